This design comes from an exercise in tuning for small area on the open sky130 flow, not from production work. At most, simulation tests tie the RTL to the original design; equivalence was not proved. The runs stand in the order in which they began. Some may have run side by side, so a run need not build on the results above it, and the first need not be the original design. Not every run is shown, and edits may drop behaviour that the tests do not exercise. The RTL of runs 10, 12, 17, 18, 21 and 22 was laid out without a check of its function. No activity file was given, so power comes from the tool's default toggle rates.

<file path="flow/run.sh">
#!/bin/bash
# synth_recipe.tcl (not shown) runs the flow's synth.tcl, then flattens the netlist and writes it again
# the make line also repeats each setting of config.mk as NAME=value (left out here)
make -C /OpenROAD-flow-scripts/flow DESIGN_CONFIG=/design/flow/config.mk WORK_HOME=/design/flow/orfs CLKGATE_MAP_FILE= SYNTH_SCRIPT=/design/flow/synth_recipe.tcl finish
</file>
<file path="flow/config.mk">
export PLATFORM = sky130hd
export DESIGN_NAME = multicycle_core
export DESIGN_NICKNAME = multicycle_core
export VERILOG_FILES = /design/flow/design.v
export SDC_FILE = /design/flow/constraint.sdc
export NUM_CORES = 4
export LEC_CHECK = 0
export CAP_MARGIN = 20
export CORE_MARGIN = 2
export CORE_UTILIZATION = 30
export PLACE_DENSITY = 0.45
export SLEW_MARGIN = 20
</file>
<file path="flow/constraint.sdc">
create_clock -name core_clock -period 10.0 [get_ports {clk}]
set_input_delay 2.0000 -clock core_clock [delete_from_list [all_inputs] [get_ports {clk}]]
set_output_delay 2.0000 -clock core_clock [all_outputs]
set_load 0.01 [all_outputs]
</file>
<file path="flow/design.v">
package core_pkg;
  localparam logic [5:0] OP_RTYPE = 6'b000000;
  localparam logic [5:0] OP_ADDI  = 6'b001000;
  localparam logic [5:0] OP_LW    = 6'b100011;
  localparam logic [5:0] OP_SW    = 6'b101011;
  localparam logic [5:0] OP_BEQ   = 6'b000100;
  localparam logic [5:0] OP_BNE   = 6'b000101;
  localparam logic [5:0] OP_J     = 6'b000010;
  localparam logic [5:0] FN_ADD   = 6'b100000;
  localparam logic [5:0] FN_SUB   = 6'b100010;
  localparam logic [5:0] FN_AND   = 6'b100100;
  localparam logic [5:0] FN_OR    = 6'b100101;
  localparam logic [5:0] FN_SLT   = 6'b101010;
  localparam logic [5:0] FN_SLL   = 6'b000000;
  localparam logic [5:0] FN_SRL   = 6'b000010;
  typedef enum logic [2:0] {FETCH, DECODE, EXEC, MEM, WB, HALT} state_t;
  typedef enum logic [2:0] {ALU_ADD, ALU_SUB, ALU_AND, ALU_OR, ALU_SLT, ALU_SLL, ALU_SRL} alu_op_t;
endpackage
import core_pkg::*;
module core_alu (
  input  core_pkg::alu_op_t op,
  input  logic [31:0] a,
  input  logic [31:0] b,
  input  logic [4:0]  shamt,
  output logic [31:0] y
);
  always_comb
    y = op == ALU_SUB ? a - b
      : op == ALU_AND ? a & b
      : op == ALU_OR  ? a | b
      : op == ALU_SLT ? {31'd0, $signed(a) < $signed(b)}
      : op == ALU_SLL ? b << shamt
      : op == ALU_SRL ? b >> shamt
      : a + b;
endmodule
import core_pkg::*;
module multicycle_core #(
  parameter int                ADDR_W   = 32,
  parameter logic [ADDR_W-1:0] RESET_PC = '0
) (
  input  logic              clk,
  input  logic              rst,
  output logic              imem_req,
  output logic [ADDR_W-1:0] imem_addr,
  input  logic              imem_ready,
  input  logic [31:0]       imem_rdata,
  output logic              dmem_req,
  output logic              dmem_we,
  output logic [ADDR_W-1:0] dmem_addr,
  output logic [31:0]       dmem_wdata,
  input  logic              dmem_ready,
  input  logic [31:0]       dmem_rdata,
  output logic [ADDR_W-1:0] pc_out,
  output logic [31:0]       alu_result,
  output logic              retire,
  output logic              halted
);
  localparam bit SHIFT_EN = 1'b1;
  core_pkg::state_t state, state_n;
  core_pkg::alu_op_t alu_op;
  logic [31:0] ir, a_q, b_q, mdr, simm, alu_b, alu_y, pc4_w;
  logic [31:0] regs [32];
  logic [ADDR_W-1:0] pc, tgt, pc4, jtgt;
  logic [5:0] op, fn;
  logic [4:0] rs, rt, rd, sh, wa;
  logic is_r, is_br, is_mem, legal, taken;
  assign op = ir[31:26];
  assign rs = ir[25:21];
  assign rt = ir[20:16];
  assign rd = ir[15:11];
  assign sh = ir[10:6];
  assign fn = ir[5:0];
  assign simm = {{16{ir[15]}}, ir[15:0]};
  assign is_r = op == OP_RTYPE;
  assign is_br = op == OP_BEQ || op == OP_BNE || op == OP_J;
  assign is_mem = op == OP_LW || op == OP_SW;
  assign wa = is_r ? rd : rt;
  assign pc4_w = 32'(pc) + 32'd4;
  assign pc4 = ADDR_W'(pc4_w);
  assign jtgt = ADDR_W'({pc4_w[31:28], ir[25:0], 2'b00});
  assign taken = op == OP_BEQ ? a_q == b_q : a_q != b_q;
  assign legal = is_r ? (fn == FN_ADD || fn == FN_SUB || fn == FN_AND || fn == FN_OR || fn == FN_SLT || (SHIFT_EN && (fn == FN_SLL || fn == FN_SRL)))
                      : op == OP_ADDI || op == OP_LW || op == OP_SW || op == OP_BEQ || op == OP_BNE || op == OP_J;
  assign alu_op = !is_r ? ALU_ADD
                : fn == FN_SUB ? ALU_SUB
                : fn == FN_AND ? ALU_AND
                : fn == FN_OR  ? ALU_OR
                : fn == FN_SLT ? ALU_SLT
                : fn == FN_SLL ? ALU_SLL
                : fn == FN_SRL ? ALU_SRL
                : ALU_ADD;
  assign alu_b = is_r ? b_q : simm;
  core_alu u_alu (.op(alu_op), .a(a_q), .b(alu_b), .shamt(sh), .y(alu_y));
  assign imem_req = state == FETCH;
  assign imem_addr = pc;
  assign dmem_req = state == MEM;
  assign dmem_we = state == MEM && op == OP_SW;
  assign dmem_addr = alu_result[ADDR_W-1:0];
  assign dmem_wdata = b_q;
  assign pc_out = pc;
  assign halted = state == HALT;
  always_ff @(posedge clk or negedge rst)
    if (!rst) state <= FETCH;
    else state <= state_n;
  always_comb begin
    state_n = state;
    case (state)
      FETCH:   state_n = imem_ready ? DECODE : FETCH;
      DECODE:  state_n = legal ? EXEC : HALT;
      EXEC:    state_n = is_mem ? MEM : is_br ? FETCH : WB;
      MEM:     state_n = !dmem_ready ? MEM : op == OP_LW ? WB : FETCH;
      WB:      state_n = FETCH;
      default: state_n = state;
    endcase
  end
  always_ff @(posedge clk or negedge rst) begin
    if (!rst) begin
      pc <= RESET_PC;
      ir <= '0;
      a_q <= '0;
      b_q <= '0;
      mdr <= '0;
      tgt <= '0;
      alu_result <= '0;
      retire <= 1'b0;
      for (int i = 0; i < 32; i++) regs[i] <= '0;
    end else begin
      retire <= 1'b0;
      case (state)
        FETCH: if (imem_ready) ir <= imem_rdata;
        DECODE: begin
          a_q <= regs[rs];
          b_q <= regs[rt];
          tgt <= pc4 + ADDR_W'({simm[29:0], 2'b00});
        end
        EXEC: begin
          alu_result <= alu_y;
          if (is_br) begin
            pc <= op == OP_J ? jtgt : taken ? tgt : pc4;
            retire <= 1'b1;
          end
        end
        MEM: if (dmem_ready) begin
          mdr <= dmem_rdata;
          if (op == OP_SW) begin
            pc <= pc4;
            retire <= 1'b1;
          end
        end
        WB: begin
          if (wa != 5'd0) regs[wa] <= op == OP_LW ? mdr : alu_result;
          pc <= pc4;
          retire <= 1'b1;
        end
        default: ;
      endcase
    end
  end
endmodule
</file>
==> impl_metrics.py, run 1 <==
metrics = {
    "outcome": {
        "outcome": "no timing/DRC/antenna violations",
    },
    "critical_path": {
        "critPathArrivalTime_ns": 7.25,
        "path_delay_family": "simple AND/OR/NAND/NOR gates",
        "end_kind": "flip-flop",
        "cp_max_fo": 38,
        "worst_setup_path_start_kind": "flip-flop",
        "cp_data_required_time_ns": 10.78,
        "cp_cell_sequence": "or4_4 > nor2_8 > mux2i_1 > ha_1 > nand2b_1 > a221oi_1 > nor4_1 > o41a_1 > o311ai_0 > o211a_1 > a221oi_1 > o21ai_0 > or4_1 > nand3b_1",
        "critPathMostFrequentCell": "a221oi_1",
        "critical_path_class": "flip-flop to flip-flop",
        "slowest_delay_ns": 0.98,
        "cp_num_buf_inv": 0,
        "crit_slowest_cell": "nor4_1",
    },
    "drt": {
        "dr.pass1.iters": 8,
        "post_drt_via_cell_ratio": 6.36,
        "drc": 0,
        "routed_wl_um": 392000,
        "drt_iter0_markers": 9296,
        "ant_nets": 0,
        "avgRoutedWirePerCell_um": 37.2,
        "vias": 66900,
    },
    "synthesis": {
        "synth_top_area_cell": "dfrtp_1",
        "synthTopCellsByArea": "dfrtp_1 46%, o21ai_0 5.5%, a21oi_1 5.5%, nand2_1 4.6%, a221oi_1 4.5%",
        "synth-seq-cells": 1252,
        "postSynthAreaPerCell_um2": 9.03,
        "synth_area_um2": 68100,
        "syn-instance-count": 7543,
        "yosys_warnings": 3,
        "synth-main-ff-cell": "dfrtp_1",
        "synth_cell_types": 78,
        "yosys.area.top_type_share_pct": 46.0,
        "async_reset_ff_share_pct": 100,
        "synth_edf_count": 0,
        "yosysSeqAreaShare_pct": 46.0,
    },
    "grt": {
        "overflow": 0,
        "antenna_found_initial": 23,
        "grt_max_degree": 163,
        "grt_pass1_wl_um": 536000,
        "grt_util_all_layers_pct": 33.1,
        "first_global_vias": 63600,
    },
    "cells_and_area": {
        "layout_common_cells": "1248 x dfrtp_1, 816 x nand2_1, 749 x o21ai_0",
        "final_nets": 7610,
        "final_common_cell": "dfrtp_1",
        "layout-drive-gt1-share_pct": 10.6,
        "syn2layout_area_growth_pct": 16.6,
    },
    "floorplan": {
        "die_h_um": 481,
        "dieArea_um2": 231000,
        "core-area_um2": 225000,
        "io_pins": 233,
        "rows": 174,
        "die_w_um": 481,
        "initial_core_util_pct": 30.2,
    },
    "sta": {
        "worst_slew_pin_slew_ns": 1.32,
        "fmax_mhz": 154,
        "clock_skew_ns": 0.0376,
        "fin_crit_ns": 6.47,
        "drv_slew": 0,
        "hold_viol": 0,
        "setup_tns_ns": 0,
        "relSlewSlack_pct": 11.7,
        "period_share_pct": 64.7,
        "rsz0062_at_grt": "no",
        "setup_violations": 0,
    },
    "clock_tree": {
        "htreeDepth": 4,
        "cts_hold_buffers": 0,
        "cts_sinks": 1252,
        "cts_resized": 0,
        "post_cts_buffers": 0,
        "cts_max_path_buffers": 3,
        "clock_latency_ns": 0.85,
        "cts_tree": "built",
        "cts_made_buffers": 149,
        "path_clk_slew_ns": 0.06,
        "clock-root-buffer": "clkbuf_16",
    },
    "run": {
        "drv_cap": 0,
    },
    "placed_design": {
        "portBuffers": 232,
        "dpl.hpwl_um": 240000,
        "gp_congestion": 0.992,
    },
    "min_path": {
        "hold_path_class": "flip-flop to flip-flop",
    },
}
## final cells by class
| cell class | instances | area, um^2 |
|---|---|---|
| sequential | 1252 | 31300 |
| multi-input combinational | 5395 | 34200 |
| fill | 22900 | 146000 |
| clock inverter | 66 | 1020 |
| inverter | 115 | 432 |
| antenna | 10 | 25.0 |
| timing repair buffer | 491 | 4440 |
| tap | 2992 | 3740 |
| clock buffer | 209 | 4280 |
## synthesized netlist by cell type (114+ instances only)
cell      number
a21oi_1      743
clkbuf_1     647
dfrtp_1     1252
nand4_1      145
inv_1        114
o21ai_0      749
a22o_1       322
nor2_1       759
nand2_1      834
ha_1         135
a221oi_1     351
a22oi_1      329
## cell families after synthesis
family                     Yosys count  synth area share (%)
and+or+nand+nor                   2045                  12.7
DFF                               1252                  46.0
adders and majority gates          138                  2.57
AOI/OAI and AO/OA                 2860                  27.5
muxes                              215                  4.05
xor gates and xnor gates           137                  1.76
buffers and inverters              896                  5.38
## path summary, 6_finish.rpt
| check | startpoint | to | slack [ns] | cells past startpoint |
|---|---|---|---|---|
| setup / recovery | ir[29]$_DFFE_PN0P_ | alu_result[28]$_DFFE_PN0P_ | 3.53 | 14 |
| hold / removal | regs[0][8]$_DFFE_PN0P_ | regs[0][8]$_DFFE_PN0P_ | 0.40 | 0 |
| setup reg to reg | ir[29]$_DFFE_PN0P_ | alu_result[28]$_DFFE_PN0P_ | 3.53 | 14 |
| hold reg to reg | regs[0][8]$_DFFE_PN0P_ | regs[0][8]$_DFFE_PN0P_ | 0.40 | 0 |
| max in group asynchronous | rst | regs[24][19]$_DFFE_PN0P_ | 6.55 | 3 |
| min in group asynchronous | rst | retire$_DFF_PN0_ | 1.08 | 1 |
## metal layers
metal  routed length, um  global-route usage, %  vias up
met5                 196                  0.186        -
met1              153000                   41.7    33300
li1                    -                      -    27400
met2              168000                   49.4     4711
met4               28100                   19.3       22
met3               43100                   10.5     1468
## per-stage QoR
stage / instance area [um^2] / util (%) / hold slack (ns) / cells / setup slack (ns)
floorplan: 68100 / - / 0.439 / 7543 / 4.90
global placement: 73900 / 32.8 / 0.388 / 10200 / 3.56
detailed placement: 74100 / 32.9 / 0.393 / 10200 / 3.64
finish: 79500 / 35.3 / 0.404 / 10500 / 3.53
CTS: 79400 / 35.2 / 0.405 / 10500 / 3.65
global route: 79400 / 35.3 / 0.413 / 10500 / 3.28
## flip-flops by register name, summed over array words and instances (netlist names)
name and flops:
regs 1024, retire 1, alu_result 32, b_q 32, ir 32, mdr 32
a_q 32, pc 32, tgt 32, state 3
Power of run 1 is not shown: the default activity estimate is doubtful for this run.
==> inputs of run 2 (changes only) <==
==> flow/design.v (replaced) <==
package core_pkg;
  localparam logic [5:0] OP_RTYPE = 6'b000000;
  localparam logic [5:0] OP_ADDI  = 6'b001000;
  localparam logic [5:0] OP_LW    = 6'b100011;
  localparam logic [5:0] OP_SW    = 6'b101011;
  localparam logic [5:0] OP_BEQ   = 6'b000100;
  localparam logic [5:0] OP_BNE   = 6'b000101;
  localparam logic [5:0] OP_J     = 6'b000010;
  localparam logic [5:0] FN_ADD   = 6'b100000;
  localparam logic [5:0] FN_SUB   = 6'b100010;
  localparam logic [5:0] FN_AND   = 6'b100100;
  localparam logic [5:0] FN_OR    = 6'b100101;
  localparam logic [5:0] FN_SLT   = 6'b101010;
  localparam logic [5:0] FN_SLL   = 6'b000000;
  localparam logic [5:0] FN_SRL   = 6'b000010;
  localparam logic [3:0] S_INIT   = 4'd0;   
  localparam logic [3:0] S_FETCH  = 4'd1;   
  localparam logic [3:0] S_WAIT   = 4'd2;   
  localparam logic [3:0] S_RDT    = 4'd3;   
  localparam logic [3:0] S_SHQ    = 4'd4;   
  localparam logic [3:0] S_EXEC   = 4'd5;   
  localparam logic [3:0] S_P2     = 4'd6;   
  localparam logic [3:0] S_MEM    = 4'd7;   
  localparam logic [3:0] S_WAITWB = 4'd8;   
  localparam logic [3:0] S_HALT   = 4'd9;
endpackage
module core_alu (
  input  logic [3:0] a,
  input  logic [3:0] b,
  input  logic       cin,
  input  logic       sub,
  input  logic       lop,    
  input  logic       lor,    
  output logic [3:0] y,
  output logic       cout
);
  logic [3:0] bb, s;
  logic [4:0] c;
  assign bb = b ^ {4{sub}};
  assign c[0] = cin;
  for (genvar i = 0; i < 4; i++) begin : g_fa
    assign s[i]   = a[i] ^ bb[i] ^ c[i];
    assign c[i+1] = (a[i] & bb[i]) | (a[i] & c[i]) | (bb[i] & c[i]);
  end
  assign cout = c[4];
  assign y = !lop ? s : lor ? (a | b) : (a & b);
endmodule
import core_pkg::*;
module multicycle_core #(
  parameter int                ADDR_W   = 32,
  parameter logic [ADDR_W-1:0] RESET_PC = '0
) (
  input  logic              clk,
  input  logic              rst,
  output logic              imem_req,
  output logic [ADDR_W-1:0] imem_addr,
  input  logic              imem_ready,
  input  logic [31:0]       imem_rdata,
  output logic              dmem_req,
  output logic              dmem_we,
  output logic [ADDR_W-1:0] dmem_addr,
  output logic [31:0]       dmem_wdata,
  input  logic              dmem_ready,
  input  logic [31:0]       dmem_rdata,
  output logic [ADDR_W-1:0] pc_out,
  output logic [31:0]       alu_result,
  output logic              retire,
  output logic              halted
);
  logic [3:0]   state, state_n;
  logic [2:0]   ph;
  logic [31:0]  ir, ar, wd;
  logic [31:0]  pc;            
  logic         c, cp;
  logic [991:0] rf;            
  logic [5:0] op, fn;
  logic [4:0] rs, rt, rd, sh, dest, rsel;
  assign op = ir[31:26];
  assign fn = ir[5:0];
  assign rs = ir[25:21];
  assign rt = ir[20:16];
  assign rd = ir[15:11];
  assign sh = ir[10:6];
  logic is_r, is_mem, is_sw, is_addi, is_br, is_j, is_slt, is_sh, writes, need_rt;
  assign is_mem  = op[5];
  assign is_sw   = op[5] & op[3];
  assign is_addi = !op[5] & op[3];
  assign is_br   = !op[5] & op[2];
  assign is_j    = !op[5] & op[1];
  assign is_r    = !op[5] & !op[3] & !op[2] & !op[1];
  assign is_slt  = is_r & fn[3];
  assign is_sh   = is_r & !fn[5];
  assign writes  = is_r | is_addi | (is_mem & !is_sw);
  assign need_rt = is_r | is_sw | is_br;
  assign dest    = is_r ? rd : rt;
  function automatic logic legal_f(input logic [31:0] w);
    logic [5:0] o, f;
    o = w[31:26];
    f = w[5:0];
    if (o == OP_RTYPE)
      legal_f = f == FN_ADD || f == FN_SUB || f == FN_AND || f == FN_OR || f == FN_SLT ||
                f == FN_SLL || f == FN_SRL;
    else
      legal_f = o == OP_ADDI || o == OP_LW || o == OP_SW || o == OP_BEQ || o == OP_BNE || o == OP_J;
  endfunction
  logic ph0, ph7;
  assign ph0 = ph == 3'd0;
  assign ph7 = ph == 3'd7;
  logic st_init, st_fetch, st_rdt, st_shq, st_exec, st_p2, st_mem;
  assign st_init  = state == S_INIT;
  assign st_fetch = state == S_FETCH;
  assign st_rdt   = state == S_RDT;
  assign st_shq   = state == S_SHQ;
  assign st_exec  = state == S_EXEC;
  assign st_p2    = state == S_P2;
  assign st_mem   = state == S_MEM;
  logic [127:0] taps;
  logic [3:0]   rq;
  always_comb begin
    taps[3:0] = 4'b0000;
    for (int i = 1; i < 32; i++) taps[4*i +: 4] = rf[32*(i-1) +: 4];
  end
  assign rsel = st_rdt ? rt : rs;
  assign rq   = taps[{rsel, 2'b00} +: 4];
  logic [3:0] irq, immq;
  assign irq  = ir[{ph, 2'b00} +: 4];
  assign immq = ph[2] ? {4{ir[15]}} : irq;
  logic [3:0] alu_y;
  logic       alu_c, sub, lt, eq, taken;
  assign sub = is_r & fn[5] & fn[1];
  core_alu u_alu (
    .a(rq), .b(is_r ? wd[3:0] : immq), .cin(ph0 ? sub : c), .sub(sub),
    .lop(is_r & fn[2]), .lor(fn[0]), .y(alu_y), .cout(alu_c)
  );
  assign lt    = (rq[3] ^ wd[3]) ? rq[3] : alu_y[3];
  assign eq    = c & (rq == wd[3:0]);
  assign taken = eq ^ op[0];
  logic [2:0] nrot;
  logic [3:0] shq;
  logic [5:0] jb [4];
  assign nrot = fn[1] ? sh[4:2] : 3'd0 - sh[4:2];
  always_comb
    for (int b = 0; b < 4; b++) begin
      jb[b] = {1'b0, ph, 2'b00} + 6'(b);
      shq[b] = (fn[1] ? wd[5'(b) + 5'(sh[1:0])] : wd[5'(b) - 5'(sh[1:0])]) &
               (fn[1] ? !(jb[b] + {1'b0, sh} > 6'd31) : !(jb[b] < {1'b0, sh}));
    end
  logic [3:0] exres, p2res;
  assign exres = is_sh ? shq : alu_y;
  assign p2res = is_r ? {3'b000, c & ph0} : wd[3:0];
  logic       pc_shift, pcin, pc_c;
  logic [3:0] pc_s, pc_in;
  assign pc_shift = st_init || st_exec || (st_p2 && is_br);
  assign pcin = (st_exec & ph0) | (cp & !ph0);
  assign {pc_c, pc_s} = {1'b0, pc[3:0]} + {1'b0, st_p2 ? immq : 4'b0000} + {4'b0000, pcin};
  always_comb begin
    pc_in = pc_s;
    if (st_init) pc_in = 4'b0000;
    else if (st_exec && is_j) begin
      if (ph < 3'd6) pc_in = irq;
      else if (ph == 3'd6) pc_in[1:0] = irq[1:0];
    end
  end
  logic [3:0] first;
  assign imem_req   = st_fetch;
  assign imem_addr  = ADDR_W'({pc[29:0], 2'b00});
  assign dmem_req   = st_mem;
  assign dmem_we    = st_mem && is_sw;
  assign dmem_addr  = ADDR_W'(ar);
  assign dmem_wdata = wd;
  assign alu_result = ar;
  assign pc_out     = ADDR_W'({pc[29:0], 2'b00});
  assign halted     = state == S_HALT;
  assign first      = need_rt ? S_RDT : S_EXEC;
  always_comb begin
    state_n = state;
    case (state)
      S_INIT:   if (ph7) state_n = S_FETCH;
      S_FETCH:  if (imem_ready) state_n = !legal_f(imem_rdata) ? S_HALT : ph7 ? S_WAIT : S_WAIT;
      S_WAIT:   if (ph7) state_n = first;
      S_RDT:    if (ph7) state_n = is_sh ? S_SHQ : S_EXEC;
      S_SHQ:    if (ph7) state_n = S_EXEC;
      S_EXEC:   if (ph7) state_n = is_mem ? S_MEM : (is_slt || (is_br && taken)) ? S_P2 : S_FETCH;
      S_P2:     if (ph7) state_n = S_FETCH;
      S_MEM:    if (dmem_ready) state_n = is_sw ? S_FETCH : ph7 ? S_P2 : S_WAITWB;
      S_WAITWB: if (ph7) state_n = S_P2;
      default:  ;
    endcase
  end
  always_ff @(posedge clk or negedge rst)
    if (!rst) begin
      state  <= S_INIT;
      ph     <= 3'd0;
      retire <= 1'b0;
    end else begin
      state  <= state_n;
      ph     <= ph + 3'd1;
      retire <= (st_exec && ph7 && !is_mem && !is_slt && !(is_br && taken))
             || (st_p2 && ph7 && !is_mem)
             || (st_mem && dmem_ready);
    end
  logic       wen;
  logic [3:0] wbits;
  assign wen   = (st_exec || st_p2) && writes && dest != 5'd0;
  assign wbits = st_init ? 4'b0000 : st_exec ? exres : p2res;
  always_ff @(posedge clk) begin
    if (st_fetch) ir <= imem_rdata;
    if (pc_shift) begin
      pc <= {pc_in, pc[31:4]};
      cp <= pc_c;
    end
    if (st_exec) c <= is_br ? (ph0 | c) & (rq == wd[3:0]) : (ph7 & is_slt) ? lt : alu_c;
    if (st_exec || st_p2) ar <= {st_exec ? exres : p2res, ar[31:4]};
    if (st_rdt) wd <= {rq, wd[31:4]};
    else if (st_exec || st_p2 || (st_shq && ph < nrot)) wd <= {wd[3:0], wd[31:4]};
    else if (st_mem && !is_sw) wd <= dmem_rdata;
    for (int i = 1; i < 32; i++)
      rf[32*(i-1) +: 32] <= {(st_init || (wen && dest == 5'(i))) ? wbits : rf[32*(i-1) +: 4],
                             rf[32*(i-1) + 4 +: 28]};
  end
endmodule
--- a/flow/config.mk
+++ b/flow/config.mk
@@ -5,6 +5,7 @@
 export SDC_FILE = /design/flow/constraint.sdc
 export NUM_CORES = 4
 export LEC_CHECK = 0
+export ABC_AREA = 1
 export CAP_MARGIN = 20
 export CORE_MARGIN = 2
 export CORE_UTILIZATION = 30
==> run 2 against run 1 <==
  * Routed wire length decreased by 82%
  * Via count down 74%
  * First-iteration DRC count shrank 87%
  * Clock-buffer cell count shrank 45
  * Sequential share of layout area up 24 points
  * Clock skew fell by 0.0039 ns
  * Sequential cell count down 122
  * Critical endpoint is now dmem_we
==> impl_metrics.py, run 2 <==
metrics = {
    "outcome": {
        "outcome": "no timing/DRC/antenna violations",
    },
    "drt": {
        "drc": 0,
        "vias": 17300,
        "avgRoutedWirePerCell_um": 17.2,
        "post_drt_via_cell_ratio": 4.13,
        "ant_nets": 0,
        "dr.pass1.iters": 5,
        "drt_iter0_markers": 1180,
        "routed_wl_um": 71900,
    },
    "synthesis": {
        "synth_area_um2": 30800,
        "async_reset_ff_share_pct": 0.708,
        "synth-seq-cells": 1130,
        "syn-instance-count": 2521,
        "synth_edf_count": 130,
        "yosysSeqAreaShare_pct": 77.7,
        "yosysMostFrequentCell": "dfxtp_1",
        "yosys.area.top_type_share_pct": 64.4,
        "postSynthAreaPerCell_um2": 12.2,
        "synthTopCellsByArea": "dfxtp_1 64%, edfxtp_1 13%, nand2_1 5.7%, nand3_1 3.0%, buf_4 2.5%",
        "yosys_warnings": 2,
        "synth_cell_types": 50,
        "synth_top_area_cell": "dfxtp_1",
        "synth-main-ff-cell": "dfxtp_1",
        "yosys-top-cells-count": "992 x dfxtp_1, 471 x nand2_1, 183 x nand3_1",
    },
    "grt": {
        "met1_usage_pct": 18.1,
        "grt_use_met2_pct": 21.4,
        "grt_max_degree": 58,
        "overflow": 0,
        "grt_pass1_wl_um": 109000,
        "gr-usage-met3_pct": 3.09,
        "antenna_found_initial": 1,
        "first_global_vias": 17200,
        "grt_most_used_layer": "met2",
        "grt_util_all_layers_pct": 13.6,
    },
    "sta": {
        "rsz0062_at_grt": "no",
        "fin_crit_ns": 5.05,
        "fin_ws_ns": 4.95,
        "fmax_mhz": 198,
        "period_share_pct": 50.5,
        "worst_slew_pin_slew_ns": 1.10,
        "setup_violations": 0,
        "clock_skew_ns": 0.0337,
        "relSlewSlack_pct": 26.4,
        "setup_tns_ns": 0,
        "hold_viol": 0,
        "drv_slew": 0,
    },
    "critical_path": {
        "slowest_delay_ns": 0.62,
        "cp_data_required_time_ns": 8.00,
        "path_delay_family": "buffers and inverters",
        "r2r_slack_ns": 5.01,
        "end_kind": "output pin",
        "cp_cell_sequence": "inv_1 > nor2_1 > inv_1 > nor2_1 > inv_1 > nor2_1 > clkdlybuf4s50_1",
        "critPathArrivalTime_ns": 3.05,
        "worst_setup_path_start_kind": "flip-flop",
        "ff2ff_path_depth": 20,
        "reg2reg_to": "rf[991]$_DFF_P_",
        "r2r_start": "state[3]$_DFFE_PN0P_",
        "crit_slowest_cell": "clkdlybuf4s50_1",
        "cp_num_buf_inv": 4,
        "critical_path_class": "flip-flop to output pin",
        "cp_max_fo": 5,
    },
    "cells_and_area": {
        "layout_common_cells": "992 x dfxtp_1, 471 x nand2_1, 228 x clkdlybuf4s50_1",
        "layout-drive-gt1-share_pct": 8.97,
        "largest_register_ffs": 992,
        "final_common_cell": "dfxtp_1",
        "syn2layout_area_growth_pct": 22.2,
        "final_nets": 2812,
        "regArea_um2": 24000,
        "multi_input_area_um2": 5270,
        "fill_cells": 9911,
        "regMostFlops": "rf",
    },
    "placed_design": {
        "place_ws_ns": 4.71,
        "dpl.hpwl_um": 49200,
        "portBuffers": 228,
        "gp_congestion": 0.897,
    },
    "min_path": {
        "hp-start": "rf[568]$_DFF_P_",
        "hold_path_class": "flip-flop to flip-flop",
        "min_to": "rf[564]$_DFF_P_",
        "holdPathStages": 0,
    },
    "pwr": {
        "p_per_area_nw_per_um2": 333,
        "p_leak_nw": 15.0,
        "irDropWorstVdd_mv": 0.147,
    },
    "clock_tree": {
        "clock-root-buffer": "clkbuf_16",
        "cts_tree": "built",
        "post_cts_buffers": 0,
        "cts_hold_buffers": 0,
        "path_clk_slew_ns": 0.07,
        "cts_resized": 0,
        "cts_max_path_buffers": 3,
        "cts_made_buffers": 108,
        "htreeDepth": 3,
        "cts_sinks": 1130,
        "clock_latency_ns": 0.68,
    },
    "floorplan": {
        "rows": 117,
        "dieArea_um2": 105000,
        "io_pins": 233,
        "die_w_um": 325,
        "core-area_um2": 102000,
        "die_h_um": 325,
        "initial_core_util_pct": 30.3,
    },
    "run": {
        "drv_cap": 0,
    },
}
-- run 2: cell count changes in the layout (fill, tap and decap cells not counted), moves of 130 or more --
cell / delta
dfrtp_1: -1240
dfxtp_1: +992
a21oi_1: -682
o21ai_0: -674
nor2_1: -603
a221oi_1: -350
nand2_1: -345
a22oi_1: -327
a22o_1: -322
buf_4: -232
nand4_1: -143
edfxtp_1: +130
-- run 2: where the power goes --
part           switching [W]  internal (W)  leakage (nW)
sequential          0.000550       0.00621          9.38
clock                0.00167       0.00250          1.86
combinational        0.00108      0.000550          3.78
total                0.00329       0.00926          15.0
-- run 2: layout make-up --
type / count / area share (%)
sequential: 1130 / 63.6
inverter: 160 / 1.61
timing repair buffer: 242 / 6.33
tap: 1368 / 4.54
antenna: 1 / 0.00664
multi-input combinational: 1078 / 14.0
clock buffer: 164 / 8.92
clock inverter: 34 / 1.06
-- run 2: how the worst max path moves through the flow --
stage / start / endpoint / cells after the start
2_1_floorplan: state[3]$_DFFE_PN0P_ / imem_req / 3
3_3_place_gp: state[1]$_DFFE_PN0P_ / rf[991]$_DFF_P_ / 26
3_5_place_dp: state[1]$_DFFE_PN0P_ / rf[991]$_DFF_P_ / 26
4_1_cts: state[1]$_DFFE_PN0P_ / rf[991]$_DFF_P_ / 26
5_1_grt: state[1]$_DFFE_PN0P_ / rf[991]$_DFF_P_ / 26
6_report: state[2]$_DFFE_PN0P_ / dmem_we / 7
-- run 2: kinds of logic after synthesis --
family / Yosys count / synth area share, %
buf+inv: 316 / 5.40
simple gates: 757 / 10.3
fa+ha+maj: 25 / 1.13
xor+xnor: 7 / 0.199
flops: 1130 / 77.7
compound gates: 285 / 5.29
other cells: 1 / 0.0122
-- run 2: through the flow --
step           utilization [%]  cell area [um^2]  total power (W)  hold slack, ns  instances
2_1_floorplan                -             30900          0.00766           0.310       2524
3_3_place_gp              33.3             33900          0.00849           0.310       3978
3_5_place_dp              33.3             33900          0.00851           0.312       3978
4_1_cts                   37.0             37700           0.0128           0.310       4176
5_1_grt                   37.0             37700           0.0132           0.316       4176
6_report                  37.0             37700           0.0126           0.312       4177
-- run 2: routing by layer --
metal,share of wire [%],vias up
met5,0,-
met4,3.6,0
met3,5.4,149
met2,44,521
met1,47,8143
li1,-,8453
-- run 2: worst reg2reg max path, stage by stage, from the launching register on --
cell and delay [ns]:
dfrtp_1 0.43, nor2_4 0.25, nand2_8 0.15, o21ai_4 0.87, nand3_1 0.18, nand3_1 0.19
nand3_1 0.11, nand3_1 0.24, nand2_1 0.19, inv_2 0.11, fa_1 0.19, inv_1 0.05
fa_1 0.37, fa_1 0.49, o21a_1 0.15, o21ai_1 0.06, nand2_1 0.08, nand2_1 0.06
nand2_1 0.06, buf_4 0.46, o21ai_0 0.17
==> inputs of run 3 (changes only) <==
--- a/flow/config.mk
+++ b/flow/config.mk
@@ -9,5 +9,6 @@
 export CAP_MARGIN = 20
 export CORE_MARGIN = 2
 export CORE_UTILIZATION = 30
+export CTS_BUF_LIST = sky130_fd_sc_hd__clkbuf_4
 export PLACE_DENSITY = 0.45
 export SLEW_MARGIN = 20
==> run 3 against run 2 <==
  * Die area unchanged
  * Sequential power about the same
  * Worst setup slack got worse by 0.36 ns
  * First-iteration DRC count down 6.3%
  * Non-clock buffer count unchanged
  * Routed wire length up 2.7%
  * Critical path type unchanged
  * Critical endpoint unchanged
==> impl_metrics.py, run 3 <==
metrics = {
    "sta": {
        "drv_slew": 0,
        "clock_skew_ns": 0.101,
        "fmax_mhz": 185,
        "hold_viol": 0,
        "relSlewSlack_pct": 25.2,
        "holdWs_ns": 0.241,
        "worst_slew_pin_slew_ns": 1.12,
        "fin_ws_ns": 4.59,
        "period_share_pct": 54.1,
        "setup_violations": 0,
        "rsz0062_at_grt": "no",
        "fin_crit_ns": 5.41,
        "setup_tns_ns": 0,
    },
    "placed_design": {
        "post-place-cells": 3978,
        "gp_congestion": 0.897,
        "portBuffers": 228,
        "place_ws_ns": 4.71,
        "dpl.hpwl_um": 49200,
    },
    "min_path": {
        "hp-start": "rf[261]$_DFF_P_",
        "hold_path_class": "flip-flop to flip-flop",
        "min_to": "rf[257]$_DFF_P_",
        "holdPathStages": 0,
    },
    "grt": {
        "gr-usage-met3_pct": 4.15,
        "met1_usage_pct": 17.9,
        "first_global_vias": 19000,
        "grt_util_all_layers_pct": 14.1,
        "grt_pass1_wl_um": 114000,
        "antenna_found_initial": 3,
        "grt_most_used_layer": "met2",
        "grt_max_degree": 58,
        "grt_use_met2_pct": 21.9,
        "overflow": 0,
    },
    "synthesis": {
        "async_reset_ff_share_pct": 0.708,
        "yosys-top-cells-count": "992 x dfxtp_1, 471 x nand2_1, 183 x nand3_1",
        "yosysSeqAreaShare_pct": 77.7,
        "yosys.area.top_type_share_pct": 64.4,
        "yosys_warnings": 2,
        "postSynthAreaPerCell_um2": 12.2,
        "syn-instance-count": 2521,
        "synth_top_area_cell": "dfxtp_1",
        "synthTopCellsByArea": "dfxtp_1 64%, edfxtp_1 13%, nand2_1 5.7%, nand3_1 3.0%, buf_4 2.5%",
        "synth_cell_types": 50,
        "synth-seq-cells": 1130,
        "synth-main-ff-cell": "dfxtp_1",
        "synth_edf_count": 130,
        "synth_area_um2": 30800,
        "yosysMostFrequentCell": "dfxtp_1",
    },
    "floorplan": {
        "die_w_um": 325,
        "rows": 117,
        "io_pins": 233,
        "core-area_um2": 102000,
        "dieArea_um2": 105000,
        "die_h_um": 325,
        "initial_core_util_pct": 30.3,
    },
    "drt": {
        "routed_wl_um": 73900,
        "ant_nets": 0,
        "drc": 0,
        "avgRoutedWirePerCell_um": 16.5,
        "dr.pass1.iters": 6,
        "post_drt_via_cell_ratio": 4.12,
        "vias": 18500,
        "drt_iter0_markers": 1106,
    },
    "clock_tree": {
        "clock_latency_ns": 1.11,
        "cts_tree": "built",
        "cts_sinks": 1130,
        "cts_max_path_buffers": 4,
        "cts_resized": 0,
        "post_cts_buffers": 0,
        "cts_hold_buffers": 0,
        "clock-root-buffer": "clkbuf_4",
        "cts_made_buffers": 300,
        "htreeDepth": 5,
        "path_clk_slew_ns": 0.07,
    },
    "cells_and_area": {
        "layout-drive-gt1-share_pct": 16.7,
        "syn2layout_area_growth_pct": 21.6,
        "final_common_cell": "dfxtp_1",
        "final_nets": 3004,
        "stdcell_count": 4480,
        "layout_common_cells": "992 x dfxtp_1, 471 x nand2_1, 423 x clkbuf_4",
        "largest_register_ffs": 992,
        "regMostFlops": "rf",
    },
    "outcome": {
        "outcome": "no timing/DRC/antenna violations",
    },
    "critical_path": {
        "r2r_slack_ns": 4.96,
        "cp_max_fo": 5,
        "reg2reg_to": "rf[991]$_DFF_P_",
        "cp_data_required_time_ns": 8.00,
        "critPathArrivalTime_ns": 3.41,
        "end_kind": "output pin",
        "r2r_start": "state[3]$_DFFE_PN0P_",
        "ff2ff_path_depth": 22,
        "worst_setup_path_start_kind": "flip-flop",
        "critical_path_class": "flip-flop to output pin",
    },
    "pwr": {
        "p_per_area_nw_per_um2": 324,
        "p_leak_nw": 15.3,
        "irDropWorstVdd_mv": 0.0882,
    },
    "run": {
        "drv_cap": 0,
    },
}
run 3: how the worst max path moves through the flow:
stage                              start         endpoint  slack [ns]  depth (start not counted)
global route        state[2]$_DFFE_PN0P_          dmem_we        4.33                          7
finish              state[2]$_DFFE_PN0P_          dmem_we        4.59                          7
detailed placement  state[1]$_DFFE_PN0P_  rf[991]$_DFF_P_        4.71                         26
CTS                 state[2]$_DFFE_PN0P_          dmem_we        4.53                          7
global placement    state[1]$_DFFE_PN0P_  rf[991]$_DFF_P_        4.85                         26
floorplan           state[3]$_DFFE_PN0P_         imem_req        5.86                          3
run 3: logic make-up (layout without fill, tap and decap cells):
kind of cell	Yosys count	count (layout)	synth area share (%)
simple gates	757	757	10.3
xor+xnor	7	7	0.199
other cells	1	13	0.0122
compound gates	285	285	5.29
flops	1130	1130	77.7
fa+ha+maj	25	25	1.13
buf+inv	316	895	5.40
run 3: worst max-delay path, cell delays in order (launching register included):
cell and delay, ns:
dfrtp_1 0.45, inv_1 0.08, nor2_1 0.15, inv_1 0.13, nor2_1 0.36, inv_1 0.21
nor2_1 0.35, clkdlybuf4s50_1 0.61
run 3: power breakdown:
group / total (W) / internal, W / switching [W]
Combinational: 0.00163 / 0.000549 / 0.00108
Sequential: 0.00676 / 0.00621 / 0.000552
Clock: 0.00376 / 0.00204 / 0.00172
Total: 0.0122 / 0.00880 / 0.00335
run 3: per-stage QoR:
step / utilization [%] / area, um^2 / power, W
2_1_floorplan: - / 30900 / 0.00766
5_1_grt: 36.8 / 37500 / 0.0129
3_3_place_gp: 33.3 / 33900 / 0.00849
4_1_cts: 36.8 / 37500 / 0.0124
3_5_place_dp: 33.3 / 33900 / 0.00851
6_report: 36.8 / 37500 / 0.0122
run 3: cell type report:
class,count,area [um^2]
clock buffer,423,3180
tap,1368,1710
multi-input combinational,1078,5270
sequential,1130,24000
antenna,9,22.5
clock inverter,70,387
timing repair buffer,242,2390
fill,10200,64400
inverter,160,606
run 3: metal layers:
layer	routed length [um]	share of wire [%]
met1	34000	46
met2	33200	45
met3	4220	5.7
met4	2410	3.3
met5	0	0
==> inputs of run 4 (changes only) <==
==> flow/flow/run.sh (new file) <==
#!/bin/bash
# Standard ORFS layout, with the smallest buffer on the ports and a clock tree without dummy loads.
set -euo pipefail
export BUFFER_PORTS_ARGS="-buffer_cell sky130_fd_sc_hd__buf_1"
export CTS_ARGS="-sink_clustering_enable -repair_clock_nets -dont_use_dummy_load -buf_list {sky130_fd_sc_hd__clkbuf_4 sky130_fd_sc_hd__clkbuf_8}"
bash standard.sh > standard.log 2>&1
==> flow/standard.sh (new file) <==
#!/bin/bash
# synth_recipe.tcl (not shown) runs the flow's synth.tcl, then flattens the netlist and writes it again
# the make line also repeats each setting of config.mk as NAME=value (left out here)
make -C /OpenROAD-flow-scripts/flow DESIGN_CONFIG=/design/flow/config.mk WORK_HOME=/design/flow/orfs CLKGATE_MAP_FILE= SYNTH_SCRIPT=/design/flow/synth_recipe.tcl "${@:-finish}"
--- a/flow/config.mk
+++ b/flow/config.mk
@@ -9,6 +9,5 @@
 export CAP_MARGIN = 20
 export CORE_MARGIN = 2
 export CORE_UTILIZATION = 30
-export CTS_BUF_LIST = sky130_fd_sc_hd__clkbuf_4
 export PLACE_DENSITY = 0.45
 export SLEW_MARGIN = 20
removed: flow/run.sh
==> run 4 against run 3 <==
  * Still clean
  * Global-route usage decreased by 0.75 points
  * Synthesized cell count is the same
  * Largest cell class unchanged
  * Highest routed layer unchanged
  * Critical path type is now flip-flop to flip-flop
  * Die area stayed put
  * Critical endpoint is now rf[991]$_DFF_P_
  * Synthesized area unchanged
  * Non-clock buffer count is 3 higher
==> impl_metrics.py, run 4 <==
metrics = {
    "outcome": {
        "outcome": "no timing/DRC/antenna violations",
    },
    "synthesis": {
        "synth_cell_types": 50,
        "synth_comb_area_leader": "simple AND/OR/NAND/NOR gates",
        "synthTopCellsByArea": "dfxtp_1 64%, edfxtp_1 13%, nand2_1 5.7%, nand3_1 3.0%, buf_4 2.5%",
        "yosysMostFrequentCell": "dfxtp_1",
        "syn-instance-count": 2521,
        "yosys_warnings": 2,
        "synth_xor_xnor_area_share_pct": 0.199,
        "yosys.area.top_type_share_pct": 64.4,
        "yosysSeqAreaShare_pct": 77.7,
        "yosys.area_share.simple_pct": 10.3,
        "synth_top_area_cell": "dfxtp_1",
        "synth_edf_count": 130,
        "synth-main-ff-cell": "dfxtp_1",
        "synthAdderAreaFrac_pct": 1.13,
        "synth_area_um2": 30800,
        "synth_compound_area_share_pct": 5.29,
        "muxShareOfSynthArea_pct": 0,
        "postSynthAreaPerCell_um2": 12.2,
        "synth-seq-cells": 1130,
        "yosys-top-cells-count": "992 x dfxtp_1, 471 x nand2_1, 183 x nand3_1",
        "async_reset_ff_share_pct": 0.708,
    },
    "cells_and_area": {
        "regArea_um2": 24000,
        "final_common_cell": "dfxtp_1",
        "syn2layout_area_growth_pct": 13.4,
        "fill_cells": 10100,
        "largest_register_ffs": 992,
        "final_nets": 2882,
        "layout-drive-gt1-share_pct": 8.97,
        "layout_common_cells": "992 x dfxtp_1, 471 x nand2_1, 228 x buf_1",
        "regMostFlops": "rf",
        "stdcell_count": 4157,
        "multi_input_area_um2": 5260,
    },
    "pwr": {
        "power.total_w": 0.0113,
        "p_leak_nw": 13.8,
        "irDropWorstVdd_mv": 0.0998,
        "p_per_area_nw_per_um2": 323,
    },
    "critical_path": {
        "path_delay_family": "simple AND/OR/NAND/NOR gates",
        "ff2ff_path_depth": 24,
        "reg2reg_to": "rf[991]$_DFF_P_",
        "r2r_slack_ns": 5.09,
        "crit_cells": 24,
        "cp_max_fo": 51,
        "crit_start": "state[3]$_DFFE_PN0P_",
        "end_kind": "flip-flop",
        "cp_num_buf_inv": 2,
        "crit_path_end": "rf[991]$_DFF_P_",
        "slowest_delay_ns": 0.61,
        "cp_cell_sequence": "nor2_4 > nand3_2 > nand2_4 > nand2_1 > nand2_1 > nand2_1 > nand3_1 > nand3_1 > nand3_1 > nand2_1 > nand2_1 > nand2_1 > nand2_1 > fa_1 > inv_1 > fa_1 > fa_1 > o21a_1 > o21ai_1 > nand2_1 > nand2_1 > nand2_1 > buf_4 > o21ai_0",
        "crit_slowest_cell": "nand2_4",
        "critPathArrivalTime_ns": 5.51,
        "worst_setup_path_start_kind": "flip-flop",
        "critPathMostFrequentCell": "nand2_1",
        "critical_path_class": "flip-flop to flip-flop",
        "cp_data_required_time_ns": 10.60,
        "r2r_start": "state[3]$_DFFE_PN0P_",
    },
    "sta": {
        "holdWs_ns": 0.261,
        "period_share_pct": 49.1,
        "worst_slew_pin_slew_ns": 1.02,
        "hold_viol": 0,
        "clock_skew_ns": 0.0811,
        "relSlewSlack_pct": 31.8,
        "drv_slew": 0,
        "setup_violations": 0,
        "fin_crit_ns": 4.91,
        "rsz0062_at_grt": "no",
        "setup_tns_ns": 0,
        "fmax_mhz": 204,
    },
    "placed_design": {
        "gp_congestion": 0.861,
        "dpl.hpwl_um": 48200,
        "portBuffers": 228,
        "post-place-cells": 3980,
    },
    "drt": {
        "avgRoutedWirePerCell_um": 17.0,
        "dr.pass1.iters": 5,
        "drt_iter0_markers": 989,
        "ant_nets": 0,
        "vias": 17300,
        "routed_wl_um": 70600,
        "drc": 0,
        "post_drt_via_cell_ratio": 4.15,
    },
    "clock_tree": {
        "cts_sinks": 1130,
        "clock_latency_ns": 0.80,
        "cts_hold_buffers": 0,
        "cts_resized": 0,
        "cts_tree": "built",
        "cts_made_buffers": 175,
        "path_clk_slew_ns": 0.06,
        "clock-root-buffer": "clkbuf_8",
        "htreeDepth": 4,
        "post_cts_buffers": 0,
        "cts_max_path_buffers": 3,
    },
    "grt": {
        "grt_pass1_wl_um": 107000,
        "overflow": 0,
        "grt_max_degree": 52,
        "antenna_found_initial": 2,
        "grt_util_all_layers_pct": 13.4,
        "first_global_vias": 17400,
    },
    "run": {
        "drv_cap": 0,
    },
    "floorplan": {
        "io_pins": 233,
        "rows": 117,
        "initial_core_util_pct": 30.3,
        "core-area_um2": 102000,
        "die_h_um": 325,
        "dieArea_um2": 105000,
        "die_w_um": 325,
    },
    "min_path": {
        "hold_path_class": "flip-flop to flip-flop",
    },
}
run 4: cell count changes in the layout (fill, tap and decap cells not counted), moves of 8 or more:
cell	previous run	this run
clkdlybuf4s50_1	228	0
clkinv_1	47	0
clkinv_2	12	0
buf_1	0	228
clkbuf_4	423	0
clkbuf_8	0	175
diode_2	9	1
run 4: worst min-delay path by stage:
stage | cells past startpoint | slack [ns] | to | from
floorplan | 0 | 0.31 | rf[0]$_DFF_P_ | rf[4]$_DFF_P_
global placement | 0 | 0.31 | rf[401]$_DFF_P_ | rf[405]$_DFF_P_
detailed placement | 0 | 0.31 | rf[211]$_DFF_P_ | rf[215]$_DFF_P_
CTS | 0 | 0.25 | rf[256]$_DFF_P_ | rf[260]$_DFF_P_
global route | 0 | 0.26 | rf[256]$_DFF_P_ | rf[260]$_DFF_P_
finish | 0 | 0.26 | rf[558]$_DFF_P_ | rf[562]$_DFF_P_
run 4: cell families after synthesis:
group           count (synthesis)
fa+ha+maj                      25
compound gates                285
xor+xnor                        7
flops                        1130
buf+inv                       316
other cells                     1
simple gates                  757
run 4: metal layers:
layer / vias to the layer above / wire, um / global-route usage, %
met5: - / 0 / 0
met4: 0 / 2730 / 6.75
met3: 137 / 4110 / 3.70
met2: 536 / 31600 / 20.6
met1: 8101 / 32200 / 17.2
li1: 8483 / - / -
run 4: power breakdown:
| group | switching [W] | total (W) | internal, W | leakage [nW] |
|---|---|---|---|---|
| Clock | 0.00146 | 0.00299 | 0.00153 | 1.26 |
| Sequential | 0.000545 | 0.00677 | 0.00622 | 9.38 |
| Combinational | 0.00108 | 0.00152 | 0.000445 | 3.18 |
run 4: per-stage QoR:
stage               utilization (%)  cell area [um^2]  worst slack [ns]
floorplan                         -             30900              5.86
global placement               31.9             32500              4.78
detailed placement             31.9             32500              4.70
CTS                            34.3             34900              4.72
global route                   34.3             35000              4.66
finish                         34.3             35000              5.09
run 4: cell type report:
type                       instances  share of cell area [%]
tap                             1368                    4.90
inverter                         160                    1.73
timing repair buffer             245                    2.91
sequential                      1130                    68.5
clock buffer                     175                    6.89
multi-input combinational       1078                    15.0
antenna                            1                 0.00716
==> inputs of run 5 (changes only) <==
==> flow/flow/run.sh (replaced) <==
#!/bin/bash
# Standard ORFS layout, with the smallest buffer on the ports and a clock tree without dummy loads.
set -euo pipefail
export BUFFER_PORTS_ARGS="-buffer_cell sky130_fd_sc_hd__buf_1"
export CTS_ARGS="-sink_clustering_enable -repair_clock_nets -dont_use_dummy_load -buf_list {sky130_fd_sc_hd__clkbuf_8} -sink_clustering_size 20 -sink_clustering_max_diameter 50"
bash standard.sh > standard.log 2>&1
==> run 5 against run 4 <==
  * Still clean on timing, DRC and antenna
  * Worst setup slack got worse by 0.12 ns
  * Critical path depth is the same
  * Total power down 7.4%
  * Largest cell class unchanged
  * Via count shrank 1.9%
  * Die area stayed put
  * Register-to-register slack got worse by 0.12 ns
  * Largest power group unchanged
  * Highest routed layer unchanged
==> impl_metrics.py, run 5 <==
metrics = {
    "floorplan": {
        "initial_core_util_pct": 30.3,
        "io_pins": 233,
        "die_w_um": 325,
        "rows": 117,
        "core-area_um2": 102000,
        "dieArea_um2": 105000,
        "die_h_um": 325,
    },
    "outcome": {
        "outcome": "no timing/DRC/antenna violations",
    },
    "sta": {
        "setup_violations": 0,
        "period_share_pct": 50.3,
        "fin_crit_ns": 5.03,
        "relSlewSlack_pct": 28.6,
        "rsz0062_at_grt": "no",
        "clock_skew_ns": 0.0980,
        "hold_viol": 0,
        "fmax_mhz": 199,
        "holdWs_ns": 0.252,
        "worst_slew_pin_slew_ns": 1.07,
        "drv_slew": 0,
        "setup_tns_ns": 0,
    },
    "cells_and_area": {
        "layout-drive-gt1-share_pct": 6.35,
        "post-route-util_pct": 33.3,
        "final_common_cell": "dfxtp_1",
        "regArea_um2": 24000,
        "layout_common_cells": "992 x dfxtp_1, 471 x nand2_1, 228 x buf_1",
        "largest_register_ffs": 992,
        "multi_input_area_um2": 5260,
        "stdcell_count": 4080,
        "final_nets": 2804,
        "fill_cells": 10100,
        "final_cell_area_um2": 33900,
        "syn2layout_area_growth_pct": 9.89,
        "regMostFlops": "rf",
    },
    "placed_design": {
        "post-place-cells": 3980,
        "gp_congestion": 0.861,
        "placed_area_um2": 32500,
        "portBuffers": 228,
        "dpl.hpwl_um": 48200,
    },
    "synthesis": {
        "synth-main-ff-cell": "dfxtp_1",
        "synth_comb_area_leader": "simple AND/OR/NAND/NOR gates",
        "synth_edf_count": 130,
        "async_reset_ff_share_pct": 0.708,
        "synth_area_um2": 30800,
        "synth_xor_xnor_area_share_pct": 0.199,
        "yosysMostFrequentCell": "dfxtp_1",
        "yosys.area_share.simple_pct": 10.3,
        "synth_cell_types": 50,
        "synthAdderAreaFrac_pct": 1.13,
        "postSynthAreaPerCell_um2": 12.2,
        "syn-instance-count": 2521,
        "yosys_warnings": 2,
        "synth_compound_area_share_pct": 5.29,
        "yosysSeqAreaShare_pct": 77.7,
        "yosys-top-cells-count": "992 x dfxtp_1, 471 x nand2_1, 183 x nand3_1",
        "muxShareOfSynthArea_pct": 0,
        "synth_top_area_cell": "dfxtp_1",
        "synthTopCellsByArea": "dfxtp_1 64%, edfxtp_1 13%, nand2_1 5.7%, nand3_1 3.0%, buf_4 2.5%",
        "synth-seq-cells": 1130,
        "yosys.area.top_type_share_pct": 64.4,
    },
    "min_path": {
        "hp-start": "rf[520]$_DFF_P_",
        "min_to": "rf[516]$_DFF_P_",
        "hold_path_class": "flip-flop to flip-flop",
        "holdPathStages": 0,
    },
    "critical_path": {
        "slowest_delay_ns": 0.62,
        "path_delay_family": "simple AND/OR/NAND/NOR gates",
        "cp_data_required_time_ns": 10.54,
        "r2r_slack_ns": 4.97,
        "worst_setup_path_start_kind": "flip-flop",
        "cp_cell_sequence": "nor2_4 > nand3_2 > nand2_4 > nand2_1 > nand2_1 > nand2_1 > nand3_1 > nand3_1 > nand3_1 > nand2_1 > nand2_1 > nand2_1 > nand2_1 > fa_1 > inv_1 > fa_1 > fa_1 > o21a_1 > o21ai_1 > nand2_1 > nand2_1 > nand2_1 > buf_4 > o21ai_0",
        "cp_num_buf_inv": 2,
        "ff2ff_path_depth": 24,
        "cp_max_fo": 51,
        "reg2reg_to": "rf[991]$_DFF_P_",
        "critPathArrivalTime_ns": 5.57,
        "critPathMostFrequentCell": "nand2_1",
        "critical_path_class": "flip-flop to flip-flop",
        "crit_slowest_cell": "nand2_4",
        "r2r_start": "state[2]$_DFFE_PN0P_",
        "end_kind": "flip-flop",
    },
    "clock_tree": {
        "cts_made_buffers": 97,
        "cts_resized": 0,
        "cts_max_path_buffers": 3,
        "post_cts_buffers": 0,
        "cts_tree": "built",
        "htreeDepth": 3,
        "cts_hold_buffers": 0,
        "clock-root-buffer": "clkbuf_8",
        "path_clk_slew_ns": 0.09,
        "cts_sinks": 1130,
        "clock_latency_ns": 0.76,
    },
    "grt": {
        "grt_pass1_wl_um": 104000,
        "grt_max_degree": 52,
        "first_global_vias": 16600,
        "grt_util_all_layers_pct": 13.0,
        "overflow": 0,
        "antenna_found_initial": 3,
    },
    "drt": {
        "vias": 16900,
        "drc": 0,
        "dr.pass1.iters": 5,
        "drt_iter0_markers": 1003,
        "ant_nets": 0,
        "routed_wl_um": 69600,
        "avgRoutedWirePerCell_um": 17.1,
        "post_drt_via_cell_ratio": 4.15,
    },
    "pwr": {
        "p_per_area_nw_per_um2": 308,
        "irDropWorstVdd_mv": 0.108,
        "p_leak_nw": 13.3,
    },
    "run": {
        "drv_cap": 0,
    },
}
-- run 5: cell types whose count changed in the layout (fill, tap and decap cells not counted) --
cell / previous run / this run
diode_2: 1 / 2
clkbuf_8: 175 / 97
-- run 5: logic make-up (layout without fill, tap and decap cells) --
group / count (synthesis) / in the layout
buffers and inverters: 316 / 502
AND/OR/NAND/NOR: 757 / 757
AO/OA/AOI/OAI: 285 / 285
XOR/XNOR: 7 / 7
flip-flops: 1130 / 1130
adder cells (fa/ha/maj): 25 / 25
other: 1 / 6
-- run 5: area by class of cell --
cell class              instances  share of cell area, %
inverters                     160                   1.79
diodes                          2                 0.0148
multi-input cells            1078                   15.5
well taps                    1368                   5.05
repair buffers                245                   3.00
clock buffers                  97                   3.94
flip-flops and latches       1130                   70.7
-- run 5: how the worst max path moves through the flow --
stage	slack, ns	cells past startpoint	from	endpoint
floorplan	5.86	3	state[3]$_DFFE_PN0P_	imem_req
global placement	4.78	26	state[1]$_DFFE_PN0P_	rf[991]$_DFF_P_
detailed placement	4.70	26	state[1]$_DFFE_PN0P_	rf[991]$_DFF_P_
CTS	4.65	24	state[2]$_DFFE_PN0P_	rf[991]$_DFF_P_
global route	4.61	24	state[2]$_DFFE_PN0P_	rf[927]$_DFF_P_
finish	4.97	24	state[2]$_DFFE_PN0P_	rf[991]$_DFF_P_
-- run 5: per-stage QoR --
step | setup slack (ns) | total power, W
2_1_floorplan | 5.86 | 0.00766
3_3_place_gp | 4.78 | 0.00837
3_5_place_dp | 4.70 | 0.00839
4_1_cts | 4.65 | 0.0106
5_1_grt | 4.61 | 0.0111
6_report | 4.97 | 0.0104
-- run 5: power by group --
group | switching (W) | total [W] | internal [W]
registers | 0.000545 | 0.00675 | 0.00620
logic | 0.00108 | 0.00152 | 0.000445
clock network | 0.00131 | 0.00217 | 0.000862
-- run 5: layer usage --
| metal | track usage (%) | vias up | wire (um) |
|---|---|---|---|
| li1 | - | 8328 | - |
| met2 | 20.4 | 485 | 30900 |
| met4 | 5.73 | 0 | 2890 |
| met3 | 2.88 | 142 | 3520 |
| met1 | 17.3 | 7977 | 32300 |
| met5 | 0 | - | 0 |
==> inputs of run 6 (changes only) <==
==> flow/flow/run.sh (replaced) <==
#!/bin/bash
# Standard ORFS layout, with the smallest buffer on the ports and a clock tree without dummy loads.
set -euo pipefail
export BUFFER_PORTS_ARGS="-buffer_cell sky130_fd_sc_hd__buf_1"
export CTS_ARGS="-sink_clustering_enable -repair_clock_nets -dont_use_dummy_load -buf_list {sky130_fd_sc_hd__clkbuf_16} -sink_clustering_size 32 -sink_clustering_max_diameter 40"
bash standard.sh > standard.log 2>&1
--- a/flow/config.mk
+++ b/flow/config.mk
@@ -8,6 +8,6 @@
 export ABC_AREA = 1
 export CAP_MARGIN = 20
 export CORE_MARGIN = 2
-export CORE_UTILIZATION = 30
-export PLACE_DENSITY = 0.45
+export CORE_UTILIZATION = 55
+export PLACE_DENSITY = 0.65
 export SLEW_MARGIN = 20
==> run 6 against run 5 <==
  * Still clean on timing, DRC and antenna
  * Sequential power about the same
  * Clock-buffer cell count up 2
  * Critical path depth up 2
  * Sequential share of layout area down 0.62 points
  * Global-route usage up 8.4 points
  * Fmax down 2.2%
  * Largest power group unchanged
==> impl_metrics.py, run 6 <==
metrics = {
    "outcome": {
        "outcome": "no timing/DRC/antenna violations",
    },
    "synthesis": {
        "synthTopCellsByArea": "dfxtp_1 64%, edfxtp_1 13%, nand2_1 5.7%, nand3_1 3.0%, buf_4 2.5%",
        "synth_edf_count": 130,
        "yosysMostFrequentCell": "dfxtp_1",
        "synth-main-ff-cell": "dfxtp_1",
        "yosys.area.top_type_share_pct": 64.4,
        "postSynthAreaPerCell_um2": 12.2,
        "synth-seq-cells": 1130,
        "yosysSeqAreaShare_pct": 77.7,
        "synth_cell_types": 50,
        "async_reset_ff_share_pct": 0.708,
        "synth_top_area_cell": "dfxtp_1",
        "yosys_warnings": 2,
        "syn-instance-count": 2521,
        "yosys-top-cells-count": "992 x dfxtp_1, 471 x nand2_1, 183 x nand3_1",
        "synth_area_um2": 30800,
    },
    "min_path": {
        "hold_path_class": "flip-flop to flip-flop",
    },
    "placed_design": {
        "portBuffers": 228,
        "gp_congestion": 0.934,
        "dpl.hpwl_um": 42300,
        "place_ws_ns": 4.92,
        "placed_area_um2": 31700,
    },
    "grt": {
        "grt_util_all_layers_pct": 21.4,
        "overflow": 0,
        "antenna_found_initial": 0,
        "grt_pass1_wl_um": 93400,
        "first_global_vias": 16400,
        "grt_max_degree": 58,
    },
    "drt": {
        "dr.pass1.iters": 5,
        "avgRoutedWirePerCell_um": 17.9,
        "routed_wl_um": 62000,
        "drt_iter0_markers": 1260,
        "drc": 0,
        "post_drt_via_cell_ratio": 4.91,
        "ant_nets": 0,
        "vias": 17000,
    },
    "clock_tree": {
        "clock_latency_ns": 0.66,
        "post_cts_buffers": 0,
        "cts_hold_buffers": 0,
        "htreeDepth": 3,
        "clock-root-buffer": "clkbuf_16",
        "cts_tree": "built",
        "path_clk_slew_ns": 0.07,
        "cts_sinks": 1130,
        "cts_made_buffers": 99,
        "cts_resized": 0,
        "cts_max_path_buffers": 3,
    },
    "floorplan": {
        "die_w_um": 241,
        "dieArea_um2": 58000,
        "rows": 86,
        "initial_core_util_pct": 55.8,
        "core-area_um2": 55300,
        "io_pins": 233,
        "die_h_um": 241,
    },
    "cells_and_area": {
        "final_cell_area_um2": 34200,
        "layout_common_cells": "992 x dfxtp_1, 471 x nand2_1, 228 x buf_1",
        "post-route-util_pct": 61.8,
        "largest_register_ffs": 992,
        "final_common_cell": "dfxtp_1",
        "n_antenna_cell": 0,
        "regMostFlops": "rf",
        "syn2layout_area_growth_pct": 10.9,
        "final_nets": 2804,
        "layout-drive-gt1-share_pct": 6.35,
    },
    "critical_path": {
        "critPathMostFrequentCell": "nand2_1",
        "cp_max_fo": 51,
        "critical_path_class": "flip-flop to flip-flop",
        "worst_setup_path_start_kind": "flip-flop",
        "crit_slowest_cell": "nand2_2",
        "path_delay_family": "simple AND/OR/NAND/NOR gates",
        "cp_num_buf_inv": 3,
        "cp_data_required_time_ns": 10.46,
        "slowest_delay_ns": 0.80,
        "end_kind": "flip-flop",
        "critPathArrivalTime_ns": 5.60,
    },
    "pwr": {
        "irDropWorstVdd_mv": 0.185,
        "p_per_area_nw_per_um2": 332,
        "power.total_w": 0.0114,
        "p_leak_nw": 13.8,
    },
    "sta": {
        "period_share_pct": 51.4,
        "rsz0062_at_grt": "no",
        "relSlewSlack_pct": 26.9,
        "clock_skew_ns": 0.0976,
        "setup_violations": 0,
        "setup_tns_ns": 0,
        "fmax_mhz": 194,
        "hold_viol": 0,
        "drv_slew": 0,
        "fin_ws_ns": 4.86,
        "worst_slew_pin_slew_ns": 1.09,
        "fin_crit_ns": 5.14,
    },
    "run": {
        "drv_cap": 0,
    },
}
-- run 6: cell counts after synthesis --
Identical to the previous run, type by type.
-- run 6: path summary, 6_finish.rpt --
| kind | to | cells after the start | slack (ns) | start |
|---|---|---|---|---|
| max in group asynchronous | retire$_DFF_PN0_ | 1 | 8.21 | rst |
| hold / removal | rf[659]$_DFF_P_ | 0 | 0.26 | rf[663]$_DFF_P_ |
| min in group asynchronous | state[2]$_DFFE_PN0P_ | 1 | 1.38 | rst |
| setup reg to reg | rf[991]$_DFF_P_ | 26 | 4.86 | state[1]$_DFFE_PN0P_ |
| hold reg to reg | rf[659]$_DFF_P_ | 0 | 0.26 | rf[663]$_DFF_P_ |
| setup / recovery | rf[991]$_DFF_P_ | 26 | 4.86 | state[1]$_DFFE_PN0P_ |
-- run 6: logic make-up (layout without fill, tap and decap cells) --
| family | after synthesis | in the layout | share of synthesized area, % |
|---|---|---|---|
| buffers and inverters | 316 | 502 | 5.40 |
| XOR/XNOR | 7 | 7 | 0.199 |
| flip-flops | 1130 | 1130 | 77.7 |
| AO/OA/AOI/OAI | 285 | 285 | 5.29 |
| AND/OR/NAND/NOR | 757 | 757 | 10.3 |
| other | 1 | 4 | 0.0122 |
| adder cells (fa/ha/maj) | 25 | 25 | 1.13 |
-- run 6: per-layer routing --
metal,part of all wire [%],wire length (um),track usage [%]
met3,5.7,3520,4.01
met4,3.1,1950,7.91
met1,46,28600,29.5
met5,0,0,0
met2,45,28000,34.0
-- run 6: per-stage QoR --
step,hold slack [ns],instances
floorplan,0.310,2524
global placement,0.309,3359
global route,0.266,3458
finish,0.255,3458
detailed placement,0.312,3359
CTS,0.250,3458
-- run 6: power by group --
part           total, W  internal, W  switching, W
Clock           0.00313      0.00173       0.00141
Combinational   0.00147     0.000436       0.00103
Sequential      0.00676      0.00621      0.000542
-- run 6: layout make-up --
class	instances	area [um^2]
Sequential cell	1130	24000
Inverter	160	606
Timing Repair Buffer	243	968
Fill cell	4323	21100
Multi-Input combinational cell	1078	5250
Clock buffer	99	2480
Tap cell	748	936
==> inputs of run 7 (changes only) <==
==> flow/flow/run.sh (replaced) <==
#!/bin/bash
# Standard ORFS layout, with the smallest buffer on the ports and a clock tree without dummy loads.
set -euo pipefail
export BUFFER_PORTS_ARGS="-buffer_cell sky130_fd_sc_hd__buf_1"
export CTS_ARGS="-sink_clustering_enable -repair_clock_nets -dont_use_dummy_load -buf_list {sky130_fd_sc_hd__clkbuf_8} -sink_clustering_size 24 -sink_clustering_max_diameter 35"
bash standard.sh > standard.log 2>&1
--- a/flow/config.mk
+++ b/flow/config.mk
@@ -8,6 +8,6 @@
 export ABC_AREA = 1
 export CAP_MARGIN = 20
 export CORE_MARGIN = 2
-export CORE_UTILIZATION = 55
-export PLACE_DENSITY = 0.65
+export CORE_UTILIZATION = 65
+export PLACE_DENSITY = 0.75
 export SLEW_MARGIN = 20
==> run 7 against run 6 <==
  * Design area down 3.3%
  * Combinational power is essentially flat
  * First-iteration DRC count rose by 2.5%
  * Synthesized area stayed put
  * Hold slack better by 0.022 ns
  * Utilization is 9.1 points higher
  * Critical path depth did not move
  * Sequential share of layout area increased by 2.4 points
  * Global-route usage is 5.3 points higher
  * Worst setup slack lost 0.018 ns
  * Still clean
  * Fmax down 0.35%
==> impl_metrics.py, run 7 <==
metrics = {
    "drt": {
        "ant_nets": 0,
        "drt_iter0_markers": 1292,
        "post_drt_via_cell_ratio": 5.23,
        "avgRoutedWirePerCell_um": 19.6,
        "vias": 17400,
        "drc": 0,
        "routed_wl_um": 65300,
        "dr.pass1.iters": 7,
    },
    "synthesis": {
        "syn-instance-count": 2521,
        "yosysMostFrequentCell": "dfxtp_1",
        "yosys.area.top_type_share_pct": 64.4,
        "yosys_warnings": 2,
        "synth-main-ff-cell": "dfxtp_1",
        "synth_edf_count": 130,
        "async_reset_ff_share_pct": 0.708,
        "synth_top_area_cell": "dfxtp_1",
        "synth-seq-cells": 1130,
        "yosysSeqAreaShare_pct": 77.7,
        "yosys-top-cells-count": "992 x dfxtp_1, 471 x nand2_1, 183 x nand3_1",
        "synth_area_um2": 30800,
        "postSynthAreaPerCell_um2": 12.2,
        "synthTopCellsByArea": "dfxtp_1 64%, edfxtp_1 13%, nand2_1 5.7%, nand3_1 3.0%, buf_4 2.5%",
        "synth_cell_types": 50,
    },
    "outcome": {
        "outcome": "no timing/DRC/antenna violations",
    },
    "placed_design": {
        "gp_congestion": 0.925,
        "portBuffers": 228,
        "place_ws_ns": 4.89,
        "placed_area_um2": 31500,
        "dpl.hpwl_um": 45000,
    },
    "pwr": {
        "p_leak_nw": 13.3,
        "irDropWorstVdd_mv": 0.246,
        "p_per_area_nw_per_um2": 319,
        "power.total_w": 0.0106,
    },
    "critical_path": {
        "worst_setup_path_start_kind": "flip-flop",
        "critPathArrivalTime_ns": 5.73,
        "end_kind": "flip-flop",
        "critical_path_class": "flip-flop to flip-flop",
        "cp_max_fo": 51,
        "cp_data_required_time_ns": 10.57,
    },
    "sta": {
        "hold_viol": 0,
        "setup_tns_ns": 0,
        "setup_violations": 0,
        "drv_slew": 0,
        "clock_skew_ns": 0.123,
        "worst_slew_pin_slew_ns": 1.11,
        "rsz0062_at_grt": "no",
        "period_share_pct": 51.6,
        "fin_crit_ns": 5.16,
        "holdWs_ns": 0.277,
        "fin_ws_ns": 4.84,
        "relSlewSlack_pct": 25.7,
        "fmax_mhz": 194,
    },
    "clock_tree": {
        "cts_sinks": 1130,
        "post_cts_buffers": 0,
        "htreeDepth": 3,
        "clock_latency_ns": 0.74,
        "cts_hold_buffers": 0,
        "cts_made_buffers": 111,
        "clock-root-buffer": "clkbuf_8",
        "cts_tree": "built",
        "cts_max_path_buffers": 3,
        "cts_resized": 0,
        "path_clk_slew_ns": 0.08,
    },
    "cells_and_area": {
        "layout-drive-gt1-share_pct": 6.79,
        "largest_register_ffs": 992,
        "final_cell_area_um2": 33100,
        "regArea_um2": 24000,
        "fill_cells": 3179,
        "n_antenna_cell": 0,
        "final_nets": 2817,
        "regMostFlops": "rf",
        "final_common_cell": "dfxtp_1",
        "layout_common_cells": "992 x dfxtp_1, 471 x nand2_1, 228 x buf_1",
        "multi_input_area_um2": 5250,
        "syn2layout_area_growth_pct": 7.24,
    },
    "grt": {
        "first_global_vias": 17200,
        "grt_util_all_layers_pct": 26.7,
        "grt_pass1_wl_um": 98800,
        "antenna_found_initial": 0,
        "grt_max_degree": 58,
        "overflow": 0,
    },
    "floorplan": {
        "die_w_um": 222,
        "die_h_um": 222,
        "dieArea_um2": 49200,
        "rows": 79,
        "core-area_um2": 46700,
        "initial_core_util_pct": 66.1,
        "io_pins": 233,
    },
    "min_path": {
        "hold_path_class": "flip-flop to flip-flop",
    },
    "run": {
        "drv_cap": 0,
    },
}
run 7: cell counts after synthesis:
No cell type changed its count.
run 7: per-layer routing:
metal,vias up,GRT usage (%),part of all wire [%]
met5,-,0,0
met4,0,12.3,4.5
met3,154,5.09,6.2
met2,681,42.5,45
met1,8235,35.7,44
li1,8350,-,-
run 7: layout make-up:
type / count / area share [%]
Sequential cell: 1130 / 72.4
Multi-Input combinational cell: 1078 / 15.9
Clock buffer: 111 / 4.62
Timing Repair Buffer: 244 / 2.95
Tap cell: 607 / 2.30
Inverter: 160 / 1.83
run 7: where the power goes:
part | switching [W] | leakage, nW | total (W) | internal, W
Combinational | 0.00106 | 3.16 | 0.00150 | 0.000436
Sequential | 0.000570 | 9.38 | 0.00678 | 0.00621
Clock | 0.00130 | 0.798 | 0.00228 | 0.000979
Total | 0.00293 | 13.3 | 0.0106 | 0.00763
run 7: path summary, 6_finish.rpt:
check	cells past startpoint	start	to	slack (ns)
setup reg to reg	26	state[1]$_DFFE_PN0P_	rf[991]$_DFF_P_	4.84
setup / recovery	26	state[1]$_DFFE_PN0P_	rf[991]$_DFF_P_	4.84
hold / removal	0	rf[27]$_DFF_P_	rf[23]$_DFF_P_	0.28
max in group asynchronous	1	rst	ph[0]$_DFF_PN0_	8.25
min in group asynchronous	1	rst	state[1]$_DFFE_PN0P_	1.30
hold reg to reg	0	rf[27]$_DFF_P_	rf[23]$_DFF_P_	0.28
run 7: critical path: stages, from the launching register on:
cell and delay [ns]:
dfrtp_1 0.45, nand2_2 0.14, clkinv_4 0.10, nand2_8 0.15, nand2_2 0.20, nand2_2 0.81
nand2_1 0.13, nand3_1 0.16, nand2_1 0.08, nand2_1 0.06, nand3_1 0.07, nand3_1 0.13
nand2_1 0.15, nand2_1 0.12, nand2_1 0.05, nand2_1 0.08, fa_1 0.16, inv_1 0.05
fa_1 0.38, fa_1 0.50, o21a_1 0.15, o21ai_1 0.06, nand2_1 0.08, nand2_1 0.06
nand2_1 0.06, buf_4 0.46, o21ai_0 0.14
run 7: cell families after synthesis:
kind of cell	count (synthesis)	share of synthesized area (%)
compound gates	285	5.29
xor+xnor	7	0.199
fa+ha+maj	25	1.13
buf+inv	316	5.40
flops	1130	77.7
other cells	1	0.0122
simple gates	757	10.3
run 7: through the flow:
stage	utilization, %	cells
5_1_grt	70.9	3330
3_5_place_dp	67.6	3219
6_report	70.9	3330
4_1_cts	70.9	3330
2_1_floorplan	-	2524
3_3_place_gp	67.6	3218
==> inputs of run 8 (changes only) <==
==> flow/flow/run.sh (replaced) <==
#!/bin/bash
# Standard ORFS layout, with the smallest buffer on the ports and a clock tree without dummy loads.
set -euo pipefail
export BUFFER_PORTS_ARGS="-buffer_cell sky130_fd_sc_hd__buf_1"
export CTS_ARGS="-sink_clustering_enable -repair_clock_nets -dont_use_dummy_load -buf_list {sky130_fd_sc_hd__clkbuf_8} -sink_clustering_size 20 -sink_clustering_max_diameter 50"
bash standard.sh > standard.log 2>&1
--- a/flow/config.mk
+++ b/flow/config.mk
@@ -8,6 +8,6 @@
 export ABC_AREA = 1
 export CAP_MARGIN = 20
 export CORE_MARGIN = 2
-export CORE_UTILIZATION = 65
-export PLACE_DENSITY = 0.75
+export CORE_UTILIZATION = 55
+export PLACE_DENSITY = 0.65
 export SLEW_MARGIN = 20
==> run 8 against run 7 <==
  * Routed wire length down 6.4%
  * Fmax up 2.3%
  * Worst setup slack better by 0.12 ns
  * Design area down 0.81%
  * Sequential power down 0.6%
  * Synthesized area unchanged
  * Critical path depth unchanged
  * Final cell count up 3.3%
  * Die area up 18%
  * Clock power down 14%
  * Non-clock buffer count down 1
  * Synthesized cell count unchanged
  * Largest cell class unchanged
  * Largest power group unchanged
==> impl_metrics.py, run 8 <==
metrics = {
    "cells_and_area": {
        "final_nets": 2784,
        "layout-drive-gt1-share_pct": 5.65,
        "regMostFlops": "rf",
        "syn2layout_area_growth_pct": 6.37,
        "final_common_cell": "dfxtp_1",
        "largest_register_ffs": 992,
        "layout_common_cells": "992 x dfxtp_1, 471 x nand2_1, 228 x buf_1",
        "post-route-util_pct": 59.3,
    },
    "sta": {
        "hold_viol": 0,
        "relSlewSlack_pct": 24.9,
        "worst_slew_pin_slew_ns": 1.12,
        "fin_crit_ns": 5.04,
        "fmax_mhz": 198,
        "setup_violations": 0,
        "fin_ws_ns": 4.96,
        "period_share_pct": 50.4,
        "clock_skew_ns": 0.120,
        "rsz0062_at_grt": "no",
        "holdWs_ns": 0.264,
        "setup_tns_ns": 0,
        "drv_slew": 0,
    },
    "placed_design": {
        "place_ws_ns": 4.92,
        "portBuffers": 228,
        "gp_congestion": 0.934,
        "dpl.hpwl_um": 42300,
    },
    "clock_tree": {
        "post_cts_buffers": 0,
        "cts_made_buffers": 79,
        "clock-root-buffer": "clkbuf_8",
        "cts_resized": 0,
        "cts_max_path_buffers": 3,
        "cts_tree": "built",
        "path_clk_slew_ns": 0.11,
        "clock_latency_ns": 0.71,
        "htreeDepth": 3,
        "cts_hold_buffers": 0,
        "cts_sinks": 1130,
    },
    "critical_path": {
        "cp_data_required_time_ns": 10.54,
        "ff2ff_path_depth": 26,
        "crit_slowest_cell": "nand2_2",
        "critPathArrivalTime_ns": 5.59,
        "end_kind": "flip-flop",
        "reg2reg_to": "rf[991]$_DFF_P_",
        "r2r_slack_ns": 4.96,
        "critPathMostFrequentCell": "nand2_1",
        "cp_max_fo": 51,
        "critical_path_class": "flip-flop to flip-flop",
        "r2r_start": "state[0]$_DFFE_PN0P_",
        "cp_num_buf_inv": 3,
        "slowest_delay_ns": 0.78,
        "path_delay_family": "simple AND/OR/NAND/NOR gates",
        "worst_setup_path_start_kind": "flip-flop",
    },
    "grt": {
        "antenna_found_initial": 1,
        "grt_max_degree": 58,
        "first_global_vias": 16000,
        "overflow": 0,
        "grt_pass1_wl_um": 91900,
        "grt_util_all_layers_pct": 21.1,
    },
    "floorplan": {
        "die_h_um": 241,
        "dieArea_um2": 58000,
        "rows": 86,
        "initial_core_util_pct": 55.8,
        "core-area_um2": 55300,
        "die_w_um": 241,
        "io_pins": 233,
    },
    "synthesis": {
        "yosys.area.top_type_share_pct": 64.4,
        "synth_area_um2": 30800,
        "async_reset_ff_share_pct": 0.708,
        "syn-instance-count": 2521,
        "synth_edf_count": 130,
        "synth-seq-cells": 1130,
        "yosys_warnings": 2,
        "yosys-top-cells-count": "992 x dfxtp_1, 471 x nand2_1, 183 x nand3_1",
        "synth_top_area_cell": "dfxtp_1",
        "synthTopCellsByArea": "dfxtp_1 64%, edfxtp_1 13%, nand2_1 5.7%, nand3_1 3.0%, buf_4 2.5%",
        "synth-main-ff-cell": "dfxtp_1",
        "yosysMostFrequentCell": "dfxtp_1",
        "yosysSeqAreaShare_pct": 77.7,
        "postSynthAreaPerCell_um2": 12.2,
        "synth_cell_types": 50,
    },
    "drt": {
        "dr.pass1.iters": 6,
        "ant_nets": 0,
        "routed_wl_um": 61100,
        "avgRoutedWirePerCell_um": 17.8,
        "post_drt_via_cell_ratio": 4.87,
        "drt_iter0_markers": 1179,
        "vias": 16800,
        "drc": 0,
    },
    "run": {
        "drv_cap": 0,
    },
    "min_path": {
        "holdPathStages": 0,
        "hp-start": "rf[663]$_DFF_P_",
        "hold_path_class": "flip-flop to flip-flop",
        "min_to": "rf[659]$_DFF_P_",
    },
    "outcome": {
        "outcome": "no timing/DRC/antenna violations",
    },
    "pwr": {
        "p_per_area_nw_per_um2": 310,
        "p_leak_nw": 13.1,
        "irDropWorstVdd_mv": 0.187,
    },
}
-- run 8: worst max path at each step --
stage,end,startpoint,cells past startpoint
final,rf[991]$_DFF_P_,state[0]$_DFFE_PN0P_,26
after floorplan,imem_req,state[3]$_DFFE_PN0P_,3
after global placement,rf[991]$_DFF_P_,state[1]$_DFFE_PN0P_,26
after CTS,rf[127]$_DFF_P_,state[0]$_DFFE_PN0P_,26
after detailed placement,rf[991]$_DFF_P_,state[1]$_DFFE_PN0P_,26
after global routing,rf[159]$_DFF_P_,state[0]$_DFFE_PN0P_,26
-- run 8: logic make-up (layout without fill, tap and decap cells) --
family                   after synthesis  in the layout  synth area share (%)
AO/OA/AOI/OAI                        285            285                  5.29
XOR/XNOR                               7              7                 0.199
adder cells (fa/ha/maj)               25             25                  1.13
buffers and inverters                316            482                  5.40
flip-flops                          1130           1130                  77.7
other                                  1              5                0.0122
AND/OR/NAND/NOR                      757            757                  10.3
-- run 8: power breakdown --
part	internal, W	total, W	switching (W)
clock	0.000711	0.00196	0.00125
combinational	0.000436	0.00147	0.00103
sequential	0.00620	0.00674	0.000538
total	0.00735	0.0102	0.00281
-- run 8: area by class of cell --
type | count | area, um^2
diodes | 1 | 2.50
clock buffers | 79 | 1090
fillers | 4486 | 22500
inverters | 160 | 606
multi-input cells | 1078 | 5250
flip-flops and latches | 1130 | 24000
well taps | 748 | 936
repair buffers | 243 | 968
-- run 8: per-layer routing --
metal | track usage (%) | part of all wire (%) | up-vias
met5 | 0 | 0 | -
met2 | 33.3 | 44 | 516
met1 | 29.6 | 47 | 7834
li1 | - | - | 8294
met4 | 6.86 | 3.0 | 0
met3 | 3.71 | 5.5 | 110
-- run 8: metrics by stage --
step                      instances  area, um^2  power (W)
after global placement         3359       31700    0.00824
final                          3439       32800     0.0102
after detailed placement       3359       31700    0.00830
after CTS                      3438       32800     0.0102
after floorplan                2524       30900    0.00766
after global routing           3439       32800     0.0107
==> inputs of run 9 (changes only) <==
==> flow/flow/run.sh (replaced) <==
#!/bin/bash
# Standard ORFS layout, with the smallest buffer on the ports and a clock tree without dummy loads.
set -euo pipefail
export BUFFER_PORTS_ARGS="-buffer_cell sky130_fd_sc_hd__buf_1"
export CTS_ARGS="-sink_clustering_enable -repair_clock_nets -dont_use_dummy_load -buf_list {sky130_fd_sc_hd__clkbuf_4} -sink_clustering_size 10 -sink_clustering_max_diameter 40"
bash standard.sh > standard.log 2>&1
==> run 9 against run 8 <==
  * Still clean on timing, DRC and antenna
  * Non-clock buffer count grew 1
  * Sequential power is essentially flat
  * Sequential share of layout area grew 0.075 points
  * Register-to-register slack lost 0.08 ns
  * Utilization shrank 0.061 points
  * Synthesized area is the same
  * Global-route usage grew 0.69 points
  * Design area shrank 0.10%
  * First-iteration DRC count grew 2.1%
  * Fmax shrank 1.6%
  * Hold slack lost 0.0021 ns
  * Highest routed layer unchanged
==> impl_metrics.py, run 9 <==
metrics = {
    "outcome": {
        "outcome": "no timing/DRC/antenna violations",
    },
    "critical_path": {
        "critical_path_class": "flip-flop to flip-flop",
        "worst_setup_path_start_kind": "flip-flop",
        "cp_data_required_time_ns": 10.82,
        "critPathArrivalTime_ns": 5.94,
        "cp_max_fo": 51,
        "end_kind": "flip-flop",
    },
    "synthesis": {
        "synthTopCellsByArea": "dfxtp_1 64%, edfxtp_1 13%, nand2_1 5.7%, nand3_1 3.0%, buf_4 2.5%",
        "synth-main-ff-cell": "dfxtp_1",
        "yosys-top-cells-count": "992 x dfxtp_1, 471 x nand2_1, 183 x nand3_1",
        "synth_top_area_cell": "dfxtp_1",
        "synth_edf_count": 130,
        "synth_cell_types": 50,
        "postSynthAreaPerCell_um2": 12.2,
        "synth_area_um2": 30800,
        "syn-instance-count": 2521,
        "async_reset_ff_share_pct": 0.708,
        "yosys.area.top_type_share_pct": 64.4,
        "yosys_warnings": 2,
        "synth-seq-cells": 1130,
        "yosysSeqAreaShare_pct": 77.7,
        "yosysMostFrequentCell": "dfxtp_1",
    },
    "clock_tree": {
        "clock-root-buffer": "clkbuf_4",
        "cts_sinks": 1130,
        "cts_resized": 0,
        "cts_hold_buffers": 0,
        "cts_tree": "built",
        "htreeDepth": 4,
        "cts_made_buffers": 138,
        "clock_latency_ns": 1.01,
        "cts_max_path_buffers": 3,
        "path_clk_slew_ns": 0.09,
        "post_cts_buffers": 0,
    },
    "cells_and_area": {
        "syn2layout_area_growth_pct": 6.26,
        "layout_common_cells": "992 x dfxtp_1, 471 x nand2_1, 228 x buf_1",
        "final_nets": 2844,
        "regMostFlops": "rf",
        "final_common_cell": "dfxtp_1",
        "layout-drive-gt1-share_pct": 7.71,
        "largest_register_ffs": 992,
    },
    "sta": {
        "period_share_pct": 51.3,
        "clock_skew_ns": 0.123,
        "setup_violations": 0,
        "drv_slew": 0,
        "rsz0062_at_grt": "no",
        "relSlewSlack_pct": 24.4,
        "setup_tns_ns": 0,
        "fin_crit_ns": 5.13,
        "worst_slew_pin_slew_ns": 1.13,
        "fin_ws_ns": 4.87,
        "hold_viol": 0,
        "fmax_mhz": 195,
    },
    "pwr": {
        "p_per_area_nw_per_um2": 309,
        "p_leak_nw": 13.2,
        "irDropWorstVdd_mv": 0.212,
    },
    "drt": {
        "dr.pass1.iters": 8,
        "drc": 0,
        "ant_nets": 0,
        "vias": 17100,
        "drt_iter0_markers": 1204,
        "avgRoutedWirePerCell_um": 17.8,
        "routed_wl_um": 62200,
        "post_drt_via_cell_ratio": 4.90,
    },
    "grt": {
        "first_global_vias": 16700,
        "grt_util_all_layers_pct": 21.7,
        "antenna_found_initial": 2,
        "grt_pass1_wl_um": 93800,
        "grt_max_degree": 58,
        "overflow": 0,
    },
    "floorplan": {
        "initial_core_util_pct": 55.8,
        "die_w_um": 241,
        "die_h_um": 241,
        "core-area_um2": 55300,
        "dieArea_um2": 58000,
        "rows": 86,
        "io_pins": 233,
    },
    "placed_design": {
        "gp_congestion": 0.934,
        "portBuffers": 228,
        "dpl.hpwl_um": 42300,
        "place_ws_ns": 4.92,
    },
    "run": {
        "drv_cap": 0,
    },
    "min_path": {
        "hold_path_class": "flip-flop to flip-flop",
    },
}
[run 9: cell counts after synthesis]
No cell type changed its count.
[run 9: path summary, 6_finish.rpt]
kind / cells after the start / to / slack [ns] / startpoint
setup / recovery: 26 / rf[991]$_DFF_P_ / 4.87 / state[1]$_DFFE_PN0P_
hold / removal: 0 / rf[720]$_DFF_P_ / 0.26 / rf[724]$_DFF_P_
setup reg to reg: 26 / rf[991]$_DFF_P_ / 4.87 / state[1]$_DFFE_PN0P_
hold reg to reg: 0 / rf[720]$_DFF_P_ / 0.26 / rf[724]$_DFF_P_
max in group asynchronous: 1 / retire$_DFF_PN0_ / 8.58 / rst
min in group asynchronous: 1 / state[2]$_DFFE_PN0P_ / 0.99 / rst
[run 9: final cells by class]
| type | count | area [um^2] |
|---|---|---|
| clock buffers | 138 | 1040 |
| multi-input cells | 1078 | 5240 |
| flip-flops and latches | 1130 | 24000 |
| repair buffers | 244 | 988 |
| inverters | 160 | 606 |
| well taps | 748 | 936 |
| diodes | 2 | 5.00 |
| fillers | 4537 | 22500 |
[run 9: per-stage QoR]
step	instances	hold WS [ns]	instance area, um^2	power (W)	util, %
2_1_floorplan	2524	0.310	30900	0.00766	-
3_3_place_gp	3359	0.309	31700	0.00824	57.3
3_5_place_dp	3359	0.312	31700	0.00830	57.3
4_1_cts	3497	0.261	32800	0.0102	59.2
5_1_grt	3500	0.267	32800	0.0107	59.3
6_report	3500	0.262	32800	0.0101	59.3
[run 9: critical path, cell delays in order, from the launching register on]
cell and delay, ns:
dfrtp_1 0.47, nand2_2 0.15, clkinv_4 0.10, nand2_8 0.15, nand2_2 0.20, nand2_2 0.78
nand2_1 0.18, nand2_1 0.11, nand2_1 0.06, nand3_1 0.08, nand3_1 0.08, nand3_1 0.10
nand2_1 0.14, nand2_1 0.12, nand2_1 0.05, nand2_1 0.08, fa_1 0.17, inv_1 0.05
fa_1 0.38, fa_1 0.50, o21a_1 0.15, o21ai_1 0.06, nand2_1 0.08, nand2_1 0.06
nand2_1 0.06, buf_4 0.44, o21ai_0 0.16
[run 9: logic make-up (layout without fill, tap and decap cells)]
group / count (synthesis) / after routing / share of synthesized area (%)
compound gates: 285 / 285 / 5.29
xor+xnor: 7 / 7 / 0.199
fa+ha+maj: 25 / 25 / 1.13
buf+inv: 316 / 542 / 5.40
flops: 1130 / 1130 / 77.7
other cells: 1 / 6 / 0.0122
simple gates: 757 / 757 / 10.3
[run 9: power by group]
group / switching, W / leakage, nW / internal (W)
Sequential: 0.000540 / 9.38 / 0.00620
Combinational: 0.00103 / 3.16 / 0.000440
Clock: 0.00129 / 0.635 / 0.000637
Total: 0.00287 / 13.2 / 0.00728
[run 9: metal layers]
metal  track usage [%]  routed length (um)  vias up
met4              10.2                2010        0
li1                  -                   -     8476
met3              4.38                3580      116
met1              29.4               28900     8005
met2              33.8               27700      550
met5                 0                   0        -
==> inputs of run 10 (changes only) <==
--- a/flow/design.v
+++ b/flow/design.v
@@ -13,16 +13,18 @@
   localparam logic [5:0] FN_SLT   = 6'b101010;
   localparam logic [5:0] FN_SLL   = 6'b000000;
   localparam logic [5:0] FN_SRL   = 6'b000010;
-  localparam logic [3:0] S_INIT   = 4'd0;   
-  localparam logic [3:0] S_FETCH  = 4'd1;   
-  localparam logic [3:0] S_WAIT   = 4'd2;   
-  localparam logic [3:0] S_RDT    = 4'd3;   
-  localparam logic [3:0] S_SHQ    = 4'd4;   
-  localparam logic [3:0] S_EXEC   = 4'd5;   
-  localparam logic [3:0] S_P2     = 4'd6;   
-  localparam logic [3:0] S_MEM    = 4'd7;   
-  localparam logic [3:0] S_WAITWB = 4'd8;   
-  localparam logic [3:0] S_HALT   = 4'd9;
+  localparam logic [3:0] S_INIT   = 4'd0;    
+  localparam logic [3:0] S_FETCH  = 4'd1;    
+  localparam logic [3:0] S_WAIT   = 4'd2;    
+  localparam logic [3:0] S_RDT    = 4'd3;    
+  localparam logic [3:0] S_SHQ    = 4'd4;    
+  localparam logic [3:0] S_EXEC   = 4'd5;    
+  localparam logic [3:0] S_P2     = 4'd6;    
+  localparam logic [3:0] S_MEM    = 4'd7;    
+  localparam logic [3:0] S_WAITWB = 4'd8;    
+  localparam logic [3:0] S_SWD    = 4'd9;    
+  localparam logic [3:0] S_MEMW   = 4'd10;   
+  localparam logic [3:0] S_HALT   = 4'd11;
 endpackage
 module core_alu (
   input  logic [3:0] a,
@@ -69,9 +71,11 @@
 );
   logic [3:0]   state, state_n;
   logic [2:0]   ph;
-  logic [31:0]  ir, ar, wd;
+  logic [31:0]  ir, ar;
   logic [31:0]  pc;            
-  logic         c, cp;
+  logic [4:0]   srt;           
+  logic [2:0]   prev;          
+  logic         c, cp, ret_q;
   logic [991:0] rf;            
   logic [5:0] op, fn;
   logic [4:0] rs, rt, rd, sh, dest, rsel;
@@ -91,7 +95,7 @@
   assign is_slt  = is_r & fn[3];
   assign is_sh   = is_r & !fn[5];
   assign writes  = is_r | is_addi | (is_mem & !is_sw);
-  assign need_rt = is_r | is_sw | is_br;
+  assign need_rt = is_r | is_br;
   assign dest    = is_r ? rd : rt;
   function automatic logic legal_f(input logic [31:0] w);
     logic [5:0] o, f;
@@ -106,7 +110,7 @@
   logic ph0, ph7;
   assign ph0 = ph == 3'd0;
   assign ph7 = ph == 3'd7;
-  logic st_init, st_fetch, st_rdt, st_shq, st_exec, st_p2, st_mem;
+  logic st_init, st_fetch, st_rdt, st_shq, st_exec, st_p2, st_mem, st_swd, st_memw;
   assign st_init  = state == S_INIT;
   assign st_fetch = state == S_FETCH;
   assign st_rdt   = state == S_RDT;
@@ -114,13 +118,15 @@
   assign st_exec  = state == S_EXEC;
   assign st_p2    = state == S_P2;
   assign st_mem   = state == S_MEM;
+  assign st_swd   = state == S_SWD;
+  assign st_memw  = state == S_MEMW;
   logic [127:0] taps;
   logic [3:0]   rq;
   always_comb begin
     taps[3:0] = 4'b0000;
     for (int i = 1; i < 32; i++) taps[4*i +: 4] = rf[32*(i-1) +: 4];
   end
-  assign rsel = st_rdt ? rt : rs;
+  assign rsel = st_swd ? srt : st_rdt ? rt : rs;
   assign rq   = taps[{rsel, 2'b00} +: 4];
   logic [3:0] irq, immq;
   assign irq  = ir[{ph, 2'b00} +: 4];
@@ -129,25 +135,31 @@
   logic       alu_c, sub, lt, eq, taken;
   assign sub = is_r & fn[5] & fn[1];
   core_alu u_alu (
-    .a(rq), .b(is_r ? wd[3:0] : immq), .cin(ph0 ? sub : c), .sub(sub),
+    .a(rq), .b(is_r ? ar[3:0] : immq), .cin(ph0 ? sub : c), .sub(sub),
     .lop(is_r & fn[2]), .lor(fn[0]), .y(alu_y), .cout(alu_c)
   );
-  assign lt    = (rq[3] ^ wd[3]) ? rq[3] : alu_y[3];
-  assign eq    = c & (rq == wd[3:0]);
+  assign lt    = (rq[3] ^ ar[3]) ? rq[3] : alu_y[3];
+  assign eq    = c & (rq == ar[3:0]);
   assign taken = eq ^ op[0];
   logic [2:0] nrot;
+  logic [1:0] rb;
+  logic [4:0] m;
+  logic       klt, keq;
+  logic [6:0] win;
   logic [3:0] shq;
-  logic [5:0] jb [4];
-  assign nrot = fn[1] ? sh[4:2] : 3'd0 - sh[4:2];
+  assign rb   = fn[1] ? 2'd0 - sh[1:0] : sh[1:0];
+  assign nrot = fn[1] ? sh[4:2] + 3'(sh[1:0] != 2'd0) : 3'd0 - sh[4:2];
+  assign win  = {ar[3:0], ph0 ? ar[31:29] : prev};
+  assign m   = fn[1] ? ~sh : sh;
+  assign klt = ph < m[4:2];
+  assign keq = ph == m[4:2];
   always_comb
-    for (int b = 0; b < 4; b++) begin
-      jb[b] = {1'b0, ph, 2'b00} + 6'(b);
-      shq[b] = (fn[1] ? wd[5'(b) + 5'(sh[1:0])] : wd[5'(b) - 5'(sh[1:0])]) &
-               (fn[1] ? !(jb[b] + {1'b0, sh} > 6'd31) : !(jb[b] < {1'b0, sh}));
-    end
+    for (int b = 0; b < 4; b++)
+      shq[b] = win[3'(b + 3) - 3'(rb)] &
+               (fn[1] ? (klt || (keq && 2'(b) <= m[1:0])) : !(klt || (keq && 2'(b) < m[1:0])));
   logic [3:0] exres, p2res;
   assign exres = is_sh ? shq : alu_y;
-  assign p2res = is_r ? {3'b000, c & ph0} : wd[3:0];
+  assign p2res = is_r ? {3'b000, c & ph0} : ar[3:0];
   logic       pc_shift, pcin, pc_c;
   logic [3:0] pc_s, pc_in;
   assign pc_shift = st_init || st_exec || (st_p2 && is_br);
@@ -162,60 +174,76 @@
     end
   end
   logic [3:0] first;
+  logic       ld_done;
   assign imem_req   = st_fetch;
   assign imem_addr  = ADDR_W'({pc[29:0], 2'b00});
-  assign dmem_req   = st_mem;
-  assign dmem_we    = st_mem && is_sw;
+  assign dmem_req   = st_mem || st_memw;
+  assign dmem_we    = st_memw;
   assign dmem_addr  = ADDR_W'(ar);
-  assign dmem_wdata = wd;
+  assign dmem_wdata = ir;
   assign alu_result = ar;
   assign pc_out     = ADDR_W'({pc[29:0], 2'b00});
   assign halted     = state == S_HALT;
+  assign ld_done    = st_mem && dmem_ready;
+  assign retire     = ret_q || ld_done;    
   assign first      = need_rt ? S_RDT : S_EXEC;
   always_comb begin
     state_n = state;
     case (state)
       S_INIT:   if (ph7) state_n = S_FETCH;
-      S_FETCH:  if (imem_ready) state_n = !legal_f(imem_rdata) ? S_HALT : ph7 ? S_WAIT : S_WAIT;
+      S_FETCH:  if (imem_ready) state_n = !legal_f(imem_rdata) ? S_HALT : S_WAIT;
       S_WAIT:   if (ph7) state_n = first;
       S_RDT:    if (ph7) state_n = is_sh ? S_SHQ : S_EXEC;
       S_SHQ:    if (ph7) state_n = S_EXEC;
-      S_EXEC:   if (ph7) state_n = is_mem ? S_MEM : (is_slt || (is_br && taken)) ? S_P2 : S_FETCH;
+      S_EXEC:   if (ph7) state_n = is_sw ? S_SWD : is_mem ? S_MEM :
+                                   (is_slt || (is_br && taken)) ? S_P2 : S_FETCH;
       S_P2:     if (ph7) state_n = S_FETCH;
-      S_MEM:    if (dmem_ready) state_n = is_sw ? S_FETCH : ph7 ? S_P2 : S_WAITWB;
+      S_MEM:    if (dmem_ready) state_n = ph7 ? S_P2 : S_WAITWB;
       S_WAITWB: if (ph7) state_n = S_P2;
+      S_SWD:    if (ph7) state_n = S_MEMW;
+      S_MEMW:   if (dmem_ready) state_n = S_FETCH;
       default:  ;
     endcase
   end
   always_ff @(posedge clk or negedge rst)
     if (!rst) begin
-      state  <= S_INIT;
-      ph     <= 3'd0;
-      retire <= 1'b0;
+      state <= S_INIT;
+      ph    <= 3'd0;
+      ret_q <= 1'b0;
     end else begin
-      state  <= state_n;
-      ph     <= ph + 3'd1;
-      retire <= (st_exec && ph7 && !is_mem && !is_slt && !(is_br && taken))
-             || (st_p2 && ph7 && !is_mem)
-             || (st_mem && dmem_ready);
+      state <= state_n;
+      ph    <= ph + 3'd1;
+      ret_q <= (st_exec && ph7 && !is_mem && !is_slt && !(is_br && taken))
+            || (st_p2 && ph7 && !is_mem)
+            || (st_memw && dmem_ready);
     end
   logic       wen;
   logic [3:0] wbits;
   assign wen   = (st_exec || st_p2) && writes && dest != 5'd0;
   assign wbits = st_init ? 4'b0000 : st_exec ? exres : p2res;
+  logic [7:0] whi;
+  logic [3:0] wlo;
+  always_comb begin
+    for (int j = 0; j < 8; j++) whi[j] = st_init || (wen && dest[4:2] == 3'(j));
+    for (int k = 0; k < 4; k++) wlo[k] = st_init || dest[1:0] == 2'(k);
+  end
   always_ff @(posedge clk) begin
     if (st_fetch) ir <= imem_rdata;
+    else if (st_swd) ir <= {rq, ir[31:4]};
+    if (st_exec) srt <= rt;
     if (pc_shift) begin
       pc <= {pc_in, pc[31:4]};
       cp <= pc_c;
     end
-    if (st_exec) c <= is_br ? (ph0 | c) & (rq == wd[3:0]) : (ph7 & is_slt) ? lt : alu_c;
-    if (st_exec || st_p2) ar <= {st_exec ? exres : p2res, ar[31:4]};
-    if (st_rdt) wd <= {rq, wd[31:4]};
-    else if (st_exec || st_p2 || (st_shq && ph < nrot)) wd <= {wd[3:0], wd[31:4]};
-    else if (st_mem && !is_sw) wd <= dmem_rdata;
+    if (st_exec) c <= is_br ? (ph0 | c) & (rq == ar[3:0]) : (ph7 & is_slt) ? lt : alu_c;
+    prev <= ar[3:1];
+    if (st_rdt) ar <= {rq, ar[31:4]};
+    else if (st_exec) ar <= {exres, ar[31:4]};
+    else if (st_p2) ar <= {p2res, ar[31:4]};
+    else if (st_shq && ph < nrot) ar <= {ar[3:0], ar[31:4]};
+    else if (ld_done) ar <= dmem_rdata;
     for (int i = 1; i < 32; i++)
-      rf[32*(i-1) +: 32] <= {(st_init || (wen && dest == 5'(i))) ? wbits : rf[32*(i-1) +: 4],
+      rf[32*(i-1) +: 32] <= {(whi[i/4] && wlo[i%4]) ? wbits : rf[32*(i-1) +: 4],
                              rf[32*(i-1) + 4 +: 28]};
   end
 endmodule
==> flow/flow/run.sh (replaced) <==
#!/bin/bash
# Standard ORFS layout, with the smallest buffer on the ports and a clock tree without dummy loads.
set -euo pipefail
export BUFFER_PORTS_ARGS="-buffer_cell sky130_fd_sc_hd__buf_1"
export CTS_ARGS="-sink_clustering_enable -repair_clock_nets -dont_use_dummy_load -buf_list {sky130_fd_sc_hd__clkbuf_8} -sink_clustering_size 20 -sink_clustering_max_diameter 50"
bash standard.sh > standard.log 2>&1
==> run 10 against run 9 <==
  * Design area is 0.65% higher
  * Utilization down 0.41 points
  * Synthesized cell count grew 6.4%
  * Final cell count increased by 2.7%
  * Routed wire length increased by 8.7%
  * Hold slack improved by 0.018 ns
  * Clock skew shrank 0.017 ns
  * Clock-buffer cell count shrank 58
  * Non-clock buffer count rose by 3
  * Synthesized area grew 0.58%
  * Critical endpoint is now rf[127]$_DFF_P_
  * Largest cell class unchanged
==> impl_metrics.py, run 10 <==
metrics = {
    "outcome": {
        "outcome": "no timing/DRC/antenna violations",
    },
    "synthesis": {
        "yosys-top-cells-count": "995 x dfxtp_1, 526 x nand2_1, 255 x nand3_1",
        "yosysMostFrequentCell": "dfxtp_1",
        "synth-seq-cells": 1106,
        "synth_edf_count": 103,
        "async_reset_ff_share_pct": 0.723,
        "synth_top_area_cell": "dfxtp_1",
        "yosys.area.top_type_share_pct": 64.2,
        "synth-main-ff-cell": "dfxtp_1",
        "yosysSeqAreaShare_pct": 74.8,
        "synth_cell_types": 54,
        "postSynthAreaPerCell_um2": 11.6,
        "syn-instance-count": 2683,
        "synth_area_um2": 31000,
        "synthTopCellsByArea": "dfxtp_1 64%, edfxtp_1 10%, nand2_1 6.4%, nand3_1 4.1%, buf_4 2.7%",
        "yosys_warnings": 1,
    },
    "cells_and_area": {
        "final_common_cell": "dfxtp_1",
        "final_cell_area_um2": 33000,
        "fill_cells": 4633,
        "multi_input_area_um2": 6110,
        "final_nets": 2931,
        "regMostFlops": "rf",
        "syn2layout_area_growth_pct": 6.34,
        "layout_common_cells": "995 x dfxtp_1, 525 x nand2_1, 255 x nand3_1",
        "layout-drive-gt1-share_pct": 6.06,
        "regArea_um2": 23200,
        "largest_register_ffs": 992,
    },
    "sta": {
        "hold_viol": 0,
        "relSlewSlack_pct": 29.9,
        "rsz0062_at_grt": "no",
        "setup_tns_ns": 0,
        "fmax_mhz": 167,
        "drv_slew": 0,
        "fin_ws_ns": 4.00,
        "fin_crit_ns": 6.00,
        "period_share_pct": 60.0,
        "setup_violations": 0,
        "worst_slew_pin_slew_ns": 1.05,
        "clock_skew_ns": 0.106,
    },
    "drt": {
        "drc": 0,
        "drt_iter0_markers": 1390,
        "wl_met3_um": 3630,
        "avgRoutedWirePerCell_um": 18.8,
        "wl_met1_um": 31200,
        "post_drt_via_cell_ratio": 5.07,
        "dr_wl_met2_um": 30100,
        "vias": 18200,
        "routed_wl_um": 67600,
        "ant_nets": 0,
        "top_layer_used": "met4",
        "dr.pass1.iters": 5,
    },
    "grt": {
        "overflow": 0,
        "grt_max_degree": 65,
        "first_global_vias": 17100,
        "grt_pass1_wl_um": 101000,
        "grt_util_all_layers_pct": 22.9,
        "antenna_found_initial": 3,
    },
    "floorplan": {
        "dieArea_um2": 58300,
        "core-area_um2": 56100,
        "initial_core_util_pct": 55.3,
        "die_h_um": 242,
        "io_pins": 233,
        "die_w_um": 242,
        "rows": 87,
    },
    "critical_path": {
        "slowest_delay_ns": 0.89,
        "crit_start": "state[2]$_DFFE_PN0P_",
        "worst_setup_path_start_kind": "flip-flop",
        "ff2ff_path_depth": 24,
        "cp_max_fo": 45,
        "cp_cell_sequence": "nor2_1 > nand2_2 > nand2_1 > nand3_1 > nand2_2 > nand2_1 > nand2_1 > nand2_1 > nand3_1 > nand3_1 > nand3_1 > nand2_2 > or2_1 > nand2_1 > nand2_1 > fa_1 > fa_1 > fa_1 > o21ai_1 > nand2_1 > a21oi_2 > a21oi_4 > buf_4 > a21oi_1",
        "cp_data_required_time_ns": 10.54,
        "crit_path_end": "rf[127]$_DFF_P_",
        "r2r_slack_ns": 4.00,
        "critical_path_class": "flip-flop to flip-flop",
        "reg2reg_to": "rf[127]$_DFF_P_",
        "end_kind": "flip-flop",
        "critPathArrivalTime_ns": 6.54,
        "critPathMostFrequentCell": "nand2_1",
        "r2r_start": "state[2]$_DFFE_PN0P_",
        "crit_slowest_cell": "nand2_2",
    },
    "min_path": {
        "hold_path_class": "flip-flop to flip-flop",
    },
    "clock_tree": {
        "htreeDepth": 3,
        "cts_hold_buffers": 0,
        "path_clk_slew_ns": 0.11,
        "cts_resized": 0,
        "cts_sinks": 1106,
        "clock-root-buffer": "clkbuf_8",
        "cts_tree": "built",
        "cts_max_path_buffers": 3,
        "post_cts_buffers": 0,
        "clock_latency_ns": 0.70,
        "cts_made_buffers": 80,
    },
    "placed_design": {
        "dpl.hpwl_um": 47200,
        "portBuffers": 228,
        "placed_area_um2": 31900,
        "place_ws_ns": 4.02,
        "gp_congestion": 0.937,
    },
    "pwr": {
        "p_per_area_nw_per_um2": 382,
        "irDropWorstVdd_mv": 0.209,
        "p_leak_nw": 13.5,
        "power.total_w": 0.0126,
    },
    "run": {
        "drv_cap": 0,
    },
}
## run 10: kinds of logic after synthesis
group | share of synthesized area, %
simple gates | 13.3
mux | 0.129
compound gates | 4.75
xor+xnor | 0.226
flops | 74.8
fa+ha+maj | 1.08
other cells | 0.0121
buf+inv | 5.67
## run 10: per-stage QoR
stage	hold WS (ns)	utilization (%)	std cells
global route	0.256	58.8	3596
CTS	0.274	58.8	3593
global placement	0.310	56.8	3513
detailed placement	0.312	56.8	3513
floorplan	0.310	-	2686
finish	0.280	58.8	3596
## run 10: per-layer routing
layer  vias up  track usage [%]
met5         -                0
met4         0             9.54
met3       168             3.49
met2       660             35.7
met1      8593             32.0
li1       8805                -
## run 10: critical path: cells and delay by family, from the launching register on
| kind | cells | cell delay (ns) |
|---|---|---|
| adders and majority gates | 3 | 1.38 |
| buffers and inverters | 1 | 0.44 |
| DFF | 1 | 0.45 |
| and+or+nand+nor | 16 | 3.17 |
| AOI/OAI and AO/OA | 4 | 0.42 |
## run 10: area by class of cell
cell class	instances	share of cell area, %
Inverter	159	1.81
Tap cell	756	2.87
Sequential cell	1106	70.4
Antenna cell	2	0.0152
Timing Repair Buffer	247	3.09
Multi-Input combinational cell	1246	18.5
Clock buffer	80	3.34
## run 10: report_power, final
group	internal (W)	switching, W	leakage [nW]
Combinational	0.00102	0.00262	3.73
Sequential	0.00629	0.000726	9.18
Clock	0.000719	0.00124	0.575
## run 10: worst min-delay path by stage
| stage | start | end | depth (start not counted) |
|---|---|---|---|
| global placement | rf[374]$_DFF_P_ | rf[370]$_DFF_P_ | 0 |
| global route | rf[927]$_DFF_P_ | rf[923]$_DFF_P_ | 0 |
| detailed placement | rf[454]$_DFF_P_ | rf[450]$_DFF_P_ | 0 |
| finish | rf[975]$_DFF_P_ | rf[971]$_DFF_P_ | 0 |
| CTS | rf[940]$_DFF_P_ | rf[936]$_DFF_P_ | 0 |
| floorplan | rf[4]$_DFF_P_ | rf[0]$_DFF_P_ | 0 |
==> inputs of run 11 (changes only) <==
--- a/flow/design.v
+++ b/flow/design.v
@@ -47,6 +47,32 @@
   assign cout = c[4];
   assign y = !lop ? s : lor ? (a | b) : (a & b);
 endmodule
+module core_rf (
+  input  logic       clk,
+  input  logic       clr,      
+  input  logic       wen,
+  input  logic [4:0] wa,
+  input  logic [3:0] wd,
+  input  logic [4:0] ra,
+  output logic [3:0] rq
+);
+  logic [991:0] rf;            
+  logic [127:0] taps;
+  always_comb begin
+    taps[3:0] = 4'b0000;
+    for (int i = 1; i < 32; i++) taps[4*i +: 4] = rf[32*(i-1) +: 4];
+  end
+  assign rq = taps[{ra, 2'b00} +: 4];
+  logic [7:0] whi;
+  logic [3:0] wlo;
+  always_comb begin
+    for (int j = 0; j < 8; j++) whi[j] = clr || (wen && wa[4:2] == 3'(j));
+    for (int k = 0; k < 4; k++) wlo[k] = clr || wa[1:0] == 2'(k);
+  end
+  always_ff @(posedge clk)
+    for (int i = 1; i < 32; i++)
+      rf[32*(i-1) +: 32] <= {(whi[i/4] && wlo[i%4]) ? wd : rf[32*(i-1) +: 4], rf[32*(i-1) + 4 +: 28]};
+endmodule
 import core_pkg::*;
 module multicycle_core #(
   parameter int                ADDR_W   = 32,
@@ -76,7 +102,6 @@
   logic [4:0]   srt;           
   logic [2:0]   prev;          
   logic         c, cp, ret_q;
-  logic [991:0] rf;            
   logic [5:0] op, fn;
   logic [4:0] rs, rt, rd, sh, dest, rsel;
   assign op = ir[31:26];
@@ -120,14 +145,8 @@
   assign st_mem   = state == S_MEM;
   assign st_swd   = state == S_SWD;
   assign st_memw  = state == S_MEMW;
-  logic [127:0] taps;
   logic [3:0]   rq;
-  always_comb begin
-    taps[3:0] = 4'b0000;
-    for (int i = 1; i < 32; i++) taps[4*i +: 4] = rf[32*(i-1) +: 4];
-  end
   assign rsel = st_swd ? srt : st_rdt ? rt : rs;
-  assign rq   = taps[{rsel, 2'b00} +: 4];
   logic [3:0] irq, immq;
   assign irq  = ir[{ph, 2'b00} +: 4];
   assign immq = ph[2] ? {4{ir[15]}} : irq;
@@ -221,12 +240,7 @@
   logic [3:0] wbits;
   assign wen   = (st_exec || st_p2) && writes && dest != 5'd0;
   assign wbits = st_init ? 4'b0000 : st_exec ? exres : p2res;
-  logic [7:0] whi;
-  logic [3:0] wlo;
-  always_comb begin
-    for (int j = 0; j < 8; j++) whi[j] = st_init || (wen && dest[4:2] == 3'(j));
-    for (int k = 0; k < 4; k++) wlo[k] = st_init || dest[1:0] == 2'(k);
-  end
+  core_rf u_rf (.clk(clk), .clr(st_init), .wen(wen), .wa(dest), .wd(wbits), .ra(rsel), .rq(rq));
   always_ff @(posedge clk) begin
     if (st_fetch) ir <= imem_rdata;
     else if (st_swd) ir <= {rq, ir[31:4]};
@@ -242,8 +256,5 @@
     else if (st_p2) ar <= {p2res, ar[31:4]};
     else if (st_shq && ph < nrot) ar <= {ar[3:0], ar[31:4]};
     else if (ld_done) ar <= dmem_rdata;
-    for (int i = 1; i < 32; i++)
-      rf[32*(i-1) +: 32] <= {(whi[i/4] && wlo[i%4]) ? wbits : rf[32*(i-1) +: 4],
-                             rf[32*(i-1) + 4 +: 28]};
   end
 endmodule
--- a/flow/config.mk
+++ b/flow/config.mk
@@ -11,3 +11,5 @@
 export CORE_UTILIZATION = 55
 export PLACE_DENSITY = 0.65
 export SLEW_MARGIN = 20
+export SYNTH_HIERARCHICAL = 1
+export SYNTH_MINIMUM_KEEP_SIZE = 0
==> run 11 against run 10 <==
  * Register-to-register slack lost 0.69 ns
  * Critical path depth grew 4
  * Sequential share of layout area grew 2.0 points
  * Synthesized area shrank 2.8%
  * First-iteration DRC count shrank 15%
  * Worst setup slack lost 0.69 ns
  * Still clean
  * Design area shrank 2.8%
  * Largest cell class unchanged
  * Fmax shrank 10%
  * Utilization grew 0.53 points
  * Hold slack lost 0.026 ns
==> impl_metrics.py, run 11 <==
metrics = {
    "outcome": {
        "outcome": "no timing/DRC/antenna violations",
    },
    "sta": {
        "rsz0062_at_grt": "no",
        "hold_viol": 0,
        "period_share_pct": 67.0,
        "relSlewSlack_pct": 21.1,
        "holdWs_ns": 0.253,
        "setup_violations": 0,
        "drv_slew": 0,
        "setup_tns_ns": 0,
        "fmax_mhz": 149,
        "clock_skew_ns": 0.0976,
        "fin_crit_ns": 6.70,
        "worst_slew_pin_slew_ns": 1.17,
    },
    "placed_design": {
        "dpl.hpwl_um": 41300,
        "gp_congestion": 0.900,
        "placed_area_um2": 31000,
        "portBuffers": 228,
    },
    "min_path": {
        "hp-start": "u_rf.rf[40]$_DFF_P_",
        "hold_path_class": "flip-flop to flip-flop",
    },
    "drt": {
        "drt_iter0_markers": 1185,
        "ant_nets": 0,
        "vias": 16800,
        "post_drt_via_cell_ratio": 4.88,
        "drc": 0,
        "routed_wl_um": 60400,
        "dr.pass1.iters": 8,
        "avgRoutedWirePerCell_um": 17.5,
    },
    "pwr": {
        "p_per_area_nw_per_um2": 345,
        "swShare_pct": 34.3,
        "pwr-share-seq_pct": 57.4,
        "irDropWorstVdd_mv": 0.183,
        "power.internal_w": 0.00728,
        "p_clk_share_pct": 17.3,
        "combPwrFrac_pct": 25.3,
        "p_leak_nw": 12.9,
        "p_sw_w": 0.00380,
    },
    "critical_path": {
        "critPathMostFrequentCell": "nand2_1",
        "crit_slowest_cell": "nor2_2",
        "cp_num_buf_inv": 8,
        "reg2reg_to": "u_rf.rf[639]$_DFF_P_",
        "worst_setup_path_start_kind": "flip-flop",
        "critical_path_class": "flip-flop to flip-flop",
        "crit_cells": 28,
        "slowest_delay_ns": 0.68,
        "end_kind": "flip-flop",
        "r2r_slack_ns": 3.30,
        "r2r_start": "state[2]$_DFFE_PN0P_",
        "crit_start": "state[2]$_DFFE_PN0P_",
        "cp_data_required_time_ns": 10.54,
        "critPathArrivalTime_ns": 7.24,
        "path_delay_family": "simple AND/OR/NAND/NOR gates",
        "cp_max_fo": 50,
        "ff2ff_path_depth": 28,
        "crit_path_end": "u_rf.rf[639]$_DFF_P_",
    },
    "synthesis": {
        "synth_area_um2": 30200,
        "synth_top_area_cell": "dfxtp_1",
        "yosys.area.top_type_share_pct": 66.0,
        "synth_edf_count": 103,
        "synthTopCellsByArea": "dfxtp_1 66%, edfxtp_1 10%, nand2_1 7.2%, o21ai_0 3.3%, buf_4 2.5%",
        "yosys-top-cells-count": "995 x dfxtp_1, 581 x nand2_1, 197 x o21ai_0",
        "postSynthAreaPerCell_um2": 11.7,
        "async_reset_ff_share_pct": 0.723,
        "yosysMostFrequentCell": "dfxtp_1",
        "yosysSeqAreaShare_pct": 77.0,
        "syn-instance-count": 2582,
        "yosys_warnings": 8,
        "synth_cell_types": 39,
        "synth-seq-cells": 1106,
        "synth-main-ff-cell": "dfxtp_1",
    },
    "cells_and_area": {
        "final_common_cell": "dfxtp_1",
        "final_nets": 2842,
        "syn2layout_area_growth_pct": 6.35,
        "final_cell_area_um2": 32100,
        "layout-drive-gt1-share_pct": 4.51,
        "layout_common_cells": "995 x dfxtp_1, 581 x nand2_1, 228 x buf_1",
        "post-route-util_pct": 59.4,
        "largest_register_ffs": 992,
        "regMostFlops": "u_rf.rf",
    },
    "clock_tree": {
        "post_cts_buffers": 0,
        "cts_hold_buffers": 0,
        "clock_latency_ns": 0.69,
        "path_clk_slew_ns": 0.11,
        "htreeDepth": 3,
        "cts_resized": 0,
        "cts_sinks": 1106,
        "clock-root-buffer": "clkbuf_8",
        "cts_made_buffers": 76,
        "cts_tree": "built",
        "cts_max_path_buffers": 3,
    },
    "grt": {
        "grt_max_degree": 51,
        "grt_pass1_wl_um": 91000,
        "grt_util_all_layers_pct": 21.2,
        "first_global_vias": 16100,
        "overflow": 0,
        "antenna_found_initial": 1,
    },
    "floorplan": {
        "initial_core_util_pct": 55.8,
        "die_h_um": 238,
        "io_pins": 233,
        "core-area_um2": 54000,
        "rows": 85,
        "dieArea_um2": 56700,
        "die_w_um": 238,
    },
    "run": {
        "drv_cap": 0,
    },
}
run 11: changes by cell type in the layout (fill, tap and decap cells not counted), moves of 20 or more:
cell / delta
a31oi_1: -29
inv_1: +27
nor2_1: -60
nand3_1: -117
o21ai_0: +107
nand2_1: +56
o21ai_1: -25
nand3_2: -20
run 11: layout make-up:
class	instances	area, um^2
Sequential cell	1106	23200
Fill cell	4396	21900
Multi-Input combinational cell	1127	5250
Clock buffer	76	1050
Timing Repair Buffer	242	961
Tap cell	696	871
Inverter	197	739
Antenna cell	1	2.50
run 11: cells by family after synthesis:
group | synth area share [%]
AOI/OAI and AO/OA | 4.77
muxes | 0.0332
xor gates and xnor gates | 0.290
other | 0.0124
adders and majority gates | 1.14
buffers and inverters | 5.84
and+or+nand+nor | 11.0
DFF | 77.0
run 11: worst reg2reg max path: cells and delay by family (launching register included):
| family | cells | cell delay, ns |
|---|---|---|
| AO/OA/AOI/OAI | 4 | 0.49 |
| adder cells (fa/ha/maj) | 4 | 1.47 |
| buffers and inverters | 8 | 1.86 |
| flip-flops | 1 | 0.48 |
| AND/OR/NAND/NOR | 12 | 2.29 |
run 11: Yosys stat by module (local to each module, per instance):
module | cells | flip-flops and latches | cell area (um^2) | times used
core_alu | 43 | 0 | 249 | 1
core_rf | 1656 | 992 | 22700 | 1
multicycle_core | 883 | 114 | 7210 | 1
run 11: worst min-delay path by stage:
stage                                 endpoint  slack (ns)  depth (start not counted)
after CTS                  u_rf.rf[36]$_DFF_P_        0.25                          0
after floorplan             u_rf.rf[0]$_DFF_P_        0.31                          0
after global routing       u_rf.rf[36]$_DFF_P_        0.25                          0
after global placement    u_rf.rf[584]$_DFF_P_        0.31                          0
final                      u_rf.rf[36]$_DFF_P_        0.25                          0
after detailed placement  u_rf.rf[841]$_DFF_P_        0.31                          0
run 11: metal layers:
layer | GRT usage (%) | vias to the layer above | wire length [um]
li1 | - | 8331 | -
met3 | 3.77 | 142 | 3190
met1 | 29.8 | 7821 | 28500
met4 | 8.66 | 0 | 2390
met5 | 0 | - | 0
met2 | 32.7 | 511 | 26400
run 11: stage by stage:
stage,power (W),cells,setup slack (ns)
final,0.0111,3445,3.30
after global routing,0.0118,3445,2.66
after CTS,0.0112,3444,2.98
after floorplan,0.00823,2585,5.26
after global placement,0.00916,3367,3.23
after detailed placement,0.00924,3368,3.01
run 11: power groups by stage:
stage	Clock (W)	Combinational [W]	Sequential, W
2_1_floorplan	0	0.00198	0.00626
3_3_place_gp	0	0.00274	0.00642
3_5_place_dp	0	0.00279	0.00646
4_1_cts	0.00198	0.00280	0.00637
5_1_grt	0.00215	0.00313	0.00648
6_report	0.00192	0.00280	0.00637
==> inputs of run 12 (changes only) <==
--- a/flow/design.v
+++ b/flow/design.v
@@ -57,12 +57,14 @@
   output logic [3:0] rq
 );
   logic [991:0] rf;            
-  logic [127:0] taps;
-  always_comb begin
-    taps[3:0] = 4'b0000;
-    for (int i = 1; i < 32; i++) taps[4*i +: 4] = rf[32*(i-1) +: 4];
-  end
-  assign rq = taps[{ra, 2'b00} +: 4];
+  logic [7:0] rhi;
+  logic [3:0] rlo;
+  always_comb begin
+    for (int j = 0; j < 8; j++) rhi[j] = ra[4:2] == 3'(j);
+    for (int k = 0; k < 4; k++) rlo[k] = ra[1:0] == 2'(k);
+    rq = 4'b0000;
+    for (int i = 1; i < 32; i++) rq = rq | (rf[32*(i-1) +: 4] & {4{rhi[i/4] & rlo[i%4]}});
+  end
   logic [7:0] whi;
   logic [3:0] wlo;
   always_comb begin
==> run 12 against run 11 <==
  * Still clean
  * Final cell count shrank 0.64%
  * Via count up 0.71%
  * Synthesized cell count down 1.1%
  * Clock-buffer cell count up 2
  * Routed wire length grew 3.0%
  * Global-route usage grew 0.77 points
  * Critical path type unchanged
==> impl_metrics.py, run 12 <==
metrics = {
    "outcome": {
        "outcome": "no timing/DRC/antenna violations",
    },
    "floorplan": {
        "dieArea_um2": 56500,
        "initial_core_util_pct": 55.7,
        "core-area_um2": 53900,
        "rows": 85,
        "die_w_um": 238,
        "die_h_um": 238,
        "io_pins": 233,
    },
    "cells_and_area": {
        "fill_cells": 4468,
        "regMostFlops": "u_rf.rf",
        "final_nets": 2821,
        "layout-drive-gt1-share_pct": 4.44,
        "layout_common_cells": "995 x dfxtp_1, 617 x nand2_1, 228 x buf_1",
        "n_antenna_cell": 0,
        "syn2layout_area_growth_pct": 6.62,
        "final_common_cell": "dfxtp_1",
        "largest_register_ffs": 992,
    },
    "grt": {
        "first_global_vias": 16100,
        "grt_pass1_wl_um": 93300,
        "grt_util_all_layers_pct": 22.0,
        "grt_max_degree": 39,
        "antenna_found_initial": 0,
        "overflow": 0,
    },
    "synthesis": {
        "synth-main-ff-cell": "dfxtp_1",
        "synthTopCellsByArea": "dfxtp_1 66%, edfxtp_1 10%, nand2_1 7.7%, o21ai_0 3.3%, buf_4 2.5%",
        "synth_cell_types": 41,
        "synth_top_area_cell": "dfxtp_1",
        "async_reset_ff_share_pct": 0.723,
        "yosysMostFrequentCell": "dfxtp_1",
        "synth_edf_count": 103,
        "syn-instance-count": 2553,
        "yosys_warnings": 8,
        "synth-seq-cells": 1106,
        "yosys-top-cells-count": "995 x dfxtp_1, 618 x nand2_1, 197 x o21ai_0",
        "yosys.area.top_type_share_pct": 66.3,
        "postSynthAreaPerCell_um2": 11.8,
        "yosysSeqAreaShare_pct": 77.3,
        "synth_area_um2": 30000,
    },
    "clock_tree": {
        "cts_hold_buffers": 0,
        "cts_sinks": 1106,
        "cts_made_buffers": 78,
        "clock-root-buffer": "clkbuf_8",
        "htreeDepth": 3,
        "path_clk_slew_ns": 0.10,
        "cts_tree": "built",
        "cts_max_path_buffers": 3,
        "cts_resized": 0,
        "post_cts_buffers": 0,
        "clock_latency_ns": 0.70,
    },
    "sta": {
        "setup_tns_ns": 0,
        "period_share_pct": 61.2,
        "worst_slew_pin_slew_ns": 1.17,
        "rsz0062_at_grt": "no",
        "relSlewSlack_pct": 21.2,
        "drv_slew": 0,
        "hold_viol": 0,
        "holdWs_ns": 0.253,
        "fmax_mhz": 163,
        "setup_violations": 0,
        "fin_crit_ns": 6.12,
        "clock_skew_ns": 0.0998,
    },
    "placed_design": {
        "dpl.hpwl_um": 43500,
        "portBuffers": 228,
        "gp_congestion": 0.974,
    },
    "drt": {
        "avgRoutedWirePerCell_um": 18.2,
        "drc": 0,
        "vias": 16900,
        "dr.pass1.iters": 8,
        "drt_iter0_markers": 1359,
        "routed_wl_um": 62200,
        "ant_nets": 0,
        "post_drt_via_cell_ratio": 4.94,
    },
    "critical_path": {
        "path_delay_family": "simple AND/OR/NAND/NOR gates",
        "critical_path_class": "flip-flop to flip-flop",
        "end_kind": "flip-flop",
        "critPathMostFrequentCell": "nand2_1",
        "slowest_delay_ns": 0.74,
        "cp_max_fo": 31,
        "worst_setup_path_start_kind": "flip-flop",
        "cp_data_required_time_ns": 10.50,
        "crit_slowest_cell": "a31oi_1",
        "cp_num_buf_inv": 6,
        "critPathArrivalTime_ns": 6.62,
    },
    "run": {
        "drv_cap": 0,
    },
    "min_path": {
        "hold_path_class": "flip-flop to flip-flop",
    },
    "pwr": {
        "p_leak_nw": 13.1,
        "irDropWorstVdd_mv": 0.180,
        "p_per_area_nw_per_um2": 305,
    },
}
-- run 12: per-layer routing --
metal	part of all wire, %	GRT usage (%)	wire length, um	vias to the layer above
met5	0	0	0	-
met4	2.8	7.87	1770	0
met3	5.6	3.68	3480	110
met2	45	35.0	27800	529
met1	47	30.5	29100	7962
li1	-	-	-	8323
-- run 12: layout make-up --
cell class	instances	area, um^2	area share [%]
clock buffers	78	1070	3.35
inverters	123	462	1.44
repair buffers	242	1000	3.13
well taps	696	871	2.72
multi-input cells	1178	5400	16.9
flip-flops and latches	1106	23200	72.5
-- run 12: cells by family (layout without fill, tap and decap cells) --
| group | count (synthesis) | in the layout | synth area share (%) |
|---|---|---|---|
| DFF | 1106 | 1106 | 77.3 |
| and+or+nand+nor | 880 | 880 | 11.9 |
| AOI/OAI and AO/OA | 259 | 259 | 4.48 |
| xor gates and xnor gates | 10 | 10 | 0.292 |
| muxes | 1 | 1 | 0.0333 |
| buffers and inverters | 272 | 443 | 4.87 |
| adders and majority gates | 24 | 24 | 1.15 |
| other | 1 | 4 | 0.0125 |
-- run 12: power by group --
part | total, W | leakage, nW | switching [W] | internal [W]
Clock | 0.00193 | 0.561 | 0.00123 | 0.000702
Sequential | 0.00577 | 9.10 | 0.000424 | 0.00535
Combinational | 0.00205 | 3.44 | 0.00154 | 0.000514
Total | 0.00976 | 13.1 | 0.00319 | 0.00657
-- run 12: Yosys stat by module, one instance, submodules excluded --
module	copies in the design	area, um^2
core_rf	1	22500
multicycle_core	1	7260
core_alu	1	249
-- run 12: path summary, 6_finish.rpt --
check                                           from              endpoint  slack, ns  cells after the start
worst min-delay path            u_rf.rf[980]$_DFF_P_  u_rf.rf[976]$_DFF_P_       0.25                      0
worst min register to register  u_rf.rf[980]$_DFF_P_  u_rf.rf[976]$_DFF_P_       0.25                      0
worst max register to register  state[2]$_DFFE_PN0P_  u_rf.rf[895]$_DFF_P_       3.88                     29
min in group asynchronous                        rst  state[1]$_DFFE_PN0P_       1.35                      1
worst max-delay path            state[2]$_DFFE_PN0P_  u_rf.rf[895]$_DFF_P_       3.88                     29
max in group asynchronous                        rst       ph[0]$_DFF_PN0_       8.16                      1
-- run 12: through the flow --
stage / utilization [%] / instance area, um^2 / instances / worst slack [ns] / total power [W]
global placement: 57.3 / 30900 / 3343 / 3.73 / 0.00785
finish: 59.4 / 32000 / 3423 / 3.88 / 0.00976
global route: 59.4 / 32000 / 3423 / 3.40 / 0.0103
CTS: 59.3 / 32000 / 3422 / 3.91 / 0.00981
floorplan: - / 30000 / 2556 / 5.24 / 0.00714
detailed placement: 57.3 / 30900 / 3344 / 3.93 / 0.00791
==> inputs of run 13 (changes only) <==
--- a/flow/design.v
+++ b/flow/design.v
@@ -208,11 +208,14 @@
   assign ld_done    = st_mem && dmem_ready;
   assign retire     = ret_q || ld_done;    
   assign first      = need_rt ? S_RDT : S_EXEC;
+  logic need_rt_in;
+  assign need_rt_in = !imem_rdata[31] && !imem_rdata[29] && !imem_rdata[27];
   always_comb begin
     state_n = state;
     case (state)
       S_INIT:   if (ph7) state_n = S_FETCH;
-      S_FETCH:  if (imem_ready) state_n = !legal_f(imem_rdata) ? S_HALT : S_WAIT;
+      S_FETCH:  if (imem_ready) state_n = !legal_f(imem_rdata) ? S_HALT : !ph7 ? S_WAIT :
+                                          need_rt_in ? S_RDT : S_EXEC;
       S_WAIT:   if (ph7) state_n = first;
       S_RDT:    if (ph7) state_n = is_sh ? S_SHQ : S_EXEC;
       S_SHQ:    if (ph7) state_n = S_EXEC;
==> flow/flow/run.sh (replaced) <==
#!/bin/bash
# Standard ORFS layout, with the smallest buffer on the ports and a clock tree without dummy loads.
set -euo pipefail
export BUFFER_PORTS_ARGS="-buffer_cell sky130_fd_sc_hd__buf_1"
export CTS_ARGS="-sink_clustering_enable -repair_clock_nets -dont_use_dummy_load -buf_list {sky130_fd_sc_hd__clkbuf_8} -sink_clustering_size 22 -sink_clustering_max_diameter 60"
bash standard.sh > standard.log 2>&1
==> run 13 against run 12 <==
  * Register-to-register slack improved by 0.20 ns
  * Worst setup slack improved by 0.20 ns
  * Utilization decreased by 0.33 points
  * Sequential cell count did not move
  * Largest cell class unchanged
==> impl_metrics.py, run 13 <==
metrics = {
    "min_path": {
        "hold_path_class": "flip-flop to flip-flop",
        "hp-start": "u_rf.rf[111]$_DFF_P_",
        "holdPathStages": 0,
    },
    "critical_path": {
        "cp_max_fo": 31,
        "crit_slowest_cell": "nor2_2",
        "r2r_start": "state[3]$_DFFE_PN0P_",
        "crit_start": "state[3]$_DFFE_PN0P_",
        "end_kind": "flip-flop",
        "cp_data_required_time_ns": 10.54,
        "critical_path_class": "flip-flop to flip-flop",
        "critPathMostFrequentCell": "nand2_1",
        "cp_num_buf_inv": 6,
        "path_delay_family": "simple AND/OR/NAND/NOR gates",
        "ff2ff_path_depth": 27,
        "critPathArrivalTime_ns": 6.46,
        "crit_cells": 27,
        "worst_setup_path_start_kind": "flip-flop",
        "slowest_delay_ns": 0.55,
    },
    "synthesis": {
        "postSynthAreaPerCell_um2": 11.8,
        "synth_area_um2": 30000,
        "yosys-top-cells-count": "995 x dfxtp_1, 602 x nand2_1, 205 x o21ai_0",
        "synth_edf_count": 103,
        "synth-main-ff-cell": "dfxtp_1",
        "synth-seq-cells": 1106,
        "syn-instance-count": 2537,
        "yosysMostFrequentCell": "dfxtp_1",
        "yosysSeqAreaShare_pct": 77.3,
        "synthTopCellsByArea": "dfxtp_1 66%, edfxtp_1 10%, nand2_1 7.5%, o21ai_0 3.4%, buf_4 2.6%",
        "yosys_warnings": 8,
        "yosys.area.top_type_share_pct": 66.3,
        "synth_top_area_cell": "dfxtp_1",
        "synth_cell_types": 45,
        "async_reset_ff_share_pct": 0.723,
    },
    "floorplan": {
        "rows": 85,
        "io_pins": 233,
        "initial_core_util_pct": 55.7,
        "core-area_um2": 53900,
        "dieArea_um2": 56500,
        "die_w_um": 238,
        "die_h_um": 238,
    },
    "grt": {
        "grt_util_all_layers_pct": 22.4,
        "first_global_vias": 15700,
        "antenna_found_initial": 2,
        "grt_max_degree": 42,
        "grt_pass1_wl_um": 94300,
        "grt_most_used_layer": "met2",
        "met1_usage_pct": 31.4,
        "grt_use_met2_pct": 35.4,
        "overflow": 0,
        "gr-usage-met3_pct": 3.88,
    },
    "clock_tree": {
        "cts_sinks": 1106,
        "cts_resized": 0,
        "cts_max_path_buffers": 3,
        "clock-root-buffer": "clkbuf_8",
        "htreeDepth": 3,
        "clock_latency_ns": 0.68,
        "cts_tree": "built",
        "cts_hold_buffers": 0,
        "cts_made_buffers": 66,
        "post_cts_buffers": 0,
        "path_clk_slew_ns": 0.12,
    },
    "drt": {
        "drt_iter0_markers": 1251,
        "drc": 0,
        "ant_nets": 0,
        "post_drt_via_cell_ratio": 5.00,
        "vias": 17000,
        "avgRoutedWirePerCell_um": 18.8,
        "routed_wl_um": 63800,
        "dr.pass1.iters": 5,
    },
    "cells_and_area": {
        "layout_common_cells": "995 x dfxtp_1, 602 x nand2_1, 228 x buf_1",
        "final_common_cell": "dfxtp_1",
        "syn2layout_area_growth_pct": 6.05,
        "final_nets": 2795,
        "layout-drive-gt1-share_pct": 4.29,
        "largest_register_ffs": 992,
        "regMostFlops": "u_rf.rf",
    },
    "sta": {
        "fin_crit_ns": 5.92,
        "drv_slew": 0,
        "fmax_mhz": 169,
        "clock_skew_ns": 0.109,
        "period_share_pct": 59.2,
        "relSlewSlack_pct": 29.7,
        "setup_violations": 0,
        "worst_slew_pin_slew_ns": 1.05,
        "rsz0062_at_grt": "no",
        "hold_viol": 0,
        "setup_tns_ns": 0,
    },
    "placed_design": {
        "gp_congestion": 0.933,
        "portBuffers": 228,
        "dpl.hpwl_um": 45500,
    },
    "run": {
        "drv_cap": 0,
    },
    "outcome": {
        "outcome": "no timing/DRC/antenna violations",
    },
}
-- run 13: cell count changes after synthesis, moves of 3 or more --
cell      delta
buf_2        -3
inv_1       -12
clkbuf_1     +4
a21oi_1     +10
a31oi_1      -3
nand2_1     -16
nor2_1      -15
nor2_2       -3
o21ai_0      +8
nor4_1       +3
inv_2        +6
-- run 13: layer usage --
metal  share of wire (%)  wire (um)  vias to the layer above
met5                   0          0                        -
met4                 3.3       2080                        0
met3                 5.4       3440                      126
met2                  45      28500                      542
met1                  47      29700                     8037
li1                    -          -                     8283
-- run 13: worst paths after layout --
| path | endpoint | slack [ns] |
|---|---|---|
| max in group asynchronous | ph[2]$_DFF_PN0_ | 8.23 |
| worst min register to register | u_rf.rf[107]$_DFF_P_ | 0.28 |
| worst min-delay path | u_rf.rf[107]$_DFF_P_ | 0.28 |
| worst max register to register | u_rf.rf[991]$_DFF_P_ | 4.08 |
| worst max-delay path | u_rf.rf[991]$_DFF_P_ | 4.08 |
| min in group asynchronous | state[1]$_DFFE_PN0P_ | 1.36 |
-- run 13: stage by stage --
step	hold WS [ns]	setup WS [ns]	cell area (um^2)	util, %	cells
after floorplan	0.310	5.26	30000	-	2540
final	0.280	4.08	31800	59.0	3401
after global placement	0.310	4.36	30900	57.3	3329
after global routing	0.286	3.50	31800	59.0	3399
after CTS	0.283	4.12	31800	59.0	3395
after detailed placement	0.312	4.12	30900	57.3	3329
-- run 13: worst reg2reg max path, delay by kind of cell (launching register included) --
| family | cells | cell delay [ns] |
|---|---|---|
| flops | 1 | 0.44 |
| buf+inv | 6 | 0.99 |
| simple gates | 13 | 2.28 |
| compound gates | 4 | 0.94 |
| fa+ha+maj | 4 | 1.18 |
-- run 13: area by class of cell --
class                   count  area [um^2]
diodes                      4         10.0
fillers                  4457        22100
clock buffers              66          908
multi-input cells        1170         5410
repair buffers            242          981
inverters                 117          442
flip-flops and latches   1106        23200
well taps                 696          871
-- run 13: modules after synthesis (local to each module, per instance) --
module	times used	area [um^2]	flip-flops and latches
core_alu	1	249	0
core_rf	1	22500	992
multicycle_core	1	7250	114
-- run 13: kinds of logic after synthesis --
group / count (synthesis) / synth area share [%]
DFF: 1106 / 77.3
muxes: 1 / 0.0333
AOI/OAI and AO/OA: 281 / 4.89
xor gates and xnor gates: 11 / 0.321
adders and majority gates: 24 / 1.15
other: 1 / 0.0125
buffers and inverters: 264 / 4.74
and+or+nand+nor: 849 / 11.5
Power of run 13 is not shown: the default activity estimate is doubtful for this run.
==> inputs of run 14 (changes only) <==
==> flow/flow/run.sh (replaced) <==
#!/bin/bash
# Standard ORFS layout, with the smallest buffer on the ports and a clock tree without dummy loads.
set -euo pipefail
export BUFFER_PORTS_ARGS="-buffer_cell sky130_fd_sc_hd__buf_1"
export CTS_ARGS="-sink_clustering_enable -repair_clock_nets -dont_use_dummy_load -buf_list {sky130_fd_sc_hd__clkbuf_8} -sink_clustering_size 20 -sink_clustering_max_diameter 70"
bash standard.sh > standard.log 2>&1
==> run 14 against run 13 <==
  * First-iteration DRC count grew 0.64%
  * Final cell count about the same
  * Largest cell class unchanged
  * Hold slack lost 0.024 ns
  * Via count increased by 0.38%
  * Non-clock buffer count decreased by 1
  * Clock skew decreased by 0.012 ns
  * Critical path depth stayed put
  * Still clean on timing, DRC and antenna
  * Design area about the same
  * Clock-buffer cell count rose by 3
  * Synthesized cell count unchanged
  * Highest routed layer is now met5
==> impl_metrics.py, run 14 <==
metrics = {
    "drt": {
        "dr.pass1.iters": 5,
        "vias": 17100,
        "post_drt_via_cell_ratio": 5.01,
        "ant_nets": 0,
        "drc": 0,
        "avgRoutedWirePerCell_um": 18.8,
        "drt_iter0_markers": 1259,
        "routed_wl_um": 63900,
    },
    "outcome": {
        "outcome": "no timing/DRC/antenna violations",
    },
    "placed_design": {
        "post-place-cells": 3329,
        "dpl.hpwl_um": 45500,
        "portBuffers": 228,
        "place_ws_ns": 4.12,
        "gp_congestion": 0.933,
    },
    "floorplan": {
        "die_w_um": 238,
        "die_h_um": 238,
        "io_pins": 233,
        "dieArea_um2": 56500,
        "rows": 85,
        "initial_core_util_pct": 55.7,
        "core-area_um2": 53900,
    },
    "cells_and_area": {
        "stdcell_count": 3402,
        "layout_common_cells": "995 x dfxtp_1, 602 x nand2_1, 228 x buf_1",
        "regArea_um2": 23200,
        "regMostFlops": "u_rf.rf",
        "layout-drive-gt1-share_pct": 4.37,
        "final_common_cell": "dfxtp_1",
        "final_nets": 2797,
        "syn2layout_area_growth_pct": 6.16,
        "largest_register_ffs": 992,
        "multi_input_area_um2": 5410,
        "fill_cells": 4434,
    },
    "synthesis": {
        "yosysSeqAreaShare_pct": 77.3,
        "async_reset_ff_share_pct": 0.723,
        "yosysMostFrequentCell": "dfxtp_1",
        "yosys_warnings": 8,
        "synth_edf_count": 103,
        "synth-seq-cells": 1106,
        "yosys.area.top_type_share_pct": 66.3,
        "synth_xor_xnor_area_share_pct": 0.321,
        "postSynthAreaPerCell_um2": 11.8,
        "synth_comb_area_leader": "simple AND/OR/NAND/NOR gates",
        "synth_top_area_cell": "dfxtp_1",
        "muxShareOfSynthArea_pct": 0.0333,
        "synth-main-ff-cell": "dfxtp_1",
        "yosys-top-cells-count": "995 x dfxtp_1, 602 x nand2_1, 205 x o21ai_0",
        "synthAdderAreaFrac_pct": 1.15,
        "yosys.area_share.simple_pct": 11.5,
        "synth_cell_types": 45,
        "synthTopCellsByArea": "dfxtp_1 66%, edfxtp_1 10%, nand2_1 7.5%, o21ai_0 3.4%, buf_4 2.6%",
        "synth_area_um2": 30000,
        "syn-instance-count": 2537,
        "synth_compound_area_share_pct": 4.89,
    },
    "critical_path": {
        "reg2reg_to": "u_rf.rf[575]$_DFF_P_",
        "ff2ff_path_depth": 27,
        "cp_data_required_time_ns": 10.53,
        "crit_cells": 27,
        "r2r_start": "state[3]$_DFFE_PN0P_",
        "crit_path_end": "u_rf.rf[575]$_DFF_P_",
        "critPathMostFrequentCell": "nand2_1",
        "critPathArrivalTime_ns": 6.55,
        "path_delay_family": "simple AND/OR/NAND/NOR gates",
        "crit_slowest_cell": "nor2_2",
        "worst_setup_path_start_kind": "flip-flop",
        "crit_start": "state[3]$_DFFE_PN0P_",
        "cp_num_buf_inv": 6,
        "critical_path_class": "flip-flop to flip-flop",
        "cp_max_fo": 31,
        "r2r_slack_ns": 3.97,
        "end_kind": "flip-flop",
        "slowest_delay_ns": 0.56,
    },
    "run": {
        "drv_cap": 0,
    },
    "sta": {
        "setup_tns_ns": 0,
        "period_share_pct": 60.3,
        "setup_violations": 0,
        "drv_slew": 0,
        "fmax_mhz": 166,
        "clock_skew_ns": 0.0967,
        "relSlewSlack_pct": 27.6,
        "hold_viol": 0,
        "rsz0062_at_grt": "no",
        "fin_ws_ns": 3.97,
        "holdWs_ns": 0.255,
        "worst_slew_pin_slew_ns": 1.08,
        "fin_crit_ns": 6.03,
    },
    "clock_tree": {
        "cts_max_path_buffers": 3,
        "htreeDepth": 3,
        "cts_tree": "built",
        "clock_latency_ns": 0.70,
        "cts_resized": 0,
        "post_cts_buffers": 0,
        "cts_made_buffers": 69,
        "clock-root-buffer": "clkbuf_8",
        "cts_sinks": 1106,
        "cts_hold_buffers": 0,
        "path_clk_slew_ns": 0.11,
    },
    "grt": {
        "first_global_vias": 15800,
        "overflow": 0,
        "antenna_found_initial": 3,
        "grt_max_degree": 42,
        "grt_pass1_wl_um": 94800,
        "grt_util_all_layers_pct": 22.5,
    },
    "min_path": {
        "hold_path_class": "flip-flop to flip-flop",
    },
}
run 14: cell count changes in the layout (fill, tap and decap cells not counted), sizes merged:
cell / change
clkbuf: +2
diode: -1
run 14: area by class of cell:
type,instances,share of cell area (%)
inverters,117,1.39
diodes,3,0.0236
well taps,696,2.73
flip-flops and latches,1106,72.8
repair buffers,241,3.05
multi-input cells,1170,17.0
clock buffers,69,2.98
run 14: modules after synthesis, one instance, submodules excluded:
module,cell area (um^2),flops+latches
core_rf,22500,992
multicycle_core,7250,114
core_alu,249,0
run 14: routing by layer:
layer  track usage, %  wire length [um]
met2             35.7             28800
met5                0                13
met3             3.75              3350
met1             31.4             29700
met4             8.12              2120
run 14: cells by family after synthesis:
group / after synthesis
flops: 1106
simple gates: 849
compound gates: 281
buf+inv: 264
xor+xnor: 11
mux: 1
fa+ha+maj: 24
other cells: 1
run 14: worst min path at each step:
stage | cells past startpoint | from | slack [ns] | end
detailed placement | 0 | u_rf.rf[14]$_DFF_P_ | 0.31 | u_rf.rf[10]$_DFF_P_
CTS | 0 | u_rf.rf[111]$_DFF_P_ | 0.26 | u_rf.rf[107]$_DFF_P_
floorplan | 0 | u_rf.rf[4]$_DFF_P_ | 0.31 | u_rf.rf[0]$_DFF_P_
global placement | 0 | u_rf.rf[940]$_DFF_P_ | 0.31 | u_rf.rf[936]$_DFF_P_
global route | 0 | u_rf.rf[111]$_DFF_P_ | 0.25 | u_rf.rf[107]$_DFF_P_
finish | 0 | u_rf.rf[111]$_DFF_P_ | 0.26 | u_rf.rf[107]$_DFF_P_
run 14: stage by stage:
stage	util, %	area (um^2)
2_1_floorplan	-	30000
3_3_place_gp	57.3	30900
3_5_place_dp	57.3	30900
4_1_cts	59.0	31800
5_1_grt	59.1	31900
6_report	59.1	31900
Power of run 14 is not shown: the default activity estimate is doubtful for this run.
==> inputs of run 15 (changes only) <==
--- a/flow/design.v
+++ b/flow/design.v
@@ -24,6 +24,7 @@
   localparam logic [3:0] S_WAITWB = 4'd8;    
   localparam logic [3:0] S_SWD    = 4'd9;    
   localparam logic [3:0] S_MEMW   = 4'd10;   
+  localparam logic [3:0] S_LWB    = 4'd12;   
   localparam logic [3:0] S_HALT   = 4'd11;
 endpackage
 module core_alu (
@@ -137,7 +138,7 @@
   logic ph0, ph7;
   assign ph0 = ph == 3'd0;
   assign ph7 = ph == 3'd7;
-  logic st_init, st_fetch, st_rdt, st_shq, st_exec, st_p2, st_mem, st_swd, st_memw;
+  logic st_init, st_fetch, st_rdt, st_shq, st_exec, st_p2, st_mem, st_swd, st_memw, st_lwb;
   assign st_init  = state == S_INIT;
   assign st_fetch = state == S_FETCH;
   assign st_rdt   = state == S_RDT;
@@ -147,6 +148,7 @@
   assign st_mem   = state == S_MEM;
   assign st_swd   = state == S_SWD;
   assign st_memw  = state == S_MEMW;
+  assign st_lwb   = state == S_LWB;
   logic [3:0]   rq;
   assign rsel = st_swd ? srt : st_rdt ? rt : rs;
   logic [3:0] irq, immq;
@@ -180,7 +182,7 @@
                (fn[1] ? (klt || (keq && 2'(b) <= m[1:0])) : !(klt || (keq && 2'(b) < m[1:0])));
   logic [3:0] exres, p2res;
   assign exres = is_sh ? shq : alu_y;
-  assign p2res = is_r ? {3'b000, c & ph0} : ar[3:0];
+  assign p2res = {3'b000, c & ph0};
   logic       pc_shift, pcin, pc_c;
   logic [3:0] pc_s, pc_in;
   assign pc_shift = st_init || st_exec || (st_p2 && is_br);
@@ -195,7 +197,6 @@
     end
   end
   logic [3:0] first;
-  logic       ld_done;
   assign imem_req   = st_fetch;
   assign imem_addr  = ADDR_W'({pc[29:0], 2'b00});
   assign dmem_req   = st_mem || st_memw;
@@ -205,8 +206,7 @@
   assign alu_result = ar;
   assign pc_out     = ADDR_W'({pc[29:0], 2'b00});
   assign halted     = state == S_HALT;
-  assign ld_done    = st_mem && dmem_ready;
-  assign retire     = ret_q || ld_done;    
+  assign retire     = ret_q;
   assign first      = need_rt ? S_RDT : S_EXEC;
   logic need_rt_in;
   assign need_rt_in = !imem_rdata[31] && !imem_rdata[29] && !imem_rdata[27];
@@ -222,8 +222,9 @@
       S_EXEC:   if (ph7) state_n = is_sw ? S_SWD : is_mem ? S_MEM :
                                    (is_slt || (is_br && taken)) ? S_P2 : S_FETCH;
       S_P2:     if (ph7) state_n = S_FETCH;
-      S_MEM:    if (dmem_ready) state_n = ph7 ? S_P2 : S_WAITWB;
-      S_WAITWB: if (ph7) state_n = S_P2;
+      S_MEM:    if (dmem_ready) state_n = ph7 ? S_LWB : S_WAITWB;
+      S_WAITWB: if (ph7) state_n = S_LWB;
+      S_LWB:    if (ph7) state_n = S_FETCH;
       S_SWD:    if (ph7) state_n = S_MEMW;
       S_MEMW:   if (dmem_ready) state_n = S_FETCH;
       default:  ;
@@ -238,17 +239,21 @@
       state <= state_n;
       ph    <= ph + 3'd1;
       ret_q <= (st_exec && ph7 && !is_mem && !is_slt && !(is_br && taken))
-            || (st_p2 && ph7 && !is_mem)
-            || (st_memw && dmem_ready);
+            || (st_p2 && ph7)
+            || ((st_mem || st_memw) && dmem_ready);
     end
   logic       wen;
   logic [3:0] wbits;
-  assign wen   = (st_exec || st_p2) && writes && dest != 5'd0;
-  assign wbits = st_init ? 4'b0000 : st_exec ? exres : p2res;
-  core_rf u_rf (.clk(clk), .clr(st_init), .wen(wen), .wa(dest), .wd(wbits), .ra(rsel), .rq(rq));
+  logic [4:0] wa;
+  assign wa    = st_lwb ? srt : dest;
+  assign wen   = ((st_exec || st_p2) && writes && dest != 5'd0) || (st_lwb && srt != 5'd0);
+  assign wbits = st_init ? 4'b0000 : st_exec ? exres : st_lwb ? ir[3:0] : p2res;
+  core_rf u_rf (.clk(clk), .clr(st_init), .wen(wen), .wa(wa), .wd(wbits), .ra(rsel), .rq(rq));
   always_ff @(posedge clk) begin
     if (st_fetch) ir <= imem_rdata;
+    else if (st_mem) ir <= dmem_rdata;
     else if (st_swd) ir <= {rq, ir[31:4]};
+    else if (st_lwb) ir <= {ir[3:0], ir[31:4]};
     if (st_exec) srt <= rt;
     if (pc_shift) begin
       pc <= {pc_in, pc[31:4]};
@@ -260,6 +265,5 @@
     else if (st_exec) ar <= {exres, ar[31:4]};
     else if (st_p2) ar <= {p2res, ar[31:4]};
     else if (st_shq && ph < nrot) ar <= {ar[3:0], ar[31:4]};
-    else if (ld_done) ar <= dmem_rdata;
   end
 endmodule
==> flow/flow/run.sh (replaced) <==
#!/bin/bash
# Standard ORFS layout, with the smallest buffer on the ports and a clock tree without dummy loads.
set -euo pipefail
export BUFFER_PORTS_ARGS="-buffer_cell sky130_fd_sc_hd__buf_1"
export CTS_ARGS="-sink_clustering_enable -repair_clock_nets -dont_use_dummy_load -buf_list {sky130_fd_sc_hd__clkbuf_4 sky130_fd_sc_hd__clkbuf_8} -sink_clustering_size 20 -sink_clustering_max_diameter 70"
bash standard.sh > standard.log 2>&1
==> run 15 against run 14 <==
  * Still clean
  * Clock-buffer cell count decreased by 1
  * Fmax decreased by 12%
  * Worst setup slack got worse by 0.79 ns
  * Hold slack improved by 0.019 ns
  * Register-to-register slack got worse by 0.79 ns
  * Highest routed layer is now met4
==> impl_metrics.py, run 15 <==
metrics = {
    "pwr": {
        "swShare_pct": 33.6,
        "combPwrFrac_pct": 22.9,
        "p_sw_w": 0.00318,
        "irDropWorstVdd_mv": 0.167,
        "p_per_area_nw_per_um2": 299,
        "p_clk_share_pct": 19.2,
        "p_leak_nw": 12.7,
        "power.internal_w": 0.00630,
        "pwr-share-seq_pct": 57.9,
    },
    "cells_and_area": {
        "syn2layout_area_growth_pct": 6.02,
        "regMostFlops": "u_rf.rf",
        "largest_register_ffs": 992,
        "layout-drive-gt1-share_pct": 4.45,
        "final_common_cell": "dfxtp_1",
        "final_cell_area_um2": 31700,
        "layout_common_cells": "995 x dfxtp_1, 511 x nand2_1, 228 x buf_1",
        "regArea_um2": 23200,
        "multi_input_area_um2": 5370,
        "stdcell_count": 3349,
        "final_nets": 2746,
        "fill_cells": 4464,
    },
    "drt": {
        "dr.pass1.iters": 5,
        "ant_nets": 0,
        "vias": 16700,
        "routed_wl_um": 61500,
        "post_drt_via_cell_ratio": 4.97,
        "drt_iter0_markers": 1317,
        "avgRoutedWirePerCell_um": 18.4,
        "drc": 0,
    },
    "placed_design": {
        "placed_area_um2": 30800,
        "dpl.hpwl_um": 43200,
        "place_ws_ns": 2.95,
        "post-place-cells": 3280,
        "gp_congestion": 0.946,
        "portBuffers": 228,
    },
    "grt": {
        "grt_pass1_wl_um": 93000,
        "first_global_vias": 15900,
        "grt_util_all_layers_pct": 22.0,
        "overflow": 0,
        "antenna_found_initial": 1,
        "grt_max_degree": 65,
    },
    "critical_path": {
        "critical_path_class": "flip-flop to flip-flop",
        "cp_max_fo": 23,
        "end_kind": "flip-flop",
        "r2r_slack_ns": 3.18,
        "worst_setup_path_start_kind": "flip-flop",
        "critPathArrivalTime_ns": 7.40,
        "cp_data_required_time_ns": 10.58,
    },
    "synthesis": {
        "yosys-top-cells-count": "995 x dfxtp_1, 511 x nand2_1, 188 x o21ai_0",
        "synth_edf_count": 103,
        "synth_cell_types": 47,
        "async_reset_ff_share_pct": 0.723,
        "synth-seq-cells": 1106,
        "yosysSeqAreaShare_pct": 77.6,
        "yosys.area.top_type_share_pct": 66.6,
        "syn-instance-count": 2493,
        "synth_top_area_cell": "dfxtp_1",
        "postSynthAreaPerCell_um2": 12.0,
        "synth-main-ff-cell": "dfxtp_1",
        "synthTopCellsByArea": "dfxtp_1 67%, edfxtp_1 10%, nand2_1 6.4%, o21ai_0 3.1%, buf_4 2.5%",
        "yosysMostFrequentCell": "dfxtp_1",
        "yosys_warnings": 8,
        "synth_area_um2": 29900,
    },
    "sta": {
        "setup_violations": 0,
        "relSlewSlack_pct": 23.3,
        "clock_skew_ns": 0.119,
        "fin_crit_ns": 6.82,
        "fmax_mhz": 147,
        "fin_ws_ns": 3.18,
        "worst_slew_pin_slew_ns": 1.14,
        "rsz0062_at_grt": "no",
        "hold_viol": 0,
        "drv_slew": 0,
        "period_share_pct": 68.2,
        "setup_tns_ns": 0,
    },
    "outcome": {
        "outcome": "no timing/DRC/antenna violations",
    },
    "clock_tree": {
        "htreeDepth": 3,
        "clock_latency_ns": 0.70,
        "cts_tree": "built",
        "clock-root-buffer": "clkbuf_8",
        "cts_sinks": 1106,
        "path_clk_slew_ns": 0.11,
        "post_cts_buffers": 0,
        "cts_max_path_buffers": 3,
        "cts_hold_buffers": 0,
        "cts_made_buffers": 68,
        "cts_resized": 0,
    },
    "floorplan": {
        "io_pins": 233,
        "die_w_um": 237,
        "dieArea_um2": 56300,
        "die_h_um": 237,
        "core-area_um2": 53800,
        "rows": 85,
        "initial_core_util_pct": 55.6,
    },
    "min_path": {
        "hold_path_class": "flip-flop to flip-flop",
    },
    "run": {
        "drv_cap": 0,
    },
}
-- run 15: cell types whose count changed after synthesis, moves of 4 or more --
cell      previous run  this run
inv_1              102        93
o211ai_1             7        23
clkbuf_1            22        26
nand2_1            602       511
nor2_1             117       152
a21oi_1             42        36
nand3_1             78        74
o21ai_0            205       188
a31oi_1              4        33
-- run 15: metal layers --
metal | up-vias | routed length, um | part of all wire [%] | GRT usage [%]
li1 | 8211 | - | - | -
met1 | 7857 | 28300 | 46 | 30.2
met2 | 446 | 27800 | 45 | 34.5
met3 | 138 | 3220 | 5.2 | 4.67
met4 | 0 | 2200 | 3.6 | 8.27
met5 | - | 0 | 0 | 0
-- run 15: Yosys stat by module, one instance, submodules excluded --
module,cell area [um^2],cells inside,times used,flops+latches
core_alu,249,43,1,0
core_rf,22500,1615,1,992
multicycle_core,7160,835,1,114
-- run 15: critical path: stages, from the launching register on --
cell and delay, ns:
dfrtp_1 0.47, nor2_2 0.21, nand2_1 0.43, inv_1 0.39, nand2_1 0.15, a31oi_4 0.58
inv_1 0.35, nand3_1 0.17, nor2_1 0.09, nand2_1 0.09, nand2_1 0.06, nor2_1 0.11
nand2_1 0.06, nor2_1 0.11, nand2_1 0.20, fa_1 0.48, fa_1 0.37, inv_1 0.07
fa_1 0.40, or2_2 0.28, nand2_1 0.07, nand2_1 0.06, o21ai_0 0.09, nand2_1 0.09
o21ai_0 0.11, clkinv_1 0.58, buf_4 0.45, o21ai_0 0.20
-- run 15: cells by family after synthesis --
group                      after synthesis  synth area share, %
AOI/OAI and AO/OA                      296                 5.38
xor gates and xnor gates                11                0.322
adders and majority gates               24                 1.15
buffers and inverters                  258                 4.60
DFF                                   1106                 77.6
muxes                                    1               0.0334
other                                    1               0.0125
and+or+nand+nor                        796                 10.9
-- run 15: layout make-up --
cell class	instances	area share, %
timing repair buffer	238	2.93
antenna	1	0.00789
sequential	1106	73.2
tap	696	2.74
clock buffer	68	2.95
inverter	108	1.28
multi-input combinational	1132	16.9
-- run 15: power by group through the flow --
stage | clock network [W] | registers [W] | logic (W)
after CTS | 0.00189 | 0.00549 | 0.00217
after floorplan | 0 | 0.00547 | 0.00154
final | 0.00182 | 0.00549 | 0.00217
after global placement | 0 | 0.00557 | 0.00215
after detailed placement | 0 | 0.00559 | 0.00216
after global routing | 0.00204 | 0.00554 | 0.00241
-- run 15: per-stage QoR --
step / utilization, % / hold WS (ns) / total power (W)
4_1_cts: 58.9 / 0.276 / 0.00955
6_report: 59.0 / 0.274 / 0.00948
3_5_place_dp: 57.2 / 0.312 / 0.00775
3_3_place_gp: 57.2 / 0.310 / 0.00773
5_1_grt: 59.0 / 0.271 / 0.00999
2_1_floorplan: - / 0.310 / 0.00701
-- run 15: final timing paths --
| kind | to | depth (start not counted) | from |
|---|---|---|---|
| min in group asynchronous | state[0]$_DFFE_PN0P_ | 1 | rst |
| max in group asynchronous | state[3]$_DFFE_PN0P_ | 1 | rst |
| max reg2reg | u_rf.rf[30]$_DFF_P_ | 27 | state[2]$_DFFE_PN0P_ |
| min reg2reg | u_rf.rf[849]$_DFF_P_ | 0 | u_rf.rf[853]$_DFF_P_ |
| max | u_rf.rf[30]$_DFF_P_ | 27 | state[2]$_DFFE_PN0P_ |
| min | u_rf.rf[849]$_DFF_P_ | 0 | u_rf.rf[853]$_DFF_P_ |
==> inputs of run 16 (changes only) <==
==> flow/flow/run.sh (replaced) <==
#!/bin/bash
# Standard ORFS layout, with the smallest buffer on the ports and a clock tree without dummy loads.
set -euo pipefail
export BUFFER_PORTS_ARGS="-buffer_cell sky130_fd_sc_hd__buf_1"
export CTS_ARGS="-sink_clustering_enable -repair_clock_nets -dont_use_dummy_load -buf_list {sky130_fd_sc_hd__clkbuf_8} -sink_clustering_size 20 -sink_clustering_max_diameter 70"
bash standard.sh > standard.log 2>&1
==> run 16 against run 15 <==
  * Synthesized cell count stayed put
  * Register-to-register slack is essentially flat
  * Combinational power barely moved
  * Still clean
  * Synthesized area is the same
  * Sequential share of layout area did not move
  * Utilization did not move
  * Hold slack stayed put
  * Largest cell class unchanged
==> impl_metrics.py, run 16 <==
metrics = {
    "outcome": {
        "outcome": "no timing/DRC/antenna violations",
    },
    "pwr": {
        "combPwrFrac_pct": 22.9,
        "p_leak_nw": 12.7,
        "swShare_pct": 33.6,
        "p_clk_share_pct": 19.2,
        "p_per_area_nw_per_um2": 299,
        "pwr-share-seq_pct": 57.9,
        "irDropWorstVdd_mv": 0.167,
        "p_sw_w": 0.00318,
        "power.total_w": 0.00948,
        "power.internal_w": 0.00630,
    },
    "sta": {
        "period_share_pct": 68.2,
        "hold_viol": 0,
        "drv_slew": 0,
        "worst_slew_pin_slew_ns": 1.14,
        "fmax_mhz": 147,
        "setup_violations": 0,
        "fin_crit_ns": 6.82,
        "relSlewSlack_pct": 23.3,
        "rsz0062_at_grt": "no",
        "setup_tns_ns": 0,
        "clock_skew_ns": 0.119,
    },
    "synthesis": {
        "yosys.area.top_type_share_pct": 66.6,
        "yosys-top-cells-count": "995 x dfxtp_1, 511 x nand2_1, 188 x o21ai_0",
        "synth-main-ff-cell": "dfxtp_1",
        "synthTopCellsByArea": "dfxtp_1 67%, edfxtp_1 10%, nand2_1 6.4%, o21ai_0 3.1%, buf_4 2.5%",
        "muxShareOfSynthArea_pct": 0.0334,
        "synth_xor_xnor_area_share_pct": 0.322,
        "synth_edf_count": 103,
        "synth_comb_area_leader": "simple AND/OR/NAND/NOR gates",
        "synthAdderAreaFrac_pct": 1.15,
        "synth_cell_types": 47,
        "async_reset_ff_share_pct": 0.723,
        "synth_compound_area_share_pct": 5.38,
        "yosysMostFrequentCell": "dfxtp_1",
        "synth_top_area_cell": "dfxtp_1",
        "syn-instance-count": 2493,
        "yosys.area_share.simple_pct": 10.9,
        "yosys_warnings": 8,
        "synth_area_um2": 29900,
        "synth-seq-cells": 1106,
        "yosysSeqAreaShare_pct": 77.6,
        "postSynthAreaPerCell_um2": 12.0,
    },
    "cells_and_area": {
        "regMostFlops": "u_rf.rf",
        "final_cell_area_um2": 31700,
        "largest_register_ffs": 992,
        "final_nets": 2746,
        "layout_common_cells": "995 x dfxtp_1, 511 x nand2_1, 228 x buf_1",
        "stdcell_count": 3349,
        "layout-drive-gt1-share_pct": 4.45,
        "final_common_cell": "dfxtp_1",
        "syn2layout_area_growth_pct": 6.02,
    },
    "critical_path": {
        "cp_num_buf_inv": 5,
        "path_delay_family": "simple AND/OR/NAND/NOR gates",
        "worst_setup_path_start_kind": "flip-flop",
        "cp_data_required_time_ns": 10.58,
        "critical_path_class": "flip-flop to flip-flop",
        "end_kind": "flip-flop",
        "critPathMostFrequentCell": "nand2_1",
        "crit_slowest_cell": "a31oi_4",
        "critPathArrivalTime_ns": 7.40,
        "slowest_delay_ns": 0.58,
        "cp_max_fo": 23,
    },
    "clock_tree": {
        "clock-root-buffer": "clkbuf_8",
        "htreeDepth": 3,
        "cts_max_path_buffers": 3,
        "cts_resized": 0,
        "path_clk_slew_ns": 0.11,
        "clock_latency_ns": 0.70,
        "cts_made_buffers": 68,
        "cts_tree": "built",
        "post_cts_buffers": 0,
        "cts_sinks": 1106,
        "cts_hold_buffers": 0,
    },
    "grt": {
        "overflow": 0,
        "grt_use_met2_pct": 34.5,
        "met1_usage_pct": 30.2,
        "grt_max_degree": 65,
        "first_global_vias": 15900,
        "grt_util_all_layers_pct": 22.0,
        "grt_most_used_layer": "met2",
        "gr-usage-met3_pct": 4.67,
        "antenna_found_initial": 1,
        "grt_pass1_wl_um": 93000,
    },
    "placed_design": {
        "dpl.hpwl_um": 43200,
        "placed_area_um2": 30800,
        "post-place-cells": 3280,
        "gp_congestion": 0.946,
        "portBuffers": 228,
    },
    "floorplan": {
        "die_h_um": 237,
        "io_pins": 233,
        "core-area_um2": 53800,
        "initial_core_util_pct": 55.6,
        "die_w_um": 237,
        "dieArea_um2": 56300,
        "rows": 85,
    },
    "drt": {
        "dr.pass1.iters": 5,
        "post_drt_via_cell_ratio": 4.97,
        "avgRoutedWirePerCell_um": 18.4,
        "vias": 16700,
        "drc": 0,
        "routed_wl_um": 61500,
        "drt_iter0_markers": 1317,
        "ant_nets": 0,
    },
    "min_path": {
        "hold_path_class": "flip-flop to flip-flop",
    },
    "run": {
        "drv_cap": 0,
    },
}
-- run 16: cell counts in the layout (fill, tap and decap cells not counted) --
Identical to the previous run, type by type.
-- run 16: cell type report --
class	count	area (um^2)
flip-flops and latches	1106	23200
inverters	108	405
multi-input cells	1132	5370
well taps	696	871
diodes	1	2.50
clock buffers	68	936
fillers	4464	22100
repair buffers	238	931
-- run 16: logic make-up after synthesis --
family	count (synthesis)
simple gates	796
fa+ha+maj	24
flops	1106
buf+inv	258
compound gates	296
mux	1
xor+xnor	11
other cells	1
-- run 16: layer usage --
layer	routed length [um]	vias up	part of all wire, %
li1	-	8211	-
met1	28300	7857	46
met2	27800	446	45
met3	3220	138	5.2
met4	2200	0	3.6
met5	0	-	0
-- run 16: modules after synthesis, one instance, submodules excluded --
module / times used / cells inside
core_rf: 1 / 1615
multicycle_core: 1 / 835
core_alu: 1 / 43
-- run 16: stage by stage --
| stage | hold slack [ns] | setup slack (ns) | util, % |
|---|---|---|---|
| after global routing | 0.271 | 2.59 | 59.0 |
| after detailed placement | 0.312 | 2.95 | 57.2 |
| final | 0.274 | 3.18 | 59.0 |
| after floorplan | 0.310 | 5.37 | - |
| after CTS | 0.276 | 2.89 | 58.9 |
| after global placement | 0.310 | 3.13 | 57.2 |
-- run 16: power groups by stage --
| stage | logic (W) | clock network [W] | registers, W |
|---|---|---|---|
| 2_1_floorplan | 0.00154 | 0 | 0.00547 |
| 6_report | 0.00217 | 0.00182 | 0.00549 |
| 5_1_grt | 0.00241 | 0.00204 | 0.00554 |
| 3_3_place_gp | 0.00215 | 0 | 0.00557 |
| 4_1_cts | 0.00217 | 0.00189 | 0.00549 |
| 3_5_place_dp | 0.00216 | 0 | 0.00559 |
-- run 16: worst paths after layout --
check | startpoint | to | slack, ns | cells after the start
min in group asynchronous | rst | state[0]$_DFFE_PN0P_ | 1.34 | 1
setup / recovery | state[2]$_DFFE_PN0P_ | u_rf.rf[30]$_DFF_P_ | 3.18 | 27
max in group asynchronous | rst | state[3]$_DFFE_PN0P_ | 8.17 | 1
hold / removal | u_rf.rf[853]$_DFF_P_ | u_rf.rf[849]$_DFF_P_ | 0.27 | 0
setup reg to reg | state[2]$_DFFE_PN0P_ | u_rf.rf[30]$_DFF_P_ | 3.18 | 27
hold reg to reg | u_rf.rf[853]$_DFF_P_ | u_rf.rf[849]$_DFF_P_ | 0.27 | 0
==> inputs of run 17 (changes only) <==
--- a/flow/design.v
+++ b/flow/design.v
@@ -255,11 +255,9 @@
     else if (st_swd) ir <= {rq, ir[31:4]};
     else if (st_lwb) ir <= {ir[3:0], ir[31:4]};
     if (st_exec) srt <= rt;
-    if (pc_shift) begin
-      pc <= {pc_in, pc[31:4]};
-      cp <= pc_c;
-    end
-    if (st_exec) c <= is_br ? (ph0 | c) & (rq == ar[3:0]) : (ph7 & is_slt) ? lt : alu_c;
+    if (pc_shift) pc <= {pc_in, pc[31:4]};
+    cp <= pc_c;
+    c  <= is_br ? (ph0 | c) & (rq == ar[3:0]) : (ph7 & is_slt) ? lt : alu_c;
     prev <= ar[3:1];
     if (st_rdt) ar <= {rq, ar[31:4]};
     else if (st_exec) ar <= {exres, ar[31:4]};
==> flow/flow/run.sh (replaced) <==
#!/bin/bash
# Standard ORFS layout, with the smallest buffer on the ports and a clock tree without dummy loads.
set -euo pipefail
export BUFFER_PORTS_ARGS="-buffer_cell sky130_fd_sc_hd__buf_1"
export CTS_ARGS="-sink_clustering_enable -repair_clock_nets -dont_use_dummy_load -buf_list {sky130_fd_sc_hd__clkbuf_8} -sink_clustering_size 18 -sink_clustering_max_diameter 70"
bash standard.sh > standard.log 2>&1
==> run 17 against run 16 <==
  * Die area hardly changed
  * Sequential share of layout area shrank 0.20 points
  * Critical path depth fell by 1
  * Fmax up 7.4%
  * Clock-buffer cell count up 5
  * Routed wire length is 0.30% lower
  * Clock power rose by 3%
  * Utilization increased by 0.11 points
  * Design area up 0.19%
  * Global-route usage shrank 0.13 points
  * Sequential power shrank 1%
  * Final cell count is 0.21% higher
  * Critical endpoint is now u_rf.rf[766]$_DFF_P_
  * Largest power group unchanged
==> impl_metrics.py, run 17 <==
metrics = {
    "placed_design": {
        "portBuffers": 228,
        "place_ws_ns": 3.51,
        "post-place-cells": 3282,
        "placed_area_um2": 30800,
        "dpl.hpwl_um": 42400,
        "gp_congestion": 0.906,
    },
    "sta": {
        "clock_skew_ns": 0.0809,
        "relSlewSlack_pct": 21.7,
        "fmax_mhz": 158,
        "setup_tns_ns": 0,
        "period_share_pct": 63.5,
        "worst_slew_pin_slew_ns": 1.17,
        "fin_ws_ns": 3.65,
        "rsz0062_at_grt": "no",
        "drv_slew": 0,
        "fin_crit_ns": 6.35,
        "setup_violations": 0,
        "hold_viol": 0,
    },
    "critical_path": {
        "critPathArrivalTime_ns": 6.89,
        "ff2ff_path_depth": 26,
        "crit_path_end": "u_rf.rf[766]$_DFF_P_",
        "r2r_start": "state[3]$_DFFE_PN0P_",
        "end_kind": "flip-flop",
        "cp_max_fo": 17,
        "worst_setup_path_start_kind": "flip-flop",
        "cp_data_required_time_ns": 10.54,
        "reg2reg_to": "u_rf.rf[766]$_DFF_P_",
        "r2r_slack_ns": 3.65,
        "critical_path_class": "flip-flop to flip-flop",
        "crit_start": "state[3]$_DFFE_PN0P_",
    },
    "cells_and_area": {
        "layout_common_cells": "997 x dfxtp_1, 519 x nand2_1, 228 x buf_1",
        "post-route-util_pct": 59.1,
        "final_cell_area_um2": 31800,
        "final_nets": 2753,
        "fill_cells": 4418,
        "regMostFlops": "u_rf.rf",
        "layout-drive-gt1-share_pct": 4.55,
        "final_common_cell": "dfxtp_1",
        "largest_register_ffs": 992,
        "syn2layout_area_growth_pct": 6.20,
        "stdcell_count": 3356,
    },
    "clock_tree": {
        "clock_latency_ns": 0.69,
        "cts_max_path_buffers": 3,
        "clock-root-buffer": "clkbuf_8",
        "cts_hold_buffers": 0,
        "cts_sinks": 1106,
        "post_cts_buffers": 0,
        "htreeDepth": 3,
        "cts_resized": 0,
        "path_clk_slew_ns": 0.10,
        "cts_made_buffers": 73,
        "cts_tree": "built",
    },
    "synthesis": {
        "synth_top_area_cell": "dfxtp_1",
        "yosys-top-cells-count": "997 x dfxtp_1, 520 x nand2_1, 185 x o21ai_0",
        "yosys_warnings": 8,
        "syn-instance-count": 2493,
        "synth_cell_types": 45,
        "yosysMostFrequentCell": "dfxtp_1",
        "async_reset_ff_share_pct": 0.723,
        "synth-main-ff-cell": "dfxtp_1",
        "synth-seq-cells": 1106,
        "yosys.area.top_type_share_pct": 66.7,
        "yosysSeqAreaShare_pct": 77.5,
        "synth_area_um2": 29900,
        "synth_edf_count": 101,
        "postSynthAreaPerCell_um2": 12.0,
        "synthTopCellsByArea": "dfxtp_1 67%, edfxtp_1 10%, nand2_1 6.5%, o21ai_0 3.1%, buf_4 2.6%",
    },
    "pwr": {
        "p_leak_nw": 12.8,
        "p_per_area_nw_per_um2": 296,
        "irDropWorstVdd_mv": 0.189,
    },
    "run": {
        "drv_cap": 0,
    },
    "drt": {
        "dr.pass1.iters": 5,
        "vias": 16900,
        "avgRoutedWirePerCell_um": 18.3,
        "drc": 0,
        "ant_nets": 0,
        "drt_iter0_markers": 1476,
        "post_drt_via_cell_ratio": 5.03,
        "routed_wl_um": 61300,
    },
    "floorplan": {
        "rows": 85,
        "dieArea_um2": 56300,
        "io_pins": 233,
        "die_w_um": 237,
        "initial_core_util_pct": 55.6,
        "core-area_um2": 53800,
        "die_h_um": 237,
    },
    "grt": {
        "grt_max_degree": 68,
        "grt_util_all_layers_pct": 21.8,
        "grt_pass1_wl_um": 93200,
        "antenna_found_initial": 0,
        "overflow": 0,
        "first_global_vias": 15900,
    },
    "min_path": {
        "hp-start": "u_rf.rf[54]$_DFF_P_",
        "hold_path_class": "flip-flop to flip-flop",
    },
    "outcome": {
        "outcome": "no timing/DRC/antenna violations",
    },
}
-- run 17: changes by cell type in the layout (fill, tap and decap cells not counted), moves of 3 or more --
cell and delta:
o211ai_1 -3, nand2_1 +8, nor2_1 +6, xnor2_1 -3, inv_2 -8, buf_4 +4, o21ai_0 -3, xor2_1 +3
nor3_1 +3, clkbuf_8 +5, nand3_1 -10, o21ai_1 +4
-- run 17: power by group --
| group | total, W | switching (W) | internal [W] |
|---|---|---|---|
| clock | 0.00188 | 0.00122 | 0.000659 |
| combinational | 0.00210 | 0.00154 | 0.000560 |
| sequential | 0.00543 | 0.000378 | 0.00505 |
| total | 0.00941 | 0.00314 | 0.00627 |
-- run 17: final cells by class --
class	count	area [um^2]	area share, %
diodes	1	2.50	0.00787
well taps	696	871	2.74
repair buffers	242	961	3.02
clock buffers	73	1000	3.16
flip-flops and latches	1106	23200	73.0
multi-input cells	1139	5380	16.9
inverters	99	378	1.19
-- run 17: worst max-delay path: stages, from the launching register on --
cell and delay [ns]:
dfrtp_1 0.47, nor2_2 0.28, nand2_1 0.37, inv_1 0.39, nand2_1 0.12, a31oi_1 0.44
inv_1 0.14, nor2_1 0.86, nand4_1 0.20, nand2_1 0.14, nor2_1 0.05, nand2_1 0.10
nor2_1 0.05, nand2_1 0.22, fa_1 0.26, fa_1 0.17, inv_1 0.05, fa_1 0.47
or2_2 0.10, nand2_1 0.04, nand2_1 0.06, o21ai_1 0.06, nand2_1 0.07, nand2_1 0.05
inv_1 0.53, buf_4 0.35, o21ai_0 0.14
-- run 17: worst min-delay path by stage --
stage                            to  slack, ns  cells past startpoint
6_report        u_rf.rf[50]$_DFF_P_       0.29                      0
5_1_grt         u_rf.rf[50]$_DFF_P_       0.28                      0
4_1_cts         u_rf.rf[50]$_DFF_P_       0.29                      0
3_5_place_dp   u_rf.rf[130]$_DFF_P_       0.31                      0
3_3_place_gp   u_rf.rf[277]$_DFF_P_       0.31                      0
2_1_floorplan    u_rf.rf[0]$_DFF_P_       0.31                      0
-- run 17: Yosys stat by module (local to each module, per instance) --
| module | flip-flops and latches | copies in the design | cells inside |
|---|---|---|---|
| core_rf | 992 | 1 | 1615 |
| multicycle_core | 114 | 1 | 835 |
| core_alu | 0 | 1 | 43 |
-- run 17: routing by layer --
| layer | GRT usage [%] | routed length (um) | vias up |
|---|---|---|---|
| met3 | 3.96 | 3590 | 122 |
| li1 | - | - | 8218 |
| met4 | 7.41 | 1940 | 0 |
| met2 | 34.0 | 27600 | 579 |
| met1 | 31.0 | 28200 | 7972 |
| met5 | 0 | 0 | - |
-- run 17: logic make-up after synthesis --
| kind of cell | count (synthesis) | synth area share, % |
|---|---|---|
| compound gates | 294 | 5.33 |
| xor+xnor | 11 | 0.322 |
| fa+ha+maj | 24 | 1.15 |
| buf+inv | 251 | 4.61 |
| flops | 1106 | 77.5 |
| mux | 2 | 0.0669 |
| other cells | 1 | 0.0125 |
| simple gates | 804 | 11.0 |
-- run 17: through the flow --
step                power [W]  hold slack, ns
floorplan             0.00691           0.310
global placement      0.00757           0.310
detailed placement    0.00761           0.312
CTS                   0.00946           0.286
global route          0.00990           0.282
finish                0.00941           0.288
==> inputs of run 18 (changes only) <==
==> flow/flow/run.sh (replaced) <==
#!/bin/bash
# Standard ORFS layout, with the smallest buffer on the ports and a clock tree without dummy loads.
set -euo pipefail
export BUFFER_PORTS_ARGS="-buffer_cell sky130_fd_sc_hd__buf_1"
export CTS_ARGS="-sink_clustering_enable -repair_clock_nets -dont_use_dummy_load -buf_list {sky130_fd_sc_hd__clkbuf_8} -sink_clustering_size 20 -sink_clustering_max_diameter 50"
bash standard.sh > standard.log 2>&1
==> run 18 against run 17 <==
  * Non-clock buffer count did not move
  * Register-to-register slack about the same
  * Clock power about the same
  * Clock-buffer cell count up 4
  * First-iteration DRC count rose by 2.7%
  * Synthesized cell count did not move
  * Critical path type unchanged
  * Largest power group unchanged
==> impl_metrics.py, run 18 <==
metrics = {
    "cells_and_area": {
        "final_nets": 2757,
        "syn2layout_area_growth_pct": 6.37,
        "regArea_um2": 23200,
        "layout_common_cells": "997 x dfxtp_1, 519 x nand2_1, 228 x buf_1",
        "largest_register_ffs": 992,
        "multi_input_area_um2": 5380,
        "n_antenna_cell": 0,
        "fill_cells": 4424,
        "regMostFlops": "u_rf.rf",
        "final_common_cell": "dfxtp_1",
        "layout-drive-gt1-share_pct": 4.69,
        "stdcell_count": 3359,
    },
    "critical_path": {
        "critPathMostFrequentCell": "nand2_1",
        "path_delay_family": "simple AND/OR/NAND/NOR gates",
        "critical_path_class": "flip-flop to flip-flop",
        "end_kind": "flip-flop",
        "critPathArrivalTime_ns": 6.87,
        "cp_max_fo": 17,
        "worst_setup_path_start_kind": "flip-flop",
        "crit_slowest_cell": "nor2_1",
        "slowest_delay_ns": 0.85,
        "ff2ff_path_depth": 26,
        "crit_cells": 26,
        "cp_num_buf_inv": 5,
        "cp_data_required_time_ns": 10.51,
    },
    "placed_design": {
        "place_ws_ns": 3.51,
        "dpl.hpwl_um": 42400,
        "gp_congestion": 0.906,
        "portBuffers": 228,
        "post-place-cells": 3282,
    },
    "sta": {
        "worst_slew_pin_slew_ns": 1.13,
        "period_share_pct": 63.5,
        "rsz0062_at_grt": "no",
        "holdWs_ns": 0.250,
        "setup_tns_ns": 0,
        "hold_viol": 0,
        "drv_slew": 0,
        "relSlewSlack_pct": 24.2,
        "fmax_mhz": 157,
        "clock_skew_ns": 0.104,
        "setup_violations": 0,
        "fin_crit_ns": 6.35,
        "fin_ws_ns": 3.65,
    },
    "outcome": {
        "outcome": "no timing/DRC/antenna violations",
    },
    "clock_tree": {
        "clock_latency_ns": 0.69,
        "cts_sinks": 1106,
        "cts_made_buffers": 77,
        "cts_tree": "built",
        "path_clk_slew_ns": 0.10,
        "cts_hold_buffers": 0,
        "clock-root-buffer": "clkbuf_8",
        "cts_resized": 0,
        "htreeDepth": 3,
        "post_cts_buffers": 0,
        "cts_max_path_buffers": 3,
    },
    "min_path": {
        "holdPathStages": 0,
        "hold_path_class": "flip-flop to flip-flop",
    },
    "grt": {
        "overflow": 0,
        "antenna_found_initial": 0,
        "grt_pass1_wl_um": 93000,
        "grt_util_all_layers_pct": 21.8,
        "first_global_vias": 15900,
        "grt_max_degree": 68,
    },
    "drt": {
        "wl_met1_um": 28100,
        "top_layer_used": "met4",
        "wl_met3_um": 3840,
        "vias": 16900,
        "routed_wl_um": 61200,
        "drc": 0,
        "drt_iter0_markers": 1516,
        "post_drt_via_cell_ratio": 5.04,
        "dr.pass1.iters": 5,
        "avgRoutedWirePerCell_um": 18.2,
        "ant_nets": 0,
        "dr_wl_met2_um": 27300,
    },
    "pwr": {
        "p_per_area_nw_per_um2": 297,
        "power.internal_w": 0.00631,
        "p_clk_share_pct": 20.2,
        "irDropWorstVdd_mv": 0.177,
        "p_leak_nw": 12.8,
        "swShare_pct": 33.2,
        "pwr-share-seq_pct": 57.5,
        "combPwrFrac_pct": 22.3,
        "power.total_w": 0.00944,
        "p_sw_w": 0.00314,
    },
    "synthesis": {
        "syn-instance-count": 2493,
        "synth-seq-cells": 1106,
        "synth-main-ff-cell": "dfxtp_1",
        "yosys.area.top_type_share_pct": 66.7,
        "synth_edf_count": 101,
        "async_reset_ff_share_pct": 0.723,
        "yosysSeqAreaShare_pct": 77.5,
        "yosysMostFrequentCell": "dfxtp_1",
        "postSynthAreaPerCell_um2": 12.0,
        "synth_top_area_cell": "dfxtp_1",
        "synthTopCellsByArea": "dfxtp_1 67%, edfxtp_1 10%, nand2_1 6.5%, o21ai_0 3.1%, buf_4 2.6%",
        "synth_cell_types": 45,
        "synth_area_um2": 29900,
        "yosys_warnings": 8,
        "yosys-top-cells-count": "997 x dfxtp_1, 520 x nand2_1, 185 x o21ai_0",
    },
    "floorplan": {
        "dieArea_um2": 56300,
        "die_w_um": 237,
        "io_pins": 233,
        "die_h_um": 237,
        "initial_core_util_pct": 55.6,
        "core-area_um2": 53800,
        "rows": 85,
    },
    "run": {
        "drv_cap": 0,
    },
}
==> run 18: cell count changes in the layout (fill, tap and decap cells not counted) <==
cell / delta
clkbuf_8: +4
diode_2: -1
==> run 18: cell families after synthesis <==
group                      after synthesis  synth area share [%]
AOI/OAI and AO/OA                      294                  5.33
xor gates and xnor gates                11                 0.322
adders and majority gates               24                  1.15
buffers and inverters                  251                  4.61
DFF                                   1106                  77.5
muxes                                    2                0.0669
other                                    1                0.0125
and+or+nand+nor                        804                  11.0
==> run 18: power groups by stage <==
stage          logic (W)  registers [W]  clock network, W
2_1_floorplan    0.00149        0.00541                 0
6_report         0.00210        0.00543           0.00191
5_1_grt          0.00231        0.00548           0.00214
3_3_place_gp     0.00206        0.00551                 0
3_5_place_dp     0.00208        0.00553                 0
4_1_cts          0.00208        0.00543           0.00198
==> run 18: stage by stage <==
step | area [um^2] | utilization, %
after CTS | 31800 | 59.2
after detailed placement | 30800 | 57.2
final | 31800 | 59.2
after floorplan | 29900 | -
after global routing | 31800 | 59.2
after global placement | 30800 | 57.2
==> run 18: layout make-up <==
cell class | count | share of cell area [%]
flip-flops and latches | 1106 | 72.8
multi-input cells | 1139 | 16.9
clock buffers | 77 | 3.33
repair buffers | 242 | 3.02
well taps | 696 | 2.73
inverters | 99 | 1.19
==> run 18: per-module statistics from Yosys (local to each module, per instance) <==
| module | flops+latches | cells |
|---|---|---|
| core_alu | 0 | 43 |
| multicycle_core | 114 | 835 |
| core_rf | 992 | 1615 |
==> run 18: path summary, 6_finish.rpt <==
check	from	end	slack (ns)
max	state[3]$_DFFE_PN0P_	u_rf.rf[766]$_DFF_P_	3.65
min	u_rf.rf[980]$_DFF_P_	u_rf.rf[976]$_DFF_P_	0.25
max reg2reg	state[3]$_DFFE_PN0P_	u_rf.rf[766]$_DFF_P_	3.65
min reg2reg	u_rf.rf[980]$_DFF_P_	u_rf.rf[976]$_DFF_P_	0.25
max in group asynchronous	rst	ph[1]$_DFF_PN0_	8.20
min in group asynchronous	rst	state[1]$_DFFE_PN0P_	1.38
==> run 18: worst reg2reg max path, stage by stage (launching register included) <==
cell	delay, ns
dfrtp_1	0.45
nor2_2	0.28
nand2_1	0.37
inv_1	0.40
nand2_1	0.12
a31oi_1	0.45
inv_1	0.15
nor2_1	0.85
nand4_1	0.20
nand2_1	0.14
nor2_1	0.05
nand2_1	0.10
nor2_1	0.05
nand2_1	0.22
fa_1	0.26
fa_1	0.17
inv_1	0.05
fa_1	0.47
or2_2	0.10
nand2_1	0.04
nand2_1	0.06
o21ai_1	0.06
nand2_1	0.07
nand2_1	0.05
inv_1	0.58
buf_4	0.36
o21ai_0	0.14
==> run 18: routing by layer <==
layer  vias to the layer above  global-route usage (%)
met4                         0                    7.43
li1                       8221                       -
met3                       138                    4.19
met1                      7983                    30.7
met5                         -                       0
met2                       585                    33.9
==> inputs of run 19 (changes only) <==
--- a/flow/design.v
+++ b/flow/design.v
@@ -255,9 +255,11 @@
     else if (st_swd) ir <= {rq, ir[31:4]};
     else if (st_lwb) ir <= {ir[3:0], ir[31:4]};
     if (st_exec) srt <= rt;
-    if (pc_shift) pc <= {pc_in, pc[31:4]};
-    cp <= pc_c;
-    c  <= is_br ? (ph0 | c) & (rq == ar[3:0]) : (ph7 & is_slt) ? lt : alu_c;
+    if (pc_shift) begin
+      pc <= {pc_in, pc[31:4]};
+      cp <= pc_c;
+    end
+    if (st_exec) c <= is_br ? (ph0 | c) & (rq == ar[3:0]) : (ph7 & is_slt) ? lt : alu_c;
     prev <= ar[3:1];
     if (st_rdt) ar <= {rq, ar[31:4]};
     else if (st_exec) ar <= {exres, ar[31:4]};
==> flow/flow/run.sh (replaced) <==
#!/bin/bash
# Standard ORFS layout, with the smallest buffer on the ports and a clock tree without dummy loads.
set -euo pipefail
export BUFFER_PORTS_ARGS="-buffer_cell sky130_fd_sc_hd__buf_1"
export CTS_ARGS="-sink_clustering_enable -repair_clock_nets -dont_use_dummy_load -buf_list {sky130_fd_sc_hd__clkbuf_8} -sink_clustering_size 20 -sink_clustering_max_diameter 70"
bash standard.sh > standard.log 2>&1
--- a/flow/config.mk
+++ b/flow/config.mk
@@ -6,10 +6,10 @@
 export NUM_CORES = 4
 export LEC_CHECK = 0
 export ABC_AREA = 1
-export CAP_MARGIN = 20
+export CAP_MARGIN = 5
 export CORE_MARGIN = 2
 export CORE_UTILIZATION = 55
 export PLACE_DENSITY = 0.65
-export SLEW_MARGIN = 20
+export SLEW_MARGIN = 5
 export SYNTH_HIERARCHICAL = 1
 export SYNTH_MINIMUM_KEEP_SIZE = 0
==> run 19 against run 18 <==
  * Still clean on timing, DRC and antenna
  * Clock skew rose by 0.018 ns
  * Combinational power up 4%
  * Routed wire length is 1.3% higher
  * Non-clock buffer count fell by 3
  * Fmax decreased by 11%
  * Register-to-register slack worse by 0.82 ns
  * Global-route usage increased by 0.37 points
  * Via count down 1.5%
  * Synthesized cell count stayed put
  * Critical endpoint is now u_rf.rf[606]$_DFF_P_
  * Largest cell class unchanged
  * Largest power group unchanged
==> impl_metrics.py, run 19 <==
metrics = {
    "cells_and_area": {
        "final_nets": 2747,
        "final_common_cell": "dfxtp_1",
        "syn2layout_area_growth_pct": 6.00,
        "layout_common_cells": "995 x dfxtp_1, 511 x nand2_1, 228 x buf_1",
        "layout-drive-gt1-share_pct": 4.45,
        "largest_register_ffs": 992,
        "regMostFlops": "u_rf.rf",
    },
    "critical_path": {
        "slowest_delay_ns": 0.87,
        "ff2ff_path_depth": 27,
        "critPathMostFrequentCell": "nand2_1",
        "crit_path_end": "u_rf.rf[606]$_DFF_P_",
        "cp_max_fo": 23,
        "crit_slowest_cell": "a31oi_2",
        "path_delay_family": "simple AND/OR/NAND/NOR gates",
        "end_kind": "flip-flop",
        "cp_num_buf_inv": 5,
        "reg2reg_to": "u_rf.rf[606]$_DFF_P_",
        "crit_cells": 27,
        "critical_path_class": "flip-flop to flip-flop",
        "r2r_start": "state[3]$_DFFE_PN0P_",
        "worst_setup_path_start_kind": "flip-flop",
        "cp_data_required_time_ns": 10.60,
        "critPathArrivalTime_ns": 7.77,
        "r2r_slack_ns": 2.83,
        "crit_start": "state[3]$_DFFE_PN0P_",
    },
    "floorplan": {
        "dieArea_um2": 56300,
        "core-area_um2": 53800,
        "die_w_um": 237,
        "die_h_um": 237,
        "io_pins": 233,
        "rows": 85,
        "initial_core_util_pct": 55.6,
    },
    "grt": {
        "overflow": 0,
        "first_global_vias": 15900,
        "grt_pass1_wl_um": 94100,
        "grt_max_degree": 65,
        "grt_util_all_layers_pct": 22.1,
        "antenna_found_initial": 1,
    },
    "drt": {
        "post_drt_via_cell_ratio": 4.98,
        "drc": 0,
        "ant_nets": 0,
        "routed_wl_um": 62000,
        "avgRoutedWirePerCell_um": 18.5,
        "dr.pass1.iters": 8,
        "vias": 16700,
        "drt_iter0_markers": 1200,
    },
    "outcome": {
        "outcome": "no timing/DRC/antenna violations",
    },
    "synthesis": {
        "synthTopCellsByArea": "dfxtp_1 67%, edfxtp_1 10%, nand2_1 6.4%, o21ai_0 3.1%, buf_4 2.5%",
        "synth_cell_types": 47,
        "synth_area_um2": 29900,
        "yosys-top-cells-count": "995 x dfxtp_1, 511 x nand2_1, 188 x o21ai_0",
        "async_reset_ff_share_pct": 0.723,
        "syn-instance-count": 2493,
        "synth_edf_count": 103,
        "synth_top_area_cell": "dfxtp_1",
        "yosys_warnings": 8,
        "yosys.area.top_type_share_pct": 66.6,
        "yosysSeqAreaShare_pct": 77.6,
        "postSynthAreaPerCell_um2": 12.0,
        "synth-main-ff-cell": "dfxtp_1",
        "yosysMostFrequentCell": "dfxtp_1",
        "synth-seq-cells": 1106,
    },
    "clock_tree": {
        "cts_tree": "built",
        "cts_resized": 0,
        "htreeDepth": 3,
        "cts_hold_buffers": 0,
        "cts_max_path_buffers": 3,
        "cts_made_buffers": 68,
        "path_clk_slew_ns": 0.12,
        "clock_latency_ns": 0.70,
        "cts_sinks": 1106,
        "clock-root-buffer": "clkbuf_8",
        "post_cts_buffers": 0,
    },
    "placed_design": {
        "dpl.hpwl_um": 43300,
        "gp_congestion": 0.946,
        "portBuffers": 228,
    },
    "sta": {
        "clock_skew_ns": 0.123,
        "fin_crit_ns": 7.17,
        "worst_slew_pin_slew_ns": 1.21,
        "rsz0062_at_grt": "no",
        "hold_viol": 0,
        "setup_violations": 0,
        "drv_slew": 0,
        "setup_tns_ns": 0,
        "relSlewSlack_pct": 18.8,
        "period_share_pct": 71.7,
        "fmax_mhz": 139,
    },
    "pwr": {
        "p_per_area_nw_per_um2": 299,
        "irDropWorstVdd_mv": 0.164,
        "power.total_w": 0.00949,
        "p_leak_nw": 12.7,
    },
    "min_path": {
        "hp-start": "u_rf.rf[828]$_DFF_P_",
        "hold_path_class": "flip-flop to flip-flop",
    },
    "run": {
        "drv_cap": 0,
    },
}
-- run 19: cell count changes after synthesis, sizes merged, moves of 3 or more --
cell	before	now
nor2	167	161
inv	96	105
xnor2	3	6
nand2	526	515
xor2	8	5
o211ai	20	23
clkbuf	24	27
buf	128	123
nand3	68	79
-- run 19: where the power goes --
part           internal (W)  switching, W  total (W)
sequential          0.00511      0.000384    0.00549
clock              0.000617       0.00120    0.00182
combinational      0.000573       0.00161    0.00218
total               0.00629       0.00319    0.00949
-- run 19: logic make-up after synthesis --
| family | Yosys count | synth area share, % |
|---|---|---|
| xor gates and xnor gates | 11 | 0.322 |
| and+or+nand+nor | 796 | 10.9 |
| AOI/OAI and AO/OA | 296 | 5.38 |
| muxes | 1 | 0.0334 |
| other | 1 | 0.0125 |
| DFF | 1106 | 77.6 |
| adders and majority gates | 24 | 1.15 |
| buffers and inverters | 258 | 4.60 |
-- run 19: final cells by class --
type	instances	area (um^2)
clock buffers	68	936
well taps	696	871
inverters	108	405
multi-input cells	1132	5360
diodes	2	5.00
fillers	4459	22100
repair buffers	239	936
flip-flops and latches	1106	23200
-- run 19: per-module statistics from Yosys (local to each module, per instance) --
module / flops+latches / cell area [um^2] / copies in the design
multicycle_core: 114 / 7160 / 1
core_alu: 0 / 249 / 1
core_rf: 992 / 22500 / 1
-- run 19: metal layers --
| metal | GRT usage (%) | up-vias | part of all wire [%] |
|---|---|---|---|
| met5 | 0 | - | 0 |
| met4 | 7.39 | 0 | 2.7 |
| met3 | 3.09 | 101 | 4.6 |
| met2 | 35.2 | 500 | 45 |
| met1 | 31.5 | 7865 | 47 |
| li1 | - | 8210 | - |
-- run 19: worst register-to-register path: stages (launching register included) --
cell and delay, ns:
dfrtp_1 0.46, nor2_2 0.24, nand2_1 0.47, inv_1 0.42, nand2_1 0.11, a31oi_2 0.87, inv_1 0.44, nand3_1 0.20
nor2_1 0.10, nand2_1 0.08, nand2_1 0.07, nor2_1 0.10, nand2_1 0.06, nor2_1 0.11, nand2_1 0.19, fa_1 0.48
fa_1 0.36, inv_1 0.07, fa_1 0.40, or2_2 0.28, nand2_1 0.07, nand2_1 0.04, o21ai_0 0.08, nand2_1 0.08
o21ai_0 0.12, clkinv_1 0.59, buf_4 0.45, o21ai_0 0.19
-- run 19: worst min path at each step --
| stage | end | slack [ns] | cells after the start |
|---|---|---|---|
| finish | u_rf.rf[824]$_DFF_P_ | 0.27 | 0 |
| floorplan | u_rf.rf[0]$_DFF_P_ | 0.31 | 0 |
| global placement | u_rf.rf[333]$_DFF_P_ | 0.31 | 0 |
| CTS | u_rf.rf[849]$_DFF_P_ | 0.28 | 0 |
| detailed placement | u_rf.rf[131]$_DFF_P_ | 0.31 | 0 |
| global route | u_rf.rf[812]$_DFF_P_ | 0.28 | 0 |
-- run 19: stage by stage --
stage                     utilization (%)  cells  hold slack [ns]  setup slack (ns)  instance area (um^2)
after floorplan                         -   2496            0.310              5.37                 29900
after global placement               57.2   3280            0.310              3.13                 30800
after detailed placement             57.2   3280            0.312              2.91                 30800
after CTS                            58.9   3348            0.280              2.89                 31700
after global routing                 59.0   3351            0.276              2.14                 31700
final                                59.0   3351            0.274              2.83                 31700
==> inputs of run 20 (changes only) <==
--- a/flow/config.mk
+++ b/flow/config.mk
@@ -6,10 +6,12 @@
 export NUM_CORES = 4
 export LEC_CHECK = 0
 export ABC_AREA = 1
-export CAP_MARGIN = 5
+export CAP_MARGIN = 20
 export CORE_MARGIN = 2
 export CORE_UTILIZATION = 55
+export GPL_ROUTABILITY_DRIVEN = 0
+export GPL_TIMING_DRIVEN = 0
 export PLACE_DENSITY = 0.65
-export SLEW_MARGIN = 5
+export SLEW_MARGIN = 20
 export SYNTH_HIERARCHICAL = 1
 export SYNTH_MINIMUM_KEEP_SIZE = 0
==> run 20 against run 19 <==
  * Design area rose by 2.7%
  * Die area did not move
  * Clock skew fell by 0.063 ns
  * Critical path depth rose by 2
  * Largest cell class unchanged
==> impl_metrics.py, run 20 <==
metrics = {
    "critical_path": {
        "end_kind": "flip-flop",
        "path_delay_family": "simple AND/OR/NAND/NOR gates",
        "critPathArrivalTime_ns": 7.45,
        "ff2ff_path_depth": 29,
        "slowest_delay_ns": 0.61,
        "critical_path_class": "flip-flop to flip-flop",
        "r2r_slack_ns": 3.02,
        "reg2reg_to": "u_rf.rf[607]$_DFF_P_",
        "cp_num_buf_inv": 6,
        "critPathMostFrequentCell": "nand2_1",
        "cp_data_required_time_ns": 10.48,
        "crit_slowest_cell": "clkbuf_1",
        "cp_max_fo": 10,
        "r2r_start": "state[2]$_DFFE_PN0P_",
        "worst_setup_path_start_kind": "flip-flop",
    },
    "cells_and_area": {
        "post-route-util_pct": 60.6,
        "final_common_cell": "dfxtp_1",
        "largest_register_ffs": 992,
        "syn2layout_area_growth_pct": 8.89,
        "regMostFlops": "u_rf.rf",
        "layout-drive-gt1-share_pct": 8.20,
        "layout_common_cells": "995 x dfxtp_1, 511 x nand2_1, 230 x buf_1",
        "stdcell_count": 3488,
        "fill_cells": 4299,
        "final_nets": 2885,
    },
    "floorplan": {
        "rows": 85,
        "die_w_um": 237,
        "io_pins": 233,
        "die_h_um": 237,
        "dieArea_um2": 56300,
        "initial_core_util_pct": 55.6,
        "core-area_um2": 53800,
    },
    "clock_tree": {
        "post_cts_buffers": 0,
        "cts_hold_buffers": 0,
        "cts_max_path_buffers": 3,
        "cts_resized": 0,
        "clock-root-buffer": "clkbuf_8",
        "htreeDepth": 2,
        "cts_tree": "built",
        "cts_made_buffers": 61,
        "path_clk_slew_ns": 0.11,
        "cts_sinks": 1106,
        "clock_latency_ns": 0.71,
    },
    "synthesis": {
        "yosysMostFrequentCell": "dfxtp_1",
        "async_reset_ff_share_pct": 0.723,
        "synth_compound_area_share_pct": 5.38,
        "synth_area_um2": 29900,
        "syn-instance-count": 2493,
        "synthTopCellsByArea": "dfxtp_1 67%, edfxtp_1 10%, nand2_1 6.4%, o21ai_0 3.1%, buf_4 2.5%",
        "synth_edf_count": 103,
        "postSynthAreaPerCell_um2": 12.0,
        "yosys_warnings": 8,
        "synth-main-ff-cell": "dfxtp_1",
        "yosys.area.top_type_share_pct": 66.6,
        "synthAdderAreaFrac_pct": 1.15,
        "synth_xor_xnor_area_share_pct": 0.322,
        "yosys.area_share.simple_pct": 10.9,
        "yosysSeqAreaShare_pct": 77.6,
        "synth-seq-cells": 1106,
        "synth_cell_types": 47,
        "yosys-top-cells-count": "995 x dfxtp_1, 511 x nand2_1, 188 x o21ai_0",
        "synth_top_area_cell": "dfxtp_1",
        "muxShareOfSynthArea_pct": 0.0334,
        "synth_comb_area_leader": "simple AND/OR/NAND/NOR gates",
    },
    "sta": {
        "fin_ws_ns": 3.02,
        "relSlewSlack_pct": 35.1,
        "period_share_pct": 69.8,
        "fmax_mhz": 143,
        "setup_violations": 0,
        "fin_crit_ns": 6.98,
        "drv_slew": 0,
        "clock_skew_ns": 0.0595,
        "worst_slew_pin_slew_ns": 0.964,
        "hold_viol": 0,
        "setup_tns_ns": 0,
        "rsz0062_at_grt": "no",
    },
    "grt": {
        "antenna_found_initial": 1,
        "first_global_vias": 16300,
        "overflow": 0,
        "grt_util_all_layers_pct": 20.6,
        "grt_max_degree": 33,
        "grt_pass1_wl_um": 89800,
    },
    "placed_design": {
        "place_ws_ns": 3.26,
        "dpl.hpwl_um": 41600,
        "portBuffers": 228,
        "post-place-cells": 3426,
    },
    "drt": {
        "drt_iter0_markers": 1590,
        "vias": 17400,
        "post_drt_via_cell_ratio": 4.99,
        "routed_wl_um": 58900,
        "dr.pass1.iters": 8,
        "drc": 0,
        "ant_nets": 0,
        "avgRoutedWirePerCell_um": 16.9,
    },
    "min_path": {
        "min_to": "u_rf.rf[590]$_DFF_P_",
        "holdPathStages": 0,
        "hold_path_class": "flip-flop to flip-flop",
        "hp-start": "u_rf.rf[594]$_DFF_P_",
    },
    "pwr": {
        "power.total_w": 0.00968,
        "irDropWorstVdd_mv": 0.164,
        "p_per_area_nw_per_um2": 297,
        "p_leak_nw": 13.2,
    },
    "outcome": {
        "outcome": "no timing/DRC/antenna violations",
    },
    "run": {
        "drv_cap": 0,
    },
}
## run 20: layout make-up
type / count / area (um^2) / share of cell area (%)
Sequential cell: 1106 / 23200 / 71.2
Multi-Input combinational cell: 1132 / 5370 / 16.5
Buffer: 150 / 972 / 2.98
Timing Repair Buffer: 234 / 916 / 2.81
Tap cell: 696 / 871 / 2.67
Clock buffer: 61 / 840 / 2.58
Inverter: 108 / 405 / 1.24
Antenna cell: 1 / 2.50 / 0.00768
## run 20: report_power, final
| part | switching, W | total [W] | internal (W) |
|---|---|---|---|
| Clock | 0.00118 | 0.00173 | 0.000548 |
| Combinational | 0.00168 | 0.00248 | 0.000791 |
| Sequential | 0.000372 | 0.00548 | 0.00511 |
| Total | 0.00323 | 0.00968 | 0.00645 |
## run 20: cell families after synthesis
logic type / count (synthesis)
simple gates: 796
mux: 1
compound gates: 296
buf+inv: 258
flops: 1106
xor+xnor: 11
other cells: 1
fa+ha+maj: 24
## run 20: how the worst max path moves through the flow
stage	cells after the start	slack, ns	start	endpoint
6_report	29	3.02	state[2]$_DFFE_PN0P_	u_rf.rf[607]$_DFF_P_
5_1_grt	29	2.69	state[2]$_DFFE_PN0P_	u_rf.rf[607]$_DFF_P_
4_1_cts	29	3.18	state[2]$_DFFE_PN0P_	u_rf.rf[607]$_DFF_P_
3_5_place_dp	29	3.26	state[2]$_DFFE_PN0P_	u_rf.rf[607]$_DFF_P_
3_3_place_gp	29	3.37	state[2]$_DFFE_PN0P_	u_rf.rf[607]$_DFF_P_
2_1_floorplan	31	5.37	state[1]$_DFFE_PN0P_	u_rf.rf[127]$_DFF_P_
## run 20: Yosys stat by module, one instance, submodules excluded
module | cells inside | flip-flops and latches
core_alu | 43 | 0
core_rf | 1615 | 992
multicycle_core | 835 | 114
## run 20: through the flow
stage                     area, um^2  hold slack [ns]
final                          32600            0.289
after global routing           32600            0.296
after CTS                      32600            0.274
after detailed placement       31700            0.312
after global placement         31700            0.310
after floorplan                29900            0.310
## run 20: metal layers
layer,track usage (%),wire [um],vias up
met5,0,0,-
met4,8.42,2530,0
met3,4.20,4440,200
met2,31.5,25300,726
met1,29.0,26600,7988
li1,-,-,8477
==> inputs of run 21 (changes only) <==
--- a/flow/design.v
+++ b/flow/design.v
@@ -151,9 +151,12 @@
   assign st_lwb   = state == S_LWB;
   logic [3:0]   rq;
   assign rsel = st_swd ? srt : st_rdt ? rt : rs;
-  logic [3:0] irq, immq;
-  assign irq  = ir[{ph, 2'b00} +: 4];
-  assign immq = ph[2] ? {4{ir[15]}} : irq;
+  logic       irot;
+  logic [3:0] irq, immq, hiq;
+  assign irot = (st_exec || st_p2) && !is_r && !ph[2];
+  assign hiq  = ph[1:0] == 2'd0 ? ir[19:16] : ph[1:0] == 2'd1 ? ir[23:20] : {2'b00, ir[25:24]};
+  assign irq  = ph[2] ? hiq : ir[3:0];
+  assign immq = ph[2] ? {4{ir[15]}} : ir[3:0];
   logic [3:0] alu_y;
   logic       alu_c, sub, lt, eq, taken;
   assign sub = is_r & fn[5] & fn[1];
@@ -254,12 +257,11 @@
     else if (st_mem) ir <= dmem_rdata;
     else if (st_swd) ir <= {rq, ir[31:4]};
     else if (st_lwb) ir <= {ir[3:0], ir[31:4]};
+    else if (irot) ir[15:0] <= {ir[3:0], ir[15:4]};
     if (st_exec) srt <= rt;
-    if (pc_shift) begin
-      pc <= {pc_in, pc[31:4]};
-      cp <= pc_c;
-    end
-    if (st_exec) c <= is_br ? (ph0 | c) & (rq == ar[3:0]) : (ph7 & is_slt) ? lt : alu_c;
+    if (pc_shift) pc <= {pc_in, pc[31:4]};
+    cp <= pc_c;
+    c  <= is_br ? (ph0 | c) & (rq == ar[3:0]) : (ph7 & is_slt) ? lt : alu_c;
     prev <= ar[3:1];
     if (st_rdt) ar <= {rq, ar[31:4]};
     else if (st_exec) ar <= {exres, ar[31:4]};
--- a/flow/config.mk
+++ b/flow/config.mk
@@ -9,8 +9,6 @@
 export CAP_MARGIN = 20
 export CORE_MARGIN = 2
 export CORE_UTILIZATION = 55
-export GPL_ROUTABILITY_DRIVEN = 0
-export GPL_TIMING_DRIVEN = 0
 export PLACE_DENSITY = 0.65
 export SLEW_MARGIN = 20
 export SYNTH_HIERARCHICAL = 1
==> run 21 against run 20 <==
  * Synthesized area decreased by 0.11%
  * Global-route usage increased by 2.1 points
  * Via count decreased by 2.9%
  * Hold slack got worse by 0.017 ns
  * Still clean on timing, DRC and antenna
  * Largest cell class unchanged
  * Combinational power decreased by 12%
==> impl_metrics.py, run 21 <==
metrics = {
    "critical_path": {
        "critical_path_class": "flip-flop to flip-flop",
        "slowest_delay_ns": 0.66,
        "cp_max_fo": 22,
        "cp_data_required_time_ns": 10.59,
        "end_kind": "flip-flop",
        "ff2ff_path_depth": 28,
        "worst_setup_path_start_kind": "flip-flop",
        "critPathMostFrequentCell": "nand2_1",
        "critPathArrivalTime_ns": 6.84,
        "r2r_start": "state[2]$_DFFE_PN0P_",
        "crit_slowest_cell": "a21oi_1",
        "r2r_slack_ns": 3.75,
        "reg2reg_to": "u_rf.rf[30]$_DFF_P_",
    },
    "grt": {
        "grt_util_all_layers_pct": 22.7,
        "grt_pass1_wl_um": 95500,
        "antenna_found_initial": 2,
        "overflow": 0,
        "grt_max_degree": 57,
        "first_global_vias": 15900,
    },
    "synthesis": {
        "muxShareOfSynthArea_pct": 0.0335,
        "synthAdderAreaFrac_pct": 1.20,
        "yosysSeqAreaShare_pct": 77.6,
        "yosys.area.top_type_share_pct": 66.8,
        "synth_comb_area_leader": "simple AND/OR/NAND/NOR gates",
        "yosys-top-cells-count": "997 x dfxtp_1, 509 x nand2_1, 181 x o21ai_0",
        "synth_xor_xnor_area_share_pct": 0.293,
        "yosysMostFrequentCell": "dfxtp_1",
        "async_reset_ff_share_pct": 0.723,
        "synth_compound_area_share_pct": 5.20,
        "syn-instance-count": 2478,
        "synth-main-ff-cell": "dfxtp_1",
        "synth-seq-cells": 1106,
        "postSynthAreaPerCell_um2": 12.1,
        "yosys.area_share.simple_pct": 11.1,
        "synth_top_area_cell": "dfxtp_1",
        "yosys_warnings": 8,
        "synth_cell_types": 48,
        "synth_edf_count": 101,
        "synth_area_um2": 29900,
        "synthTopCellsByArea": "dfxtp_1 67%, edfxtp_1 10%, nand2_1 6.4%, o21ai_0 3.0%, buf_4 2.5%",
    },
    "clock_tree": {
        "clock-root-buffer": "clkbuf_8",
        "cts_tree": "built",
        "htreeDepth": 3,
        "path_clk_slew_ns": 0.11,
        "cts_max_path_buffers": 3,
        "clock_latency_ns": 0.69,
        "cts_sinks": 1106,
        "cts_resized": 0,
        "post_cts_buffers": 0,
        "cts_made_buffers": 71,
        "cts_hold_buffers": 0,
    },
    "sta": {
        "clock_skew_ns": 0.0966,
        "setup_violations": 0,
        "setup_tns_ns": 0,
        "worst_slew_pin_slew_ns": 1.15,
        "fin_crit_ns": 6.25,
        "relSlewSlack_pct": 22.6,
        "fmax_mhz": 160,
        "period_share_pct": 62.5,
        "drv_slew": 0,
        "rsz0062_at_grt": "no",
        "hold_viol": 0,
    },
    "pwr": {
        "p_leak_nw": 12.7,
        "p_per_area_nw_per_um2": 298,
        "power.total_w": 0.00946,
        "irDropWorstVdd_mv": 0.233,
    },
    "min_path": {
        "min_to": "u_rf.rf[913]$_DFF_P_",
        "holdPathStages": 0,
        "hp-start": "u_rf.rf[917]$_DFF_P_",
        "hold_path_class": "flip-flop to flip-flop",
    },
    "cells_and_area": {
        "layout-drive-gt1-share_pct": 4.99,
        "layout_common_cells": "997 x dfxtp_1, 508 x nand2_1, 228 x buf_1",
        "largest_register_ffs": 992,
        "post-route-util_pct": 59.0,
        "final_nets": 2742,
        "regMostFlops": "u_rf.rf",
        "syn2layout_area_growth_pct": 6.21,
        "final_common_cell": "dfxtp_1",
    },
    "drt": {
        "dr.pass1.iters": 6,
        "routed_wl_um": 64100,
        "drc": 0,
        "vias": 16900,
        "drt_iter0_markers": 1542,
        "post_drt_via_cell_ratio": 5.05,
        "avgRoutedWirePerCell_um": 19.2,
        "ant_nets": 0,
    },
    "floorplan": {
        "die_h_um": 237,
        "io_pins": 233,
        "initial_core_util_pct": 55.6,
        "dieArea_um2": 56200,
        "core-area_um2": 53800,
        "rows": 85,
        "die_w_um": 237,
    },
    "run": {
        "drv_cap": 0,
    },
    "outcome": {
        "outcome": "no timing/DRC/antenna violations",
    },
    "placed_design": {
        "gp_congestion": 0.945,
        "dpl.hpwl_um": 45900,
        "portBuffers": 228,
    },
}
[run 21: changes by cell type after synthesis, moves of 3 or more]
cell / change
a21oi_1: -11
a31oi_1: -7
clkbuf_1: -6
inv_1: +5
inv_2: -3
nand2_2: +3
nor2_1: -4
nor2_2: +4
nor3_1: +3
o21ai_0: -7
[run 21: worst max-delay path: cells and delay by family (launching register included)]
| kind | cells | cell delay, ns |
|---|---|---|
| buffers and inverters | 4 | 1.28 |
| AOI/OAI and AO/OA | 5 | 1.26 |
| adders and majority gates | 3 | 1.25 |
| and+or+nand+nor | 16 | 1.93 |
| DFF | 1 | 0.49 |
[run 21: cell type report]
class,count,area (um^2)
Multi-Input combinational cell,1119,5340
Sequential cell,1106,23200
Inverter,110,415
Clock buffer,71,977
Tap cell,696,871
Timing Repair Buffer,241,953
Antenna cell,1,2.50
Fill cell,4367,22100
[run 21: kinds of logic (layout without fill, tap and decap cells)]
logic type	Yosys count	count (layout)
xor gates and xnor gates	10	10
AOI/OAI and AO/OA	281	281
other	1	5
DFF	1106	1106
buffers and inverters	256	422
and+or+nand+nor	798	798
adders and majority gates	25	25
muxes	1	1
[run 21: per-stage QoR]
| stage | setup WS (ns) | hold slack (ns) | std cells | instance area [um^2] |
|---|---|---|---|---|
| floorplan | 5.20 | 0.310 | 2481 | 29900 |
| global placement | 4.02 | 0.309 | 3272 | 30800 |
| detailed placement | 3.78 | 0.312 | 3272 | 30800 |
| CTS | 3.80 | 0.275 | 3343 | 31700 |
| global route | 3.14 | 0.272 | 3344 | 31800 |
| finish | 3.75 | 0.272 | 3344 | 31800 |
[run 21: modules after synthesis (local to each module, per instance)]
| module | flip-flops and latches | cells inside |
|---|---|---|
| core_alu | 0 | 43 |
| core_rf | 992 | 1615 |
| multicycle_core | 114 | 820 |
[run 21: worst max-delay path by stage]
stage                                     from                   end  slack, ns  cells past startpoint
after CTS                 state[2]$_DFFE_PN0P_   u_rf.rf[30]$_DFF_P_       3.80                     28
after floorplan           state[2]$_DFFE_PN0P_  u_rf.rf[127]$_DFF_P_       5.20                     30
final                     state[2]$_DFFE_PN0P_   u_rf.rf[30]$_DFF_P_       3.75                     28
after global placement    state[2]$_DFFE_PN0P_  u_rf.rf[478]$_DFF_P_       4.02                     28
after global routing      state[2]$_DFFE_PN0P_   u_rf.rf[30]$_DFF_P_       3.14                     28
after detailed placement  state[2]$_DFFE_PN0P_  u_rf.rf[606]$_DFF_P_       3.78                     28
[run 21: power breakdown]
| group | total [W] | leakage, nW | internal, W | switching (W) |
|---|---|---|---|---|
| clock network | 0.00186 | 0.510 | 0.000643 | 0.00121 |
| logic | 0.00217 | 3.11 | 0.000579 | 0.00159 |
| registers | 0.00543 | 9.07 | 0.00505 | 0.000385 |
[run 21: metal layers]
metal  track usage, %  vias up  share of wire [%]
li1                 -     8167                  -
met1             32.1     7953                 46
met2             35.0      599                 44
met3             3.75      159                6.0
met4             9.41        0                4.0
met5                0        -                  0
==> inputs of run 22 (changes only) <==
==> flow/flow/run.sh (replaced) <==
#!/bin/bash
# Standard ORFS layout, with the smallest buffer on the ports and a clock tree without dummy loads.
set -euo pipefail
export BUFFER_PORTS_ARGS="-buffer_cell sky130_fd_sc_hd__buf_1"
export CTS_ARGS="-sink_clustering_enable -repair_clock_nets -dont_use_dummy_load -buf_list {sky130_fd_sc_hd__clkbuf_8} -sink_clustering_size 19 -sink_clustering_max_diameter 65"
bash standard.sh > standard.log 2>&1
==> run 22 against run 21 <==
  * Global-route usage increased by 0.074 points
  * Worst setup slack got worse by 0.030 ns
  * Clock-buffer cell count increased by 2
  * Clock skew decreased by 0.0055 ns
  * Hold slack got worse by 0.0053 ns
  * Critical path depth unchanged
  * Largest power group unchanged
  * Highest routed layer unchanged
==> impl_metrics.py, run 22 <==
metrics = {
    "critical_path": {
        "cp_max_fo": 22,
        "slowest_delay_ns": 0.66,
        "end_kind": "flip-flop",
        "critPathMostFrequentCell": "nand2_1",
        "crit_slowest_cell": "a21oi_1",
        "cp_num_buf_inv": 4,
        "critical_path_class": "flip-flop to flip-flop",
        "path_delay_family": "simple AND/OR/NAND/NOR gates",
        "critPathArrivalTime_ns": 6.87,
        "cp_data_required_time_ns": 10.59,
        "worst_setup_path_start_kind": "flip-flop",
    },
    "cells_and_area": {
        "final_common_cell": "dfxtp_1",
        "syn2layout_area_growth_pct": 6.31,
        "final_cell_area_um2": 31800,
        "layout-drive-gt1-share_pct": 5.06,
        "final_nets": 2744,
        "regMostFlops": "u_rf.rf",
        "layout_common_cells": "997 x dfxtp_1, 508 x nand2_1, 228 x buf_1",
        "fill_cells": 4372,
        "largest_register_ffs": 992,
    },
    "drt": {
        "ant_nets": 0,
        "drt_iter0_markers": 1464,
        "vias": 16900,
        "routed_wl_um": 64100,
        "post_drt_via_cell_ratio": 5.05,
        "drc": 0,
        "dr.pass1.iters": 8,
        "avgRoutedWirePerCell_um": 19.2,
    },
    "sta": {
        "clock_skew_ns": 0.0912,
        "relSlewSlack_pct": 21.8,
        "worst_slew_pin_slew_ns": 1.17,
        "setup_tns_ns": 0,
        "period_share_pct": 62.8,
        "fin_crit_ns": 6.28,
        "fmax_mhz": 159,
        "hold_viol": 0,
        "setup_violations": 0,
        "rsz0062_at_grt": "no",
        "drv_slew": 0,
    },
    "synthesis": {
        "yosys-top-cells-count": "997 x dfxtp_1, 509 x nand2_1, 181 x o21ai_0",
        "synthTopCellsByArea": "dfxtp_1 67%, edfxtp_1 10%, nand2_1 6.4%, o21ai_0 3.0%, buf_4 2.5%",
        "yosys.area.top_type_share_pct": 66.8,
        "synth-main-ff-cell": "dfxtp_1",
        "postSynthAreaPerCell_um2": 12.1,
        "synth_top_area_cell": "dfxtp_1",
        "synth_edf_count": 101,
        "yosys_warnings": 8,
        "async_reset_ff_share_pct": 0.723,
        "synth_area_um2": 29900,
        "yosysMostFrequentCell": "dfxtp_1",
        "synth-seq-cells": 1106,
        "syn-instance-count": 2478,
        "synth_cell_types": 48,
        "yosysSeqAreaShare_pct": 77.6,
    },
    "floorplan": {
        "rows": 85,
        "die_w_um": 237,
        "die_h_um": 237,
        "dieArea_um2": 56200,
        "core-area_um2": 53800,
        "io_pins": 233,
        "initial_core_util_pct": 55.6,
    },
    "pwr": {
        "p_sw_w": 0.00319,
        "pwr-share-seq_pct": 57.3,
        "combPwrFrac_pct": 22.8,
        "irDropWorstVdd_mv": 0.167,
        "p_per_area_nw_per_um2": 298,
        "swShare_pct": 33.7,
        "p_clk_share_pct": 19.9,
        "power.internal_w": 0.00629,
        "p_leak_nw": 12.7,
    },
    "grt": {
        "first_global_vias": 15900,
        "antenna_found_initial": 2,
        "grt_max_degree": 57,
        "grt_pass1_wl_um": 96000,
        "grt_util_all_layers_pct": 22.8,
        "overflow": 0,
    },
    "clock_tree": {
        "path_clk_slew_ns": 0.10,
        "clock_latency_ns": 0.71,
        "cts_hold_buffers": 0,
        "htreeDepth": 3,
        "cts_made_buffers": 73,
        "clock-root-buffer": "clkbuf_8",
        "post_cts_buffers": 0,
        "cts_max_path_buffers": 3,
        "cts_resized": 0,
        "cts_sinks": 1106,
        "cts_tree": "built",
    },
    "placed_design": {
        "dpl.hpwl_um": 45900,
        "gp_congestion": 0.945,
        "placed_area_um2": 30800,
        "portBuffers": 228,
    },
    "run": {
        "drv_cap": 0,
    },
    "outcome": {
        "outcome": "no timing/DRC/antenna violations",
    },
    "min_path": {
        "hold_path_class": "flip-flop to flip-flop",
    },
}
-- run 22: logic make-up after synthesis --
logic type,share of synthesized area (%)
flops,77.6
simple gates,11.1
compound gates,5.20
buf+inv,4.63
fa+ha+maj,1.20
xor+xnor,0.293
other cells,0.0125
mux,0.0335
-- run 22: per-module statistics from Yosys, one instance, submodules excluded --
| module | area, um^2 | flops+latches |
|---|---|---|
| core_rf | 22500 | 992 |
| core_alu | 249 | 0 |
| multicycle_core | 7130 | 114 |
-- run 22: final cells by class --
class / instances / area [um^2] / area share (%)
sequential: 1106 / 23200 / 73.0
multi-input combinational: 1119 / 5340 / 16.8
clock buffer: 73 / 1000 / 3.16
timing repair buffer: 241 / 953 / 3.00
tap: 696 / 871 / 2.74
inverter: 110 / 415 / 1.31
antenna: 2 / 5.00 / 0.0157
-- run 22: worst paths after layout --
check | depth (start not counted) | endpoint | start | slack, ns
max | 28 | u_rf.rf[30]$_DFF_P_ | state[2]$_DFFE_PN0P_ | 3.72
min | 0 | u_rf.rf[377]$_DFF_P_ | u_rf.rf[381]$_DFF_P_ | 0.27
max reg2reg | 28 | u_rf.rf[30]$_DFF_P_ | state[2]$_DFFE_PN0P_ | 3.72
min reg2reg | 0 | u_rf.rf[377]$_DFF_P_ | u_rf.rf[381]$_DFF_P_ | 0.27
max in group asynchronous | 1 | ph[0]$_DFF_PN0_ | rst | 8.35
min in group asynchronous | 1 | ret_q$_DFF_PN0_ | rst | 1.30
-- run 22: layer usage --
layer / GRT usage, % / up-vias / wire, um
met5: 0 / - / 0
met4: 9.32 / 0 / 2520
met3: 3.74 / 147 / 3720
met2: 35.3 / 588 / 28400
met1: 32.1 / 8002 / 29500
li1: - / 8172 / -
-- run 22: through the flow --
step,setup slack [ns],util (%),hold WS (ns),power (W),std cells
after floorplan,5.20,-,0.310,0.00695,2481
after global placement,4.02,57.2,0.309,0.00764,3272
after detailed placement,3.78,57.2,0.312,0.00767,3272
after CTS,3.77,59.0,0.272,0.00953,3345
after global routing,3.13,59.1,0.269,0.00995,3346
final,3.72,59.1,0.267,0.00948,3347
-- run 22: power groups by stage --
stage | clock network, W | logic, W | registers, W
3_5_place_dp | 0 | 0.00214 | 0.00553
4_1_cts | 0.00195 | 0.00215 | 0.00543
5_1_grt | 0.00210 | 0.00238 | 0.00547
6_report | 0.00188 | 0.00216 | 0.00543
2_1_floorplan | 0 | 0.00155 | 0.00540
3_3_place_gp | 0 | 0.00212 | 0.00551
==> inputs of run 23 (changes only) <==
--- a/flow/design.v
+++ b/flow/design.v
@@ -151,12 +151,9 @@
   assign st_lwb   = state == S_LWB;
   logic [3:0]   rq;
   assign rsel = st_swd ? srt : st_rdt ? rt : rs;
-  logic       irot;
-  logic [3:0] irq, immq, hiq;
-  assign irot = (st_exec || st_p2) && !is_r && !ph[2];
-  assign hiq  = ph[1:0] == 2'd0 ? ir[19:16] : ph[1:0] == 2'd1 ? ir[23:20] : {2'b00, ir[25:24]};
-  assign irq  = ph[2] ? hiq : ir[3:0];
-  assign immq = ph[2] ? {4{ir[15]}} : ir[3:0];
+  logic [3:0] irq, immq;
+  assign irq  = ir[{ph, 2'b00} +: 4];
+  assign immq = ph[2] ? {4{ir[15]}} : irq;
   logic [3:0] alu_y;
   logic       alu_c, sub, lt, eq, taken;
   assign sub = is_r & fn[5] & fn[1];
@@ -257,11 +254,12 @@
     else if (st_mem) ir <= dmem_rdata;
     else if (st_swd) ir <= {rq, ir[31:4]};
     else if (st_lwb) ir <= {ir[3:0], ir[31:4]};
-    else if (irot) ir[15:0] <= {ir[3:0], ir[15:4]};
     if (st_exec) srt <= rt;
-    if (pc_shift) pc <= {pc_in, pc[31:4]};
-    cp <= pc_c;
-    c  <= is_br ? (ph0 | c) & (rq == ar[3:0]) : (ph7 & is_slt) ? lt : alu_c;
+    if (pc_shift) begin
+      pc <= {pc_in, pc[31:4]};
+      cp <= pc_c;
+    end
+    if (st_exec) c <= is_br ? (ph0 | c) & (rq == ar[3:0]) : (ph7 & is_slt) ? lt : alu_c;
     prev <= ar[3:1];
     if (st_rdt) ar <= {rq, ar[31:4]};
     else if (st_exec) ar <= {exres, ar[31:4]};
==> flow/flow/run.sh (replaced) <==
#!/bin/bash
# Standard ORFS layout, with the smallest buffer on the ports and a clock tree without dummy loads.
set -euo pipefail
export BUFFER_PORTS_ARGS="-buffer_cell sky130_fd_sc_hd__buf_1"
export CTS_ARGS="-sink_clustering_enable -repair_clock_nets -dont_use_dummy_load -buf_list {sky130_fd_sc_hd__clkbuf_8 sky130_fd_sc_hd__clkbuf_16} -sink_clustering_size 24 -sink_clustering_max_diameter 50"
bash standard.sh > standard.log 2>&1
==> run 23 against run 22 <==
  * Combinational power is essentially flat
  * Synthesized cell count up 0.61%
  * Non-clock buffer count is 3 lower
  * Sequential cell count stayed put
  * Utilization grew 1.5 points
  * Critical path depth down 1
  * Design area is 2.6% higher
  * Via count is 1.2% lower
  * Critical path type unchanged
  * Synthesized area is 0.11% higher
  * Hold slack improved by 0.011 ns
  * Still clean on timing, DRC and antenna
  * Largest cell class unchanged
  * Sequential share of layout area down 1.8 points
==> impl_metrics.py, run 23 <==
metrics = {
    "cells_and_area": {
        "syn2layout_area_growth_pct": 8.90,
        "layout_common_cells": "995 x dfxtp_1, 511 x nand2_1, 228 x buf_1",
        "layout-drive-gt1-share_pct": 4.59,
        "final_common_cell": "dfxtp_1",
        "largest_register_ffs": 992,
        "regMostFlops": "u_rf.rf",
        "n_antenna_cell": 0,
        "post-route-util_pct": 60.6,
        "stdcell_count": 3352,
        "final_nets": 2750,
    },
    "sta": {
        "period_share_pct": 67.4,
        "worst_slew_pin_slew_ns": 1.14,
        "clock_skew_ns": 0.0940,
        "fmax_mhz": 148,
        "setup_violations": 0,
        "fin_crit_ns": 6.74,
        "relSlewSlack_pct": 23.7,
        "rsz0062_at_grt": "no",
        "drv_slew": 0,
        "setup_tns_ns": 0,
        "hold_viol": 0,
    },
    "grt": {
        "grt_max_degree": 65,
        "overflow": 0,
        "first_global_vias": 16100,
        "antenna_found_initial": 0,
        "grt_pass1_wl_um": 93700,
        "grt_util_all_layers_pct": 22.1,
    },
    "pwr": {
        "p_per_area_nw_per_um2": 314,
        "irDropWorstVdd_mv": 0.240,
        "p_leak_nw": 13.1,
    },
    "critical_path": {
        "worst_setup_path_start_kind": "flip-flop",
        "r2r_start": "state[2]$_DFFE_PN0P_",
        "r2r_slack_ns": 3.26,
        "critPathArrivalTime_ns": 7.26,
        "critical_path_class": "flip-flop to flip-flop",
        "reg2reg_to": "u_rf.rf[30]$_DFF_P_",
        "cp_num_buf_inv": 5,
        "critPathMostFrequentCell": "nand2_1",
        "slowest_delay_ns": 0.59,
        "path_delay_family": "simple AND/OR/NAND/NOR gates",
        "cp_max_fo": 23,
        "end_kind": "flip-flop",
        "crit_slowest_cell": "clkinv_1",
        "cp_data_required_time_ns": 10.52,
        "ff2ff_path_depth": 27,
    },
    "drt": {
        "drt_iter0_markers": 1277,
        "drc": 0,
        "routed_wl_um": 61800,
        "wl_met3_um": 3400,
        "dr_wl_met2_um": 27800,
        "wl_met1_um": 28300,
        "ant_nets": 0,
        "dr.pass1.iters": 5,
        "post_drt_via_cell_ratio": 4.98,
        "top_layer_used": "met4",
        "vias": 16700,
        "avgRoutedWirePerCell_um": 18.4,
    },
    "synthesis": {
        "yosys.area.top_type_share_pct": 66.6,
        "syn-instance-count": 2493,
        "yosysSeqAreaShare_pct": 77.6,
        "yosys-top-cells-count": "995 x dfxtp_1, 511 x nand2_1, 188 x o21ai_0",
        "synth-main-ff-cell": "dfxtp_1",
        "synthTopCellsByArea": "dfxtp_1 67%, edfxtp_1 10%, nand2_1 6.4%, o21ai_0 3.1%, buf_4 2.5%",
        "synth_top_area_cell": "dfxtp_1",
        "synth-seq-cells": 1106,
        "yosysMostFrequentCell": "dfxtp_1",
        "synth_cell_types": 47,
        "synth_edf_count": 103,
        "postSynthAreaPerCell_um2": 12.0,
        "async_reset_ff_share_pct": 0.723,
        "yosys_warnings": 8,
        "synth_area_um2": 29900,
    },
    "clock_tree": {
        "path_clk_slew_ns": 0.09,
        "cts_resized": 0,
        "cts_sinks": 1106,
        "htreeDepth": 3,
        "clock_latency_ns": 0.63,
        "cts_made_buffers": 72,
        "cts_tree": "built",
        "cts_max_path_buffers": 3,
        "cts_hold_buffers": 0,
        "post_cts_buffers": 0,
        "clock-root-buffer": "clkbuf_16",
    },
    "floorplan": {
        "initial_core_util_pct": 55.6,
        "io_pins": 233,
        "dieArea_um2": 56300,
        "core-area_um2": 53800,
        "die_h_um": 237,
        "rows": 85,
        "die_w_um": 237,
    },
    "min_path": {
        "min_to": "u_rf.rf[937]$_DFF_P_",
        "holdPathStages": 0,
        "hold_path_class": "flip-flop to flip-flop",
        "hp-start": "u_rf.rf[941]$_DFF_P_",
    },
    "outcome": {
        "outcome": "no timing/DRC/antenna violations",
    },
    "run": {
        "drv_cap": 0,
    },
    "placed_design": {
        "post-place-cells": 3280,
        "gp_congestion": 0.946,
        "portBuffers": 228,
        "dpl.hpwl_um": 43200,
    },
}
## run 23: cell count changes after synthesis, moves of 3 or more
cell      delta
nor3_1       -3
o21ai_0      +7
inv_1        -5
clkbuf_1     +6
nor2_1       +4
nor2_2       -4
nand2_2      -3
inv_2        +3
a31oi_1      +7
a21oi_1     +11
## run 23: kinds of logic (layout without fill, tap and decap cells)
kind of cell / after synthesis / count (layout) / synth area share [%]
DFF: 1106 / 1106 / 77.6
adders and majority gates: 24 / 24 / 1.15
other: 1 / 4 / 0.0125
xor gates and xnor gates: 11 / 11 / 0.322
AOI/OAI and AO/OA: 296 / 296 / 5.38
buffers and inverters: 258 / 418 / 4.60
and+or+nand+nor: 796 / 796 / 10.9
muxes: 1 / 1 / 0.0334
## run 23: power by group
group          leakage [nW]  internal (W)  switching [W]  total [W]
Combinational          3.11      0.000574        0.00160    0.00217
Clock                 0.887       0.00127        0.00129    0.00256
Sequential             9.08       0.00511       0.000384    0.00549
## run 23: modules after synthesis (local to each module, per instance)
module / copies in the design / cell area (um^2) / cells inside
core_rf: 1 / 22500 / 1615
core_alu: 1 / 249 / 43
multicycle_core: 1 / 7160 / 835
## run 23: area by class of cell
| type | instances | area (um^2) |
|---|---|---|
| sequential | 1106 | 23200 |
| fill | 4375 | 21200 |
| multi-input combinational | 1132 | 5370 |
| clock buffer | 72 | 1800 |
| timing repair buffer | 238 | 931 |
| tap | 696 | 871 |
| inverter | 108 | 405 |
## run 23: per-layer routing
metal / up-vias / track usage [%]
li1: 8241 / -
met1: 7851 / 30.3
met2: 468 / 34.6
met3: 145 / 4.59
met4: 0 / 9.17
met5: - / 0
## run 23: how the worst max path moves through the flow
stage | end | startpoint | depth (start not counted) | slack (ns)
final | u_rf.rf[30]$_DFF_P_ | state[2]$_DFFE_PN0P_ | 27 | 3.26
after global routing | u_rf.rf[158]$_DFF_P_ | state[1]$_DFFE_PN0P_ | 28 | 2.66
after CTS | u_rf.rf[126]$_DFF_P_ | state[3]$_DFFE_PN0P_ | 27 | 2.96
after detailed placement | u_rf.rf[414]$_DFF_P_ | state[3]$_DFFE_PN0P_ | 27 | 2.95
after global placement | u_rf.rf[446]$_DFF_P_ | state[3]$_DFFE_PN0P_ | 27 | 3.13
after floorplan | u_rf.rf[127]$_DFF_P_ | state[1]$_DFFE_PN0P_ | 31 | 5.37
## run 23: through the flow
step	worst slack (ns)	area (um^2)	hold slack, ns	power (W)
after global placement	3.13	30800	0.310	0.00773
after CTS	2.96	32600	0.282	0.0103
after global routing	2.66	32600	0.278	0.0107
final	3.26	32600	0.278	0.0102
after detailed placement	2.95	30800	0.312	0.00775
after floorplan	5.37	29900	0.310	0.00701
==> inputs of run 24 (changes only) <==
==> flow/flow/run.sh (replaced) <==
#!/bin/bash
# Standard ORFS layout, with the smallest buffer on the ports and a clock tree without dummy loads.
set -euo pipefail
export BUFFER_PORTS_ARGS="-buffer_cell sky130_fd_sc_hd__buf_1"
export CTS_ARGS="-sink_clustering_enable -repair_clock_nets -dont_use_dummy_load -buf_list {sky130_fd_sc_hd__clkbuf_8} -sink_clustering_size 20 -sink_clustering_max_diameter 60 -sink_clustering_levels 2"
bash standard.sh > standard.log 2>&1
==> run 24 against run 23 <==
  * Still clean
  * Worst setup slack improved by 0.059 ns
  * Register-to-register slack improved by 0.06 ns
  * First-iteration DRC count rose by 2.9%
  * Synthesized cell count did not move
  * Combinational power barely moved
  * Global-route usage fell by 0.12 points
  * Clock power fell by 27%
  * Utilization fell by 1.5 points
  * Sequential share of layout area rose by 1.8 points
  * Clock skew rose by 0.027 ns
  * Design area fell by 2.5%
  * Final cell count barely moved
  * Largest power group unchanged
==> impl_metrics.py, run 24 <==
metrics = {
    "synthesis": {
        "synth-seq-cells": 1106,
        "yosys.area.top_type_share_pct": 66.6,
        "synthAdderAreaFrac_pct": 1.15,
        "synth_edf_count": 103,
        "synth_cell_types": 47,
        "muxShareOfSynthArea_pct": 0.0334,
        "postSynthAreaPerCell_um2": 12.0,
        "yosys.area_share.simple_pct": 10.9,
        "synth-main-ff-cell": "dfxtp_1",
        "synth_comb_area_leader": "simple AND/OR/NAND/NOR gates",
        "yosys_warnings": 8,
        "syn-instance-count": 2493,
        "async_reset_ff_share_pct": 0.723,
        "yosysMostFrequentCell": "dfxtp_1",
        "synth_top_area_cell": "dfxtp_1",
        "synth_compound_area_share_pct": 5.38,
        "yosysSeqAreaShare_pct": 77.6,
        "synth_area_um2": 29900,
        "synth_xor_xnor_area_share_pct": 0.322,
        "synthTopCellsByArea": "dfxtp_1 67%, edfxtp_1 10%, nand2_1 6.4%, o21ai_0 3.1%, buf_4 2.5%",
        "yosys-top-cells-count": "995 x dfxtp_1, 511 x nand2_1, 188 x o21ai_0",
    },
    "critical_path": {
        "path_delay_family": "simple AND/OR/NAND/NOR gates",
        "r2r_slack_ns": 3.31,
        "cp_num_buf_inv": 5,
        "worst_setup_path_start_kind": "flip-flop",
        "r2r_start": "state[3]$_DFFE_PN0P_",
        "reg2reg_to": "u_rf.rf[126]$_DFF_P_",
        "slowest_delay_ns": 0.58,
        "crit_slowest_cell": "a31oi_4",
        "end_kind": "flip-flop",
        "critical_path_class": "flip-flop to flip-flop",
        "cp_data_required_time_ns": 10.57,
        "critPathMostFrequentCell": "nand2_1",
        "critPathArrivalTime_ns": 7.25,
        "ff2ff_path_depth": 27,
        "cp_max_fo": 23,
    },
    "grt": {
        "grt_max_degree": 65,
        "antenna_found_initial": 1,
        "grt_pass1_wl_um": 93200,
        "first_global_vias": 16000,
        "overflow": 0,
        "grt_util_all_layers_pct": 22.0,
    },
    "pwr": {
        "irDropWorstVdd_mv": 0.177,
        "p_per_area_nw_per_um2": 299,
        "p_leak_nw": 12.7,
    },
    "floorplan": {
        "rows": 85,
        "io_pins": 233,
        "die_w_um": 237,
        "die_h_um": 237,
        "core-area_um2": 53800,
        "dieArea_um2": 56300,
        "initial_core_util_pct": 55.6,
    },
    "clock_tree": {
        "htreeDepth": 3,
        "cts_resized": 0,
        "cts_max_path_buffers": 3,
        "clock-root-buffer": "clkbuf_8",
        "clock_latency_ns": 0.70,
        "cts_hold_buffers": 0,
        "post_cts_buffers": 0,
        "cts_made_buffers": 72,
        "path_clk_slew_ns": 0.08,
        "cts_sinks": 1106,
        "cts_tree": "built",
    },
    "drt": {
        "drc": 0,
        "routed_wl_um": 61400,
        "avgRoutedWirePerCell_um": 18.3,
        "ant_nets": 0,
        "dr.pass1.iters": 6,
        "post_drt_via_cell_ratio": 4.96,
        "drt_iter0_markers": 1314,
        "vias": 16600,
    },
    "cells_and_area": {
        "fill_cells": 4473,
        "layout-drive-gt1-share_pct": 4.59,
        "post-route-util_pct": 59.1,
        "syn2layout_area_growth_pct": 6.20,
        "layout_common_cells": "995 x dfxtp_1, 511 x nand2_1, 228 x buf_1",
        "regMostFlops": "u_rf.rf",
        "final_common_cell": "dfxtp_1",
        "largest_register_ffs": 992,
        "final_nets": 2750,
    },
    "min_path": {
        "min_to": "u_rf.rf[545]$_DFF_P_",
        "hp-start": "u_rf.rf[549]$_DFF_P_",
        "holdPathStages": 0,
        "hold_path_class": "flip-flop to flip-flop",
    },
    "placed_design": {
        "gp_congestion": 0.946,
        "portBuffers": 228,
        "dpl.hpwl_um": 43200,
    },
    "sta": {
        "rsz0062_at_grt": "no",
        "worst_slew_pin_slew_ns": 1.18,
        "setup_violations": 0,
        "drv_slew": 0,
        "fmax_mhz": 150,
        "clock_skew_ns": 0.121,
        "relSlewSlack_pct": 20.7,
        "setup_tns_ns": 0,
        "period_share_pct": 66.9,
        "hold_viol": 0,
        "fin_crit_ns": 6.69,
    },
    "run": {
        "drv_cap": 0,
    },
    "outcome": {
        "outcome": "no timing/DRC/antenna violations",
    },
}
==> run 24: cell count changes in the layout (fill, tap and decap cells not counted), sizes merged <==
cell   previous run  this run
diode             0         1
==> run 24: cell type report <==
cell class	instances	area [um^2]	area share (%)
multi-input cells	1132	5370	16.9
clock buffers	72	991	3.12
well taps	696	871	2.74
diodes	1	2.50	0.00787
flip-flops and latches	1106	23200	73.0
inverters	108	405	1.28
repair buffers	238	931	2.93
==> run 24: routing by layer <==
layer | vias to the layer above | GRT usage (%) | part of all wire [%]
met5 | - | 0 | 0
met4 | 0 | 8.71 | 3.7
met3 | 139 | 4.62 | 5.1
met2 | 437 | 34.3 | 45
met1 | 7846 | 30.3 | 46
li1 | 8221 | - | -
==> run 24: worst max-delay path by stage <==
stage,slack (ns),from,to,depth (start not counted)
after detailed placement,2.95,state[3]$_DFFE_PN0P_,u_rf.rf[414]$_DFF_P_,27
after global routing,2.69,state[1]$_DFFE_PN0P_,u_rf.rf[350]$_DFF_P_,28
after CTS,3.00,state[3]$_DFFE_PN0P_,u_rf.rf[126]$_DFF_P_,27
after floorplan,5.37,state[1]$_DFFE_PN0P_,u_rf.rf[127]$_DFF_P_,31
after global placement,3.13,state[3]$_DFFE_PN0P_,u_rf.rf[446]$_DFF_P_,27
final,3.31,state[3]$_DFFE_PN0P_,u_rf.rf[126]$_DFF_P_,27
==> run 24: logic make-up after synthesis <==
kind of cell,Yosys count
buffers and inverters,258
adder cells (fa/ha/maj),24
multiplexers,1
other,1
flip-flops,1106
XOR/XNOR,11
AND/OR/NAND/NOR,796
AO/OA/AOI/OAI,296
==> run 24: metrics by stage <==
step           std cells  setup WS (ns)  hold WS (ns)  power (W)  instance area, um^2
6_report            3353           3.31         0.278    0.00951                31800
5_1_grt             3353           2.69         0.279     0.0100                31800
4_1_cts             3352           3.00         0.272    0.00959                31800
3_5_place_dp        3280           2.95         0.312    0.00775                30800
3_3_place_gp        3280           3.13         0.310    0.00773                30800
2_1_floorplan       2496           5.37         0.310    0.00701                29900
==> run 24: per-module statistics from Yosys (local to each module, per instance) <==
| module | flops+latches | area [um^2] |
|---|---|---|
| core_rf | 992 | 22500 |
| multicycle_core | 114 | 7160 |
| core_alu | 0 | 249 |
==> run 24: power by group <==
group	switching [W]	total [W]	leakage (nW)	internal (W)
Sequential	0.000380	0.00549	9.08	0.00511
Combinational	0.00159	0.00217	3.11	0.000574
Clock	0.00121	0.00186	0.518	0.000650
==> inputs of run 25 (changes only) <==
==> flow/flow/run.sh (replaced) <==
#!/bin/bash
# Standard ORFS layout, with the smallest buffer on the ports and a clock tree without dummy loads.
set -euo pipefail
export BUFFER_PORTS_ARGS="-buffer_cell sky130_fd_sc_hd__buf_1"
export CTS_ARGS="-sink_clustering_enable -repair_clock_nets -dont_use_dummy_load -buf_list {sky130_fd_sc_hd__clkbuf_8} -sink_clustering_size 20 -sink_clustering_max_diameter 70"
bash standard.sh > standard.log 2>&1
--- a/flow/config.mk
+++ b/flow/config.mk
@@ -8,8 +8,8 @@
 export ABC_AREA = 1
 export CAP_MARGIN = 20
 export CORE_MARGIN = 2
-export CORE_UTILIZATION = 55
-export PLACE_DENSITY = 0.65
+export CORE_UTILIZATION = 50
+export PLACE_DENSITY = 0.6
 export SLEW_MARGIN = 20
 export SYNTH_HIERARCHICAL = 1
 export SYNTH_MINIMUM_KEEP_SIZE = 0
==> run 25 against run 24 <==
  * Sequential power about the same
  * Non-clock buffer count grew 5
  * Critical path type unchanged
  * Highest routed layer unchanged
  * Via count up 0.76%
  * Largest cell class unchanged
  * Combinational power is 2% higher
==> impl_metrics.py, run 25 <==
metrics = {
    "placed_design": {
        "dpl.hpwl_um": 44000,
        "gp_congestion": 0.921,
        "portBuffers": 228,
    },
    "floorplan": {
        "initial_core_util_pct": 50.6,
        "core-area_um2": 59100,
        "io_pins": 233,
        "die_h_um": 249,
        "die_w_um": 249,
        "rows": 89,
        "dieArea_um2": 61800,
    },
    "critical_path": {
        "cp_max_fo": 31,
        "cp_data_required_time_ns": 10.60,
        "critPathArrivalTime_ns": 6.68,
        "critical_path_class": "flip-flop to flip-flop",
        "end_kind": "flip-flop",
        "crit_start": "state[3]$_DFFE_PN0P_",
        "r2r_start": "state[3]$_DFFE_PN0P_",
        "critPathMostFrequentCell": "nand2_1",
        "slowest_delay_ns": 0.49,
        "crit_slowest_cell": "fa_1",
        "worst_setup_path_start_kind": "flip-flop",
    },
    "sta": {
        "setup_tns_ns": 0,
        "period_share_pct": 60.8,
        "clock_skew_ns": 0.105,
        "setup_violations": 0,
        "rsz0062_at_grt": "no",
        "drv_slew": 0,
        "worst_slew_pin_slew_ns": 1.06,
        "hold_viol": 0,
        "fin_crit_ns": 6.08,
        "fmax_mhz": 164,
        "relSlewSlack_pct": 28.9,
    },
    "synthesis": {
        "synth-main-ff-cell": "dfxtp_1",
        "synthTopCellsByArea": "dfxtp_1 67%, edfxtp_1 10%, nand2_1 6.4%, o21ai_0 3.1%, buf_4 2.5%",
        "synth_top_area_cell": "dfxtp_1",
        "synth_area_um2": 29900,
        "synth_edf_count": 103,
        "synth-seq-cells": 1106,
        "async_reset_ff_share_pct": 0.723,
        "postSynthAreaPerCell_um2": 12.0,
        "yosysMostFrequentCell": "dfxtp_1",
        "synth_cell_types": 47,
        "yosys.area.top_type_share_pct": 66.6,
        "yosys_warnings": 8,
        "yosys-top-cells-count": "995 x dfxtp_1, 511 x nand2_1, 188 x o21ai_0",
        "syn-instance-count": 2493,
        "yosysSeqAreaShare_pct": 77.6,
    },
    "clock_tree": {
        "cts_resized": 0,
        "clock-root-buffer": "clkbuf_8",
        "path_clk_slew_ns": 0.11,
        "cts_max_path_buffers": 3,
        "cts_sinks": 1106,
        "cts_hold_buffers": 0,
        "htreeDepth": 3,
        "cts_made_buffers": 68,
        "clock_latency_ns": 0.71,
        "post_cts_buffers": 0,
        "cts_tree": "built",
    },
    "drt": {
        "drt_iter0_markers": 1154,
        "ant_nets": 0,
        "drc": 0,
        "post_drt_via_cell_ratio": 4.89,
        "avgRoutedWirePerCell_um": 18.3,
        "routed_wl_um": 62800,
        "dr.pass1.iters": 26,
        "vias": 16800,
    },
    "pwr": {
        "p_per_area_nw_per_um2": 299,
        "irDropWorstVdd_mv": 0.157,
        "p_leak_nw": 12.7,
    },
    "cells_and_area": {
        "layout-drive-gt1-share_pct": 4.67,
        "final_common_cell": "dfxtp_1",
        "regMostFlops": "u_rf.rf",
        "final_nets": 2751,
        "layout_common_cells": "995 x dfxtp_1, 511 x nand2_1, 228 x buf_1",
        "post-route-util_pct": 53.9,
        "largest_register_ffs": 992,
        "syn2layout_area_growth_pct": 6.44,
    },
    "run": {
        "drv_cap": 0,
    },
    "grt": {
        "first_global_vias": 15700,
        "grt_max_degree": 65,
        "grt_pass1_wl_um": 93800,
        "grt_util_all_layers_pct": 20.1,
        "overflow": 0,
        "antenna_found_initial": 1,
    },
    "min_path": {
        "hold_path_class": "flip-flop to flip-flop",
        "hp-start": "u_rf.rf[848]$_DFF_P_",
    },
    "outcome": {
        "outcome": "no timing/DRC/antenna violations",
    },
}
==> run 25: cell counts after synthesis <==
Identical to the previous run, type by type.
==> run 25: Yosys stat by module (local to each module, per instance) <==
module           cells  flip-flops and latches  cell area (um^2)  copies in the design
core_rf           1615                     992             22500                     1
multicycle_core    835                     114              7160                     1
core_alu            43                       0               249                     1
==> run 25: area by class of cell <==
type,instances,area [um^2]
inverters,108,405
fillers,5101,27300
multi-input cells,1132,5360
clock buffers,68,936
well taps,773,967
diodes,1,2.50
flip-flops and latches,1106,23200
repair buffers,243,972
==> run 25: critical path, delay by kind of cell, from the launching register on <==
kind	cells	cell delay [ns]
simple gates	15	2.28
fa+ha+maj	3	1.25
buf+inv	6	1.04
compound gates	4	0.95
flops	1	0.47
==> run 25: kinds of logic after synthesis <==
family	share of synthesized area, %
multiplexers	0.0334
adder cells (fa/ha/maj)	1.15
buffers and inverters	4.60
AO/OA/AOI/OAI	5.38
other	0.0125
XOR/XNOR	0.322
AND/OR/NAND/NOR	10.9
flip-flops	77.6
==> run 25: path summary, 6_finish.rpt <==
path | endpoint | slack, ns | cells past startpoint
max in group asynchronous | state[1]$_DFFE_PN0P_ | 8.15 | 1
worst min register to register | u_rf.rf[844]$_DFF_P_ | 0.25 | 0
worst max-delay path | u_rf.rf[542]$_DFF_P_ | 3.92 | 28
min in group asynchronous | state[0]$_DFFE_PN0P_ | 1.37 | 1
worst max register to register | u_rf.rf[542]$_DFF_P_ | 3.92 | 28
worst min-delay path | u_rf.rf[844]$_DFF_P_ | 0.25 | 0
==> run 25: report_power, final <==
| group | internal [W] | switching, W | leakage [nW] | total, W |
|---|---|---|---|---|
| logic | 0.000593 | 0.00162 | 3.14 | 0.00222 |
| registers | 0.00511 | 0.000382 | 9.08 | 0.00549 |
| clock network | 0.000616 | 0.00121 | 0.489 | 0.00182 |
| total | 0.00631 | 0.00321 | 12.7 | 0.00953 |
==> run 25: through the flow <==
step / setup slack, ns / area, um^2 / hold WS (ns) / power (W) / cells
after floorplan: 5.37 / 29900 / 0.310 / 0.00701 / 2496
after global placement: 3.43 / 30900 / 0.310 / 0.00777 / 3361
after detailed placement: 3.61 / 30900 / 0.312 / 0.00779 / 3361
after CTS: 3.59 / 31800 / 0.251 / 0.00960 / 3429
after global routing: 3.44 / 31900 / 0.247 / 0.0100 / 3431
final: 3.92 / 31900 / 0.253 / 0.00953 / 3431
==> run 25: routing by layer <==
metal  GRT usage (%)  wire (um)
met5               0          0
met4            7.03       2000
met1            27.9      29600
met2            32.0      28400
met3            3.31       2780
==> inputs of run 26 (changes only) <==
--- a/flow/config.mk
+++ b/flow/config.mk
@@ -8,8 +8,8 @@
 export ABC_AREA = 1
 export CAP_MARGIN = 20
 export CORE_MARGIN = 2
-export CORE_UTILIZATION = 50
-export PLACE_DENSITY = 0.6
+export CORE_UTILIZATION = 60
+export PLACE_DENSITY = 0.7
 export SLEW_MARGIN = 20
 export SYNTH_HIERARCHICAL = 1
 export SYNTH_MINIMUM_KEEP_SIZE = 0
==> run 26 against run 25 <==
  * Non-clock buffer count unchanged
  * Synthesized area unchanged
  * Largest power group unchanged
  * Combinational power decreased by 2%
  * Highest routed layer unchanged
  * Critical endpoint is now u_rf.rf[574]$_DFF_P_
  * Critical path type unchanged
  * Final cell count decreased by 3.2%
  * Fmax increased by 2.1%
==> impl_metrics.py, run 26 <==
metrics = {
    "outcome": {
        "outcome": "no timing/DRC/antenna violations",
    },
    "synthesis": {
        "syn-instance-count": 2493,
        "synth_area_um2": 29900,
        "yosysSeqAreaShare_pct": 77.6,
        "synth-seq-cells": 1106,
        "synth_cell_types": 47,
        "yosys.area.top_type_share_pct": 66.6,
        "muxShareOfSynthArea_pct": 0.0334,
        "synthAdderAreaFrac_pct": 1.15,
        "synth_comb_area_leader": "simple AND/OR/NAND/NOR gates",
        "synth-main-ff-cell": "dfxtp_1",
        "postSynthAreaPerCell_um2": 12.0,
        "synth_xor_xnor_area_share_pct": 0.322,
        "async_reset_ff_share_pct": 0.723,
        "yosys-top-cells-count": "995 x dfxtp_1, 511 x nand2_1, 188 x o21ai_0",
        "synthTopCellsByArea": "dfxtp_1 67%, edfxtp_1 10%, nand2_1 6.4%, o21ai_0 3.1%, buf_4 2.5%",
        "synth_compound_area_share_pct": 5.38,
        "yosys_warnings": 8,
        "yosysMostFrequentCell": "dfxtp_1",
        "synth_edf_count": 103,
        "yosys.area_share.simple_pct": 10.9,
        "synth_top_area_cell": "dfxtp_1",
    },
    "pwr": {
        "p_per_area_nw_per_um2": 299,
        "irDropWorstVdd_mv": 0.183,
        "p_leak_nw": 12.7,
    },
    "sta": {
        "setup_violations": 0,
        "fin_crit_ns": 5.96,
        "period_share_pct": 59.6,
        "hold_viol": 0,
        "relSlewSlack_pct": 24.7,
        "fmax_mhz": 168,
        "worst_slew_pin_slew_ns": 1.12,
        "drv_slew": 0,
        "clock_skew_ns": 0.0966,
        "setup_tns_ns": 0,
        "rsz0062_at_grt": "no",
    },
    "placed_design": {
        "portBuffers": 228,
        "post-place-cells": 3253,
        "placed_area_um2": 30800,
        "gp_congestion": 0.960,
        "dpl.hpwl_um": 45500,
    },
    "floorplan": {
        "rows": 81,
        "die_w_um": 227,
        "dieArea_um2": 51700,
        "core-area_um2": 49100,
        "die_h_um": 227,
        "io_pins": 233,
        "initial_core_util_pct": 61.0,
    },
    "clock_tree": {
        "cts_resized": 0,
        "cts_max_path_buffers": 3,
        "path_clk_slew_ns": 0.11,
        "cts_sinks": 1106,
        "cts_tree": "built",
        "post_cts_buffers": 0,
        "cts_made_buffers": 68,
        "clock_latency_ns": 0.70,
        "htreeDepth": 3,
        "cts_hold_buffers": 0,
        "clock-root-buffer": "clkbuf_8",
    },
    "cells_and_area": {
        "largest_register_ffs": 992,
        "final_common_cell": "dfxtp_1",
        "fill_cells": 3770,
        "regMostFlops": "u_rf.rf",
        "syn2layout_area_growth_pct": 5.98,
        "layout_common_cells": "995 x dfxtp_1, 511 x nand2_1, 228 x buf_1",
        "final_nets": 2751,
        "post-route-util_pct": 64.7,
        "layout-drive-gt1-share_pct": 4.59,
        "stdcell_count": 3322,
        "multi_input_area_um2": 5360,
        "final_cell_area_um2": 31700,
        "regArea_um2": 23200,
    },
    "grt": {
        "grt_util_all_layers_pct": 24.9,
        "overflow": 0,
        "first_global_vias": 15800,
        "antenna_found_initial": 2,
        "grt_pass1_wl_um": 94700,
        "grt_max_degree": 64,
    },
    "critical_path": {
        "critPathArrivalTime_ns": 6.54,
        "critPathMostFrequentCell": "nand2_1",
        "ff2ff_path_depth": 28,
        "reg2reg_to": "u_rf.rf[574]$_DFF_P_",
        "end_kind": "flip-flop",
        "cp_max_fo": 31,
        "r2r_start": "state[3]$_DFFE_PN0P_",
        "crit_slowest_cell": "a21oi_1",
        "critical_path_class": "flip-flop to flip-flop",
        "slowest_delay_ns": 0.50,
        "r2r_slack_ns": 4.04,
        "worst_setup_path_start_kind": "flip-flop",
        "cp_data_required_time_ns": 10.58,
    },
    "min_path": {
        "min_to": "u_rf.rf[98]$_DFF_P_",
        "holdPathStages": 0,
        "hold_path_class": "flip-flop to flip-flop",
        "hp-start": "u_rf.rf[102]$_DFF_P_",
    },
    "drt": {
        "drc": 0,
        "ant_nets": 0,
        "post_drt_via_cell_ratio": 5.11,
        "avgRoutedWirePerCell_um": 19.2,
        "drt_iter0_markers": 1292,
        "vias": 17000,
        "routed_wl_um": 63900,
        "dr.pass1.iters": 6,
    },
    "run": {
        "drv_cap": 0,
    },
}
## run 26: cell types whose count changed in the layout (fill, tap and decap cells not counted)
| cell | before | now |
|---|---|---|
| o21ai_1 | 7 | 6 |
| buf_6 | 1 | 0 |
| nor2_1 | 150 | 151 |
| inv_1 | 89 | 91 |
| buf_4 | 14 | 15 |
| o21ai_2 | 0 | 1 |
| inv_2 | 15 | 13 |
| nor2_2 | 8 | 7 |
## run 26: how the worst max path moves through the flow
| stage | cells past startpoint | end | start | slack, ns |
|---|---|---|---|---|
| 5_1_grt | 28 | u_rf.rf[158]$_DFF_P_ | state[3]$_DFFE_PN0P_ | 3.48 |
| 3_5_place_dp | 30 | u_rf.rf[895]$_DFF_P_ | state[3]$_DFFE_PN0P_ | 4.12 |
| 6_report | 28 | u_rf.rf[574]$_DFF_P_ | state[3]$_DFFE_PN0P_ | 4.04 |
| 3_3_place_gp | 30 | u_rf.rf[95]$_DFF_P_ | state[3]$_DFFE_PN0P_ | 4.38 |
| 4_1_cts | 28 | u_rf.rf[158]$_DFF_P_ | state[3]$_DFFE_PN0P_ | 4.11 |
| 2_1_floorplan | 31 | u_rf.rf[127]$_DFF_P_ | state[1]$_DFFE_PN0P_ | 5.37 |
## run 26: kinds of logic (layout without fill, tap and decap cells)
family                     count (synthesis)  in the layout
AOI/OAI and AO/OA                        296            296
DFF                                     1106           1106
adders and majority gates                 24             24
xor gates and xnor gates                  11             11
and+or+nand+nor                          796            796
other                                      1              5
buffers and inverters                    258            419
muxes                                      1              1
## run 26: routing by layer
metal,GRT usage [%],vias up,wire (um)
met5,0,-,0
met4,8.79,0,2190
met2,39.7,563,29100
met1,34.8,8069,29100
met3,4.03,123,3530
li1,-,8214,-
## run 26: cell type report
| cell class | count | share of cell area (%) |
|---|---|---|
| multi-input cells | 1132 | 16.9 |
| clock buffers | 68 | 2.95 |
| flip-flops and latches | 1106 | 73.2 |
| inverters | 108 | 1.28 |
| well taps | 664 | 2.62 |
| repair buffers | 243 | 3.05 |
| diodes | 1 | 0.00789 |
## run 26: modules after synthesis (local to each module, per instance)
module / area, um^2 / copies in the design / flip-flops and latches / cells inside
core_alu: 249 / 1 / 0 / 43
multicycle_core: 7160 / 1 / 114 / 835
core_rf: 22500 / 1 / 992 / 1615
## run 26: through the flow
stage | setup slack, ns | power, W | hold slack [ns]
final | 4.04 | 0.00949 | 0.279
after global routing | 3.48 | 0.00999 | 0.275
after CTS | 4.11 | 0.00954 | 0.284
after detailed placement | 4.12 | 0.00776 | 0.312
after global placement | 4.38 | 0.00772 | 0.309
after floorplan | 5.37 | 0.00701 | 0.310
## run 26: power breakdown
group / internal (W) / switching, W / total, W
clock: 0.000617 / 0.00119 / 0.00181
combinational: 0.000583 / 0.00159 / 0.00217
sequential: 0.00511 / 0.000407 / 0.00551
## run 26: worst max-delay path: cells and delay by family, from the launching register on
kind / cells / cell delay, ns
AO/OA/AOI/OAI: 6 / 1.30
adder cells (fa/ha/maj): 3 / 1.27
buffers and inverters: 4 / 0.68
flip-flops: 1 / 0.46
AND/OR/NAND/NOR: 15 / 2.14

static timing again, ports no longer ideal:
The flow's constraints put no driver on any port. The routed layouts listed below were extracted and timed again, unchanged, in two steps.
Step 1 sets driving cells, clkbuf_16 on the clock port and buf_2 on the other inputs (assumed; they add their load-dependent delay and slew).
Step 2 moves the port delays by t, midway between the first and last clock arrival at a register: inputs arrive t later, outputs are due t later. That takes back most of the time a late clock gives input paths.
Three values: ideal, step 1, step 2; two values: the first two.
run | t (ns) | slack for setup (ns) | worst setup path after step 2 | worst register clock-pin slew, ns | worst slew at a driven data input, ns
run 1 | 0.940 | 3.525 / 3.525 / 3.525 | register to register | 0.07 / 0.07 | 0.08
run 2 | 0.732 | 4.948 / 4.884 / 5.010 | register to register | 0.07 / 0.07 | 0.08
run 3 | 1.121 | 4.590 / 4.530 / 4.961 | register to register | 0.08 / 0.08 | 0.08
run 4 | 0.819 | 5.092 / 5.092 / 5.092 | register to register | 0.06 / 0.06 | 0.05
run 5 | 0.763 | 4.972 / 4.972 / 4.972 | register to register | 0.11 / 0.11 | 0.05
run 6 | 0.668 | 4.857 / 4.857 / 4.857 | register to register | 0.08 / 0.08 | 0.06
run 7 | 0.731 | 4.839 / 4.839 / 4.839 | register to register | 0.11 / 0.11 | 0.07
run 8 | 0.699 | 4.955 / 4.955 / 4.955 | register to register | 0.11 / 0.11 | 0.06
run 9 | 0.999 | 4.873 / 4.873 / 4.873 | register to register | 0.11 / 0.11 | 0.07
run 10 | 0.713 | 3.997 / 3.997 / 3.997 | register to register | 0.11 / 0.11 | 0.07
run 11 | 0.699 | 3.304 / 3.304 / 3.304 | register to register | 0.11 / 0.11 | 0.05
run 12 | 0.698 | 3.876 / 3.876 / 3.876 | register to register | 0.11 / 0.11 | 0.07
run 13 | 0.681 | 4.075 / 4.075 / 4.075 | register to register | 0.12 / 0.12 | 0.06
run 14 | 0.701 | 3.974 / 3.974 / 3.974 | register to register | 0.12 / 0.12 | 0.07
run 15 | 0.696 | 3.179 / 3.179 / 3.179 | register to register | 0.11 / 0.11 | 0.06
run 16 | 0.696 | 3.179 / 3.179 / 3.179 | register to register | 0.11 / 0.11 | 0.06
run 17 | 0.705 | 3.651 / 3.651 / 3.651 | register to register | 0.11 / 0.11 | 0.06
run 18 | 0.696 | 3.646 / 3.646 / 3.646 | register to register | 0.12 / 0.12 | 0.05
run 19 | 0.691 | 2.830 / 2.830 / 2.830 | register to register | 0.12 / 0.12 | 0.05
run 20 | 0.732 | 3.024 / 3.024 / 3.024 | register to register | 0.12 / 0.12 | 0.04
run 21 | 0.691 | 3.748 / 3.748 / 3.748 | register to register | 0.11 / 0.11 | 0.06
run 22 | 0.705 | 3.719 / 3.719 / 3.719 | register to register | 0.11 / 0.11 | 0.06
run 23 | 0.640 | 3.255 / 3.255 / 3.255 | register to register | 0.09 / 0.09 | 0.06
run 24 | 0.690 | 3.314 / 3.314 / 3.314 | register to register | 0.11 / 0.11 | 0.06
run 25 | 0.717 | 3.915 / 3.915 / 3.915 | register to register | 0.12 / 0.12 | 0.08
run 26 | 0.703 | 4.042 / 4.042 / 4.042 | register to register | 0.12 / 0.12 | 0.06
After both steps every run listed still meets setup and hold.
